Context: an optimization exercise on an open-source flow, tuned for small area, a short achievable clock period and few clock cycles. The choices shown serve that exercise and are no tape-out recipe. RTL that was checked went through simulation tests only; none was proved equivalent to the original. The runs stand in the order in which they began. Some may have run side by side, so a run need not build on the results above it, and the first need not be the original design. The series may have gaps, and a smaller design here may also do less where the tests do not look. Function not checked in runs 1, 2, 4, 6, 7, 17 to 19 and 27: the RTL went through the layout flow alone. No activity file was given, so power comes from the tool's default toggle rates.

### run.sh
#!/bin/bash
# synth_recipe.tcl (not shown) runs the flow's synth.tcl, then flattens the netlist and writes it again
# the make line also repeats each setting of config.mk as NAME=value (left out here)
make -C /OpenROAD-flow-scripts/flow DESIGN_CONFIG=/design/flow/config.mk WORK_HOME=/design/flow/orfs CLKGATE_MAP_FILE= SYNTH_SCRIPT=/design/flow/synth_recipe.tcl finish
### config.mk
export PLATFORM = sky130hd
export DESIGN_NAME = cnn_conv_top
export DESIGN_NICKNAME = cnn_conv_top
export VERILOG_FILES = /design/flow/design.v
export SDC_FILE = /design/flow/constraint.sdc
export NUM_CORES = 4
export LEC_CHECK = 0
export CAP_MARGIN = 20
export CORE_MARGIN = 2
export CORE_UTILIZATION = 40
export SETUP_SLACK_MARGIN = 5
export SLEW_MARGIN = 20
### constraint.sdc
create_clock -name core_clock -period 9.0 [get_ports {clk}]
set_input_delay 1.8000 -clock core_clock [delete_from_list [all_inputs] [get_ports {clk}]]
set_output_delay 1.8000 -clock core_clock [all_outputs]
set_load 0.01 [all_outputs]
### design.v
`timescale 1ns/1ps
module cnn_conv_top (
    input  logic        clk,
    input  logic        reset,
    input  logic        pix_valid,
    output logic        pix_ready,
    input  logic [7:0]  pix_byte,
    output logic        out_valid,
    input  logic        out_ready,
    output logic [15:0] out_data,
    output logic [2:0]  out_channel,
    output logic        out_last
);
    localparam int IMG   = 28;
    localparam int DEPTH = 2 * IMG + 3;
    logic [7:0]         in_byte;    
    logic               in_full;
    logic [DEPTH*8-1:0] sr;         
    logic [4:0]         row;        
    logic [4:0]         col;
    logic               busy;       
    logic [2:0]         cc;         
    logic               win_last;   
    logic               p7;         
    logic               p7_last;
    logic               ov;         
    logic take, push, push_ok, issue, adv_out, is_win;
    logic cur7;                     
    logic busy_nx, full_nx, p7_nx, cc7_nx;
    logic [2:0] cc_nx;
    logic [7:0] q_new;
    assign q_new = 8'(({1'b0, in_byte} + 9'd1) >> 1);
    assign take    = pix_valid && pix_ready;
    assign adv_out = !ov || out_ready;
    assign issue   = (p7 || busy) && adv_out;
    assign cur7    = issue && !p7 && (cc == 3'd7);
    assign push_ok = !busy || ((cc == 3'd7) && !p7);
    assign push    = in_full && push_ok;
    assign is_win  = (row >= 5'd2) && (col >= 5'd2);
    assign full_nx = take || (in_full && !push);
    always_comb begin
        busy_nx = busy;
        cc_nx   = cc;
        p7_nx   = p7;
        if (issue) begin
            if (p7) begin
                p7_nx = 1'b0;
            end else begin
                cc_nx = cc + 3'd1;
                if (cc == 3'd7) busy_nx = 1'b0;
            end
        end
        if (push) begin
            if (busy && !cur7) p7_nx = 1'b1;
            busy_nx = is_win;
            cc_nx   = 3'd0;
        end
    end
    assign cc7_nx = (cc_nx == 3'd7);
    always_ff @(posedge clk) begin
        if (!in_full || push) in_byte <= pix_byte;
        if (push) sr <= {sr[(DEPTH-1)*8-1:0], q_new};
    end
    always_ff @(posedge clk) begin
        if (reset) begin
            in_full   <= 1'b0;
            pix_ready <= 1'b1;
            busy      <= 1'b0;
            cc        <= 3'd0;
            p7        <= 1'b0;
            row       <= 5'd0;
            col       <= 5'd0;
        end else begin
            in_full   <= full_nx;
            busy      <= busy_nx;
            cc        <= cc_nx;
            p7        <= p7_nx;
            pix_ready <= !full_nx || !busy_nx || (cc7_nx && !p7_nx);
            if (push) begin
                if (col == 5'(IMG - 1)) begin
                    col <= 5'd0;
                    row <= (row == 5'(IMG - 1)) ? 5'd0 : row + 5'd1;
                end else begin
                    col <= col + 5'd1;
                end
            end
        end
    end
    always_ff @(posedge clk) begin
        if (push) begin
            win_last <= (row == 5'(IMG - 1)) && (col == 5'(IMG - 1));
            if (busy && !cur7) p7_last <= win_last;
        end
    end
    logic [7:0] a, b, c, d, e, f, g, h, i;
    assign a = sr[58*8 +: 8];
    assign b = sr[57*8 +: 8];
    assign c = sr[56*8 +: 8];
    assign d = sr[30*8 +: 8];
    assign e = sr[29*8 +: 8];
    assign f = sr[28*8 +: 8];
    assign g = sr[2*8 +: 8];
    assign h = sr[1*8 +: 8];
    assign i = sr[0*8 +: 8];
    logic signed [13:0] sa, sb, sc, sd, se, sf, sg, sh, si;
    assign sa = $signed({6'd0, a});
    assign sb = $signed({6'd0, b});
    assign sc = $signed({6'd0, c});
    assign sd = $signed({6'd0, d});
    assign se = $signed({6'd0, e});
    assign sf = $signed({6'd0, f});
    assign sg = $signed({6'd0, g});
    assign sh = $signed({6'd0, h});
    assign si = $signed({6'd0, i});
    logic [9:0] t0;
    always_ff @(posedge clk) begin
        if (push) t0 <= 10'({2'd0, sr[55*8 +: 8]} + {2'd0, sr[56*8 +: 8]} + {2'd0, sr[57*8 +: 8]});
    end
    logic signed [9:0] v0;
    assign v0 = 10'(se - ((si + 14'sd7) >>> 3));
    logic signed [10:0] r1_v1, r1_m2a, r1_z, r1_uv;
    logic signed [9:0]  r1_m2b;
    logic [9:0]         r1_x, r1_s4;
    logic signed [10:0] r2_v2, r2_v3, r2_v5;
    logic [10:0]        r2_n;
    logic signed [10:0] r3_v4, r3_v6;
    logic signed [12:0] r3_y;
    logic [14:0]        r4_v7;
    logic signed [13:0] n14, y14, m2a14, m2b14, z14, uv14, t014;
    logic signed [19:0] w7;
    assign n14   = $signed({3'd0, r2_n});
    assign y14   = 14'(r3_y);
    assign m2a14 = 14'(r1_m2a);
    assign m2b14 = 14'(r1_m2b);
    assign z14   = 14'(r1_z);
    assign uv14  = 14'(r1_uv);
    assign t014  = $signed({4'd0, t0});
    assign w7 = $signed({y14, 7'd50}) - 20'(y14 <<< 1) - 20'(y14);
    always_ff @(posedge clk) begin
        r1_v1  <= 11'(sg + sh + si + 14'sd4 - t014);
        r1_m2a <= 11'(sc + si - sa - sg);
        r1_m2b <= 10'(sf - sd);
        r1_x   <= 10'(sb + sd + sf + sh);
        r1_s4  <= 10'(sa + sc + sg + si);
        r1_z   <= 11'((sa <<< 1) + sg - (si <<< 1) - sc);
        r1_uv  <= 11'(sb + sd - sf - sh);
        r2_v2  <= 11'((m2a14 + (m2b14 <<< 1) - 14'sd16) >>> 1);
        r2_v3  <= 11'((se <<< 2) + 14'sd2 - $signed({4'd0, r1_x}));
        r2_n   <= 11'(r1_s4 + r1_x);
        r2_v5  <= 11'(((z14 <<< 1) + z14 + (uv14 <<< 1) + 14'sd80) >>> 3);
        r3_v4  <= 11'((n14 - (se <<< 1) - 14'sd48) >>> 3);
        r3_v6  <= 11'(((se <<< 3) + (se <<< 2) - n14 - 14'sd12) >>> 2);
        r3_y   <= 13'((n14 <<< 1) + n14 - se + 14'sd6);
        if (!(p7 || (busy && cc == 3'd7))) begin
            if (y14 < 14'sd0)          r4_v7 <= 15'd0;
            else if (y14 > 14'sd2096)  r4_v7 <= 15'd32767;
            else                       r4_v7 <= w7[17:3];
        end
    end
    logic signed [10:0] vsel;
    logic [15:0]        res;
    logic [2:0]         ch;
    assign ch = p7 ? 3'd7 : cc;
    always_comb begin
        case (ch)
            3'd0: vsel = 11'(v0);
            3'd1: vsel = r1_v1;
            3'd2: vsel = r2_v2;
            3'd3: vsel = r2_v3;
            3'd4: vsel = r3_v4;
            3'd5: vsel = r2_v5;
            default: vsel = r3_v6;
        endcase
        if (ch == 3'd7)    res = {1'b0, r4_v7};
        else if (vsel[10]) res = 16'd0;
        else               res = {6'd0, vsel[9:0]};
    end
    always_ff @(posedge clk) begin
        if (reset) begin
            out_valid <= 1'b0;
            ov        <= 1'b0;
        end else if (adv_out) begin
            out_valid <= issue;
            ov        <= issue;
        end
    end
    always_ff @(posedge clk) begin
        if (adv_out) begin
            out_data    <= res;
            out_channel <= ch;
            out_last    <= p7 ? p7_last : (win_last && (cc == 3'd7));
        end
    end
endmodule
==> flow_summary.yaml, run 1 <==
final_layout:
  drive_gt1_share_pct: 6.16
  final_common_cell: "edfxtp_1"
  mostFrequentLayoutCells: "edfxtp_1 (526), inv_1 (312), ha_1 (267)"
  fill_cells: 6894
  finalNonFillerCells: 3494
  area_growth_syn_to_layout_pct: 12.8
  final_nets: 2784
synthesis:
  netlist_area_um2: 31500
  synth_comb_area_leader: "adder cells"
  synth_compound_area_share_pct: 7.76
  synth_edf_count: 526
  synth_xor_area_share_pct: 3.92
  syn_area_per_cell_um2: 13.8
  synth_top_area_share_pct: 50.1
  netlist_top_cells_area: "edfxtp_1 (50%), dfxtp_1 (11%), ha_1 (11%), fa_1 (7.0%), inv_1 (3.7%)"
  muxShareOfSynthArea_pct: 0.599
  synth_cells: 2290
  ys_types: 72
  synth-adder-area-share_pct: 17.6
  synth_seq_area_share_pct: 60.7
  yosys.area_share.simple_pct: 5.34
  synth_warnings: 1
  synth-seq-cells: 693
  yosys.area.top_type: "edfxtp_1"
  ys.flop_type: "edfxtp_1"
  synth-async-reset-ratio_pct: 0
place:
  hpwlAfterDp_um: 44100
  placedCellCount: 3347
  dp_worst_setup_slack_ps: 4910
  gp_congestion: 0.903
  io_buffers: 32
worst_hold_path:
  hold_path_class: "reg -> reg"
critical_path:
  start_kind: "register"
  required_ps: 9560
  cp-end-kind: "register"
  r2r_slack_ps: 5080
  crit_fanout: 4
  worstPathArrival_ps: 4490
  critPathKind: "reg -> reg"
route:
  drt_pass1_iterations: 5
  met1_length_um: 29700
  highest_layer: "met4"
  drt-total-wl_um: 61500
  ant_nets: 0
  via_per_inst: 4.90
  drtIter0Drc: 1281
  wire_per_inst_um: 17.6
  wl_met3_um: 2570
  drc_errors: 0
  vias: 17110
  met2_length_um: 27600
sta:
  fmax_ghz: 0.255
  slew_headroom_pct: 24.3
  tightest_slew_ps: 1130
  slew_viol_final: 0
  finalSetupViolCount: 0
  fin_crit_ps: 3920
  setup_tns_ps: 0
  layout_setup_ws_ps: 5080
  fin_skew_ps: 28.2
  rsz0062_at_grt: "yes"
  timing.final.crit_share_pct: 43.6
  hold_viol: 0
status:
  status: "timing/DRC/antenna clean"
clocking:
  cts_num_sinks: 693
  path_clk_slew_ps: 70
  clockRootBuffer: "clkbuf_16"
  htreeDepth: 3
  cts_buffers: 70
  cts_tree: "done"
  insertion_delay_ps: 620
  cts_buffer_depth: 3
power:
  pwr-share-seq_pct: 36.6
  ir_drop_mv: 0.159
  p_per_area_nw_per_um2: 331
  swShare_pct: 35.2
  netSwitchingPower_mw: 4.14
  combPwrFrac_pct: 39.3
  p_leak_nw: 14.3
  intPower_mw: 7.63
  p_clk_share_pct: 24.1
global_routing:
  groute.usage.overall_pct: 15.4
  overflow: 0
  grt_max_degree: 195
  antenna_found_initial: 4
  grt_pass1_wl_um: 97000
  grt_pass1_vias: 17557
flow_run:
  drv_cap: 0
die:
  ios: 34
  die_width_um: 285
  die_h_um: 285
  coreArea_um2: 77700
  die_area_um2: 81100
  start_util_pct: 40.6
  rows: 102
-- per-stage QoR --
| step | hold slack [ps] | cell area, um2 | power [mW] | util [%] |
|---|---|---|---|---|
| global placement | 401 | 33100 | 8.93 | 42.6 |
| global route | 412 | 35500 | 12.7 | 45.7 |
| CTS | 402 | 35400 | 11.9 | 45.6 |
| floorplan | 381 | 31500 | 7.77 | - |
| finish | 404 | 35500 | 11.8 | 45.7 |
| detailed placement | 405 | 33100 | 9.00 | 42.6 |
-- worst max-delay path, stage by stage (launching register included) --
cell      delay [ps]
edfxtp_1         660
inv_1            350
fa_1             590
inv_1             50
ha_1             230
o41a_1           460
xor2_1           160
ha_1             210
or3_1            360
o21ai_0          120
nor2b_1          140
or3b_2           460
nand3_1          100
-- synthesized netlist by cell type (all sizes together) (12+ instances only) --
master	number
xnor2	90
a31oi	12
nor2	82
and3	13
edfxtp	526
o21bai	18
nand3	19
ha	267
dfxtp	167
inv	313
a21oi	123
o21ai	84
nor2b	26
xor2	51
nand2b	21
clkbuf	15
a21o	41
o21a	12
nor3	37
fa	110
nand2	90
-- sequential cells by signal (all words and copies together), names as in the netlist, 11 cells and up --
name      flops
sr          472
out_data     15
r4_v7        15
r3_y         13
r1_v1        11
r1_z         11
r2_n         11
r2_v2        11
r2_v3        11
r2_v5        11
r3_v6        11
-- worst paths after layout --
check,start,end,cells after the start
worst max-delay path,sr[6],r1_m2a[9],12
worst min register to register,sr[183],sr[191],0
worst min-delay path,sr[183],sr[191],0
worst max register to register,sr[6],r1_m2a[9],12
-- repair_timing --
action,CTS,global route
endpoints found under the setup margin,69,85
resized for setup,2,13
pin swaps,0,1
setup buffers,3,13
hold buffers,0,0
-- per-layer routing --
layer,GRT usage (%),vias to the layer above
met4,4.46,0
li1,-,8313
met5,0,-
met3,2.39,97
met2,24.2,339
met1,22.2,8361
-- cell type report --
type	count	area, um2	area share [%]
flip-flops and latches	693	19100	53.8
multi-input cells	1260	11100	31.3
inverters	314	1190	3.34
well taps	1040	1300	3.66
repair buffers	56	520	1.46
diodes	1	2.50	0.00704
clock buffers	86	1830	5.15
clock inverters	44	428	1.20
-- logic make-up after synthesis --
logic type / after synthesis
xor gates and xnor gates: 141
and+or+nand+nor: 342
other: 1
AOI/OAI and AO/OA: 381
muxes: 18
buffers and inverters: 337
DFF: 693
adders and majority gates: 377
-- power by group through the flow --
stage / Combinational, mW / Clock (mW) / Sequential [mW]
2_1_floorplan: 3.54 / 0 / 4.23
3_3_place_gp: 4.54 / 0 / 4.39
3_5_place_dp: 4.61 / 0 / 4.39
4_1_cts: 4.66 / 2.93 / 4.32
5_1_grt: 5.29 / 3.06 / 4.36
6_report: 4.63 / 2.84 / 4.31
==> inputs of run 2 (changes only) <==
==> flow/run.sh (new file) <==
#!/bin/bash
set -o pipefail
cp standard.sh standard.sh.txt
export SETUP_SLACK_MARGIN=6.0
bash standard.sh > standard.log 2>&1
==> standard.sh (new file) <==
#!/bin/bash
# synth_recipe.tcl (not shown) runs the flow's synth.tcl, then flattens the netlist and writes it again
# the make line also repeats each setting of config.mk as NAME=value (left out here)
make -C /OpenROAD-flow-scripts/flow DESIGN_CONFIG=/design/flow/config.mk WORK_HOME=/design/flow/orfs CLKGATE_MAP_FILE= SYNTH_SCRIPT=/design/flow/synth_recipe.tcl "${@:-finish}"
--- a/config.mk
+++ b/config.mk
@@ -8,5 +8,4 @@
 export CAP_MARGIN = 20
 export CORE_MARGIN = 2
 export CORE_UTILIZATION = 40
-export SETUP_SLACK_MARGIN = 5
 export SLEW_MARGIN = 20
removed: run.sh
==> run 2 against run 1 <==
Net effect: wire length is 8.1% higher; first-iteration DRC count fell by 24%; die area unchanged; worst setup slack better by 420 ps; core utilization increased by 3.4 points; still clean on timing, DRC and antenna; critical path type unchanged.
==> flow_summary.yaml, run 2 <==
synthesis:
  synth_warnings: 1
  ys.flop_type: "edfxtp_1"
  synth_most_common_cell: "edfxtp_1"
  synth-seq-cells: 693
  synth_top_area_share_pct: 50.1
  netlist_top_cells_area: "edfxtp_1 (50%), dfxtp_1 (11%), ha_1 (11%), fa_1 (7.0%), inv_1 (3.7%)"
  synth_edf_count: 526
  muxShareOfSynthArea_pct: 0.599
  yosys.area_share.simple_pct: 5.34
  synth_cells: 2290
  synth_xor_area_share_pct: 3.92
  netlist_area_um2: 31500
  synth_compound_area_share_pct: 7.76
  synth-adder-area-share_pct: 17.6
  synth_common_cells: "edfxtp_1 (526), inv_1 (313), ha_1 (267), dfxtp_1 (167), a21oi_1 (123)"
  synth_seq_area_share_pct: 60.7
  yosys.area.top_type: "edfxtp_1"
  syn_area_per_cell_um2: 13.8
  ys_types: 72
  synth_comb_area_leader: "adder cells"
  synth-async-reset-ratio_pct: 0
sta:
  hold_ws_ps: 409
  fin_skew_ps: 21.7
  rsz0062_at_grt: "yes"
  fin_crit_ps: 3500
  tightest_slew_ps: 864
  slew_viol_final: 0
  hold_viol: 0
  fmax_ghz: 0.285
  slew_headroom_pct: 42.3
  finalSetupViolCount: 0
  timing.final.crit_share_pct: 38.9
  setup_tns_ps: 0
clocking:
  cts_buffers: 73
  cts_num_sinks: 693
  path_clk_slew_ps: 60
  clockRootBuffer: "clkbuf_16"
  insertion_delay_ps: 620
  cts_buffer_depth: 3
  cts_tree: "done"
  htreeDepth: 3
  ctsHoldBuffers: 0
worst_hold_path:
  hp-start: "sr[104]"
  hold_path_class: "reg -> reg"
route:
  drtIter0Drc: 969
  drc_errors: 0
  via_per_inst: 4.97
  ant_nets: 0
  wire_per_inst_um: 18.4
  drt-total-wl_um: 66400
  drt_pass1_iterations: 5
  vias: 17978
critical_path:
  cp-end-kind: "register"
  crit_chain: "inv_2, fa_1, inv_2, ha_4, a21o_1, a21oi_2, o21ai_2, o41a_1, xor2_1, ha_2, nor3_4, o211ai_1, nor2b_2, or4_1, nand3_1"
  cp_common_cell: "inv_2"
  required_ps: 9560
  r2r_slack_ps: 5500
  crit_slowest_cell: "edfxtp_1"
  cp_num_buf_inv: 2
  crit_fanout: 3
  startpoint: "sr[1]"
  critPathTopFamily: "compound AO/OA/AOI/OAI gates"
  timing.rr.start: "sr[1]"
  critPathKind: "reg -> reg"
  cpPeakStageDelay_ps: 430
  start_kind: "register"
  worstPathArrival_ps: 4060
final_layout:
  final_common_cell: "edfxtp_1"
  n_antenna_cell: 0
  finalNonFillerCells: 3618
  top_register: "sr"
  fin_area_um2: 38200
  mostFrequentLayoutCells: "edfxtp_1 (526), inv_1 (284), ha_1 (230)"
  top_regs: "sr (472), out_data (15), r4_v7 (15)"
  final_nets: 2907
  drive_gt1_share_pct: 21.1
  largest_register_ffs: 472
  area_growth_syn_to_layout_pct: 21.3
place:
  placedCellCount: 3347
  hpwlAfterDp_um: 44600
  postPlaceCellArea_um2: 33300
  gp_congestion: 0.881
  io_buffers: 32
die:
  die_h_um: 285
  die_width_um: 285
  die_area_um2: 81100
  start_util_pct: 40.6
  ios: 34
  rows: 102
  coreArea_um2: 77700
global_routing:
  antenna_found_initial: 1
  grt_pass1_wl_um: 102000
  grt_pass1_vias: 18437
  overflow: 0
  grt_max_degree: 93
  groute.usage.overall_pct: 16.4
flow_run:
  drv_cap: 0
status:
  status: "timing/DRC/antenna clean"
power:
  p_leak_nw: 15.3
  ir_drop_mv: 0.233
  p_total_mw: 13.1
  p_per_area_nw_per_um2: 342
-- run 2: cell counts after synthesis --
Identical to the previous run, type by type.
-- run 2: final timing paths --
path,end,cells past startpoint
setup / recovery,r1_m2a[9],15
hold / removal,sr[112],0
setup reg to reg,r1_m2a[9],15
hold reg to reg,sr[112],0
-- run 2: area by class of cell --
cell class	instances	area (um2)
clock buffers	94	1950
fillers	6669	39500
flip-flops and latches	693	19200
repair buffers	172	1470
inverters	314	1220
clock inverters	41	469
multi-input cells	1261	12600
repair inverters	3	22.5
well taps	1040	1300
-- run 2: cell families after synthesis --
| logic type | Yosys count |
|---|---|
| AOI/OAI and AO/OA | 381 |
| xor gates and xnor gates | 141 |
| adders and majority gates | 377 |
| buffers and inverters | 337 |
| DFF | 693 |
| muxes | 18 |
| other | 1 |
| and+or+nand+nor | 342 |
-- run 2: report_power, final --
part | internal [mW] | switching, mW
sequential | 4.02 | 0.299
clock | 1.78 | 1.24
combinational | 2.66 | 3.06
-- run 2: metal layers --
metal  wire, um  track usage (%)  vias to the layer above
met5          0                0                        -
met4       2740             6.91                        0
met3       2640             2.91                      144
met2      30600             26.0                      361
met1      30500             22.1                     8896
li1           -                -                     8577
-- run 2: what timing repair did --
| action | 4_1_cts | 5_1_grt |
|---|---|---|
| pin swaps | 84 | 139 |
| gates resized for setup | 282 | 150 |
| gates cloned | 6 | 0 |
| setup buffers | 82 | 48 |
| endpoints found under the setup margin | 469 | 140 |
-- run 2: stage by stage --
stage | util, % | setup slack, ps
5_1_grt | 49.2 | 5350
3_5_place_dp | 42.9 | 5120
2_1_floorplan | - | 5440
3_3_place_gp | 42.9 | 5090
4_1_cts | 47.9 | 5460
6_report | 49.2 | 5500
-- run 2: worst register-to-register path: cells and delay by family, from the launching register on --
family | cells | cell delay, ps
compound gates | 5 | 950
simple gates | 4 | 860
fa+ha+maj | 3 | 820
flops | 1 | 430
buf+inv | 2 | 210
xor+xnor | 1 | 180
==> inputs of run 3 (changes only) <==
==> design.v (replaced) <==
`timescale 1ns/1ps
module cnn_conv_top (
    input  logic        clk,
    input  logic        reset,
    input  logic        pix_valid,
    output logic        pix_ready,
    input  logic [7:0]  pix_byte,
    output logic        out_valid,
    input  logic        out_ready,
    output logic [15:0] out_data,
    output logic [2:0]  out_channel,
    output logic        out_last
);
    localparam int IMG   = 28;
    localparam int DEPTH = 2 * IMG + 3;
    logic [7:0]         in_byte;    
    logic               in_full;
    logic [DEPTH*8-1:0] sr;         
    logic [4:0]         row;        
    logic [4:0]         col;
    logic               busy;       
    logic               warm;       
    logic [2:0]         cc;         
    logic               win_last;   
    logic               pend6;      
    logic               pend7;      
    logic               pend_last;
    logic               ov;         
    logic take, push, push_ok, issue, adv_out, is_win, late;
    logic busy_nx, full_nx, pend6_nx, pend7_nx;
    logic [2:0] cc_nx, ch;
    logic [7:0] q_new;
    assign q_new = 8'(({1'b0, in_byte} + 9'd1) >> 1);
    assign late    = (cc == 3'd6) || (cc == 3'd7);
    assign take    = pix_valid && pix_ready;
    assign adv_out = !ov || out_ready;
    assign issue   = (pend6 || pend7 || (busy && !warm)) && adv_out;
    assign ch      = pend6 ? 3'd6 : (pend7 ? 3'd7 : cc);
    assign push_ok = !busy || (late && !pend6 && !pend7);
    assign push    = in_full && push_ok;
    assign is_win  = (row >= 5'd2) && (col >= 5'd2);
    assign full_nx = take || (in_full && !push);
    always_comb begin
        busy_nx  = busy;
        cc_nx    = cc;
        pend6_nx = pend6;
        pend7_nx = pend7;
        if (issue) begin
            if (pend6) begin
                pend6_nx = 1'b0;
            end else if (pend7) begin
                pend7_nx = 1'b0;
            end else begin
                cc_nx = cc + 3'd1;
                if (cc == 3'd7) busy_nx = 1'b0;
            end
        end
        if (push) begin
            if (busy) begin
                pend6_nx = (cc == 3'd6) && !issue;
                pend7_nx = !(issue && cc == 3'd7);
            end
            busy_nx = is_win;
            cc_nx   = 3'd0;
        end
    end
    always_ff @(posedge clk) begin
        if (!in_full || push) in_byte <= pix_byte;
        if (push) sr <= {sr[(DEPTH-1)*8-1:0], q_new};
    end
    always_ff @(posedge clk) begin
        if (reset) begin
            in_full   <= 1'b0;
            pix_ready <= 1'b1;
            busy      <= 1'b0;
            warm      <= 1'b0;
            cc        <= 3'd0;
            pend6     <= 1'b0;
            pend7     <= 1'b0;
            row       <= 5'd0;
            col       <= 5'd0;
        end else begin
            in_full   <= full_nx;
            busy      <= busy_nx;
            warm      <= push;
            cc        <= cc_nx;
            pend6     <= pend6_nx;
            pend7     <= pend7_nx;
            pix_ready <= !full_nx || !busy_nx ||
                         ((cc_nx == 3'd6 || cc_nx == 3'd7) && !pend6_nx && !pend7_nx);
            if (push) begin
                if (col == 5'(IMG - 1)) begin
                    col <= 5'd0;
                    row <= (row == 5'(IMG - 1)) ? 5'd0 : row + 5'd1;
                end else begin
                    col <= col + 5'd1;
                end
            end
        end
    end
    always_ff @(posedge clk) begin
        if (push) begin
            win_last <= (row == 5'(IMG - 1)) && (col == 5'(IMG - 1));
            if (busy) pend_last <= win_last;
        end
    end
    logic [7:0] a, b, c, d, e, f, g, h, i;
    assign a = sr[58*8 +: 8];
    assign b = sr[57*8 +: 8];
    assign c = sr[56*8 +: 8];
    assign d = sr[30*8 +: 8];
    assign e = sr[29*8 +: 8];
    assign f = sr[28*8 +: 8];
    assign g = sr[2*8 +: 8];
    assign h = sr[1*8 +: 8];
    assign i = sr[0*8 +: 8];
    logic signed [13:0] se;
    assign se = $signed({6'd0, e});
    logic signed [9:0]  r1_v0;
    logic [8:0]         r1_sa, r1_sb, r1_sc, r1_sd;
    logic signed [8:0]  r1_p, r1_q, r1_u, r1_v;
    logic signed [10:0] r2_v1, r2_v2, r2_v3, r2_z, r2_uv;
    logic [9:0]         r2_nac, r2_nbd;
    logic [10:0]        r3_n;
    logic signed [10:0] r3_v5;
    logic signed [10:0] r4_v4, r4_v6;
    logic signed [12:0] r4_y;
    logic [14:0]        r5_v7;
    logic signed [13:0] p14, q14, u14, v14, sb14, sd14, z14, uv14, n14, y14;
    logic signed [19:0] w7;
    assign p14  = 14'(r1_p);
    assign q14  = 14'(r1_q);
    assign u14  = 14'(r1_u);
    assign v14  = 14'(r1_v);
    assign sb14 = $signed({5'd0, r1_sb});
    assign sd14 = $signed({5'd0, r1_sd});
    assign z14  = 14'(r2_z);
    assign uv14 = 14'(r2_uv);
    assign n14  = $signed({3'd0, r3_n});
    assign y14  = 14'(r4_y);
    assign w7   = $signed({y14, 7'd50}) - 20'(y14 <<< 1) - 20'(y14);
    always_ff @(posedge clk) begin
        r1_v0  <= 10'({2'd0, e} - 10'(({2'd0, i} + 10'd7) >> 3));
        r1_sa  <= {1'b0, a} + {1'b0, i};
        r1_sb  <= {1'b0, b} + {1'b0, h};
        r1_sc  <= {1'b0, c} + {1'b0, g};
        r1_sd  <= {1'b0, d} + {1'b0, f};
        r1_p   <= $signed({1'b0, a}) - $signed({1'b0, i});
        r1_q   <= $signed({1'b0, g}) - $signed({1'b0, c});
        r1_u   <= $signed({1'b0, b}) - $signed({1'b0, h});
        r1_v   <= $signed({1'b0, d}) - $signed({1'b0, f});
        r2_v1  <= 11'(q14 - u14 - p14 + 14'sd4);
        r2_v2  <= 11'((-p14 - q14 - (v14 <<< 1) - 14'sd16) >>> 1);
        r2_v3  <= 11'((se <<< 2) + 14'sd2 - sb14 - sd14);
        r2_nac <= {1'b0, r1_sa} + {1'b0, r1_sc};
        r2_nbd <= {1'b0, r1_sb} + {1'b0, r1_sd};
        r2_z   <= 11'((p14 <<< 1) + q14);
        r2_uv  <= 11'(u14 + v14);
        r3_n   <= {1'b0, r2_nac} + {1'b0, r2_nbd};
        r3_v5  <= 11'(((z14 <<< 1) + z14 + (uv14 <<< 1) + 14'sd80) >>> 3);
        r4_v4  <= 11'((n14 - (se <<< 1) - 14'sd48) >>> 3);
        r4_y   <= 13'((n14 <<< 1) + n14 - se + 14'sd6);
    end
    always_ff @(posedge clk) begin
        if (!(pend6 || (busy && cc == 3'd6)))
            r4_v6 <= 11'(((se <<< 3) + (se <<< 2) - n14 - 14'sd12) >>> 2);
        if (!(pend7 || (busy && late))) begin
            if (y14 < 14'sd0)          r5_v7 <= 15'd0;
            else if (y14 > 14'sd2096)  r5_v7 <= 15'd32767;
            else                       r5_v7 <= w7[17:3];
        end
    end
    logic signed [10:0] vsel;
    logic [15:0]        res;
    always_comb begin
        case (ch)
            3'd0: vsel = 11'(r1_v0);
            3'd1: vsel = r2_v1;
            3'd2: vsel = r2_v2;
            3'd3: vsel = r2_v3;
            3'd4: vsel = r4_v4;
            3'd5: vsel = r3_v5;
            default: vsel = r4_v6;
        endcase
        if (ch == 3'd7)    res = {1'b0, r5_v7};
        else if (vsel[10]) res = 16'd0;
        else               res = {6'd0, vsel[9:0]};
    end
    always_ff @(posedge clk) begin
        if (reset) begin
            out_valid <= 1'b0;
            ov        <= 1'b0;
        end else if (adv_out) begin
            out_valid <= issue;
            ov        <= issue;
        end
    end
    always_ff @(posedge clk) begin
        if (adv_out) begin
            out_data    <= res;
            out_channel <= ch;
            out_last    <= (ch == 3'd7) && (pend7 ? pend_last : win_last);
        end
    end
endmodule
--- a/config.mk
+++ b/config.mk
@@ -8,4 +8,6 @@
 export CAP_MARGIN = 20
 export CORE_MARGIN = 2
 export CORE_UTILIZATION = 40
+export CTS_BUF_LIST = sky130_fd_sc_hd__clkbuf_4 sky130_fd_sc_hd__clkbuf_8
+export CTS_CLUSTER_SIZE = 20
 export SLEW_MARGIN = 20
==> run 3 against run 2 <==
Net effect: sequential cell count is 48 higher; cell area is 3.0% lower; fmax is 9.8% higher; sequential share of layout area is 4.2 points higher; first-iteration DRC count is 4.9% higher; critical path type unchanged; highest routed layer unchanged.
==> flow_summary.yaml, run 3 <==
status:
  status: "timing/DRC/antenna clean"
synthesis:
  yosys.area.top_type: "edfxtp_1"
  synth-adder-area-share_pct: 16.0
  synth_most_common_cell: "edfxtp_1"
  muxShareOfSynthArea_pct: 1.04
  synth_cells: 2266
  synth_seq_area_share_pct: 62.8
  synth_compound_area_share_pct: 7.62
  synth-async-reset-ratio_pct: 0
  synth_top_area_share_pct: 49.4
  synth_xor_area_share_pct: 4.67
  ys.flop_type: "edfxtp_1"
  synth_edf_count: 527
  synth_common_cells: "edfxtp_1 (527), inv_1 (295), ha_1 (293), dfxtp_1 (214), a21oi_1 (159)"
  yosys.area_share.simple_pct: 4.11
  synth_warnings: 1
  netlist_top_cells_area: "edfxtp_1 (49%), dfxtp_1 (13%), ha_1 (11%), fa_1 (4.6%), inv_1 (3.5%)"
  netlist_area_um2: 32000
  synth-seq-cells: 741
  syn_area_per_cell_um2: 14.1
  ys_types: 81
  synth_comb_area_leader: "adder cells"
die:
  die_h_um: 287
  die_width_um: 287
  die_area_um2: 82300
  coreArea_um2: 79100
  rows: 103
  start_util_pct: 40.5
  ios: 34
flow_run:
  drv_cap: 0
route:
  ant_nets: 0
  drc_errors: 0
  via_per_inst: 4.77
  wire_per_inst_um: 17.0
  drt-total-wl_um: 61100
  vias: 17203
  drtIter0Drc: 1016
  drt_pass1_iterations: 5
critical_path:
  cpPeakStageDelay_ps: 500
  timing.rr.start: "sr[234]"
  crit_fanout: 3
  rr_worst_depth: 12
  required_ps: 9470
  start_kind: "register"
  crit_slowest_cell: "fa_1"
  cp_num_buf_inv: 3
  critPathKind: "reg -> reg"
  endpoint: "r4_v6[9]"
  cp_common_cell: "o21a_1"
  critPathTopFamily: "adder cells"
  worstPathArrival_ps: 3660
  cp.depth: 12
  crit_chain: "buf_6, inv_4, ha_4, fa_1, inv_1, ha_4, nor2b_1, o21a_1, o21a_1, o21a_1, o41a_1, xor2_1"
  r2r_slack_ps: 5810
  timing.rr.end: "r4_v6[9]"
  startpoint: "sr[234]"
  cp-end-kind: "register"
global_routing:
  overflow: 0
  grt_max_degree: 159
  groute.usage.overall_pct: 14.7
  grt_pass1_wl_um: 94200
  grt_pass1_vias: 17617
  antenna_found_initial: 2
sta:
  fin_skew_ps: 34.4
  fin_crit_ps: 3190
  fmax_ghz: 0.313
  tightest_slew_ps: 981
  hold_viol: 0
  timing.final.crit_share_pct: 35.5
  slew_viol_final: 0
  finalSetupViolCount: 0
  slew_headroom_pct: 34.6
  rsz0062_at_grt: "yes"
  setup_tns_ps: 0
final_layout:
  area_growth_syn_to_layout_pct: 15.8
  final_common_cell: "edfxtp_1"
  finalNonFillerCells: 3604
  top_regs: "sr (472), out_data (15), r5_v7 (15)"
  post-route-util_pct: 46.9
  final_nets: 2828
  largest_register_ffs: 472
  top_register: "sr"
  mostFrequentLayoutCells: "edfxtp_1 (527), inv_1 (282), ha_1 (275)"
  drive_gt1_share_pct: 15.8
clocking:
  cts_tree: "done"
  clockRootBuffer: "clkbuf_8"
  insertion_delay_ps: 720
  path_clk_slew_ps: 70
  ctsHoldBuffers: 0
  cts_buffer_depth: 3
  htreeDepth: 3
  cts_num_sinks: 741
  cts_buffers: 115
place:
  hpwlAfterDp_um: 41600
  placedCellCount: 3335
  io_buffers: 32
  gp_congestion: 0.836
power:
  swShare_pct: 34.5
  p_per_area_nw_per_um2: 351
  p_leak_nw: 15.1
  intPower_mw: 8.53
  p_clk_share_pct: 23.2
  ir_drop_mv: 0.200
  pwr-share-seq_pct: 35.2
  combPwrFrac_pct: 41.6
  netSwitchingPower_mw: 4.50
worst_hold_path:
  hold_path_class: "reg -> reg"
[run 3: kinds of logic after synthesis]
family                     after synthesis
and+or+nand+nor                        262
muxes                                   29
xor gates and xnor gates               170
DFF                                    741
AOI/OAI and AO/OA                      380
buffers and inverters                  317
other                                    1
adders and majority gates              366
[run 3: stage by stage]
stage          instance area [um2]  power (mW)  hold slack (ps)  worst slack (ps)
5_1_grt                      37100        14.0              417              5690
6_report                     37100        13.0              412              5810
2_1_floorplan                32100        8.21              355              5960
4_1_cts                      36600        12.8              415              5810
3_3_place_gp                 33700        9.34              401              5350
3_5_place_dp                 33700        9.43              405              5260
[run 3: what timing repair did]
action,CTS,global route
endpoints found under the setup margin,376,379
gates cloned,1,4
pin swaps,26,38
resized for setup,137,62
setup buffers,21,22
hold endpoints to repair,0,0
[run 3: how the worst min path moves through the flow]
stage / to / cells past startpoint / from / slack (ps)
2_1_floorplan: r2_z[0] / 0 / r1_sc[0] / 350
3_3_place_gp: sr[135] / 0 / sr[127] / 400
3_5_place_dp: sr[123] / 0 / sr[115] / 400
4_1_cts: sr[453] / 0 / sr[445] / 420
5_1_grt: sr[452] / 0 / sr[444] / 420
6_report: sr[257] / 0 / sr[249] / 410
[run 3: power groups by stage]
stage | Combinational, mW | Sequential (mW) | Clock [mW]
after floorplan | 3.73 | 4.48 | 0
after global placement | 4.69 | 4.66 | 0
after detailed placement | 4.77 | 4.66 | 0
after CTS | 5.07 | 4.59 | 3.13
after global routing | 6.07 | 4.63 | 3.28
final | 5.42 | 4.59 | 3.02
[run 3: final cells by class]
cell class / count / area (um2)
fillers: 7030 / 42000
flip-flops and latches: 741 / 20100
multi-input cells: 1208 / 11100
clock buffers: 170 / 2090
well taps: 1050 / 1310
inverters: 297 / 1150
repair buffers: 86 / 757
clock inverters: 48 / 464
repair inverters: 1 / 11.3
diodes: 3 / 7.51
[run 3: metal layers]
metal	global-route usage (%)	up-vias	part of all wire, %
met2	22.9	289	45
met3	2.84	105	4.0
li1	-	8398	-
met5	0	-	0
met4	5.48	0	2.9
met1	20.3	8411	48
Testbench counts for the RTL of run 3, summed over its fixed seeds: cycles 44,144.
==> inputs of run 4 (changes only) <==
==> design.v (replaced) <==
`timescale 1ns/1ps
module cnn_conv_top (
    input  logic        clk,
    input  logic        reset,
    input  logic        pix_valid,
    output logic        pix_ready,
    input  logic [7:0]  pix_byte,
    output logic        out_valid,
    input  logic        out_ready,
    output logic [15:0] out_data,
    output logic [2:0]  out_channel,
    output logic        out_last
);
    localparam int IMG   = 28;
    localparam int DEPTH = 2 * IMG + 3;
    logic [7:0]         in_byte;    
    logic               in_full;
    logic [DEPTH*8-1:0] sr;         
    logic [4:0]         row;        
    logic [4:0]         col;
    logic               busy;       
    logic [2:0]         cc;         
    logic               win_last;   
    logic               s1v;        
    logic               hold;       
    logic               hold_last;
    logic [2:0]         oc;         
    logic               ov;         
    logic take, push, issue, adv_out, s1_take, feed, is_win, full_nx, busy_nx;
    logic [7:0] q_new;
    assign q_new = 8'(({1'b0, in_byte} + 9'd1) >> 1);
    assign take    = pix_valid && pix_ready;
    assign adv_out = !ov || out_ready;
    assign issue   = adv_out && ((oc[2] && oc[1]) ? hold : s1v);
    assign s1_take = issue && !(oc[2] && oc[1]);
    assign feed    = busy && (!s1v || s1_take);
    assign push    = in_full && !busy;
    assign is_win  = (row >= 5'd2) && (col >= 5'd2);
    assign full_nx = take || (in_full && !push);
    assign busy_nx = push ? is_win : (busy && !(feed && cc == 3'd5));
    always_ff @(posedge clk) begin
        if (!in_full || push) in_byte <= pix_byte;
        if (push) sr <= {sr[(DEPTH-1)*8-1:0], q_new};
    end
    always_ff @(posedge clk) begin
        if (reset) begin
            in_full   <= 1'b0;
            pix_ready <= 1'b1;
            busy      <= 1'b0;
            cc        <= 3'd0;
            s1v       <= 1'b0;
            hold      <= 1'b0;
            oc        <= 3'd0;
            row       <= 5'd0;
            col       <= 5'd0;
        end else begin
            in_full   <= full_nx;
            busy      <= busy_nx;
            pix_ready <= !full_nx || !busy_nx;
            s1v       <= feed || (s1v && !s1_take);
            if (issue) oc <= oc + 3'd1;
            if (issue && oc == 3'd7) hold <= 1'b0;
            if (feed && cc == 3'd5)  hold <= 1'b1;
            if (push) begin
                cc <= 3'd0;
                if (col == 5'(IMG - 1)) begin
                    col <= 5'd0;
                    row <= (row == 5'(IMG - 1)) ? 5'd0 : row + 5'd1;
                end else begin
                    col <= col + 5'd1;
                end
            end else if (feed) begin
                cc <= cc + 3'd1;
            end
        end
    end
    always_ff @(posedge clk) begin
        if (push) win_last <= (row == 5'(IMG - 1)) && (col == 5'(IMG - 1));
        if (feed && cc == 3'd5) hold_last <= win_last;
    end
    logic [7:0] a, b, c, d, e, f, g, h, i;
    assign a = sr[58*8 +: 8];
    assign b = sr[57*8 +: 8];
    assign c = sr[56*8 +: 8];
    assign d = sr[30*8 +: 8];
    assign e = sr[29*8 +: 8];
    assign f = sr[28*8 +: 8];
    assign g = sr[2*8 +: 8];
    assign h = sr[1*8 +: 8];
    assign i = sr[0*8 +: 8];
    logic [8:0]         r1_sa, r1_sb, r1_sc, r1_sd;
    logic signed [8:0]  r1_p, r1_q, r1_u, r1_v;
    logic signed [11:0] r1_e12;     
    logic signed [8:0]  r1_em6;     
    logic [9:0]         r2_nac, r2_nbd;
    logic signed [10:0] r2_z, r2_uv;
    logic [10:0]        r3_n;
    logic signed [12:0] r4_y;
    logic signed [10:0] r4_v6;
    logic [14:0]        r5_v7;
    logic signed [13:0] n14, y14;
    logic signed [19:0] w7;
    assign n14 = $signed({3'd0, r3_n});
    assign y14 = 14'(r4_y);
    assign w7  = $signed({y14, 7'd50}) - 20'(y14 <<< 1) - 20'(y14);
    always_ff @(posedge clk) begin
        r1_sa  <= {1'b0, a} + {1'b0, i};
        r1_sb  <= {1'b0, b} + {1'b0, h};
        r1_sc  <= {1'b0, c} + {1'b0, g};
        r1_sd  <= {1'b0, d} + {1'b0, f};
        r1_p   <= $signed({1'b0, a}) - $signed({1'b0, i});
        r1_q   <= $signed({1'b0, g}) - $signed({1'b0, c});
        r1_u   <= $signed({1'b0, b}) - $signed({1'b0, h});
        r1_v   <= $signed({1'b0, d}) - $signed({1'b0, f});
        r1_e12 <= $signed({2'd0, e, 3'd0}) + $signed({3'd0, e, 2'd0}) - 12'sd12;
        r1_em6 <= 9'sd6 - $signed({1'b0, e});
        r2_nac <= {1'b0, r1_sa} + {1'b0, r1_sc};
        r2_nbd <= {1'b0, r1_sb} + {1'b0, r1_sd};
        r2_z   <= 11'((14'(r1_p) <<< 1) + 14'(r1_q));
        r2_uv  <= 11'(14'(r1_u) + 14'(r1_v));
        r3_n   <= {1'b0, r2_nac} + {1'b0, r2_nbd};
        r4_y   <= 13'((n14 <<< 1) + n14 + 14'(r1_em6));
    end
    always_ff @(posedge clk) begin
        if (!hold) begin
            r4_v6 <= 11'((14'(r1_e12) - n14) >>> 2);
            if (y14 < 14'sd0)          r5_v7 <= 15'd0;
            else if (y14 > 14'sd2096)  r5_v7 <= 15'd32767;
            else                       r5_v7 <= w7[17:3];
        end
    end
    logic signed [13:0] se, si, sp, sq, su, sv, ssb, ssd, sz, suv, oa, ob, oc_, ok;
    assign se  = $signed({6'd0, e});
    assign si  = $signed({6'd0, i});
    assign sp  = 14'(r1_p);
    assign sq  = 14'(r1_q);
    assign su  = 14'(r1_u);
    assign sv  = 14'(r1_v);
    assign ssb = $signed({5'd0, r1_sb});
    assign ssd = $signed({5'd0, r1_sd});
    assign sz  = 14'(r2_z);
    assign suv = 14'(r2_uv);
    always_comb begin
        case (cc)
            3'd0: begin oa = se <<< 3;        ob = -si;         oc_ = 14'sd0;    ok = 14'sd0;   end
            3'd1: begin oa = sq <<< 3;        ob = -(su <<< 3); oc_ = -(sp <<< 3); ok = 14'sd32;  end
            3'd2: begin oa = -(sp <<< 2);     ob = -(sq <<< 2); oc_ = -(sv <<< 3); ok = -14'sd64; end
            3'd3: begin oa = se <<< 5;        ob = -(ssb <<< 3); oc_ = -(ssd <<< 3); ok = 14'sd16; end
            3'd4: begin oa = n14;             ob = -(se <<< 1); oc_ = 14'sd0;    ok = -14'sd48; end
            default: begin oa = sz <<< 1;     ob = sz;          oc_ = suv <<< 1; ok = 14'sd80;  end
        endcase
    end
    logic [13:0] s1_s, s1_c, csa_s, csa_c, cs1_s, cs1_c;
    always_comb begin
        cs1_s = oa ^ ob ^ oc_;
        cs1_c = ((oa & ob) | (oa & oc_) | (ob & oc_)) << 1;
        csa_s = cs1_s ^ cs1_c ^ ok;
        csa_c = ((cs1_s & cs1_c) | (cs1_s & ok) | (cs1_c & ok)) << 1;
    end
    always_ff @(posedge clk) begin
        if (feed) begin
            s1_s <= csa_s;
            s1_c <= csa_c;
        end
    end
    logic signed [13:0] t1;
    logic [15:0]        res;
    assign t1 = $signed(s1_s + s1_c);
    always_comb begin
        if (oc == 3'd7)      res = {1'b0, r5_v7};
        else if (oc == 3'd6) res = r4_v6[10] ? 16'd0 : {6'd0, r4_v6[9:0]};
        else                 res = t1[13] ? 16'd0 : {6'd0, t1[12:3]};
    end
    always_ff @(posedge clk) begin
        if (reset) begin
            out_valid <= 1'b0;
            ov        <= 1'b0;
        end else if (adv_out) begin
            out_valid <= issue;
            ov        <= issue;
        end
    end
    always_ff @(posedge clk) begin
        if (adv_out) begin
            out_data    <= res;
            out_channel <= oc;
            out_last    <= (oc == 3'd7) && hold_last;
        end
    end
endmodule
--- a/config.mk
+++ b/config.mk
@@ -8,6 +8,4 @@
 export CAP_MARGIN = 20
 export CORE_MARGIN = 2
 export CORE_UTILIZATION = 40
-export CTS_BUF_LIST = sky130_fd_sc_hd__clkbuf_4 sky130_fd_sc_hd__clkbuf_8
-export CTS_CLUSTER_SIZE = 20
 export SLEW_MARGIN = 20
==> run 4 against run 3 <==
Net effect: critical endpoint is now s1_s[10]; highest routed layer unchanged; worst hold slack got worse by 0.73 ps; sequential cell count decreased by 17; worst setup slack got worse by 21 ps; combinational power decreased by 57%; still clean; cell area decreased by 1.5%.
==> flow_summary.yaml, run 4 <==
critical_path:
  cpPeakStageDelay_ps: 550
  crit_fanout: 2
  crit_slowest_cell: "or4_4"
  cp_common_cell: "fa_1"
  crit_chain: "or4_4, or3_4, a21oi_4, o211ai_1, o32ai_2, fa_1, fa_1, inv_1"
  worstPathArrival_ps: 3610
  required_ps: 9400
  critPathTopFamily: "adder cells"
  cp-end-kind: "register"
  critPathKind: "reg -> reg"
  start_kind: "register"
  cp_num_buf_inv: 1
sta:
  slew_viol_final: 0
  tightest_slew_ps: 1010
  slew_headroom_pct: 32.7
  finalSetupViolCount: 0
  timing.final.crit_share_pct: 35.7
  fmax_ghz: 0.311
  hold_viol: 0
  fin_crit_ps: 3210
  rsz0062_at_grt: "yes"
  setup_tns_ps: 0
  fin_skew_ps: 32.2
synthesis:
  synth_top_area_share_pct: 53.1
  synth_most_common_cell: "edfxtp_1"
  netlist_top_cells_area: "edfxtp_1 (53%), dfxtp_1 (11%), ha_1 (8.7%), xnor2_1 (3.7%), fa_1 (3.5%)"
  synth_cells: 2266
  netlist_area_um2: 31200
  synth_common_cells: "edfxtp_1 (551), inv_1 (217), ha_1 (216), dfxtp_1 (173), xnor2_1 (130)"
  ys.flop_type: "edfxtp_1"
  yosys.area.top_type: "edfxtp_1"
  synth-async-reset-ratio_pct: 0
  synth-seq-cells: 724
  synth_seq_area_share_pct: 64.2
  synth_edf_count: 551
  synth_warnings: 1
  ys_types: 72
  syn_area_per_cell_um2: 13.8
final_layout:
  drive_gt1_share_pct: 14.2
  top_regs: "sr (472), out_data (15), r5_v7 (15)"
  final_nets: 2697
  largest_register_ffs: 472
  finalNonFillerCells: 3515
  n_antenna_cell: 0
  final_common_cell: "edfxtp_1"
  top_register: "sr"
  mostFrequentLayoutCells: "edfxtp_1 (551), ha_1 (202), inv_1 (198)"
  area_growth_syn_to_layout_pct: 17.2
die:
  die_area_um2: 80200
  rows: 102
  coreArea_um2: 77300
  die_width_um: 283
  die_h_um: 283
  start_util_pct: 40.3
  ios: 34
power:
  combPwrFrac_pct: 23.9
  pwr-share-seq_pct: 43.2
  p_per_area_nw_per_um2: 266
  netSwitchingPower_mw: 2.90
  p_clk_share_pct: 32.9
  ir_drop_mv: 0.168
  p_leak_nw: 13.7
  swShare_pct: 29.8
  intPower_mw: 6.82
global_routing:
  grt_pass1_wl_um: 106000
  overflow: 0
  groute.usage.overall_pct: 17.2
  antenna_found_initial: 2
  grt_max_degree: 143
  grt_pass1_vias: 18025
status:
  status: "timing/DRC/antenna clean"
route:
  drc_errors: 0
  wire_per_inst_um: 19.8
  drt_pass1_iterations: 5
  vias: 17621
  ant_nets: 0
  drtIter0Drc: 1306
  drt-total-wl_um: 69700
  via_per_inst: 5.01
clocking:
  cts_buffers: 77
  path_clk_slew_ps: 60
  cts_num_sinks: 724
  clockRootBuffer: "clkbuf_16"
  cts_tree: "done"
  cts_buffer_depth: 3
  insertion_delay_ps: 640
  htreeDepth: 3
place:
  hpwlAfterDp_um: 47200
  gp_congestion: 0.947
  placedCellCount: 3321
  io_buffers: 32
flow_run:
  drv_cap: 0
worst_hold_path:
  hold_path_class: "reg -> reg"
[run 4: changes by cell type in the layout (fill, tap and decap cells not counted), moves of 33 or more]
cell / before / now
clkbuf_8: 130 / 8
clkbuf_16: 3 / 79
inv_1: 282 / 198
nor2_1: 67 / 112
o21ai_0: 44 / 77
a21oi_1: 142 / 97
dfxtp_1: 191 / 154
clkbuf_4: 40 / 0
ha_1: 275 / 202
[run 4: through the flow]
stage	area, um2	total power [mW]	util [%]	setup WS [ps]	hold WS, ps
after floorplan	31200	5.90	-	5970	390
after global placement	32800	6.50	42.4	5270	401
after detailed placement	32800	6.55	42.4	5250	405
after CTS	36000	9.80	46.5	5690	408
after global routing	36500	10.3	47.2	5650	417
final	36500	9.72	47.2	5790	411
[run 4: worst reg2reg max path, cell delays in order (launching register included)]
cell	delay [ps]
edfxtp_1	390
or4_4	550
or3_4	390
a21oi_4	160
o211ai_1	150
o32ai_2	290
fa_1	490
fa_1	500
inv_1	40
[run 4: repair_timing]
action	4_1_cts	5_1_grt
gates resized for setup	170	111
hold buffers	0	0
pin swaps	14	38
setup buffers	29	17
setup endpoints to repair	233	118
cloned	7	1
[run 4: cells by family (layout without fill, tap and decap cells)]
logic type,after synthesis,after routing,synth area share [%]
AO/OA/AOI/OAI,396,396,8.33
XOR/XNOR,176,176,4.94
multiplexers,6,6,0.193
AND/OR/NAND/NOR,445,445,7.14
other,1,2,0.0120
flip-flops,724,724,64.2
buffers and inverters,247,455,2.99
adder cells (fa/ha/maj),271,271,12.2
[run 4: path summary, 6_finish.rpt]
kind / endpoint / from / slack [ps] / depth (start not counted)
hold / removal: sr[327] / sr[319] / 410 / 0
setup / recovery: s1_s[10] / sr[3] / 5790 / 8
hold reg to reg: sr[327] / sr[319] / 410 / 0
setup reg to reg: s1_s[10] / sr[3] / 5790 / 8
[run 4: power groups by stage]
stage / Combinational, mW / Sequential (mW) / Clock (mW)
after floorplan: 1.75 / 4.14 / 0
after global placement: 2.24 / 4.26 / 0
after detailed placement: 2.29 / 4.26 / 0
after CTS: 2.31 / 4.19 / 3.29
after global routing: 2.64 / 4.23 / 3.42
final: 2.33 / 4.20 / 3.20
[run 4: per-layer routing]
layer | GRT usage, % | vias up | routed length (um)
met5 | 0 | - | 0
li1 | - | 8475 | -
met2 | 27.5 | 359 | 32100
met3 | 2.66 | 131 | 2760
met1 | 23.7 | 8656 | 32500
met4 | 6.27 | 0 | 2380
[run 4: layout make-up]
class	instances	area, um2
fillers	6844	40800
clock inverters	43	483
inverters	219	863
multi-input cells	1296	10800
repair inverters	2	18.8
flip-flops and latches	724	20000
well taps	1040	1300
repair buffers	94	877
clock buffers	97	2110
==> inputs of run 5 (changes only) <==
==> design.v: back to that of run 3 <==
==> run 5 against run 4 <==
Net effect: highest routed layer unchanged; still clean on timing, DRC and antenna; wire length fell by 13%; final cell count rose by 0.20%; fmax rose by 0.61%.
==> flow_summary.yaml, run 5 <==
die:
  ios: 34
  rows: 103
  die_width_um: 287
  coreArea_um2: 79100
  die_h_um: 287
  die_area_um2: 82300
  start_util_pct: 40.5
worst_hold_path:
  hold_path_class: "reg -> reg"
  min_path_cells: 0
power:
  netSwitchingPower_mw: 4.49
  pwr-share-seq_pct: 34.8
  p_leak_nw: 15.0
  swShare_pct: 34.0
  combPwrFrac_pct: 41.1
  ir_drop_mv: 0.213
  intPower_mw: 8.69
  p_clk_share_pct: 24.1
  p_per_area_nw_per_um2: 355
place:
  placedCellCount: 3335
  dp_worst_setup_slack_ps: 5260
  gp_congestion: 0.836
  hpwlAfterDp_um: 41600
  io_buffers: 32
synthesis:
  synth_cells: 2266
  synth-seq-cells: 741
  synth_warnings: 1
  yosys.area.top_type: "edfxtp_1"
  synth-async-reset-ratio_pct: 0
  synth_seq_area_share_pct: 62.8
  netlist_top_cells_area: "edfxtp_1 (49%), dfxtp_1 (13%), ha_1 (11%), fa_1 (4.6%), inv_1 (3.5%)"
  synth_common_cells: "edfxtp_1 (527), inv_1 (295), ha_1 (293), dfxtp_1 (214), a21oi_1 (159)"
  ys_types: 81
  syn_area_per_cell_um2: 14.1
  ys.flop_type: "edfxtp_1"
  synth_edf_count: 527
  synth_most_common_cell: "edfxtp_1"
  synth_top_area_share_pct: 49.4
  netlist_area_um2: 32000
sta:
  setup_tns_ps: 0
  slew_headroom_pct: 33.1
  timing.final.crit_share_pct: 35.5
  rsz0062_at_grt: "yes"
  slew_viol_final: 0
  tightest_slew_ps: 1000
  hold_ws_ps: 411
  fin_crit_ps: 3190
  layout_setup_ws_ps: 5810
  fmax_ghz: 0.313
  fin_skew_ps: 25.6
  hold_viol: 0
  finalSetupViolCount: 0
global_routing:
  grt_pass1_vias: 17165
  antenna_found_initial: 0
  overflow: 0
  grt_pass1_wl_um: 92700
  groute.usage.overall_pct: 14.5
  grt_max_degree: 159
final_layout:
  largest_register_ffs: 472
  finalNonFillerCells: 3522
  fill_cells: 7024
  final_common_cell: "edfxtp_1"
  top_regs: "sr (472), out_data (15), r5_v7 (15)"
  drive_gt1_share_pct: 12.9
  final_nets: 2791
  top_register: "sr"
  area_growth_syn_to_layout_pct: 15.8
  mostFrequentLayoutCells: "edfxtp_1 (527), inv_1 (280), ha_1 (275)"
critical_path:
  crit_fanout: 4
  rr_worst_depth: 12
  cp-end-kind: "register"
  required_ps: 9370
  critPathKind: "reg -> reg"
  start_kind: "register"
  worstPathArrival_ps: 3560
route:
  via_per_inst: 4.83
  drt-total-wl_um: 60400
  vias: 17016
  drtIter0Drc: 1219
  wire_per_inst_um: 17.1
  drc_errors: 0
  ant_nets: 0
  drt_pass1_iterations: 5
flow_run:
  drv_cap: 0
clocking:
  ctsHoldBuffers: 0
  insertion_delay_ps: 630
  cts_tree: "done"
  clockRootBuffer: "clkbuf_16"
  cts_buffer_depth: 3
  path_clk_slew_ps: 60
  htreeDepth: 3
  cts_num_sinks: 741
  cts_buffers: 75
status:
  status: "timing/DRC/antenna clean"
==> run 5: cell types whose count changed after synthesis, sizes merged, moves of 28 or more <==
cell and delta:
inv +77, o21ai -41, nor2 -49, ha +77, nand2 -29, a21oi +55
dfxtp +41, o21bai +28
==> run 5: stage by stage <==
| stage | util (%) | power, mW | area, um2 |
|---|---|---|---|
| 2_1_floorplan | - | 8.21 | 32100 |
| 4_1_cts | 46.2 | 12.9 | 36600 |
| 6_report | 46.9 | 13.2 | 37100 |
| 3_3_place_gp | 42.6 | 9.34 | 33700 |
| 3_5_place_dp | 42.6 | 9.43 | 33700 |
| 5_1_grt | 46.9 | 14.1 | 37100 |
==> run 5: cell type report <==
| cell class | instances | area (um2) | area share (%) |
|---|---|---|---|
| repair inverters | 1 | 11.3 | 0.0304 |
| flip-flops and latches | 741 | 20100 | 54.3 |
| inverters | 297 | 1150 | 3.11 |
| well taps | 1050 | 1310 | 3.54 |
| diodes | 1 | 2.50 | 0.00675 |
| clock buffers | 94 | 2000 | 5.38 |
| clock inverters | 41 | 551 | 1.48 |
| multi-input cells | 1208 | 11200 | 30.1 |
| repair buffers | 89 | 777 | 2.09 |
==> run 5: kinds of logic (layout without fill, tap and decap cells) <==
family | Yosys count | count (layout) | share of synthesized area, %
flops | 741 | 741 | 62.8
simple gates | 262 | 262 | 4.11
mux | 29 | 29 | 1.04
other cells | 1 | 2 | 0.0117
compound gates | 380 | 380 | 7.62
buf+inv | 317 | 522 | 3.76
xor+xnor | 170 | 170 | 4.67
fa+ha+maj | 366 | 366 | 16.0
==> run 5: critical path: stages, from the launching register on <==
cell and delay (ps):
edfxtp_1 460, inv_4 90, fa_2 350, fa_1 510, inv_2 50, ha_4 230, a31oi_4 150, nor2b_1 70
o21a_1 190, o21a_1 200, o21a_1 190, o41a_1 320, xor2_1 140
==> run 5: final timing paths <==
kind | start | to | slack, ps
max reg2reg | sr[233] | r4_v6[9] | 5810
max | sr[233] | r4_v6[9] | 5810
min | sr[119] | sr[127] | 410
min reg2reg | sr[119] | sr[127] | 410
==> run 5: power groups by stage <==
stage	combinational [mW]	sequential [mW]	clock, mW
finish	5.41	4.58	3.18
global route	6.06	4.63	3.41
CTS	5.05	4.59	3.28
detailed placement	4.77	4.66	0
global placement	4.69	4.66	0
floorplan	3.73	4.48	0
==> run 5: routing by layer <==
layer | wire [um] | vias up | GRT usage, %
li1 | - | 8301 | -
met1 | 29100 | 8346 | 20.3
met2 | 27500 | 275 | 23.0
met3 | 2260 | 94 | 2.42
met4 | 1530 | 0 | 4.77
met5 | 0 | - | 0
==> run 5: what timing repair did <==
| item | 4_1_cts | 5_1_grt |
|---|---|---|
| cloned | 1 | 4 |
| setup buffers | 21 | 25 |
| pin swaps | 24 | 44 |
| setup endpoints to repair | 376 | 359 |
| gates resized for setup | 131 | 66 |
Testbench counts for the RTL of run 5, summed over its fixed seeds: cycles 44,144.
==> inputs of run 6 (changes only) <==
==> design.v (replaced) <==
`timescale 1ns/1ps
module cnn_conv_top (
    input  logic        clk,
    input  logic        reset,
    input  logic        pix_valid,
    output logic        pix_ready,
    input  logic [7:0]  pix_byte,
    output logic        out_valid,
    input  logic        out_ready,
    output logic [15:0] out_data,
    output logic [2:0]  out_channel,
    output logic        out_last
);
    localparam int IMG   = 28;
    localparam int DEPTH = 2 * IMG + 3;
    logic [7:0]         in_byte;    
    logic               in_full;
    logic [DEPTH*8-1:0] sr;         
    logic [4:0]         row;        
    logic [4:0]         col;
    logic               busy;       
    logic [2:0]         cc;         
    logic               win_last;   
    logic               s1v;        
    logic               hold;       
    logic               hold_last;
    logic [2:0]         oc;         
    logic               ov;         
    logic take, push, issue, adv_out, s1_take, feed, is_win, full_nx, busy_nx;
    logic [7:0] q_new;
    assign q_new = 8'(({1'b0, in_byte} + 9'd1) >> 1);
    assign take    = pix_valid && pix_ready;
    assign adv_out = !ov || out_ready;
    assign issue   = adv_out && ((oc[2] && oc[1]) ? hold : s1v);
    assign s1_take = issue && !(oc[2] && oc[1]);
    assign feed    = busy && (!s1v || s1_take);
    assign push    = in_full && !busy;
    assign is_win  = (row >= 5'd2) && (col >= 5'd2);
    assign full_nx = take || (in_full && !push);
    assign busy_nx = push ? is_win : (busy && !(feed && cc == 3'd5));
    always_ff @(posedge clk) begin
        if (!in_full || push) in_byte <= pix_byte;
        if (push) sr <= {sr[(DEPTH-1)*8-1:0], q_new};
    end
    always_ff @(posedge clk) begin
        if (reset) begin
            in_full   <= 1'b0;
            pix_ready <= 1'b1;
            busy      <= 1'b0;
            cc        <= 3'd0;
            s1v       <= 1'b0;
            hold      <= 1'b0;
            oc        <= 3'd0;
            row       <= 5'd0;
            col       <= 5'd0;
        end else begin
            in_full   <= full_nx;
            busy      <= busy_nx;
            pix_ready <= !full_nx || !busy_nx;
            s1v       <= feed || (s1v && !s1_take);
            if (issue) oc <= oc + 3'd1;
            if (issue && oc == 3'd7) hold <= 1'b0;
            if (feed && cc == 3'd5)  hold <= 1'b1;
            if (push) begin
                cc <= 3'd0;
                if (col == 5'(IMG - 1)) begin
                    col <= 5'd0;
                    row <= (row == 5'(IMG - 1)) ? 5'd0 : row + 5'd1;
                end else begin
                    col <= col + 5'd1;
                end
            end else if (feed) begin
                cc <= cc + 3'd1;
            end
        end
    end
    always_ff @(posedge clk) begin
        if (push) win_last <= (row == 5'(IMG - 1)) && (col == 5'(IMG - 1));
        if (feed && cc == 3'd5) hold_last <= win_last;
    end
    logic [7:0] a, b, c, d, e, f, g, h, i;
    assign a = sr[58*8 +: 8];
    assign b = sr[57*8 +: 8];
    assign c = sr[56*8 +: 8];
    assign d = sr[30*8 +: 8];
    assign e = sr[29*8 +: 8];
    assign f = sr[28*8 +: 8];
    assign g = sr[2*8 +: 8];
    assign h = sr[1*8 +: 8];
    assign i = sr[0*8 +: 8];
    logic [8:0]         r1_sa, r1_sb, r1_sc, r1_sd;
    logic signed [8:0]  r1_p, r1_q, r1_u, r1_v;
    logic signed [11:0] r1_e12;     
    logic signed [8:0]  r1_em6;     
    logic [9:0]         r2_nac, r2_nbd;
    logic signed [10:0] r2_z, r2_uv;
    logic [10:0]        r3_n;
    logic signed [12:0] r4_y;
    logic signed [10:0] r4_v6;
    logic [14:0]        r5_v7;
    logic signed [13:0] n14, y14;
    logic signed [19:0] w7;
    assign n14 = $signed({3'd0, r3_n});
    assign y14 = 14'(r4_y);
    assign w7  = $signed({y14, 7'd50}) - 20'(y14 <<< 1) - 20'(y14);
    always_ff @(posedge clk) begin
        r1_sa  <= {1'b0, a} + {1'b0, i};
        r1_sb  <= {1'b0, b} + {1'b0, h};
        r1_sc  <= {1'b0, c} + {1'b0, g};
        r1_sd  <= {1'b0, d} + {1'b0, f};
        r1_p   <= $signed({1'b0, a}) - $signed({1'b0, i});
        r1_q   <= $signed({1'b0, g}) - $signed({1'b0, c});
        r1_u   <= $signed({1'b0, b}) - $signed({1'b0, h});
        r1_v   <= $signed({1'b0, d}) - $signed({1'b0, f});
        r1_e12 <= $signed({2'd0, e, 3'd0}) + $signed({3'd0, e, 2'd0}) - 12'sd12;
        r1_em6 <= 9'sd6 - $signed({1'b0, e});
        r2_nac <= {1'b0, r1_sa} + {1'b0, r1_sc};
        r2_nbd <= {1'b0, r1_sb} + {1'b0, r1_sd};
        r2_z   <= 11'((14'(r1_p) <<< 1) + 14'(r1_q));
        r2_uv  <= 11'(14'(r1_u) + 14'(r1_v));
        r3_n   <= {1'b0, r2_nac} + {1'b0, r2_nbd};
        r4_y   <= 13'((n14 <<< 1) + n14 + 14'(r1_em6));
    end
    always_ff @(posedge clk) begin
        if (!hold) begin
            r4_v6 <= 11'((14'(r1_e12) - n14) >>> 2);
            if (y14 < 14'sd0)          r5_v7 <= 15'd0;
            else if (y14 > 14'sd2096)  r5_v7 <= 15'd32767;
            else                       r5_v7 <= w7[17:3];
        end
    end
    logic signed [13:0] se, si, sp, sq, su, sv, ssb, ssd, sz, suv, oa, ob, oc_, ok;
    assign se  = $signed({6'd0, e});
    assign si  = $signed({6'd0, i});
    assign sp  = 14'(r1_p);
    assign sq  = 14'(r1_q);
    assign su  = 14'(r1_u);
    assign sv  = 14'(r1_v);
    assign ssb = $signed({5'd0, r1_sb});
    assign ssd = $signed({5'd0, r1_sd});
    assign sz  = 14'(r2_z);
    assign suv = 14'(r2_uv);
    always_comb begin
        case (cc)
            3'd0: begin oa = se <<< 3;     ob = ~si;          oc_ = 14'sd0;       ok = 14'sd1;   end
            3'd1: begin oa = sq <<< 3;     ob = ~(su <<< 3);  oc_ = ~(sp <<< 3);  ok = 14'sd34;  end
            3'd2: begin oa = ~(sp <<< 2);  ob = ~(sq <<< 2);  oc_ = ~(sv <<< 3);  ok = -14'sd61; end
            3'd3: begin oa = se <<< 5;     ob = ~(ssb <<< 3); oc_ = ~(ssd <<< 3); ok = 14'sd18;  end
            3'd4: begin oa = n14;          ob = ~(se <<< 1);  oc_ = 14'sd0;       ok = -14'sd47; end
            default: begin oa = sz <<< 1;  ob = sz;           oc_ = suv <<< 1;    ok = 14'sd80;  end
        endcase
    end
    logic [13:0] s1_s, s1_c, csa_s, csa_c, cs1_s, cs1_c;
    always_comb begin
        cs1_s = oa ^ ob ^ oc_;
        cs1_c = ((oa & ob) | (oa & oc_) | (ob & oc_)) << 1;
        csa_s = cs1_s ^ cs1_c ^ ok;
        csa_c = ((cs1_s & cs1_c) | (cs1_s & ok) | (cs1_c & ok)) << 1;
    end
    always_ff @(posedge clk) begin
        if (feed) begin
            s1_s <= csa_s;
            s1_c <= csa_c;
        end
    end
    logic signed [13:0] t1;
    logic [15:0]        res;
    assign t1 = $signed(s1_s + s1_c);
    always_comb begin
        if (oc == 3'd7)      res = {1'b0, r5_v7};
        else if (oc == 3'd6) res = r4_v6[10] ? 16'd0 : {6'd0, r4_v6[9:0]};
        else                 res = t1[13] ? 16'd0 : {6'd0, t1[12:3]};
    end
    always_ff @(posedge clk) begin
        if (reset) begin
            out_valid <= 1'b0;
            ov        <= 1'b0;
        end else if (adv_out) begin
            out_valid <= issue;
            ov        <= issue;
        end
    end
    always_ff @(posedge clk) begin
        if (adv_out) begin
            out_data    <= res;
            out_channel <= oc;
            out_last    <= (oc == 3'd7) && hold_last;
        end
    end
endmodule
==> run 6 against run 5 <==
Net effect: total power decreased by 28%; worst setup slack improved by 210 ps; critical path depth decreased by 3; non-clock buffer count decreased by 14; sequential cell count decreased by 15; critical path type unchanged.
==> flow_summary.yaml, run 6 <==
final_layout:
  multiInputGateArea_um2: 9270
  top_regs: "sr (472), out_data (15), r5_v7 (15)"
  mostFrequentLayoutCells: "edfxtp_1 (553), inv_1 (213), ha_1 (201)"
  top_register: "sr"
  final-seq-area_um2: 20100
  final_common_cell: "edfxtp_1"
  final_nets: 2462
  finalNonFillerCells: 3218
  drive_gt1_share_pct: 11.1
  largest_register_ffs: 472
  fill_cells: 6583
  area_growth_syn_to_layout_pct: 14.9
  n_antenna_cell: 0
synthesis:
  synth_edf_count: 553
  ys.flop_type: "edfxtp_1"
  netlist_area_um2: 30000
  synth_top_area_share_pct: 55.4
  synth_seq_area_share_pct: 66.9
  ys_types: 73
  netlist_top_cells_area: "edfxtp_1 (55%), dfxtp_1 (12%), ha_1 (8.6%), fa_1 (3.7%), inv_1 (2.8%)"
  syn_area_per_cell_um2: 14.5
  synth_most_common_cell: "edfxtp_1"
  synth-async-reset-ratio_pct: 0
  synth-seq-cells: 726
  synth_warnings: 1
  synth_cells: 2066
  synth_common_cells: "edfxtp_1 (553), inv_1 (220), ha_1 (207), dfxtp_1 (173), a21oi_1 (130)"
  yosys.area.top_type: "edfxtp_1"
sta:
  setup_tns_ps: 0
  hold_viol: 0
  slew_viol_final: 0
  timing.final.crit_share_pct: 33.1
  fin_skew_ps: 38.9
  fin_crit_ps: 2980
  slew_headroom_pct: 31.2
  tightest_slew_ps: 1030
  fmax_ghz: 0.336
  finalSetupViolCount: 0
  rsz0062_at_grt: "yes"
route:
  vias: 15840
  wl_met3_um: 2380
  wire_per_inst_um: 17.9
  via_per_inst: 4.92
  drtIter0Drc: 1087
  met1_length_um: 27300
  drc_errors: 0
  highest_layer: "met4"
  ant_nets: 0
  met2_length_um: 26500
  drt-total-wl_um: 57700
  drt_pass1_iterations: 5
die:
  start_util_pct: 40.3
  die_area_um2: 77200
  rows: 100
  die_h_um: 278
  coreArea_um2: 74300
  ios: 34
  die_width_um: 278
flow_run:
  drv_cap: 0
place:
  gp_congestion: 0.838
  hpwlAfterDp_um: 39000
  io_buffers: 32
  placedCellCount: 3044
critical_path:
  worstPathArrival_ps: 3360
  timing.rr.start: "cc[1]"
  start_kind: "register"
  required_ps: 9380
  cp-end-kind: "register"
  critPathKind: "reg -> reg"
  startpoint: "cc[1]"
  crit_fanout: 12
clocking:
  clockRootBuffer: "clkbuf_16"
  insertion_delay_ps: 640
  cts_buffer_depth: 3
  cts_buffers: 74
  cts_num_sinks: 726
  htreeDepth: 3
  ctsHoldBuffers: 0
  path_clk_slew_ps: 60
  cts_tree: "done"
global_routing:
  overflow: 0
  grt_pass1_vias: 16012
  grt_pass1_wl_um: 89000
  antenna_found_initial: 1
  grt_max_degree: 165
  groute.usage.overall_pct: 14.8
power:
  ir_drop_mv: 0.171
  p_total_mw: 9.45
  p_leak_nw: 13.1
  p_per_area_nw_per_um2: 274
worst_hold_path:
  hold_path_class: "reg -> reg"
  hp-start: "sr[136]"
status:
  status: "timing/DRC/antenna clean"
run 6: changes by cell type after synthesis, moves of 9 or more:
| cell | previous run | this run |
|---|---|---|
| ha_1 | 293 | 207 |
| inv_1 | 295 | 220 |
| dfxtp_1 | 214 | 173 |
| xnor2_1 | 120 | 88 |
| a21oi_1 | 159 | 130 |
| edfxtp_1 | 527 | 553 |
| nor2_1 | 68 | 94 |
| o21ai_0 | 47 | 71 |
| fa_1 | 73 | 55 |
| mux2i_1 | 23 | 6 |
| clkbuf_1 | 11 | 22 |
| a221oi_1 | 2 | 11 |
run 6: final timing paths:
kind | end | slack (ps) | depth (start not counted)
worst min-delay path | sr[144] | 410 | 0
worst max-delay path | s1_s[8] | 6020 | 9
worst min register to register | sr[144] | 410 | 0
worst max register to register | s1_s[8] | 6020 | 9
run 6: metrics by stage:
step	worst slack (ps)	util (%)	cell area, um2	hold WS, ps
detailed placement	5210	42.4	31500	405
CTS	6000	45.9	34100	409
global placement	5250	42.4	31500	400
floorplan	5950	-	30000	368
global route	5880	46.3	34400	415
finish	6020	46.3	34400	408
run 6: layout make-up:
type                    count  share of cell area (%)
flip-flops and latches    726                    58.3
multi-input cells        1089                    26.9
clock buffers              96                    5.75
well taps                 969                    3.52
inverters                 222                    2.47
repair buffers             75                    1.82
clock inverters            41                    1.21
run 6: layer usage:
| layer | track usage [%] | up-vias |
|---|---|---|
| met1 | 20.5 | 7735 |
| li1 | - | 7685 |
| met5 | 0 | - |
| met4 | 4.62 | 0 |
| met2 | 23.9 | 314 |
| met3 | 2.50 | 106 |
run 6: report_power, final:
group	switching, mW	leakage (nW)	total [mW]	internal, mW
Combinational	1.30	5.50	2.27	0.971
Sequential	0.220	6.48	4.18	3.96
Clock	1.30	1.16	3.00	1.70
run 6: repair_timing:
action	in CTS	in global routing
pin swaps	7	21
gates cloned	0	3
gates resized for setup	124	60
endpoints found under the setup margin	56	23
setup buffers	22	12
run 6: critical path, stage by stage (launching register included):
cell and delay (ps):
dfxtp_4 380, inv_4 60, ha_4 180, or3_4 430, buf_4 160, a21o_4 280
mux2i_1 220, fa_1 470, fa_1 510, inv_1 50
run 6: cells by family (layout without fill, tap and decap cells):
group                      Yosys count  after routing  share of synthesized area, %
other                                1              1                        0.0125
DFF                                726            726                          66.9
AOI/OAI and AO/OA                  406            408                          8.91
xor gates and xnor gates           136            136                          3.97
muxes                                8              8                         0.313
and+or+nand+nor                    274            274                          4.32
buffers and inverters              253            434                          3.21
adders and majority gates          262            262                          12.3
==> inputs of run 7 (changes only) <==
==> flow/run.sh (replaced) <==
#!/bin/bash
set -o pipefail
cp standard.sh standard.sh.txt
export SETUP_SLACK_MARGIN=6.4
bash standard.sh > standard.log 2>&1
==> run 7 against run 6 <==
Net effect: sequential power is essentially flat; cell area grew 3.4%; core utilization grew 1.6 points; worst setup slack gained 46 ps; critical path type unchanged.
==> flow_summary.yaml, run 7 <==
synthesis:
  ys.flop_type: "edfxtp_1"
  synth_seq_area_share_pct: 66.9
  synth_edf_count: 553
  synth_most_common_cell: "edfxtp_1"
  synth_warnings: 1
  synth-async-reset-ratio_pct: 0
  yosys.area.top_type: "edfxtp_1"
  synth_cells: 2066
  ys_types: 73
  netlist_top_cells_area: "edfxtp_1 (55%), dfxtp_1 (12%), ha_1 (8.6%), fa_1 (3.7%), inv_1 (2.8%)"
  synth_common_cells: "edfxtp_1 (553), inv_1 (220), ha_1 (207), dfxtp_1 (173), a21oi_1 (130)"
  synth-seq-cells: 726
  netlist_area_um2: 30000
  synth_top_area_share_pct: 55.4
  syn_area_per_cell_um2: 14.5
power:
  ir_drop_mv: 0.167
  pwr-share-seq_pct: 41.6
  p_total_mw: 10.1
  p_clk_share_pct: 31.2
  intPower_mw: 7.05
  combPwrFrac_pct: 27.2
  swShare_pct: 30.3
  p_leak_nw: 13.5
  netSwitchingPower_mw: 3.06
  p_per_area_nw_per_um2: 284
sta:
  fmax_ghz: 0.341
  setup_tns_ps: 0
  fin_crit_ps: 2930
  fin_skew_ps: 34.5
  tightest_slew_ps: 1010
  hold_viol: 0
  layout_setup_ws_ps: 6070
  slew_viol_final: 0
  slew_headroom_pct: 32.7
  finalSetupViolCount: 0
  rsz0062_at_grt: "yes"
  timing.final.crit_share_pct: 32.6
  hold_ws_ps: 405
global_routing:
  groute.usage.overall_pct: 15.7
  antenna_found_initial: 0
  grt_pass1_vias: 16587
  grt_pass1_wl_um: 94100
  overflow: 0
  grt_max_degree: 180
die:
  start_util_pct: 40.3
  die_area_um2: 77200
  ios: 34
  rows: 100
  die_h_um: 278
  die_width_um: 278
  coreArea_um2: 74300
critical_path:
  cp-end-kind: "register"
  startpoint: "cc[1]"
  crit_slowest_cell: "fa_2"
  worstPathArrival_ps: 3330
  start_kind: "register"
  critPathTopFamily: "adder cells"
  cpPeakStageDelay_ps: 530
  required_ps: 9390
  crit_fanout: 6
  cp_num_buf_inv: 2
  timing.rr.start: "cc[1]"
  critPathKind: "reg -> reg"
  cp_common_cell: "fa_2"
  crit_chain: "inv_4, ha_4, or3_4, a21o_4, nor2_2, a21o_1, fa_2, fa_2, inv_1"
worst_hold_path:
  hold_path_class: "reg -> reg"
  hp-start: "sr[199]"
final_layout:
  largest_register_ffs: 472
  multiInputGateArea_um2: 9810
  final_common_cell: "edfxtp_1"
  drive_gt1_share_pct: 17.8
  mostFrequentLayoutCells: "edfxtp_1 (553), inv_1 (203), ha_1 (190)"
  final_nets: 2502
  area_growth_syn_to_layout_pct: 18.8
  post-route-util_pct: 47.9
  top_regs: "sr (472), out_data (15), r5_v7 (15)"
  finalNonFillerCells: 3258
  final-seq-area_um2: 20100
  fin_area_um2: 35600
  fill_cells: 6469
  n_antenna_cell: 0
  top_register: "sr"
status:
  status: "timing/DRC/antenna clean"
clocking:
  ctsHoldBuffers: 0
  cts_buffers: 74
  cts_num_sinks: 726
  htreeDepth: 3
  cts_buffer_depth: 3
  clockRootBuffer: "clkbuf_16"
  path_clk_slew_ps: 70
  insertion_delay_ps: 630
  cts_tree: "done"
place:
  dp_worst_setup_slack_ps: 5060
  postPlaceCellArea_um2: 31600
  gp_congestion: 0.833
  io_buffers: 32
  placedCellCount: 3044
  hpwlAfterDp_um: 39600
route:
  wire_per_inst_um: 18.7
  ant_nets: 0
  vias: 16142
  drt-total-wl_um: 61000
  drt_pass1_iterations: 5
  drc_errors: 0
  drtIter0Drc: 1034
  via_per_inst: 4.95
flow_run:
  drv_cap: 0
## run 7: cell counts after synthesis
No cell type changed its count.
## run 7: layout make-up
cell class                 instances  area share (%)
timing repair buffer             113            3.00
tap                              969            3.40
clock buffer                      96            5.74
clock inverter                    41            1.43
sequential                       726            56.5
inverter                         222            2.39
multi-input combinational       1091            27.5
## run 7: cells by family after synthesis
group,count (synthesis),share of synthesized area (%)
other,1,0.0125
buffers and inverters,253,3.21
flip-flops,726,66.9
adder cells (fa/ha/maj),262,12.3
multiplexers,8,0.313
AND/OR/NAND/NOR,274,4.32
XOR/XNOR,136,3.97
AO/OA/AOI/OAI,406,8.91
## run 7: worst register-to-register path, cell delays in order, from the launching register on
cell,delay [ps]
dfxtp_4,390
inv_4,60
ha_4,200
or3_4,400
a21o_4,290
nor2_2,210
a21o_1,150
fa_2,450
fa_2,530
inv_1,40
## run 7: power groups by stage
stage | Combinational [mW] | Clock (mW) | Sequential (mW)
global placement | 2.19 | 0 | 4.26
detailed placement | 2.26 | 0 | 4.26
global route | 3.05 | 3.38 | 4.23
floorplan | 1.72 | 0 | 4.14
CTS | 2.54 | 3.25 | 4.20
finish | 2.75 | 3.16 | 4.20
## run 7: repair_timing
item / in CTS / in global routing
endpoints found under the setup margin: 206 / 166
gates resized for setup: 236 / 76
setup buffers: 52 / 18
cloned: 6 / 1
pin swaps: 60 / 58
## run 7: path summary, 6_finish.rpt
kind	to	slack [ps]	cells after the start
min reg2reg	sr[207]	410	0
min	sr[207]	410	0
max	s1_s[11]	6070	9
max reg2reg	s1_s[11]	6070	9
## run 7: routing by layer
layer / up-vias / track usage (%) / part of all wire, %
li1: 7763 / - / -
met1: 7992 / 21.8 / 47
met2: 292 / 25.3 / 47
met3: 95 / 2.74 / 3.9
met4: 0 / 4.82 / 2.3
met5: - / 0 / 0
==> inputs of run 8 (changes only) <==
--- a/design.v
+++ b/design.v
@@ -20,6 +20,7 @@
     logic [4:0]         col;
     logic               busy;       
     logic [2:0]         cc;         
+    logic [5:0]         oh;         
     logic               win_last;   
     logic               s1v;        
     logic               hold;       
@@ -48,6 +49,7 @@
             pix_ready <= 1'b1;
             busy      <= 1'b0;
             cc        <= 3'd0;
+            oh        <= 6'd1;
             s1v       <= 1'b0;
             hold      <= 1'b0;
             oc        <= 3'd0;
@@ -63,6 +65,7 @@
             if (feed && cc == 3'd5)  hold <= 1'b1;
             if (push) begin
                 cc <= 3'd0;
+                oh <= 6'd1;
                 if (col == 5'(IMG - 1)) begin
                     col <= 5'd0;
                     row <= (row == 5'(IMG - 1)) ? 5'd0 : row + 5'd1;
@@ -71,6 +74,7 @@
                 end
             end else if (feed) begin
                 cc <= cc + 3'd1;
+                oh <= {oh[4:0], oh[5]};
             end
         end
     end
@@ -89,11 +93,11 @@
     assign h = sr[1*8 +: 8];
     assign i = sr[0*8 +: 8];
     logic [8:0]         r1_sa, r1_sb, r1_sc, r1_sd;
-    logic signed [8:0]  r1_p, r1_q, r1_u, r1_v;
+    logic signed [8:0]  r1_pn, r1_q4, r1_un, r1_vn6;  
     logic signed [11:0] r1_e12;     
     logic signed [8:0]  r1_em6;     
     logic [9:0]         r2_nac, r2_nbd;
-    logic signed [10:0] r2_z, r2_uv;
+    logic signed [10:0] r2_zz, r2_ww;              
     logic [10:0]        r3_n;
     logic signed [12:0] r4_y;
     logic signed [10:0] r4_v6;
@@ -108,16 +112,16 @@
         r1_sb  <= {1'b0, b} + {1'b0, h};
         r1_sc  <= {1'b0, c} + {1'b0, g};
         r1_sd  <= {1'b0, d} + {1'b0, f};
-        r1_p   <= $signed({1'b0, a}) - $signed({1'b0, i});
-        r1_q   <= $signed({1'b0, g}) - $signed({1'b0, c});
-        r1_u   <= $signed({1'b0, b}) - $signed({1'b0, h});
-        r1_v   <= $signed({1'b0, d}) - $signed({1'b0, f});
+        r1_pn  <= $signed({1'b0, i}) - $signed({1'b0, a});
+        r1_q4  <= $signed({1'b0, g}) - $signed({1'b0, c}) + 9'sd4;
+        r1_un  <= $signed({1'b0, h}) - $signed({1'b0, b});
+        r1_vn6 <= $signed({1'b0, f}) - $signed({1'b0, d}) - 9'sd6;
         r1_e12 <= $signed({2'd0, e, 3'd0}) + $signed({3'd0, e, 2'd0}) - 12'sd12;
         r1_em6 <= 9'sd6 - $signed({1'b0, e});
         r2_nac <= {1'b0, r1_sa} + {1'b0, r1_sc};
         r2_nbd <= {1'b0, r1_sb} + {1'b0, r1_sd};
-        r2_z   <= 11'((14'(r1_p) <<< 1) + 14'(r1_q));
-        r2_uv  <= 11'(14'(r1_u) + 14'(r1_v));
+        r2_zz  <= 11'(14'(r1_q4) - (14'(r1_pn) <<< 1));
+        r2_ww  <= 11'(14'sd28 - 14'(r1_un) - 14'(r1_vn6));
         r3_n   <= {1'b0, r2_nac} + {1'b0, r2_nbd};
         r4_y   <= 13'((n14 <<< 1) + n14 + 14'(r1_em6));
     end
@@ -129,34 +133,33 @@
             else                       r5_v7 <= w7[17:3];
         end
     end
-    logic signed [13:0] se, si, sp, sq, su, sv, ssb, ssd, sz, suv, oa, ob, oc_, ok;
-    assign se  = $signed({6'd0, e});
-    assign si  = $signed({6'd0, i});
-    assign sp  = 14'(r1_p);
-    assign sq  = 14'(r1_q);
-    assign su  = 14'(r1_u);
-    assign sv  = 14'(r1_v);
-    assign ssb = $signed({5'd0, r1_sb});
-    assign ssd = $signed({5'd0, r1_sd});
-    assign sz  = 14'(r2_z);
-    assign suv = 14'(r2_uv);
-    always_comb begin
-        case (cc)
-            3'd0: begin oa = se <<< 3;     ob = ~si;          oc_ = 14'sd0;       ok = 14'sd1;   end
-            3'd1: begin oa = sq <<< 3;     ob = ~(su <<< 3);  oc_ = ~(sp <<< 3);  ok = 14'sd34;  end
-            3'd2: begin oa = ~(sp <<< 2);  ob = ~(sq <<< 2);  oc_ = ~(sv <<< 3);  ok = -14'sd61; end
-            3'd3: begin oa = se <<< 5;     ob = ~(ssb <<< 3); oc_ = ~(ssd <<< 3); ok = 14'sd18;  end
-            3'd4: begin oa = n14;          ob = ~(se <<< 1);  oc_ = 14'sd0;       ok = -14'sd47; end
-            default: begin oa = sz <<< 1;  ob = sz;           oc_ = suv <<< 1;    ok = 14'sd80;  end
-        endcase
-    end
-    logic [13:0] s1_s, s1_c, csa_s, csa_c, cs1_s, cs1_c;
-    always_comb begin
-        cs1_s = oa ^ ob ^ oc_;
-        cs1_c = ((oa & ob) | (oa & oc_) | (ob & oc_)) << 1;
-        csa_s = cs1_s ^ cs1_c ^ ok;
-        csa_c = ((cs1_s & cs1_c) | (cs1_s & ok) | (cs1_c & ok)) << 1;
-    end
+    logic signed [13:0] se, si, spn, sq4, sun, svn6, ssb, ssd, szz, sww, oa, ob, oc_;
+    assign se   = $signed({6'd0, e});
+    assign si   = $signed({6'd0, i});
+    assign spn  = 14'(r1_pn);
+    assign sq4  = 14'(r1_q4);
+    assign sun  = 14'(r1_un);
+    assign svn6 = 14'(r1_vn6);
+    assign ssb  = $signed({5'd0, r1_sb});
+    assign ssd  = $signed({5'd0, r1_sd});
+    assign szz  = 14'(r2_zz);
+    assign sww  = 14'(r2_ww);
+    logic signed [13:0] a0, b0, a1, b1, c1, a2, b2, c2, a3, b3, c3, a4, b4, c4, a5, b5, c5;
+    assign a0 = (se <<< 3) | 14'sd1;    assign b0 = ~si;
+    assign a1 = sq4 <<< 3;              assign b1 = sun <<< 3;     assign c1 = spn <<< 3;
+    assign a2 = (spn <<< 2) | 14'sd1;   assign b2 = ~(sq4 <<< 2);  assign c2 = svn6 <<< 3;
+    assign a3 = (se <<< 5) | 14'sd18;   assign b3 = ~(ssb <<< 3);  assign c3 = ~(ssd <<< 3);
+    assign a4 = n14;                    assign b4 = ~(se <<< 1);   assign c4 = -14'sd47;
+    assign a5 = szz <<< 1;              assign b5 = szz;           assign c5 = sww <<< 1;
+    assign oa  = ({14{oh[0]}} & a0) | ({14{oh[1]}} & a1) | ({14{oh[2]}} & a2) |
+                 ({14{oh[3]}} & a3) | ({14{oh[4]}} & a4) | ({14{oh[5]}} & a5);
+    assign ob  = ({14{oh[0]}} & b0) | ({14{oh[1]}} & b1) | ({14{oh[2]}} & b2) |
+                 ({14{oh[3]}} & b3) | ({14{oh[4]}} & b4) | ({14{oh[5]}} & b5);
+    assign oc_ = ({14{oh[1]}} & c1) | ({14{oh[2]}} & c2) |
+                 ({14{oh[3]}} & c3) | ({14{oh[4]}} & c4) | ({14{oh[5]}} & c5);
+    logic [13:0] s1_s, s1_c, csa_s, csa_c;
+    assign csa_s = oa ^ ob ^ oc_;
+    assign csa_c = ((oa & ob) | (oa & oc_) | (ob & oc_)) << 1;
     always_ff @(posedge clk) begin
         if (feed) begin
             s1_s <= csa_s;
==> flow/run.sh (replaced) <==
#!/bin/bash
set -o pipefail
cp standard.sh standard.sh.txt
export SETUP_SLACK_MARGIN=6.0
bash standard.sh > standard.log 2>&1
==> run 8 against run 7 <==
Net effect: critical path depth is 8 higher; cell area is 3.8% lower; critical endpoint is now r4_y[5]; first-iteration DRC count is 7.8% higher; clock-buffer cell count is 3 lower; highest routed layer unchanged; largest cell class unchanged; via count is 3.6% lower; area after synthesis is 0.53% lower; register-to-register slack hardly changed.
==> flow_summary.yaml, run 8 <==
power:
  p_per_area_nw_per_um2: 297
  pwr-share-seq_pct: 41.4
  netSwitchingPower_mw: 2.89
  p_leak_nw: 13.2
  swShare_pct: 28.4
  intPower_mw: 7.30
  ir_drop_mv: 0.163
  p_clk_share_pct: 33.1
  combPwrFrac_pct: 25.5
place:
  placedCellCount: 3014
  hpwlAfterDp_um: 35900
  io_buffers: 32
  gp_congestion: 0.878
  postPlaceCellArea_um2: 31400
synthesis:
  synth_edf_count: 553
  syn_area_per_cell_um2: 14.7
  netlist_area_um2: 29800
  synth_common_cells: "edfxtp_1 (553), ha_1 (226), inv_1 (219), dfxtp_1 (180), a21oi_1 (134)"
  synth_xor_area_share_pct: 4.38
  synth_compound_area_share_pct: 8.01
  synth_cells: 2029
  yosys.area_share.simple_pct: 4.10
  ys.flop_type: "edfxtp_1"
  synth-async-reset-ratio_pct: 0
  synth-adder-area-share_pct: 12.5
  synth_comb_area_leader: "adder cells"
  synth_top_area_share_pct: 55.7
  synth_warnings: 1
  synth-seq-cells: 733
  netlist_top_cells_area: "edfxtp_1 (56%), dfxtp_1 (12%), ha_1 (9.5%), fa_1 (3.0%), xnor2_1 (3.0%)"
  synth_seq_area_share_pct: 67.8
  muxShareOfSynthArea_pct: 0.101
  synth_most_common_cell: "edfxtp_1"
  yosys.area.top_type: "edfxtp_1"
  ys_types: 63
flow_run:
  drv_cap: 0
sta:
  fin_skew_ps: 17.5
  slew_headroom_pct: 20.8
  hold_viol: 0
  setup_tns_ps: 0
  slew_viol_final: 0
  hold_ws_ps: 411
  finalSetupViolCount: 0
  tightest_slew_ps: 1190
  rsz0062_at_grt: "yes"
  fmax_ghz: 0.340
  fin_crit_ps: 2940
  timing.final.crit_share_pct: 32.6
final_layout:
  final_nets: 2428
  fin_area_um2: 34300
  area_growth_syn_to_layout_pct: 14.9
  fill_cells: 6453
  largest_register_ffs: 472
  post-route-util_pct: 46.3
  finalNonFillerCells: 3177
  multiInputGateArea_um2: 8740
  final-seq-area_um2: 20200
  top_regs: "sr (472), out_data (15), r5_v7 (15)"
  drive_gt1_share_pct: 9.51
  mostFrequentLayoutCells: "edfxtp_1 (553), ha_1 (223), inv_1 (214)"
  n_antenna_cell: 0
  final_common_cell: "edfxtp_1"
  top_register: "sr"
clocking:
  cts_tree: "done"
  htreeDepth: 3
  cts_num_sinks: 733
  clockRootBuffer: "clkbuf_16"
  cts_buffers: 78
  path_clk_slew_ps: 60
  cts_buffer_depth: 3
  ctsHoldBuffers: 0
  insertion_delay_ps: 630
die:
  die_width_um: 277
  start_util_pct: 40.3
  die_area_um2: 76700
  die_h_um: 277
  coreArea_um2: 74100
  rows: 100
  ios: 34
critical_path:
  worstPathArrival_ps: 3450
  cpPeakStageDelay_ps: 460
  crit_fanout: 4
  cp_num_buf_inv: 11
  required_ps: 9510
  cp_common_cell: "buf_6"
  crit_chain: "fa_1, ha_2, fa_2, a21o_1, a21oi_2, buf_4, buf_6, buf_6, buf_6, buf_4, buf_6, buf_4, buf_6, buf_6, buf_6, buf_6, xnor2_2"
  crit_slowest_cell: "fa_1"
  critPathTopFamily: "adder cells"
  critPathKind: "reg -> reg"
  cp-end-kind: "register"
  start_kind: "register"
global_routing:
  grt_pass1_vias: 15662
  overflow: 0
  grt_pass1_wl_um: 83500
  groute.usage.overall_pct: 13.8
  grt_max_degree: 181
  antenna_found_initial: 0
route:
  wire_per_inst_um: 16.9
  ant_nets: 0
  drtIter0Drc: 1115
  drt_pass1_iterations: 5
  via_per_inst: 4.90
  drt-total-wl_um: 53800
  drc_errors: 0
  vias: 15553
worst_hold_path:
  hold_path_class: "reg -> reg"
status:
  status: "timing/DRC/antenna clean"
==> run 8: timing repair <==
| item | CTS | global route |
|---|---|---|
| gates cloned | 0 | 1 |
| hold endpoints to repair | 0 | 0 |
| setup buffers | 13 | 6 |
| endpoints found under the setup margin | 50 | 103 |
| pin swaps | 4 | 9 |
| gates resized for setup | 89 | 28 |
==> run 8: per-layer routing <==
| layer | share of wire (%) | GRT usage, % |
|---|---|---|
| met5 | 0 | 0 |
| met4 | 3.1 | 5.20 |
| met3 | 4.2 | 2.88 |
| met2 | 44 | 21.2 |
| met1 | 48 | 19.3 |
==> run 8: logic make-up (layout without fill, tap and decap cells) <==
| family | Yosys count | after routing |
|---|---|---|
| compound gates | 366 | 366 |
| xor+xnor | 149 | 149 |
| fa+ha+maj | 271 | 271 |
| buf+inv | 246 | 425 |
| flops | 733 | 733 |
| mux | 3 | 3 |
| other cells | 1 | 1 |
| simple gates | 260 | 260 |
==> run 8: per-stage QoR <==
step | setup slack [ps] | power [mW]
after floorplan | 555 | 6.06
after global routing | 5990 | 10.8
after global placement | 5130 | 6.56
final | 6060 | 10.2
after detailed placement | 5080 | 6.61
after CTS | 5930 | 10.2
==> run 8: path summary, 6_finish.rpt <==
kind	endpoint	from	cells after the start	slack (ps)
worst max-delay path	r4_y[5]	r3_n[1]	17	6060
worst min-delay path	sr[73]	sr[65]	0	410
worst max register to register	r4_y[5]	r3_n[1]	17	6060
worst min register to register	sr[73]	sr[65]	0	410
==> run 8: layout make-up <==
class	instances	share of cell area (%)
flip-flops and latches	733	59.0
multi-input cells	1050	25.5
clock buffers	93	6.01
well taps	969	3.54
inverters	219	2.41
clock inverters	50	1.97
repair buffers	63	1.54
==> run 8: power groups by stage <==
stage / clock [mW] / sequential (mW) / combinational, mW
after floorplan: 0 / 4.21 / 1.85
after detailed placement: 0 / 4.29 / 2.32
after global routing: 3.60 / 4.25 / 2.90
after CTS: 3.47 / 4.22 / 2.47
after global placement: 0 / 4.29 / 2.27
final: 3.37 / 4.22 / 2.60
Testbench counts for the RTL of run 8, summed over its fixed seeds: cycles 43,940.
==> inputs of run 9 (changes only) <==
==> flow/run.sh (replaced) <==
#!/bin/bash
set -o pipefail
cp standard.sh standard.sh.txt
export SETUP_SLACK_MARGIN=6.3
bash standard.sh > standard.log 2>&1
--- a/config.mk
+++ b/config.mk
@@ -8,4 +8,6 @@
 export CAP_MARGIN = 20
 export CORE_MARGIN = 2
 export CORE_UTILIZATION = 40
+export CTS_CLUSTER_DIAMETER = 90
+export CTS_CLUSTER_SIZE = 26
 export SLEW_MARGIN = 20
==> run 9 against run 8 <==
Net effect: critical path type is now reg -> out; largest cell class unchanged; highest routed layer unchanged; area after synthesis did not move; via count fell by 2.0%; still clean; global-route usage decreased by 0.28 points; worst setup slack better by 28 ps.
==> flow_summary.yaml, run 9 <==
power:
  combPwrFrac_pct: 30.1
  p_per_area_nw_per_um2: 265
  p_clk_share_pct: 21.4
  netSwitchingPower_mw: 2.66
  ir_drop_mv: 0.195
  swShare_pct: 30.5
  p_total_mw: 8.72
  p_leak_nw: 12.5
  intPower_mw: 6.06
  pwr-share-seq_pct: 48.4
clocking:
  cts_buffer_depth: 3
  ctsHoldBuffers: 0
  path_clk_slew_ps: 100
  cts_tree: "done"
  htreeDepth: 2
  clockRootBuffer: "clkbuf_16"
  insertion_delay_ps: 590
  cts_buffers: 36
  cts_num_sinks: 733
sta:
  fmax_ghz: 0.344
  slew_headroom_pct: 31.0
  rsz0062_at_grt: "yes"
  finalSetupViolCount: 0
  setup_tns_ps: 0
  fin_crit_ps: 2910
  timing.final.crit_share_pct: 32.3
  slew_viol_final: 0
  tightest_slew_ps: 1030
  fin_skew_ps: 24.2
  hold_viol: 0
die:
  die_width_um: 277
  rows: 100
  die_h_um: 277
  start_util_pct: 40.3
  coreArea_um2: 74100
  die_area_um2: 76700
  ios: 34
global_routing:
  groute.usage.overall_pct: 13.5
  overflow: 0
  grt_pass1_vias: 15404
  grt_max_degree: 183
  grt_pass1_wl_um: 82400
  antenna_found_initial: 1
final_layout:
  top_register: "sr"
  mostFrequentLayoutCells: "edfxtp_1 (553), ha_1 (220), inv_1 (210)"
  fill_cells: 6559
  area_growth_syn_to_layout_pct: 10.3
  final_common_cell: "edfxtp_1"
  n_antenna_cell: 0
  drive_gt1_share_pct: 8.42
  top_regs: "sr (472), out_data (15), r5_v7 (15)"
  final_nets: 2395
  largest_register_ffs: 472
synthesis:
  synth_edf_count: 553
  synth_cells: 2029
  synth_xor_area_share_pct: 4.38
  synth_comb_area_leader: "adder cells"
  synth_most_common_cell: "edfxtp_1"
  synth-adder-area-share_pct: 12.5
  synth_warnings: 1
  netlist_top_cells_area: "edfxtp_1 (56%), dfxtp_1 (12%), ha_1 (9.5%), fa_1 (3.0%), xnor2_1 (3.0%)"
  synth_seq_area_share_pct: 67.8
  yosys.area_share.simple_pct: 4.10
  synth-async-reset-ratio_pct: 0
  synth_common_cells: "edfxtp_1 (553), ha_1 (226), inv_1 (219), dfxtp_1 (180), a21oi_1 (134)"
  syn_area_per_cell_um2: 14.7
  ys_types: 63
  netlist_area_um2: 29800
  ys.flop_type: "edfxtp_1"
  muxShareOfSynthArea_pct: 0.101
  yosys.area.top_type: "edfxtp_1"
  synth_top_area_share_pct: 55.7
  synth_compound_area_share_pct: 8.01
  synth-seq-cells: 733
place:
  io_buffers: 32
  hpwlAfterDp_um: 35200
  gp_congestion: 0.848
route:
  drt_pass1_iterations: 7
  wire_per_inst_um: 16.9
  drt-total-wl_um: 52600
  vias: 15236
  via_per_inst: 4.90
  ant_nets: 0
  drtIter0Drc: 1117
  drc_errors: 0
critical_path:
  crit_fanout: 1
  cpPeakStageDelay_ps: 380
  required_ps: 7200
  crit_slowest_cell: "edfxtp_1"
  worstPathArrival_ps: 1110
  cp-end-kind: "output pin"
  cp_num_buf_inv: 1
  start_kind: "register"
  critPathKind: "reg -> out"
  crit_chain: "buf_2"
  critPathTopFamily: "flip-flops"
flow_run:
  drv_cap: 0
worst_hold_path:
  hold_path_class: "reg -> reg"
status:
  status: "timing/DRC/antenna clean"
==> run 9: cell counts after synthesis <==
No cell type changed its count.
==> run 9: final cells by class <==
cell class	count	area [um2]	share of cell area (%)
clock inverter	11	134	0.407
inverter	219	840	2.55
multi-input combinational	1050	8860	26.9
clock buffer	54	980	2.98
tap	969	1210	3.69
sequential	733	20200	61.5
timing repair inverter	2	13.8	0.0418
timing repair buffer	70	604	1.84
==> run 9: metal layers <==
layer | vias up | share of wire [%] | track usage [%] | wire length (um)
met5 | - | 0 | 0 | 0
met4 | 0 | 2.3 | 3.97 | 1230
met3 | 73 | 3.4 | 1.79 | 1800
met2 | 244 | 46 | 22.2 | 24200
met1 | 7513 | 48 | 18.8 | 25500
li1 | 7406 | - | - | -
==> run 9: worst paths after layout <==
check	from	end	cells past startpoint	slack (ps)
worst max-delay path	out_last	out_last	1	6090
worst min-delay path	sr[379]	sr[387]	0	420
worst max register to register	r4_y[2]	r5_v7[13]	9	6190
worst min register to register	sr[379]	sr[387]	0	420
==> run 9: power by group through the flow <==
| stage | registers (mW) | logic, mW | clock network [mW] |
|---|---|---|---|
| floorplan | 4.21 | 1.86 | 0 |
| finish | 4.23 | 2.63 | 1.87 |
| global route | 4.26 | 2.95 | 2.05 |
| detailed placement | 4.30 | 2.29 | 0 |
| global placement | 4.29 | 2.25 | 0 |
| CTS | 4.23 | 2.54 | 1.95 |
==> run 9: logic make-up (layout without fill, tap and decap cells) <==
| logic type | after synthesis | count (layout) |
|---|---|---|
| XOR/XNOR | 149 | 149 |
| buffers and inverters | 246 | 356 |
| flip-flops | 733 | 733 |
| AND/OR/NAND/NOR | 260 | 260 |
| multiplexers | 3 | 3 |
| adder cells (fa/ha/maj) | 271 | 271 |
| other | 1 | 1 |
| AO/OA/AOI/OAI | 366 | 366 |
==> run 9: metrics by stage <==
step	instance area [um2]	hold slack (ps)	setup WS (ps)	cells	util, %
2_1_floorplan	29900	368	555	2029	-
3_3_place_gp	31400	400	5070	3011	42.3
3_5_place_dp	31400	405	5030	3011	42.3
4_1_cts	32700	421	6050	3092	44.1
5_1_grt	32900	422	6010	3108	44.4
6_report	32900	419	6090	3108	44.4
==> run 9: what timing repair did <==
item,4_1_cts,5_1_grt
resized for setup,126,20
gates cloned,2,2
pin swaps,12,7
setup buffers,14,14
endpoints found under the setup margin,363,270
==> inputs of run 10 (changes only) <==
--- a/config.mk
+++ b/config.mk
@@ -8,6 +8,6 @@
 export CAP_MARGIN = 20
 export CORE_MARGIN = 2
 export CORE_UTILIZATION = 40
-export CTS_CLUSTER_DIAMETER = 90
-export CTS_CLUSTER_SIZE = 26
+export CTS_CLUSTER_DIAMETER = 60
+export CTS_CLUSTER_SIZE = 30
 export SLEW_MARGIN = 20
==> run 10 against run 9 <==
Net effect: still clean; total power up 6.3%; worst hold slack worse by 8.3 ps; worst setup slack worse by 6.1 ps; sequential share of layout area down 1.1 points; core utilization up 0.81 points; combinational power up 2%; clock-buffer cell count down 5; critical path depth unchanged; final cell count up 0.77%; die area unchanged; via count up 0.58%; sequential cell count unchanged; largest cell class unchanged; largest power group unchanged.
==> flow_summary.yaml, run 10 <==
synthesis:
  synth_cells: 2029
  synth_compound_area_share_pct: 8.01
  ys_types: 63
  synth_xor_area_share_pct: 4.38
  synth_warnings: 1
  syn_area_per_cell_um2: 14.7
  synth_edf_count: 553
  synth_most_common_cell: "edfxtp_1"
  synth_seq_area_share_pct: 67.8
  synth-adder-area-share_pct: 12.5
  synth-async-reset-ratio_pct: 0
  muxShareOfSynthArea_pct: 0.101
  synth_top_area_share_pct: 55.7
  synth-seq-cells: 733
  netlist_area_um2: 29800
  yosys.area_share.simple_pct: 4.10
  netlist_top_cells_area: "edfxtp_1 (56%), dfxtp_1 (12%), ha_1 (9.5%), fa_1 (3.0%), xnor2_1 (3.0%)"
  synth_common_cells: "edfxtp_1 (553), ha_1 (226), inv_1 (219), dfxtp_1 (180), a21oi_1 (134)"
  synth_comb_area_leader: "adder cells"
  yosys.area.top_type: "edfxtp_1"
  ys.flop_type: "edfxtp_1"
power:
  swShare_pct: 30.8
  p_leak_nw: 12.8
  p_clk_share_pct: 25.4
  pwr-share-seq_pct: 45.6
  ir_drop_mv: 0.211
  intPower_mw: 6.42
  p_total_mw: 9.28
  p_per_area_nw_per_um2: 277
  netSwitchingPower_mw: 2.86
  combPwrFrac_pct: 29.0
final_layout:
  drive_gt1_share_pct: 10.2
  area_growth_syn_to_layout_pct: 12.3
  final_nets: 2410
  top_register: "sr"
  final_common_cell: "edfxtp_1"
  mostFrequentLayoutCells: "edfxtp_1 (553), ha_1 (220), inv_1 (209)"
  finalNonFillerCells: 3132
  n_antenna_cell: 0
  top_regs: "sr (472), out_data (15), r5_v7 (15)"
  fill_cells: 6489
  largest_register_ffs: 472
clocking:
  cts_buffer_depth: 3
  cts_tree: "done"
  cts_num_sinks: 733
  cts_buffers: 45
  insertion_delay_ps: 620
  htreeDepth: 2
  clockRootBuffer: "clkbuf_16"
  ctsHoldBuffers: 0
  path_clk_slew_ps: 90
place:
  gp_congestion: 0.848
  hpwlAfterDp_um: 35200
  io_buffers: 32
  placedCellCount: 3011
die:
  ios: 34
  coreArea_um2: 74100
  die_area_um2: 76700
  rows: 100
  die_width_um: 277
  die_h_um: 277
  start_util_pct: 40.3
sta:
  slew_headroom_pct: 32.0
  setup_tns_ps: 0
  hold_viol: 0
  tightest_slew_ps: 1010
  fmax_ghz: 0.343
  rsz0062_at_grt: "yes"
  fin_skew_ps: 33.6
  fin_crit_ps: 2920
  slew_viol_final: 0
  timing.final.crit_share_pct: 32.4
  finalSetupViolCount: 0
route:
  ant_nets: 0
  drtIter0Drc: 1255
  drt-total-wl_um: 52400
  drt_pass1_iterations: 9
  drc_errors: 0
  via_per_inst: 4.89
  vias: 15324
  wire_per_inst_um: 16.7
critical_path:
  crit_chain: "buf_2"
  crit_slowest_cell: "edfxtp_1"
  cp_num_buf_inv: 1
  crit_fanout: 1
  critPathKind: "reg -> out"
  cp-end-kind: "output pin"
  required_ps: 7200
  start_kind: "register"
  critPathTopFamily: "flip-flops"
  worstPathArrival_ps: 1120
  cpPeakStageDelay_ps: 380
global_routing:
  grt_max_degree: 183
  groute.usage.overall_pct: 13.5
  antenna_found_initial: 1
  grt_pass1_vias: 15333
  grt_pass1_wl_um: 82100
  overflow: 0
worst_hold_path:
  hold_path_class: "reg -> reg"
flow_run:
  drv_cap: 0
status:
  status: "timing/DRC/antenna clean"
## run 10: cell counts after synthesis
Identical to the previous run, type by type.
## run 10: kinds of logic after synthesis
group	count (synthesis)
simple gates	260
other cells	1
buf+inv	246
compound gates	366
flops	733
mux	3
fa+ha+maj	271
xor+xnor	149
## run 10: cell type report
cell class | count | area (um2) | area share, %
sequential | 733 | 20200 | 60.5
clock inverter | 34 | 462 | 1.38
timing repair inverter | 2 | 13.8 | 0.0411
inverter | 219 | 842 | 2.51
tap | 969 | 1210 | 3.62
clock buffer | 49 | 1190 | 3.56
timing repair buffer | 76 | 653 | 1.95
multi-input combinational | 1050 | 8860 | 26.5
## run 10: path summary, 6_finish.rpt
path | start | end | slack (ps) | cells past startpoint
setup reg to reg | r3_n[1] | r4_y[11] | 6240 | 10
hold / removal | r1_q4[0] | r2_zz[0] | 410 | 0
setup / recovery | out_last | out_last | 6080 | 1
hold reg to reg | r1_q4[0] | r2_zz[0] | 410 | 0
## run 10: metrics by stage
step	hold WS, ps	setup WS (ps)	util [%]	cell area, um2
floorplan	368	555	-	29900
global placement	400	5070	42.3	31400
detailed placement	405	5030	42.3	31400
CTS	412	6040	44.8	33200
global route	401	6030	45.2	33500
finish	411	6080	45.2	33500
## run 10: what timing repair did
item	4_1_cts	5_1_grt
setup buffers	14	20
cloned	2	2
setup endpoints to repair	362	270
pin swaps	13	11
resized for setup	126	26
hold endpoints to repair	0	0
## run 10: routing by layer
layer / track usage [%] / routed length [um] / vias up
met1: 18.7 / 25400 / 7535
met3: 1.97 / 1930 / 77
met2: 22.0 / 23900 / 240
li1: - / - / 7472
met4: 4.22 / 1240 / 0
met5: 0 / 0 / -
## run 10: power by group through the flow
stage | clock network (mW) | logic [mW] | registers, mW
6_report | 2.35 | 2.69 | 4.23
5_1_grt | 2.55 | 3.01 | 4.26
4_1_cts | 2.44 | 2.55 | 4.23
3_5_place_dp | 0 | 2.29 | 4.30
3_3_place_gp | 0 | 2.25 | 4.29
2_1_floorplan | 0 | 1.86 | 4.21
==> inputs of run 11 (changes only) <==
--- a/config.mk
+++ b/config.mk
@@ -8,6 +8,4 @@
 export CAP_MARGIN = 20
 export CORE_MARGIN = 2
 export CORE_UTILIZATION = 40
-export CTS_CLUSTER_DIAMETER = 60
-export CTS_CLUSTER_SIZE = 30
 export SLEW_MARGIN = 20
==> run 11 against run 10 <==
Net effect: final cell count up 1.7%; clock-buffer cell count up 45; worst hold slack worse by 7.5 ps; via count up 1.4%; fmax down 0.34%; largest cell class unchanged; die area unchanged; critical path depth unchanged; register-to-register slack worse by 60 ps; global-route usage up 0.47 points; core utilization up 1.0 points; highest routed layer unchanged.
==> flow_summary.yaml, run 11 <==
route:
  drtIter0Drc: 1213
  ant_nets: 0
  drt_pass1_iterations: 5
  drt-total-wl_um: 53800
  via_per_inst: 4.88
  wire_per_inst_um: 16.9
  drc_errors: 0
  vias: 15532
synthesis:
  ys_types: 63
  synth_common_cells: "edfxtp_1 (553), ha_1 (226), inv_1 (219), dfxtp_1 (180), a21oi_1 (134)"
  synth-seq-cells: 733
  synth_warnings: 1
  yosys.area.top_type: "edfxtp_1"
  synth_edf_count: 553
  synth_cells: 2029
  syn_area_per_cell_um2: 14.7
  synth_top_area_share_pct: 55.7
  netlist_top_cells_area: "edfxtp_1 (56%), dfxtp_1 (12%), ha_1 (9.5%), fa_1 (3.0%), xnor2_1 (3.0%)"
  synth_seq_area_share_pct: 67.8
  synth-async-reset-ratio_pct: 0
  ys.flop_type: "edfxtp_1"
  synth_most_common_cell: "edfxtp_1"
  netlist_area_um2: 29800
final_layout:
  top_register: "sr"
  fill_cells: 6477
  final_nets: 2437
  area_growth_syn_to_layout_pct: 14.9
  finalNonFillerCells: 3186
  n_antenna_cell: 0
  final_common_cell: "edfxtp_1"
  drive_gt1_share_pct: 11.1
  mostFrequentLayoutCells: "edfxtp_1 (553), ha_1 (220), inv_1 (209)"
  largest_register_ffs: 472
  top_regs: "sr (472), out_data (15), r5_v7 (15)"
die:
  coreArea_um2: 74100
  die_width_um: 277
  die_h_um: 277
  rows: 100
  start_util_pct: 40.3
  die_area_um2: 76700
  ios: 34
clocking:
  cts_num_sinks: 733
  insertion_delay_ps: 630
  htreeDepth: 3
  clockRootBuffer: "clkbuf_16"
  path_clk_slew_ps: 60
  cts_buffer_depth: 3
  cts_tree: "done"
  cts_buffers: 76
critical_path:
  cp-end-kind: "output pin"
  timing.rr.start: "r4_y[9]"
  crit_chain: "buf_2"
  critPathTopFamily: "flip-flops"
  cp_num_buf_inv: 1
  required_ps: 7200
  worstPathArrival_ps: 1130
  crit_fanout: 1
  rr_worst_depth: 10
  start_kind: "register"
  r2r_slack_ps: 6180
  crit_slowest_cell: "edfxtp_1"
  cp.depth: 1
  cpPeakStageDelay_ps: 370
  critPathKind: "reg -> out"
  timing.rr.end: "r5_v7[13]"
global_routing:
  antenna_found_initial: 1
  overflow: 0
  groute.usage.overall_pct: 14.0
  grt_pass1_wl_um: 84500
  grt_pass1_vias: 15817
  grt_max_degree: 183
place:
  io_buffers: 32
  gp_congestion: 0.848
  hpwlAfterDp_um: 35200
  placedCellCount: 3011
power:
  p_leak_nw: 13.2
  netSwitchingPower_mw: 2.95
  p_per_area_nw_per_um2: 292
  ir_drop_mv: 0.220
  swShare_pct: 29.4
  p_clk_share_pct: 30.8
  pwr-share-seq_pct: 42.3
  intPower_mw: 7.07
  combPwrFrac_pct: 26.9
sta:
  fmax_ghz: 0.342
  tightest_slew_ps: 1010
  rsz0062_at_grt: "yes"
  timing.final.crit_share_pct: 32.5
  setup_tns_ps: 0
  finalSetupViolCount: 0
  fin_crit_ps: 2930
  fin_skew_ps: 31.5
  slew_headroom_pct: 32.4
  slew_viol_final: 0
  hold_viol: 0
flow_run:
  drv_cap: 0
worst_hold_path:
  hold_end: "sr[83]"
  hp-start: "sr[75]"
  min_path_cells: 0
  hold_path_class: "reg -> reg"
status:
  status: "timing/DRC/antenna clean"
==> run 11: changes by cell type in the layout (fill, tap and decap cells not counted), moves of 4 or more <==
cell / before / now
inv_6: 9 / 3
clkinvlp_4: 3 / 7
inv_8: 10 / 1
inv_12: 6 / 0
buf_4: 38 / 34
clkbuf_1: 1 / 14
clkbuf_16: 48 / 79
clkinv_2: 2 / 15
clkinv_1: 0 / 12
==> run 11: worst max-delay path by stage <==
stage	start	endpoint
floorplan	busy	oh[0]
global placement	out_ready	busy
detailed placement	out_ready	busy
CTS	out_channel[0]	out_channel[0]
global route	out_data[13]	out_data[13]
finish	out_last	out_last
==> run 11: layout make-up <==
type	count	area (um2)	share of cell area, %
clock inverter	47	443	1.29
tap	969	1210	3.54
timing repair inverter	2	11.3	0.0329
sequential	733	20200	59.1
inverter	219	842	2.46
clock buffer	94	2030	5.93
multi-input combinational	1050	8850	25.8
timing repair buffer	72	623	1.82
==> run 11: kinds of logic after synthesis <==
kind of cell | count (synthesis) | synth area share (%)
buffers and inverters | 246 | 3.11
XOR/XNOR | 149 | 4.38
multiplexers | 3 | 0.101
AND/OR/NAND/NOR | 260 | 4.10
AO/OA/AOI/OAI | 366 | 8.01
adder cells (fa/ha/maj) | 271 | 12.5
other | 1 | 0.0126
flip-flops | 733 | 67.8
==> run 11: repair_timing <==
item | in CTS | in global routing
setup buffers | 14 | 16
gates resized for setup | 125 | 19
hold buffers | 0 | 0
endpoints found under the setup margin | 362 | 255
endpoints found under the hold margin | 0 | 0
cloned | 2 | 2
pin swaps | 14 | 6
==> run 11: per-stage QoR <==
step	worst slack, ps	utilization, %	hold WS, ps	power, mW	cell area [um2]
after global placement	5070	42.3	400	6.54	31400
final	6070	46.2	403	10.0	34300
after global routing	6020	46.2	420	10.6	34300
after floorplan	555	-	368	6.07	29900
after CTS	6040	45.9	407	9.97	34000
after detailed placement	5030	42.3	405	6.59	31400
==> run 11: worst register-to-register path, stage by stage, from the launching register on <==
cell     delay [ps]
dfxtp_2         350
inv_4            50
fa_1            550
ha_4            220
a21o_1          200
a22o_1          240
o41ai_4         300
o31ai_4         170
o31ai_2         220
xnor2_1         140
a21oi_1          80
==> run 11: power by group through the flow <==
stage	Combinational [mW]	Sequential (mW)	Clock [mW]
6_report	2.69	4.23	3.09
5_1_grt	3.01	4.26	3.32
4_1_cts	2.55	4.24	3.19
3_5_place_dp	2.29	4.30	0
3_3_place_gp	2.25	4.29	0
2_1_floorplan	1.86	4.21	0
==> run 11: metal layers <==
layer	wire, um	track usage (%)
met1	25900	19.1
met2	24500	22.4
met3	2240	2.88
met4	1240	4.60
met5	0	0
==> inputs of run 12 (changes only) <==
--- a/config.mk
+++ b/config.mk
@@ -8,4 +8,6 @@
 export CAP_MARGIN = 20
 export CORE_MARGIN = 2
 export CORE_UTILIZATION = 40
+export CTS_CLUSTER_DIAMETER = 100
+export CTS_CLUSTER_SIZE = 30
 export SLEW_MARGIN = 20
==> run 12 against run 11 <==
Net effect: final cell count is 2.7% lower; still clean on timing, DRC and antenna; sequential share of layout area grew 2.8 points; cell area fell by 4.5%; critical endpoint unchanged; clock skew is 4.5 ps lower; largest power group unchanged; core utilization is 2.1 points lower; largest cell class unchanged; die area unchanged.
==> flow_summary.yaml, run 12 <==
status:
  status: "timing/DRC/antenna clean"
synthesis:
  ys.flop_type: "edfxtp_1"
  synth_edf_count: 553
  synth_most_common_cell: "edfxtp_1"
  synth_warnings: 1
  synth_xor_area_share_pct: 4.38
  synth_cells: 2029
  ys_types: 63
  yosys.area.top_type: "edfxtp_1"
  synth-adder-area-share_pct: 12.5
  synth_common_cells: "edfxtp_1 (553), ha_1 (226), inv_1 (219), dfxtp_1 (180), a21oi_1 (134)"
  synth_comb_area_leader: "adder cells"
  netlist_top_cells_area: "edfxtp_1 (56%), dfxtp_1 (12%), ha_1 (9.5%), fa_1 (3.0%), xnor2_1 (3.0%)"
  yosys.area_share.simple_pct: 4.10
  muxShareOfSynthArea_pct: 0.101
  synth_compound_area_share_pct: 8.01
  synth-seq-cells: 733
  synth-async-reset-ratio_pct: 0
  netlist_area_um2: 29800
  synth_top_area_share_pct: 55.7
  synth_seq_area_share_pct: 67.8
  syn_area_per_cell_um2: 14.7
worst_hold_path:
  hold_path_class: "reg -> reg"
die:
  die_width_um: 277
  ios: 34
  die_h_um: 277
  rows: 100
  start_util_pct: 40.3
  coreArea_um2: 74100
  die_area_um2: 76700
global_routing:
  grt_max_degree: 183
  overflow: 0
  antenna_found_initial: 1
  grt_pass1_wl_um: 81700
  groute.usage.overall_pct: 13.3
  grt_pass1_vias: 15251
sta:
  hold_viol: 0
  fmax_ghz: 0.338
  fin_crit_ps: 2960
  finalSetupViolCount: 0
  fin_skew_ps: 27.0
  slew_headroom_pct: 30.7
  slew_viol_final: 0
  timing.final.crit_share_pct: 32.9
  layout_setup_ws_ps: 6040
  rsz0062_at_grt: "yes"
  setup_tns_ps: 0
  tightest_slew_ps: 1030
clocking:
  cts_num_sinks: 733
  cts_tree: "done"
  clockRootBuffer: "clkbuf_16"
  cts_buffers: 29
  htreeDepth: 1
  path_clk_slew_ps: 110
  cts_buffer_depth: 3
  insertion_delay_ps: 640
final_layout:
  largest_register_ffs: 472
  mostFrequentLayoutCells: "edfxtp_1 (553), ha_1 (220), inv_1 (209)"
  fill_cells: 6577
  n_antenna_cell: 0
  final_common_cell: "edfxtp_1"
  area_growth_syn_to_layout_pct: 9.77
  final-seq-area_um2: 20300
  multiInputGateArea_um2: 8860
  top_register: "sr"
  final_nets: 2392
  top_regs: "sr (472), out_data (15), r5_v7 (15)"
  drive_gt1_share_pct: 8.11
place:
  hpwlAfterDp_um: 35200
  dp_worst_setup_slack_ps: 5030
  gp_congestion: 0.848
  io_buffers: 32
critical_path:
  crit_chain: "buf_2"
  crit_slowest_cell: "edfxtp_1"
  cp-end-kind: "output pin"
  start_kind: "register"
  required_ps: 7200
  worstPathArrival_ps: 1160
  cpPeakStageDelay_ps: 380
  cp_num_buf_inv: 1
  critPathKind: "reg -> out"
  crit_fanout: 1
  critPathTopFamily: "flip-flops"
power:
  p_total_mw: 8.59
  p_per_area_nw_per_um2: 262
  pwr-share-seq_pct: 49.2
  p_leak_nw: 12.5
  swShare_pct: 30.5
  p_clk_share_pct: 19.6
  ir_drop_mv: 0.222
  combPwrFrac_pct: 31.2
  intPower_mw: 5.97
  netSwitchingPower_mw: 2.62
route:
  vias: 15125
  wl_met3_um: 1470
  ant_nets: 0
  met2_length_um: 24000
  via_per_inst: 4.88
  highest_layer: "met4"
  drc_errors: 0
  wire_per_inst_um: 16.8
  drt_pass1_iterations: 5
  drt-total-wl_um: 52100
  drtIter0Drc: 1142
  met1_length_um: 25500
flow_run:
  drv_cap: 0
==> run 12: layer usage <==
layer,GRT usage [%],vias up
met2,22.1,206
li1,-,7397
met1,18.8,7468
met3,1.43,54
met5,0,-
met4,3.37,0
==> run 12: kinds of logic after synthesis <==
group | after synthesis
AO/OA/AOI/OAI | 366
XOR/XNOR | 149
adder cells (fa/ha/maj) | 271
buffers and inverters | 246
flip-flops | 733
multiplexers | 3
other | 1
AND/OR/NAND/NOR | 260
==> run 12: power by group through the flow <==
stage	sequential, mW	combinational (mW)	clock [mW]
2_1_floorplan	4.21	1.86	0
3_3_place_gp	4.29	2.25	0
3_5_place_dp	4.30	2.29	0
4_1_cts	4.23	2.55	1.75
5_1_grt	4.26	3.01	1.86
6_report	4.23	2.68	1.68
==> run 12: metrics by stage <==
stage	hold slack, ps	util (%)	std cells	area, um2
detailed placement	405	42.3	3011	31400
finish	421	44.2	3101	32700
CTS	421	43.9	3081	32500
floorplan	368	-	2029	29900
global placement	400	42.3	3011	31400
global route	434	44.2	3101	32700
==> run 12: final cells by class <==
class,count,share of cell area (%)
well taps,969,3.70
flip-flops and latches,733,61.9
repair buffers,74,1.95
multi-input cells,1050,27.1
clock inverters,7,0.310
inverters,219,2.57
repair inverters,2,0.0344
clock buffers,47,2.50
==> run 12: final timing paths <==
path                 start        to  slack, ps  cells after the start
setup / recovery  out_last  out_last       6040                      1
hold / removal    r1_q4[0]  r2_zz[0]        420                      0
setup reg to reg   r3_n[1]  r4_y[11]       6240                     10
hold reg to reg   r1_q4[0]  r2_zz[0]        420                      0
==> run 12: timing repair <==
item | CTS | global route
pin swaps | 13 | 7
hold buffers | 0 | 0
endpoints found under the setup margin | 363 | 255
setup buffers | 14 | 18
cloned | 2 | 2
resized for setup | 127 | 24
==> inputs of run 13 (changes only) <==
--- a/config.mk
+++ b/config.mk
@@ -7,7 +7,7 @@
 export LEC_CHECK = 0
 export CAP_MARGIN = 20
 export CORE_MARGIN = 2
-export CORE_UTILIZATION = 40
-export CTS_CLUSTER_DIAMETER = 100
-export CTS_CLUSTER_SIZE = 30
+export CORE_UTILIZATION = 50
+export CTS_CLUSTER_DIAMETER = 90
+export CTS_CLUSTER_SIZE = 26
 export SLEW_MARGIN = 20
==> run 13 against run 12 <==
Net effect: still clean on timing, DRC and antenna; clock power rose by 14%; area after synthesis unchanged; clock-buffer cell count grew 10; core utilization rose by 11 points; die area down 20%; clock skew decreased by 5.3 ps; first-iteration DRC count decreased by 7.4%; non-clock buffer count shrank 3; final cell count decreased by 5.9%; synthesized cell count stayed put; sequential share of layout area barely moved; highest routed layer unchanged.
==> flow_summary.yaml, run 13 <==
route:
  drtIter0Drc: 1057
  vias: 15234
  drt_pass1_iterations: 5
  drt-total-wl_um: 52100
  drc_errors: 0
  wire_per_inst_um: 17.9
  via_per_inst: 5.22
  ant_nets: 0
die:
  die_width_um: 248
  die_h_um: 248
  coreArea_um2: 59000
  ios: 34
  rows: 89
  start_util_pct: 50.5
  die_area_um2: 61600
global_routing:
  antenna_found_initial: 2
  overflow: 0
  grt_pass1_vias: 15207
  groute.usage.overall_pct: 17.3
  grt_max_degree: 132
  grt_pass1_wl_um: 81900
place:
  gp_congestion: 0.857
  hpwlAfterDp_um: 35000
  postPlaceCellArea_um2: 31100
  io_buffers: 32
  dp_worst_setup_slack_ps: 5000
critical_path:
  cp_num_buf_inv: 1
  cp-end-kind: "output pin"
  crit_chain: "buf_2"
  r2r_slack_ps: 6180
  worstPathArrival_ps: 1100
  cpPeakStageDelay_ps: 370
  crit_fanout: 1
  critPathTopFamily: "flip-flops"
  start_kind: "register"
  critPathKind: "reg -> out"
  required_ps: 7200
  crit_slowest_cell: "edfxtp_1"
synthesis:
  synth_common_cells: "edfxtp_1 (553), ha_1 (226), inv_1 (219), dfxtp_1 (180), a21oi_1 (134)"
  synth_top_area_share_pct: 55.7
  synth-async-reset-ratio_pct: 0
  netlist_top_cells_area: "edfxtp_1 (56%), dfxtp_1 (12%), ha_1 (9.5%), fa_1 (3.0%), xnor2_1 (3.0%)"
  synth_cells: 2029
  syn_area_per_cell_um2: 14.7
  synth_seq_area_share_pct: 67.8
  yosys.area.top_type: "edfxtp_1"
  synth_warnings: 1
  ys_types: 63
  synth_most_common_cell: "edfxtp_1"
  synth_edf_count: 553
  ys.flop_type: "edfxtp_1"
  synth-seq-cells: 733
  netlist_area_um2: 29800
clocking:
  ctsHoldBuffers: 0
  cts_tree: "done"
  cts_buffer_depth: 3
  insertion_delay_ps: 590
  clockRootBuffer: "clkbuf_16"
  cts_buffers: 37
  cts_num_sinks: 733
  htreeDepth: 2
  path_clk_slew_ps: 100
power:
  p_total_mw: 8.71
  ir_drop_mv: 0.366
  p_leak_nw: 12.6
  p_per_area_nw_per_um2: 266
final_layout:
  final_common_cell: "edfxtp_1"
  top_register: "sr"
  mostFrequentLayoutCells: "edfxtp_1 (553), ha_1 (220), inv_1 (209)"
  area_growth_syn_to_layout_pct: 9.69
  top_regs: "sr (472), out_data (15), r5_v7 (15)"
  n_antenna_cell: 0
  post-route-util_pct: 55.4
  drive_gt1_share_pct: 8.25
  largest_register_ffs: 472
  fin_area_um2: 32700
  final_nets: 2399
worst_hold_path:
  hold_path_class: "reg -> reg"
status:
  status: "timing/DRC/antenna clean"
sta:
  setup_tns_ps: 0
  finalSetupViolCount: 0
  fmax_ghz: 0.344
  tightest_slew_ps: 821
  slew_headroom_pct: 45.2
  rsz0062_at_grt: "yes"
  fin_crit_ps: 2900
  fin_skew_ps: 21.7
  slew_viol_final: 0
  timing.final.crit_share_pct: 32.3
  layout_setup_ws_ps: 6100
  hold_viol: 0
flow_run:
  drv_cap: 0
run 13: worst reg2reg max path, stage by stage (launching register included):
cell     delay (ps)
dfxtp_2         340
inv_2            70
fa_1            560
ha_4            230
a21o_1          190
a22o_1          220
o41ai_4         310
o31ai_2         170
o31ai_2         230
xnor2_1         140
a21oi_1          80
run 13: power by group:
| group | internal [mW] | switching, mW |
|---|---|---|
| combinational | 1.24 | 1.33 |
| sequential | 4.01 | 0.215 |
| clock | 0.842 | 1.07 |
| total | 6.09 | 2.62 |
run 13: metrics by stage:
stage                     hold WS, ps  std cells
after detailed placement          404       2816
final                             415       2918
after global placement            401       2816
after global routing              430       2918
after CTS                         419       2900
after floorplan                   368       2029
run 13: logic make-up (layout without fill, tap and decap cells):
kind of cell	after synthesis	after routing	share of synthesized area (%)
DFF	733	733	67.8
AOI/OAI and AO/OA	366	366	8.01
adders and majority gates	271	271	12.5
and+or+nand+nor	260	260	4.10
buffers and inverters	246	362	3.11
xor gates and xnor gates	149	149	4.38
muxes	3	3	0.101
other	1	1	0.0126
run 13: layout make-up:
type,instances,area [um2]
timing repair inverter,4,28.8
clock inverter,11,131
fill,4800,26300
timing repair buffer,71,622
tap,773,967
inverter,219,841
clock buffer,57,1040
multi-input combinational,1050,8840
sequential,733,20200
run 13: what timing repair did:
action                     CTS  global route
gates resized for setup    120            19
cloned                       4             1
pin swaps                   16            14
setup buffers               12            16
setup endpoints to repair  336           143
run 13: final timing paths:
kind              cells after the start              to      startpoint
setup reg to reg                     10       r5_v7[13]         r4_y[9]
hold reg to reg                       0         sr[154]         sr[146]
setup / recovery                      1  out_channel[2]  out_channel[2]
hold / removal                        0         sr[154]         sr[146]
run 13: metal layers:
metal / wire [um] / global-route usage [%] / vias up
met1: 24700 / 24.4 / 7470
met5: 0 / 0 / -
met4: 1330 / 5.06 / 0
met3: 1810 / 2.45 / 80
li1: - / - / 7430
met2: 24200 / 28.0 / 254
==> inputs of run 14 (changes only) <==
--- a/design.v
+++ b/design.v
@@ -94,13 +94,13 @@
     assign i = sr[0*8 +: 8];
     logic [8:0]         r1_sa, r1_sb, r1_sc, r1_sd;
     logic signed [8:0]  r1_pn, r1_q4, r1_un, r1_vn6;  
-    logic signed [11:0] r1_e12;     
-    logic signed [8:0]  r1_em6;     
+    logic signed [9:0]  r1_e3;      
+    logic signed [7:0]  r1_em6;     
     logic [9:0]         r2_nac, r2_nbd;
-    logic signed [10:0] r2_zz, r2_ww;              
+    logic signed [9:0]  r2_zz, r2_ww;              
     logic [10:0]        r3_n;
     logic signed [12:0] r4_y;
-    logic signed [10:0] r4_v6;
+    logic signed [9:0]  r4_v6;
     logic [14:0]        r5_v7;
     logic signed [13:0] n14, y14;
     logic signed [19:0] w7;
@@ -116,18 +116,18 @@
         r1_q4  <= $signed({1'b0, g}) - $signed({1'b0, c}) + 9'sd4;
         r1_un  <= $signed({1'b0, h}) - $signed({1'b0, b});
         r1_vn6 <= $signed({1'b0, f}) - $signed({1'b0, d}) - 9'sd6;
-        r1_e12 <= $signed({2'd0, e, 3'd0}) + $signed({3'd0, e, 2'd0}) - 12'sd12;
-        r1_em6 <= 9'sd6 - $signed({1'b0, e});
+        r1_e3  <= $signed({1'b0, e, 1'b0}) + $signed({2'd0, e}) - 10'sd3;
+        r1_em6 <= 8'(9'sd6 - $signed({1'b0, e}));
         r2_nac <= {1'b0, r1_sa} + {1'b0, r1_sc};
         r2_nbd <= {1'b0, r1_sb} + {1'b0, r1_sd};
-        r2_zz  <= 11'(14'(r1_q4) - (14'(r1_pn) <<< 1));
-        r2_ww  <= 11'(14'sd28 - 14'(r1_un) - 14'(r1_vn6));
+        r2_zz  <= 10'(14'(r1_q4) - (14'(r1_pn) <<< 1));
+        r2_ww  <= 10'(14'sd28 - 14'(r1_un) - 14'(r1_vn6));
         r3_n   <= {1'b0, r2_nac} + {1'b0, r2_nbd};
         r4_y   <= 13'((n14 <<< 1) + n14 + 14'(r1_em6));
     end
     always_ff @(posedge clk) begin
         if (!hold) begin
-            r4_v6 <= 11'((14'(r1_e12) - n14) >>> 2);
+            r4_v6 <= 10'(((14'(r1_e3) <<< 2) - n14) >>> 2);
             if (y14 < 14'sd0)          r5_v7 <= 15'd0;
             else if (y14 > 14'sd2096)  r5_v7 <= 15'd32767;
             else                       r5_v7 <= w7[17:3];
@@ -171,7 +171,7 @@
     assign t1 = $signed(s1_s + s1_c);
     always_comb begin
         if (oc == 3'd7)      res = {1'b0, r5_v7};
-        else if (oc == 3'd6) res = r4_v6[10] ? 16'd0 : {6'd0, r4_v6[9:0]};
+        else if (oc == 3'd6) res = r4_v6[9] ? 16'd0 : {7'd0, r4_v6[8:0]};
         else                 res = t1[13] ? 16'd0 : {6'd0, t1[12:3]};
     end
     always_ff @(posedge clk) begin
--- a/config.mk
+++ b/config.mk
@@ -7,7 +7,7 @@
 export LEC_CHECK = 0
 export CAP_MARGIN = 20
 export CORE_MARGIN = 2
-export CORE_UTILIZATION = 50
-export CTS_CLUSTER_DIAMETER = 90
-export CTS_CLUSTER_SIZE = 26
+export CORE_UTILIZATION = 60
+export CTS_CLUSTER_DIAMETER = 70
+export CTS_CLUSTER_SIZE = 24
 export SLEW_MARGIN = 20
==> run 14 against run 13 <==
Net effect: still clean; clock skew is 13 ps higher; final cell count down 4.6%; via count decreased by 1.3%.
==> flow_summary.yaml, run 14 <==
sta:
  hold_ws_ps: 420
  fmax_ghz: 0.345
  rsz0062_at_grt: "yes"
  finalSetupViolCount: 0
  hold_viol: 0
  tightest_slew_ps: 1170
  slew_viol_final: 0
  timing.final.crit_share_pct: 32.2
  fin_crit_ps: 2900
  fin_skew_ps: 34.3
  slew_headroom_pct: 22.2
  setup_tns_ps: 0
clocking:
  path_clk_slew_ps: 90
  insertion_delay_ps: 600
  cts_buffers: 40
  ctsHoldBuffers: 0
  htreeDepth: 2
  cts_num_sinks: 729
  clockRootBuffer: "clkbuf_16"
  cts_tree: "done"
  cts_buffer_depth: 3
final_layout:
  top_register: "sr"
  final_common_cell: "edfxtp_1"
  final_nets: 2367
  top_regs: "sr (472), out_data (15), r5_v7 (15)"
  mostFrequentLayoutCells: "edfxtp_1 (552), ha_1 (210), inv_1 (201)"
  largest_register_ffs: 472
  n_antenna_cell: 0
  post-route-util_pct: 66.5
  final-seq-area_um2: 20200
  drive_gt1_share_pct: 9.58
  area_growth_syn_to_layout_pct: 9.86
  multiInputGateArea_um2: 8790
  fill_cells: 3560
critical_path:
  cp-end-kind: "output pin"
  crit_slowest_cell: "edfxtp_1"
  critPathKind: "reg -> out"
  crit_fanout: 1
  worstPathArrival_ps: 1100
  cpPeakStageDelay_ps: 370
  required_ps: 7200
  critPathTopFamily: "flip-flops"
  start_kind: "register"
  cp_num_buf_inv: 1
  crit_chain: "buf_2"
global_routing:
  grt_pass1_vias: 14576
  antenna_found_initial: 0
  groute.usage.overall_pct: 20.0
  grt_pass1_wl_um: 77900
  overflow: 0
  grt_max_degree: 104
synthesis:
  ys.flop_type: "edfxtp_1"
  synth_warnings: 1
  synth_most_common_cell: "edfxtp_1"
  netlist_top_cells_area: "edfxtp_1 (56%), dfxtp_1 (12%), ha_1 (9.4%), fa_1 (3.0%), xnor2_1 (3.0%)"
  synth_edf_count: 552
  syn_area_per_cell_um2: 14.8
  ys_types: 67
  synth_top_area_share_pct: 56.0
  netlist_area_um2: 29600
  synth-seq-cells: 729
  synth_cells: 2005
  synth_common_cells: "edfxtp_1 (552), ha_1 (223), inv_1 (214), dfxtp_1 (177), a21oi_1 (134)"
  synth-async-reset-ratio_pct: 0
  synth_seq_area_share_pct: 68.0
  yosys.area.top_type: "edfxtp_1"
route:
  drt-total-wl_um: 50500
  drt_pass1_iterations: 5
  drc_errors: 0
  drtIter0Drc: 1055
  vias: 15041
  ant_nets: 0
  wire_per_inst_um: 18.1
  via_per_inst: 5.40
place:
  hpwlAfterDp_um: 34200
  gp_congestion: 0.860
  io_buffers: 32
worst_hold_path:
  hold_path_class: "reg -> reg"
die:
  rows: 81
  coreArea_um2: 48800
  die_h_um: 226
  ios: 34
  start_util_pct: 60.6
  die_area_um2: 51100
  die_width_um: 226
power:
  ir_drop_mv: 0.204
  p_leak_nw: 12.4
  p_per_area_nw_per_um2: 268
flow_run:
  drv_cap: 0
status:
  status: "timing/DRC/antenna clean"
==> run 14: cell types whose count changed after synthesis, moves of 4 or more <==
cell,before,now
a31oi_1,6,2
inv_1,219,214
xor2_1,48,43
o21a_1,5,10
a22oi_1,40,30
a21o_1,34,29
nand2_1,91,85
==> run 14: logic make-up (layout without fill, tap and decap cells) <==
group                    Yosys count  in the layout  share of synthesized area (%)
buffers and inverters            241            355                           3.07
other                              1              1                         0.0127
multiplexers                       3              3                          0.101
AO/OA/AOI/OAI                    365            365                           8.06
AND/OR/NAND/NOR                  255            255                           4.06
adder cells (fa/ha/maj)          268            268                           12.5
XOR/XNOR                         143            143                           4.23
flip-flops                       729            729                           68.0
==> run 14: area by class of cell <==
type                       instances  area share, %
multi-input combinational       1035           27.0
tap                              664           2.56
clock inverter                    17          0.466
clock buffer                      57           3.50
timing repair buffer              65           1.79
timing repair inverter             1         0.0346
sequential                       729           62.1
inverter                         215           2.55
==> run 14: timing repair <==
item | CTS | global route
endpoints found under the setup margin | 372 | 74
pin swaps | 17 | 24
gates resized for setup | 118 | 53
cloned | 3 | 0
setup buffers | 13 | 14
==> run 14: path summary, 6_finish.rpt <==
| path | start | endpoint | slack [ps] | cells after the start |
|---|---|---|---|---|
| min reg2reg | sr[270] | sr[278] | 420 | 0 |
| min | sr[270] | sr[278] | 420 | 0 |
| max | out_data[1] | out_data[1] | 6100 | 1 |
| max reg2reg | r3_n[1] | r4_y[11] | 6180 | 10 |
==> run 14: power breakdown <==
part	switching, mW	leakage (nW)	internal [mW]
combinational	1.34	5.29	1.19
sequential	0.197	6.49	4.00
clock	1.06	0.624	0.919
total	2.60	12.4	6.11
==> run 14: routing by layer <==
metal,vias up,track usage [%],wire [um]
li1,7344,-,-
met1,7347,29.1,24000
met2,275,31.6,23200
met3,75,2.59,1900
met4,0,6.58,1350
met5,-,0,0
==> run 14: through the flow <==
stage / setup WS (ps) / std cells / power, mW / area, um2
6_report: 6100 / 2783 / 8.70 / 32500
5_1_grt: 6050 / 2783 / 9.24 / 32500
4_1_cts: 6060 / 2769 / 8.57 / 32200
3_5_place_dp: 4990 / 2679 / 6.50 / 30700
3_3_place_gp: 5090 / 2679 / 6.46 / 30700
2_1_floorplan: 555 / 2005 / 5.96 / 29600
Testbench counts for the RTL of run 14, summed over its fixed seeds: cycles 43,940.
==> inputs of run 15 (changes only) <==
--- a/config.mk
+++ b/config.mk
@@ -7,7 +7,7 @@
 export LEC_CHECK = 0
 export CAP_MARGIN = 20
 export CORE_MARGIN = 2
-export CORE_UTILIZATION = 60
-export CTS_CLUSTER_DIAMETER = 70
-export CTS_CLUSTER_SIZE = 24
+export CORE_UTILIZATION = 50
+export CTS_CLUSTER_DIAMETER = 90
+export CTS_CLUSTER_SIZE = 26
 export SLEW_MARGIN = 20
==> run 15 against run 14 <==
Net effect: still clean on timing, DRC and antenna; worst hold slack lost 11 ps; sequential share of layout area is 0.19 points higher; cell area is 0.38% lower; fmax hardly changed; critical path depth unchanged; sequential cell count did not move; worst setup slack gained 2.7 ps; clock-buffer cell count shrank 4; critical path type unchanged; highest routed layer unchanged.
==> flow_summary.yaml, run 15 <==
status:
  status: "timing/DRC/antenna clean"
die:
  rows: 89
  coreArea_um2: 58800
  ios: 34
  die_h_um: 247
  die_width_um: 247
  start_util_pct: 50.3
  die_area_um2: 61100
synthesis:
  syn_area_per_cell_um2: 14.8
  yosys.area.top_type: "edfxtp_1"
  synth_common_cells: "edfxtp_1 (552), ha_1 (223), inv_1 (214), dfxtp_1 (177), a21oi_1 (134)"
  synth_cells: 2005
  synth-async-reset-ratio_pct: 0
  netlist_area_um2: 29600
  ys_types: 67
  synth_top_area_share_pct: 56.0
  synth-seq-cells: 729
  synth_warnings: 1
  synth_seq_area_share_pct: 68.0
  synth_most_common_cell: "edfxtp_1"
  synth_edf_count: 552
  ys.flop_type: "edfxtp_1"
  netlist_top_cells_area: "edfxtp_1 (56%), dfxtp_1 (12%), ha_1 (9.4%), fa_1 (3.0%), xnor2_1 (3.0%)"
critical_path:
  crit_slowest_cell: "edfxtp_1"
  cpPeakStageDelay_ps: 380
  critPathTopFamily: "flip-flops"
  required_ps: 7200
  startpoint: "out_data[12]"
  crit_fanout: 1
  worstPathArrival_ps: 1090
  start_kind: "register"
  cp-end-kind: "output pin"
  cp_num_buf_inv: 1
  timing.rr.start: "r3_n[1]"
  critPathKind: "reg -> out"
  crit_chain: "buf_2"
clocking:
  htreeDepth: 2
  clockRootBuffer: "clkbuf_16"
  cts_buffers: 37
  ctsHoldBuffers: 0
  cts_buffer_depth: 3
  cts_num_sinks: 729
  path_clk_slew_ps: 100
  insertion_delay_ps: 590
  cts_tree: "done"
final_layout:
  top_regs: "sr (472), out_data (15), r5_v7 (15)"
  final_common_cell: "edfxtp_1"
  mostFrequentLayoutCells: "edfxtp_1 (552), ha_1 (215), inv_1 (206)"
  top_register: "sr"
  finalNonFillerCells: 2890
  largest_register_ffs: 472
  final_nets: 2368
  drive_gt1_share_pct: 8.55
  area_growth_syn_to_layout_pct: 9.44
route:
  ant_nets: 0
  via_per_inst: 5.16
  drt-total-wl_um: 51200
  drtIter0Drc: 977
  drt_pass1_iterations: 5
  drc_errors: 0
  wire_per_inst_um: 17.7
  vias: 14913
sta:
  fin_skew_ps: 27.9
  fmax_ghz: 0.346
  timing.final.crit_share_pct: 32.1
  tightest_slew_ps: 1030
  setup_tns_ps: 0
  slew_viol_final: 0
  hold_viol: 0
  slew_headroom_pct: 31.2
  finalSetupViolCount: 0
  fin_crit_ps: 2890
  rsz0062_at_grt: "yes"
place:
  gp_congestion: 0.840
  io_buffers: 32
  hpwlAfterDp_um: 35100
  placedCellCount: 2792
power:
  p_leak_nw: 12.3
  p_per_area_nw_per_um2: 264
  ir_drop_mv: 0.373
flow_run:
  drv_cap: 0
global_routing:
  overflow: 0
  grt_pass1_vias: 14728
  groute.usage.overall_pct: 16.9
  antenna_found_initial: 1
  grt_max_degree: 155
  grt_pass1_wl_um: 79900
worst_hold_path:
  hold_path_class: "reg -> reg"
  hp-start: "sr[186]"
[run 15: changes by cell type in the layout (fill, tap and decap cells not counted), moves of 4 or more]
cell	change
dfxtp_1	+4
inv_1	+5
clkbuf_1	+4
ha_4	-8
dfxtp_4	-5
ha_1	+5
[run 15: worst paths after layout]
path,depth (start not counted),endpoint,slack (ps)
worst max-delay path,1,out_data[12],6110
worst min-delay path,0,sr[194],410
worst max register to register,10,r4_y[11],6220
worst min register to register,0,sr[194],410
[run 15: stage by stage]
step / util, % / hold WS [ps] / worst slack, ps / power [mW] / area (um2)
after detailed placement: 52.5 / 405 / 4990 / 6.53 / 30900
final: 55.1 / 408 / 6110 / 8.55 / 32400
after floorplan: - / 367 / 555 / 5.96 / 29600
after global placement: 52.5 / 402 / 5020 / 6.48 / 30900
after global routing: 55.1 / 419 / 6050 / 9.06 / 32400
after CTS: 54.7 / 416 / 6070 / 8.52 / 32100
[run 15: cell type report]
cell class | instances | area [um2]
diodes | 1 | 2.50
clock buffers | 53 | 1010
clock inverters | 14 | 153
fillers | 4763 | 26400
inverters | 215 | 823
multi-input cells | 1035 | 8700
flip-flops and latches | 729 | 20200
well taps | 773 | 967
repair buffers | 68 | 563
repair inverters | 2 | 13.8
[run 15: report_power, final]
| group | total, mW | internal [mW] | switching [mW] |
|---|---|---|---|
| sequential | 4.18 | 3.99 | 0.187 |
| combinational | 2.49 | 1.15 | 1.34 |
| clock | 1.88 | 0.821 | 1.06 |
[run 15: layer usage]
layer  part of all wire, %  track usage, %  up-vias
met5                     0               0        -
met4                   2.5            4.67        0
met3                   3.0            2.42       80
met2                    46            26.9      194
met1                    49            24.4     7316
li1                      -               -     7323
[run 15: cells by family (layout without fill, tap and decap cells)]
group / count (synthesis) / count (layout) / synth area share [%]
simple gates: 255 / 255 / 4.06
other cells: 1 / 2 / 0.0127
compound gates: 365 / 365 / 8.06
mux: 3 / 3 / 0.101
flops: 729 / 729 / 68.0
fa+ha+maj: 268 / 268 / 12.5
buf+inv: 241 / 352 / 3.07
xor+xnor: 143 / 143 / 4.23
[run 15: what timing repair did]
item / 4_1_cts / 5_1_grt
resized for setup: 128 / 25
setup buffers: 11 / 16
setup endpoints to repair: 437 / 351
endpoints found under the hold margin: 0 / 0
pin swaps: 19 / 12
cloned: 2 / 1
==> inputs of run 16 (changes only) <==
==> flow/run.sh (replaced) <==
#!/bin/bash
set -o pipefail
cp standard.sh standard.sh.txt
export SETUP_SLACK_MARGIN=6.1
bash standard.sh > standard.log 2>&1
==> run 16 against run 15 <==
Net effect: largest cell class unchanged; sequential power barely moved; worst setup slack is essentially flat; combinational power is 8% lower; still clean; critical path depth is the same; worst hold slack gained 4.9 ps.
==> flow_summary.yaml, run 16 <==
synthesis:
  yosys.area.top_type: "edfxtp_1"
  synth_most_common_cell: "edfxtp_1"
  netlist_area_um2: 29600
  synth_edf_count: 552
  synth-async-reset-ratio_pct: 0
  synth_seq_area_share_pct: 68.0
  synth-adder-area-share_pct: 12.5
  synth_comb_area_leader: "adder cells"
  synth_compound_area_share_pct: 8.05
  ys_types: 67
  syn_area_per_cell_um2: 14.8
  netlist_top_cells_area: "edfxtp_1 (56%), dfxtp_1 (12%), ha_1 (9.4%), fa_1 (3.0%), xnor2_1 (3.0%)"
  yosys.area_share.simple_pct: 4.06
  synth_common_cells: "edfxtp_1 (552), ha_1 (223), inv_1 (214), dfxtp_1 (177), a21oi_1 (134)"
  synth_warnings: 1
  synth_cells: 2005
  muxShareOfSynthArea_pct: 0.101
  synth_top_area_share_pct: 56.0
  synth_xor_area_share_pct: 4.23
  ys.flop_type: "edfxtp_1"
  synth-seq-cells: 729
clocking:
  cts_buffer_depth: 3
  cts_buffers: 36
  htreeDepth: 2
  cts_tree: "done"
  ctsHoldBuffers: 0
  insertion_delay_ps: 580
  clockRootBuffer: "clkbuf_16"
  cts_num_sinks: 729
  path_clk_slew_ps: 100
sta:
  slew_headroom_pct: 34.8
  hold_ws_ps: 413
  finalSetupViolCount: 0
  timing.final.crit_share_pct: 32.1
  fin_skew_ps: 35.4
  slew_viol_final: 0
  tightest_slew_ps: 976
  fmax_ghz: 0.346
  rsz0062_at_grt: "yes"
  hold_viol: 0
  setup_tns_ps: 0
  fin_crit_ps: 2890
status:
  status: "timing/DRC/antenna clean"
final_layout:
  top_regs: "sr (472), out_data (15), r5_v7 (15)"
  largest_register_ffs: 472
  final_nets: 2349
  fill_cells: 4830
  multiInputGateArea_um2: 8600
  final-seq-area_um2: 20100
  drive_gt1_share_pct: 6.06
  mostFrequentLayoutCells: "edfxtp_1 (552), ha_1 (221), inv_1 (210)"
  post-route-util_pct: 54.6
  area_growth_syn_to_layout_pct: 8.41
  top_register: "sr"
  final_common_cell: "edfxtp_1"
route:
  ant_nets: 0
  drtIter0Drc: 1046
  drt-total-wl_um: 50800
  wire_per_inst_um: 17.7
  vias: 14831
  drt_pass1_iterations: 5
  via_per_inst: 5.17
  drc_errors: 0
power:
  intPower_mw: 5.81
  p_per_area_nw_per_um2: 259
  swShare_pct: 30.1
  ir_drop_mv: 0.352
  netSwitchingPower_mw: 2.50
  p_clk_share_pct: 22.0
  p_total_mw: 8.32
  combPwrFrac_pct: 27.7
  pwr-share-seq_pct: 50.3
  p_leak_nw: 12.2
critical_path:
  cp_num_buf_inv: 1
  critPathKind: "reg -> out"
  cp.depth: 1
  rr_worst_depth: 10
  start_kind: "register"
  required_ps: 7200
  critPathTopFamily: "flip-flops"
  crit_slowest_cell: "edfxtp_1"
  crit_chain: "buf_2"
  cp-end-kind: "output pin"
  crit_fanout: 1
  cpPeakStageDelay_ps: 370
  worstPathArrival_ps: 1090
die:
  die_area_um2: 61100
  start_util_pct: 50.3
  rows: 89
  ios: 34
  die_width_um: 247
  die_h_um: 247
  coreArea_um2: 58800
global_routing:
  groute.usage.overall_pct: 16.7
  grt_pass1_vias: 14681
  overflow: 0
  grt_pass1_wl_um: 79400
  antenna_found_initial: 1
  grt_max_degree: 170
place:
  hpwlAfterDp_um: 34600
  io_buffers: 32
  gp_congestion: 0.840
flow_run:
  drv_cap: 0
worst_hold_path:
  min_path_cells: 0
  hold_path_class: "reg -> reg"
run 16: cell counts after synthesis:
No cell type changed its count.
run 16: layout make-up:
cell class	count	share of cell area, %
antenna	2	0.0156
clock buffer	55	3.10
clock inverter	9	0.273
inverter	215	2.58
multi-input combinational	1035	26.8
sequential	729	62.8
tap	773	3.01
timing repair buffer	50	1.38
timing repair inverter	2	0.0507
run 16: per-stage QoR:
stage	area, um2	std cells	worst slack (ps)
global route	32100	2868	6030
floorplan	29600	2005	555
global placement	30900	2790	4500
CTS	31900	2857	6060
detailed placement	30900	2790	4880
finish	32100	2870	6110
run 16: kinds of logic after synthesis:
logic type	Yosys count
AOI/OAI and AO/OA	365
and+or+nand+nor	255
xor gates and xnor gates	143
other	1
buffers and inverters	241
adders and majority gates	268
DFF	729
muxes	3
run 16: timing repair:
| item | CTS | global route |
|---|---|---|
| pin swaps | 2 | 11 |
| setup buffers | 1 | 8 |
| resized for setup | 103 | 11 |
| gates cloned | 2 | 2 |
| setup endpoints to repair | 253 | 133 |
run 16: path summary, 6_finish.rpt:
kind,startpoint,endpoint,slack [ps]
max,out_channel[1],out_channel[1],6110
min,sr[164],sr[172],410
max reg2reg,r3_n[1],r4_y[11],6230
min reg2reg,sr[164],sr[172],410
run 16: worst reg2reg max path: stages (launching register included):
cell      delay, ps
dfxtp_4         370
fa_1            460
ha_2            210
fa_2            360
a21o_1          170
a21oi_2         160
o21bai_1        110
a2111o_1        390
a31o_1          200
a21oi_2         130
xor2_1          140
run 16: layer usage:
metal  GRT usage (%)  vias up  wire length (um)
li1                -     7284                 -
met1            24.6     7249             25100
met2            26.2      241             22700
met3            2.44       57              1860
met4            4.42        0              1140
met5               0        -                 0
run 16: power by group through the flow:
stage | sequential (mW) | clock (mW) | combinational (mW)
after detailed placement | 4.26 | 0 | 2.26
after global placement | 4.26 | 0 | 2.20
final | 4.18 | 1.83 | 2.30
after global routing | 4.22 | 2.01 | 2.60
after CTS | 4.19 | 1.91 | 2.28
after floorplan | 4.19 | 0 | 1.77
==> inputs of run 17 (changes only) <==
--- a/design.v
+++ b/design.v
@@ -12,9 +12,8 @@
     output logic        out_last
 );
     localparam int IMG   = 28;
-    localparam int DEPTH = 2 * IMG + 3;
-    logic [7:0]         in_byte;    
-    logic               in_full;
+    localparam int DEPTH = 2 * IMG + 2;
+    logic [7:0]         in_q;       
     logic [DEPTH*8-1:0] sr;         
     logic [4:0]         row;        
     logic [4:0]         col;
@@ -27,25 +26,24 @@
     logic               hold_last;
     logic [2:0]         oc;         
     logic               ov;         
-    logic take, push, issue, adv_out, s1_take, feed, is_win, full_nx, busy_nx;
+    logic take, issue, adv_out, s1_take, feed, is_win, busy_nx;
     logic [7:0] q_new;
-    assign q_new = 8'(({1'b0, in_byte} + 9'd1) >> 1);
+    assign q_new = 8'(({1'b0, pix_byte} + 9'd1) >> 1);
     assign take    = pix_valid && pix_ready;
     assign adv_out = !ov || out_ready;
     assign issue   = adv_out && ((oc[2] && oc[1]) ? hold : s1v);
     assign s1_take = issue && !(oc[2] && oc[1]);
     assign feed    = busy && (!s1v || s1_take);
-    assign push    = in_full && !busy;
     assign is_win  = (row >= 5'd2) && (col >= 5'd2);
-    assign full_nx = take || (in_full && !push);
-    assign busy_nx = push ? is_win : (busy && !(feed && cc == 3'd5));
+    assign busy_nx = take ? is_win : (busy && !(feed && cc == 3'd5));
     always_ff @(posedge clk) begin
-        if (!in_full || push) in_byte <= pix_byte;
-        if (push) sr <= {sr[(DEPTH-1)*8-1:0], q_new};
+        if (take) begin
+            in_q <= q_new;
+            sr   <= {sr[(DEPTH-1)*8-1:0], in_q};
+        end
     end
     always_ff @(posedge clk) begin
         if (reset) begin
-            in_full   <= 1'b0;
             pix_ready <= 1'b1;
             busy      <= 1'b0;
             cc        <= 3'd0;
@@ -56,14 +54,13 @@
             row       <= 5'd0;
             col       <= 5'd0;
         end else begin
-            in_full   <= full_nx;
             busy      <= busy_nx;
-            pix_ready <= !full_nx || !busy_nx;
+            pix_ready <= !busy_nx;
             s1v       <= feed || (s1v && !s1_take);
             if (issue) oc <= oc + 3'd1;
             if (issue && oc == 3'd7) hold <= 1'b0;
             if (feed && cc == 3'd5)  hold <= 1'b1;
-            if (push) begin
+            if (take) begin
                 cc <= 3'd0;
                 oh <= 6'd1;
                 if (col == 5'(IMG - 1)) begin
@@ -79,19 +76,19 @@
         end
     end
     always_ff @(posedge clk) begin
-        if (push) win_last <= (row == 5'(IMG - 1)) && (col == 5'(IMG - 1));
+        if (take) win_last <= (row == 5'(IMG - 1)) && (col == 5'(IMG - 1));
         if (feed && cc == 3'd5) hold_last <= win_last;
     end
     logic [7:0] a, b, c, d, e, f, g, h, i;
-    assign a = sr[58*8 +: 8];
-    assign b = sr[57*8 +: 8];
-    assign c = sr[56*8 +: 8];
-    assign d = sr[30*8 +: 8];
-    assign e = sr[29*8 +: 8];
-    assign f = sr[28*8 +: 8];
-    assign g = sr[2*8 +: 8];
-    assign h = sr[1*8 +: 8];
-    assign i = sr[0*8 +: 8];
+    assign a = sr[57*8 +: 8];
+    assign b = sr[56*8 +: 8];
+    assign c = sr[55*8 +: 8];
+    assign d = sr[29*8 +: 8];
+    assign e = sr[28*8 +: 8];
+    assign f = sr[27*8 +: 8];
+    assign g = sr[1*8 +: 8];
+    assign h = sr[0*8 +: 8];
+    assign i = in_q;
     logic [8:0]         r1_sa, r1_sb, r1_sc, r1_sd;
     logic signed [8:0]  r1_pn, r1_q4, r1_un, r1_vn6;  
     logic signed [9:0]  r1_e3;      
==> flow/run.sh (replaced) <==
#!/bin/bash
set -o pipefail
cp standard.sh standard.sh.txt
export SETUP_SLACK_MARGIN=6.3
bash standard.sh > standard.log 2>&1
==> run 17 against run 16 <==
Net effect: register-to-register slack better by 160 ps; still clean; final cell count is 3.9% higher; sequential share of layout area is 2.6 points lower; worst hold slack better by 6.9 ps; fmax is 0.26% lower; total power is 7.9% higher.
==> flow_summary.yaml, run 17 <==
status:
  status: "timing/DRC/antenna clean"
final_layout:
  n_antenna_cell: 0
  largest_register_ffs: 464
  finalNonFillerCells: 2982
  mostFrequentLayoutCells: "edfxtp_1 (544), ha_1 (218), inv_1 (205)"
  fill_cells: 4672
  top_register: "sr"
  drive_gt1_share_pct: 8.83
  top_regs: "sr (464), out_data (15), r5_v7 (15)"
  fin_area_um2: 33000
  final_common_cell: "edfxtp_1"
  final_nets: 2461
  area_growth_syn_to_layout_pct: 10.9
route:
  vias: 15636
  ant_nets: 0
  drt-total-wl_um: 54900
  via_per_inst: 5.24
  drtIter0Drc: 980
  drc_errors: 0
  wire_per_inst_um: 18.4
  drt_pass1_iterations: 5
clocking:
  insertion_delay_ps: 590
  cts_num_sinks: 720
  cts_tree: "done"
  cts_buffer_depth: 3
  ctsHoldBuffers: 0
  cts_buffers: 36
  path_clk_slew_ps: 100
  htreeDepth: 2
  clockRootBuffer: "clkbuf_16"
sta:
  slew_headroom_pct: 26.5
  slew_viol_final: 0
  tightest_slew_ps: 1100
  fmax_ghz: 0.345
  rsz0062_at_grt: "yes"
  setup_tns_ps: 0
  fin_skew_ps: 36.4
  fin_crit_ps: 2900
  timing.final.crit_share_pct: 32.2
  finalSetupViolCount: 0
  hold_viol: 0
global_routing:
  grt_pass1_wl_um: 84400
  overflow: 0
  grt_pass1_vias: 15323
  antenna_found_initial: 0
  grt_max_degree: 95
  groute.usage.overall_pct: 17.9
critical_path:
  crit_fanout: 1
  timing.rr.end: "r5_v7[10]"
  critPathKind: "reg -> out"
  required_ps: 7200
  crit_chain: "buf_2"
  r2r_slack_ps: 6390
  critPathTopFamily: "flip-flops"
  cpPeakStageDelay_ps: 370
  worstPathArrival_ps: 1100
  timing.rr.start: "r4_y[0]"
  rr_worst_depth: 10
  start_kind: "register"
  cp-end-kind: "output pin"
  crit_slowest_cell: "edfxtp_1"
  cp_num_buf_inv: 1
synthesis:
  synth_top_area_share_pct: 54.8
  synth_seq_area_share_pct: 66.7
  netlist_top_cells_area: "edfxtp_1 (55%), dfxtp_1 (12%), ha_1 (9.4%), fa_1 (3.0%), xnor2_1 (2.9%)"
  ys_types: 70
  synth_cells: 2086
  synth_common_cells: "edfxtp_1 (544), ha_1 (223), inv_1 (215), dfxtp_1 (176), nor2_1 (105)"
  synth-seq-cells: 720
  syn_area_per_cell_um2: 14.3
  ys.flop_type: "edfxtp_1"
  synth_warnings: 1
  synth_most_common_cell: "edfxtp_1"
  yosys.area.top_type: "edfxtp_1"
  synth-async-reset-ratio_pct: 0
  synth_edf_count: 544
  netlist_area_um2: 29800
place:
  io_buffers: 32
  gp_congestion: 0.847
  hpwlAfterDp_um: 37100
  postPlaceCellArea_um2: 31100
  placedCellCount: 2870
die:
  ios: 34
  rows: 89
  die_width_um: 248
  die_h_um: 248
  die_area_um2: 61500
  start_util_pct: 50.6
  coreArea_um2: 58900
worst_hold_path:
  min_path_cells: 0
  hold_path_class: "reg -> reg"
  hp-start: "sr[38]"
  hold_end: "sr[46]"
flow_run:
  drv_cap: 0
power:
  p_total_mw: 8.98
  p_per_area_nw_per_um2: 272
  ir_drop_mv: 0.311
  p_leak_nw: 12.9
[run 17: cell types whose count changed after synthesis, moves of 8 or more]
| cell | change |
|---|---|
| a21oi_1 | -37 |
| o21ai_0 | +11 |
| nor2_1 | +38 |
| nor2b_1 | +20 |
| a21boi_0 | +14 |
| edfxtp_1 | -8 |
| nor3_1 | +18 |
| o21bai_1 | -25 |
[run 17: cell families after synthesis]
logic type               count (synthesis)  synth area share, %
AO/OA/AOI/OAI                          356                 7.87
XOR/XNOR                               138                 4.06
adder cells (fa/ha/maj)                268                 12.4
buffers and inverters                  246                 3.12
flip-flops                             720                 66.7
multiplexers                             4                0.139
other                                    1               0.0126
AND/OR/NAND/NOR                        353                 5.74
[run 17: worst max path at each step]
stage	to	startpoint	cells after the start
final	out_channel[0]	out_channel[0]	1
after CTS	out_channel[0]	out_channel[0]	1
after floorplan	in_q[0]	pix_valid	2
after detailed placement	sr[284]	pix_valid	5
after global placement	sr[316]	pix_valid	5
after global routing	out_channel[0]	out_channel[0]	1
[run 17: power breakdown]
| part | switching, mW | internal [mW] | leakage, nW | total [mW] |
|---|---|---|---|---|
| registers | 0.228 | 3.99 | 6.75 | 4.22 |
| clock network | 1.03 | 0.847 | 0.559 | 1.88 |
| logic | 1.57 | 1.31 | 5.60 | 2.88 |
| total | 2.83 | 6.15 | 12.9 | 8.98 |
[run 17: metrics by stage]
stage          hold slack (ps)  util, %  worst slack (ps)
2_1_floorplan              367        -              -426
3_3_place_gp               400     52.7              4300
3_5_place_dp               405     52.7              4220
4_1_cts                    413     55.6              6050
5_1_grt                    422     56.1              6030
6_report                   420     56.1              6100
[run 17: repair_timing]
action	CTS	global route
setup buffers	18	17
pin swaps	9	15
gates resized for setup	145	36
cloned	8	3
setup endpoints to repair	557	353
[run 17: layer usage]
| layer | global-route usage, % | vias to the layer above | routed length, um |
|---|---|---|---|
| li1 | - | 7661 | - |
| met1 | 25.5 | 7602 | 26100 |
| met2 | 28.6 | 285 | 25000 |
| met3 | 2.46 | 88 | 2210 |
| met4 | 5.74 | 0 | 1580 |
| met5 | 0 | - | 0 |
[run 17: layout make-up]
type	count	area, um2	area share (%)
Inverter	216	833	2.52
Tap cell	773	967	2.93
Timing Repair inverter	3	31.3	0.0947
Multi-Input combinational cell	1120	9220	27.9
Clock inverter	10	111	0.337
Sequential cell	720	19900	60.2
Clock buffer	56	1060	3.21
Timing Repair Buffer	84	933	2.83
==> inputs of run 18 (changes only) <==
--- a/design.v
+++ b/design.v
@@ -19,7 +19,7 @@
     logic [4:0]         col;
     logic               busy;       
     logic [2:0]         cc;         
-    logic [5:0]         oh;         
+    logic [6:0]         oh;         
     logic               win_last;   
     logic               s1v;        
     logic               hold;       
@@ -31,11 +31,11 @@
     assign q_new = 8'(({1'b0, pix_byte} + 9'd1) >> 1);
     assign take    = pix_valid && pix_ready;
     assign adv_out = !ov || out_ready;
-    assign issue   = adv_out && ((oc[2] && oc[1]) ? hold : s1v);
-    assign s1_take = issue && !(oc[2] && oc[1]);
+    assign issue   = adv_out && ((oc == 3'd7) ? hold : s1v);
+    assign s1_take = issue && (oc != 3'd7);
     assign feed    = busy && (!s1v || s1_take);
     assign is_win  = (row >= 5'd2) && (col >= 5'd2);
-    assign busy_nx = take ? is_win : (busy && !(feed && cc == 3'd5));
+    assign busy_nx = take ? is_win : (busy && !(feed && cc == 3'd6));
     always_ff @(posedge clk) begin
         if (take) begin
             in_q <= q_new;
@@ -47,7 +47,7 @@
             pix_ready <= 1'b1;
             busy      <= 1'b0;
             cc        <= 3'd0;
-            oh        <= 6'd1;
+            oh        <= 7'd1;
             s1v       <= 1'b0;
             hold      <= 1'b0;
             oc        <= 3'd0;
@@ -59,10 +59,10 @@
             s1v       <= feed || (s1v && !s1_take);
             if (issue) oc <= oc + 3'd1;
             if (issue && oc == 3'd7) hold <= 1'b0;
-            if (feed && cc == 3'd5)  hold <= 1'b1;
+            if (feed && cc == 3'd6)  hold <= 1'b1;
             if (take) begin
                 cc <= 3'd0;
-                oh <= 6'd1;
+                oh <= 7'd1;
                 if (col == 5'(IMG - 1)) begin
                     col <= 5'd0;
                     row <= (row == 5'(IMG - 1)) ? 5'd0 : row + 5'd1;
@@ -71,13 +71,13 @@
                 end
             end else if (feed) begin
                 cc <= cc + 3'd1;
-                oh <= {oh[4:0], oh[5]};
+                oh <= {oh[5:0], oh[6]};
             end
         end
     end
     always_ff @(posedge clk) begin
         if (take) win_last <= (row == 5'(IMG - 1)) && (col == 5'(IMG - 1));
-        if (feed && cc == 3'd5) hold_last <= win_last;
+        if (feed && cc == 3'd6) hold_last <= win_last;
     end
     logic [7:0] a, b, c, d, e, f, g, h, i;
     assign a = sr[57*8 +: 8];
@@ -97,7 +97,6 @@
     logic signed [9:0]  r2_zz, r2_ww;              
     logic [10:0]        r3_n;
     logic signed [12:0] r4_y;
-    logic signed [9:0]  r4_v6;
     logic [14:0]        r5_v7;
     logic signed [13:0] n14, y14;
     logic signed [19:0] w7;
@@ -124,7 +123,6 @@
     end
     always_ff @(posedge clk) begin
         if (!hold) begin
-            r4_v6 <= 10'(((14'(r1_e3) <<< 2) - n14) >>> 2);
             if (y14 < 14'sd0)          r5_v7 <= 15'd0;
             else if (y14 > 14'sd2096)  r5_v7 <= 15'd32767;
             else                       r5_v7 <= w7[17:3];
@@ -141,17 +139,22 @@
     assign ssd  = $signed({5'd0, r1_sd});
     assign szz  = 14'(r2_zz);
     assign sww  = 14'(r2_ww);
-    logic signed [13:0] a0, b0, a1, b1, c1, a2, b2, c2, a3, b3, c3, a4, b4, c4, a5, b5, c5;
+    logic signed [13:0] a0, b0, a1, b1, c1, a2, b2, c2, a3, b3, c3, a4, b4, c4, a5, b5, c5, a6, b6;
+    logic signed [13:0] se3;
+    assign se3 = 14'(r1_e3);
     assign a0 = (se <<< 3) | 14'sd1;    assign b0 = ~si;
     assign a1 = sq4 <<< 3;              assign b1 = sun <<< 3;     assign c1 = spn <<< 3;
     assign a2 = (spn <<< 2) | 14'sd1;   assign b2 = ~(sq4 <<< 2);  assign c2 = svn6 <<< 3;
     assign a3 = (se <<< 5) | 14'sd18;   assign b3 = ~(ssb <<< 3);  assign c3 = ~(ssd <<< 3);
     assign a4 = n14;                    assign b4 = ~(se <<< 1);   assign c4 = -14'sd47;
     assign a5 = szz <<< 1;              assign b5 = szz;           assign c5 = sww <<< 1;
+    assign a6 = (se3 <<< 3) | 14'sd1;   assign b6 = ~(n14 <<< 1);
     assign oa  = ({14{oh[0]}} & a0) | ({14{oh[1]}} & a1) | ({14{oh[2]}} & a2) |
-                 ({14{oh[3]}} & a3) | ({14{oh[4]}} & a4) | ({14{oh[5]}} & a5);
+                 ({14{oh[3]}} & a3) | ({14{oh[4]}} & a4) | ({14{oh[5]}} & a5) |
+                 ({14{oh[6]}} & a6);
     assign ob  = ({14{oh[0]}} & b0) | ({14{oh[1]}} & b1) | ({14{oh[2]}} & b2) |
-                 ({14{oh[3]}} & b3) | ({14{oh[4]}} & b4) | ({14{oh[5]}} & b5);
+                 ({14{oh[3]}} & b3) | ({14{oh[4]}} & b4) | ({14{oh[5]}} & b5) |
+                 ({14{oh[6]}} & b6);
     assign oc_ = ({14{oh[1]}} & c1) | ({14{oh[2]}} & c2) |
                  ({14{oh[3]}} & c3) | ({14{oh[4]}} & c4) | ({14{oh[5]}} & c5);
     logic [13:0] s1_s, s1_c, csa_s, csa_c;
@@ -168,7 +171,6 @@
     assign t1 = $signed(s1_s + s1_c);
     always_comb begin
         if (oc == 3'd7)      res = {1'b0, r5_v7};
-        else if (oc == 3'd6) res = r4_v6[9] ? 16'd0 : {7'd0, r4_v6[8:0]};
         else                 res = t1[13] ? 16'd0 : {6'd0, t1[12:3]};
     end
     always_ff @(posedge clk) begin
==> flow/run.sh (replaced) <==
#!/bin/bash
set -o pipefail
cp standard.sh standard.sh.txt
export SETUP_SLACK_MARGIN=6.1
bash standard.sh > standard.log 2>&1
==> run 18 against run 17 <==
Net effect: still clean on timing, DRC and antenna; global-route usage is 0.18 points lower; sequential power fell by 2%; die area down 2.0%; worst hold slack lost 1.5 ps; non-clock buffer count is 25 lower; critical path depth is the same; clock-buffer cell count fell by 1; sequential share of layout area rose by 1.3 points; combinational power down 15%; largest cell class unchanged.
==> flow_summary.yaml, run 18 <==
status:
  status: "timing/DRC/antenna clean"
clocking:
  cts_buffer_depth: 3
  cts_tree: "done"
  clockRootBuffer: "clkbuf_16"
  ctsHoldBuffers: 0
  htreeDepth: 2
  cts_buffers: 35
  path_clk_slew_ps: 100
  cts_num_sinks: 711
  insertion_delay_ps: 590
synthesis:
  synth_cells: 2029
  netlist_area_um2: 29200
  synth_most_common_cell: "edfxtp_1"
  ys.flop_type: "edfxtp_1"
  synth_common_cells: "edfxtp_1 (534), ha_1 (213), inv_1 (206), dfxtp_1 (177), a21oi_1 (103)"
  netlist_top_cells_area: "edfxtp_1 (55%), dfxtp_1 (12%), ha_1 (9.1%), fa_1 (3.1%), inv_1 (2.6%)"
  synth_edf_count: 534
  synth_top_area_share_pct: 54.9
  yosys.area.top_type: "edfxtp_1"
  ys_types: 67
  synth_seq_area_share_pct: 67.1
  synth-async-reset-ratio_pct: 0
  synth-seq-cells: 711
  synth_warnings: 1
  syn_area_per_cell_um2: 14.4
critical_path:
  critPathTopFamily: "flip-flops"
  crit_slowest_cell: "edfxtp_1"
  cpPeakStageDelay_ps: 380
  rr_worst_depth: 10
  cp_num_buf_inv: 1
  worstPathArrival_ps: 1100
  critPathKind: "reg -> out"
  crit_chain: "buf_2"
  start_kind: "register"
  cp.depth: 1
  cp-end-kind: "output pin"
  crit_fanout: 1
  required_ps: 7200
place:
  io_buffers: 32
  hpwlAfterDp_um: 36200
  gp_congestion: 0.878
route:
  drc_errors: 0
  drt_pass1_iterations: 8
  wire_per_inst_um: 18.3
  via_per_inst: 5.29
  ant_nets: 0
  drtIter0Drc: 1098
  drt-total-wl_um: 52800
  vias: 15304
worst_hold_path:
  hold_path_class: "reg -> reg"
  min_path_cells: 0
sta:
  setup_tns_ps: 0
  fin_crit_ps: 2900
  finalSetupViolCount: 0
  tightest_slew_ps: 874
  rsz0062_at_grt: "yes"
  fmax_ghz: 0.345
  hold_viol: 0
  fin_skew_ps: 24.4
  slew_headroom_pct: 41.8
  slew_viol_final: 0
  timing.final.crit_share_pct: 32.2
final_layout:
  post-route-util_pct: 55.2
  n_antenna_cell: 0
  final_common_cell: "edfxtp_1"
  top_register: "sr"
  final_nets: 2369
  top_regs: "sr (464), out_data (15), r5_v7 (15)"
  area_growth_syn_to_layout_pct: 9.07
  drive_gt1_share_pct: 5.97
  mostFrequentLayoutCells: "edfxtp_1 (534), ha_1 (213), inv_1 (203)"
  largest_register_ffs: 464
die:
  ios: 34
  coreArea_um2: 57700
  die_h_um: 246
  start_util_pct: 50.6
  rows: 88
  die_area_um2: 60300
  die_width_um: 246
global_routing:
  antenna_found_initial: 0
  groute.usage.overall_pct: 17.7
  overflow: 0
  grt_pass1_wl_um: 82800
  grt_pass1_vias: 15142
  grt_max_degree: 109
flow_run:
  drv_cap: 0
power:
  p_leak_nw: 12.4
  p_per_area_nw_per_um2: 263
  ir_drop_mv: 0.172
  p_total_mw: 8.38
## run 18: cell count changes after synthesis, moves of 6 or more
| cell | before | now |
|---|---|---|
| nor2_1 | 105 | 90 |
| xnor2_1 | 99 | 87 |
| a21o_1 | 29 | 23 |
| a21oi_1 | 97 | 103 |
| edfxtp_1 | 544 | 534 |
| o21ai_1 | 10 | 0 |
| inv_1 | 215 | 206 |
| or3_1 | 9 | 15 |
| ha_1 | 223 | 213 |
| clkbuf_1 | 25 | 19 |
| o31ai_1 | 4 | 14 |
| a211oi_1 | 12 | 4 |
## run 18: through the flow
stage                     setup slack (ps)  hold slack [ps]  std cells  instance area [um2]
final                                 6100              419       2891                31800
after global routing                  6050              428       2891                31800
after global placement                4140              401       2809                30500
after CTS                             6060              420       2881                31700
after floorplan                       -426              368       2029                29200
after detailed placement              4100              405       2809                30500
## run 18: path summary, 6_finish.rpt
check	start	end	slack (ps)
worst max-delay path	out_data[12]	out_data[12]	6100
worst min-delay path	sr[417]	sr[425]	420
worst max register to register	sr[226]	r1_e3[8]	6210
worst min register to register	sr[417]	sr[425]	420
## run 18: where the power goes
| group | switching (mW) | total, mW | internal, mW |
|---|---|---|---|
| logic | 1.37 | 2.44 | 1.07 |
| registers | 0.235 | 4.13 | 3.89 |
| clock network | 1.01 | 1.81 | 0.801 |
| total | 2.62 | 8.38 | 5.76 |
## run 18: layer usage
layer  global-route usage [%]  part of all wire, %  up-vias
met5                        0                    0        -
met4                     5.65                  2.8        0
met3                     2.27                  4.1       80
met2                     27.4                   44      302
met1                     26.1                   49     7496
li1                         -                    -     7426
## run 18: cell families after synthesis
logic type	synth area share [%]
multiplexers	0.171
adder cells (fa/ha/maj)	12.2
AND/OR/NAND/NOR	5.76
buffers and inverters	3.04
other	0.0128
flip-flops	67.1
XOR/XNOR	3.78
AO/OA/AOI/OAI	7.96
## run 18: layout make-up
cell class,instances,area [um2]
fill,4770,25900
sequential,711,19600
multi-input combinational,1083,8760
clock buffer,55,1000
tap,765,957
inverter,208,792
timing repair buffer,59,622
clock inverter,9,108
timing repair inverter,1,6.26
## run 18: what timing repair did
item	4_1_cts	5_1_grt
pin swaps	1	5
setup endpoints to repair	498	36
setup buffers	2	10
gates resized for setup	110	11
cloned	6	0
==> inputs of run 19 (changes only) <==
--- a/design.v
+++ b/design.v
@@ -12,13 +12,13 @@
     output logic        out_last
 );
     localparam int IMG   = 28;
-    localparam int DEPTH = 2 * IMG + 2;
-    logic [7:0]         in_q;       
+    localparam int DEPTH = 2 * IMG + 3;
+    logic [7:0]         in_byte;    
+    logic               in_full;
     logic [DEPTH*8-1:0] sr;         
     logic [4:0]         row;        
     logic [4:0]         col;
     logic               busy;       
-    logic [2:0]         cc;         
     logic [6:0]         oh;         
     logic               win_last;   
     logic               s1v;        
@@ -26,27 +26,27 @@
     logic               hold_last;
     logic [2:0]         oc;         
     logic               ov;         
-    logic take, issue, adv_out, s1_take, feed, is_win, busy_nx;
+    logic take, push, issue, adv_out, s1_take, feed, is_win, full_nx, busy_nx;
     logic [7:0] q_new;
-    assign q_new = 8'(({1'b0, pix_byte} + 9'd1) >> 1);
+    assign q_new = 8'(({1'b0, in_byte} + 9'd1) >> 1);
     assign take    = pix_valid && pix_ready;
     assign adv_out = !ov || out_ready;
     assign issue   = adv_out && ((oc == 3'd7) ? hold : s1v);
     assign s1_take = issue && (oc != 3'd7);
     assign feed    = busy && (!s1v || s1_take);
+    assign push    = in_full && !busy;
     assign is_win  = (row >= 5'd2) && (col >= 5'd2);
-    assign busy_nx = take ? is_win : (busy && !(feed && cc == 3'd6));
+    assign full_nx = take || (in_full && !push);
+    assign busy_nx = push ? is_win : (busy && !(feed && oh[6]));
     always_ff @(posedge clk) begin
-        if (take) begin
-            in_q <= q_new;
-            sr   <= {sr[(DEPTH-1)*8-1:0], in_q};
-        end
+        if (!in_full || push) in_byte <= pix_byte;
+        if (push) sr <= {sr[(DEPTH-1)*8-1:0], q_new};
     end
     always_ff @(posedge clk) begin
         if (reset) begin
+            in_full   <= 1'b0;
             pix_ready <= 1'b1;
             busy      <= 1'b0;
-            cc        <= 3'd0;
             oh        <= 7'd1;
             s1v       <= 1'b0;
             hold      <= 1'b0;
@@ -54,14 +54,14 @@
             row       <= 5'd0;
             col       <= 5'd0;
         end else begin
+            in_full   <= full_nx;
             busy      <= busy_nx;
-            pix_ready <= !busy_nx;
+            pix_ready <= !full_nx || !busy_nx;
             s1v       <= feed || (s1v && !s1_take);
             if (issue) oc <= oc + 3'd1;
             if (issue && oc == 3'd7) hold <= 1'b0;
-            if (feed && cc == 3'd6)  hold <= 1'b1;
-            if (take) begin
-                cc <= 3'd0;
+            if (feed && oh[6])       hold <= 1'b1;
+            if (push) begin
                 oh <= 7'd1;
                 if (col == 5'(IMG - 1)) begin
                     col <= 5'd0;
@@ -70,25 +70,24 @@
                     col <= col + 5'd1;
                 end
             end else if (feed) begin
-                cc <= cc + 3'd1;
                 oh <= {oh[5:0], oh[6]};
             end
         end
     end
     always_ff @(posedge clk) begin
-        if (take) win_last <= (row == 5'(IMG - 1)) && (col == 5'(IMG - 1));
-        if (feed && cc == 3'd6) hold_last <= win_last;
+        if (push) win_last <= (row == 5'(IMG - 1)) && (col == 5'(IMG - 1));
+        if (feed && oh[6]) hold_last <= win_last;
     end
     logic [7:0] a, b, c, d, e, f, g, h, i;
-    assign a = sr[57*8 +: 8];
-    assign b = sr[56*8 +: 8];
-    assign c = sr[55*8 +: 8];
-    assign d = sr[29*8 +: 8];
-    assign e = sr[28*8 +: 8];
-    assign f = sr[27*8 +: 8];
-    assign g = sr[1*8 +: 8];
-    assign h = sr[0*8 +: 8];
-    assign i = in_q;
+    assign a = sr[58*8 +: 8];
+    assign b = sr[57*8 +: 8];
+    assign c = sr[56*8 +: 8];
+    assign d = sr[30*8 +: 8];
+    assign e = sr[29*8 +: 8];
+    assign f = sr[28*8 +: 8];
+    assign g = sr[2*8 +: 8];
+    assign h = sr[1*8 +: 8];
+    assign i = sr[0*8 +: 8];
     logic [8:0]         r1_sa, r1_sb, r1_sc, r1_sd;
     logic signed [8:0]  r1_pn, r1_q4, r1_un, r1_vn6;  
     logic signed [9:0]  r1_e3;      
@@ -128,24 +127,23 @@
             else                       r5_v7 <= w7[17:3];
         end
     end
-    logic signed [13:0] se, si, spn, sq4, sun, svn6, ssb, ssd, szz, sww, oa, ob, oc_;
+    logic signed [13:0] se, si, spn, sq4, sun, svn6, snbd, szz, sww, oa, ob, oc_;
     assign se   = $signed({6'd0, e});
     assign si   = $signed({6'd0, i});
     assign spn  = 14'(r1_pn);
     assign sq4  = 14'(r1_q4);
     assign sun  = 14'(r1_un);
     assign svn6 = 14'(r1_vn6);
-    assign ssb  = $signed({5'd0, r1_sb});
-    assign ssd  = $signed({5'd0, r1_sd});
+    assign snbd = $signed({4'd0, r2_nbd});
     assign szz  = 14'(r2_zz);
     assign sww  = 14'(r2_ww);
-    logic signed [13:0] a0, b0, a1, b1, c1, a2, b2, c2, a3, b3, c3, a4, b4, c4, a5, b5, c5, a6, b6;
+    logic signed [13:0] a0, b0, a1, b1, c1, a2, b2, c2, a3, b3, a4, b4, c4, a5, b5, c5, a6, b6;
     logic signed [13:0] se3;
     assign se3 = 14'(r1_e3);
     assign a0 = (se <<< 3) | 14'sd1;    assign b0 = ~si;
     assign a1 = sq4 <<< 3;              assign b1 = sun <<< 3;     assign c1 = spn <<< 3;
     assign a2 = (spn <<< 2) | 14'sd1;   assign b2 = ~(sq4 <<< 2);  assign c2 = svn6 <<< 3;
-    assign a3 = (se <<< 5) | 14'sd18;   assign b3 = ~(ssb <<< 3);  assign c3 = ~(ssd <<< 3);
+    assign a3 = (se <<< 5) | 14'sd17;   assign b3 = ~(snbd <<< 3);
     assign a4 = n14;                    assign b4 = ~(se <<< 1);   assign c4 = -14'sd47;
     assign a5 = szz <<< 1;              assign b5 = szz;           assign c5 = sww <<< 1;
     assign a6 = (se3 <<< 3) | 14'sd1;   assign b6 = ~(n14 <<< 1);
@@ -156,19 +154,20 @@
                  ({14{oh[3]}} & b3) | ({14{oh[4]}} & b4) | ({14{oh[5]}} & b5) |
                  ({14{oh[6]}} & b6);
     assign oc_ = ({14{oh[1]}} & c1) | ({14{oh[2]}} & c2) |
-                 ({14{oh[3]}} & c3) | ({14{oh[4]}} & c4) | ({14{oh[5]}} & c5);
-    logic [13:0] s1_s, s1_c, csa_s, csa_c;
+                 ({14{oh[4]}} & c4) | ({14{oh[5]}} & c5);
+    logic [13:0] s1_s, csa_s, csa_c;
+    logic [13:1] s1_c;
     assign csa_s = oa ^ ob ^ oc_;
     assign csa_c = ((oa & ob) | (oa & oc_) | (ob & oc_)) << 1;
     always_ff @(posedge clk) begin
         if (feed) begin
             s1_s <= csa_s;
-            s1_c <= csa_c;
+            s1_c <= csa_c[13:1];
         end
     end
     logic signed [13:0] t1;
     logic [15:0]        res;
-    assign t1 = $signed(s1_s + s1_c);
+    assign t1 = $signed(s1_s + {s1_c, 1'b0});
     always_comb begin
         if (oc == 3'd7)      res = {1'b0, r5_v7};
         else                 res = t1[13] ? 16'd0 : {6'd0, t1[12:3]};
==> run 19 against run 18 <==
Net effect: cell area rose by 0.15%; highest routed layer unchanged; synthesized cell count is 0.89% lower; fmax decreased by 0.14%.
==> flow_summary.yaml, run 19 <==
die:
  die_width_um: 246
  rows: 88
  ios: 34
  coreArea_um2: 57800
  start_util_pct: 50.6
  die_h_um: 246
  die_area_um2: 60400
final_layout:
  final_nets: 2351
  top_register: "sr"
  n_antenna_cell: 0
  area_growth_syn_to_layout_pct: 9.01
  largest_register_ffs: 472
  final_common_cell: "edfxtp_1"
  fin_area_um2: 31900
  post-route-util_pct: 55.2
  drive_gt1_share_pct: 6.96
  mostFrequentLayoutCells: "edfxtp_1 (542), ha_1 (207), inv_1 (205)"
  top_regs: "sr (472), out_data (15), r5_v7 (15)"
critical_path:
  critPathTopFamily: "flip-flops"
  cpPeakStageDelay_ps: 370
  rr_worst_depth: 9
  required_ps: 7200
  worstPathArrival_ps: 1100
  timing.rr.start: "r4_y[4]"
  timing.rr.end: "r5_v7[9]"
  crit_fanout: 1
  crit_chain: "buf_2"
  r2r_slack_ps: 6200
  start_kind: "register"
  crit_slowest_cell: "edfxtp_1"
  critPathKind: "reg -> out"
  cp_num_buf_inv: 1
  cp-end-kind: "output pin"
global_routing:
  grt_pass1_wl_um: 82800
  antenna_found_initial: 1
  groute.usage.overall_pct: 17.8
  grt_pass1_vias: 14929
  overflow: 0
  grt_max_degree: 196
route:
  via_per_inst: 5.29
  ant_nets: 0
  drc_errors: 0
  drtIter0Drc: 1033
  vias: 15206
  wire_per_inst_um: 18.5
  drt-total-wl_um: 53300
  drt_pass1_iterations: 5
sta:
  fin_skew_ps: 23.6
  hold_viol: 0
  setup_tns_ps: 0
  timing.final.crit_share_pct: 32.2
  slew_headroom_pct: 45.3
  hold_ws_ps: 403
  tightest_slew_ps: 820
  rsz0062_at_grt: "yes"
  finalSetupViolCount: 0
  fmax_ghz: 0.345
  slew_viol_final: 0
  fin_crit_ps: 2900
clocking:
  cts_tree: "done"
  ctsHoldBuffers: 0
  insertion_delay_ps: 590
  cts_buffer_depth: 3
  cts_num_sinks: 717
  cts_buffers: 36
  clockRootBuffer: "clkbuf_16"
  path_clk_slew_ps: 100
  htreeDepth: 2
synthesis:
  netlist_area_um2: 29200
  synth_top_area_share_pct: 55.6
  yosys.area.top_type: "edfxtp_1"
  synth_seq_area_share_pct: 67.6
  netlist_top_cells_area: "edfxtp_1 (56%), dfxtp_1 (12%), ha_1 (9.0%), fa_1 (3.1%), inv_1 (2.7%)"
  synth_edf_count: 542
  ys_types: 68
  synth_cells: 2011
  synth_most_common_cell: "edfxtp_1"
  synth-seq-cells: 717
  synth_common_cells: "edfxtp_1 (542), ha_1 (211), inv_1 (210), dfxtp_1 (175), nor2_1 (100)"
  syn_area_per_cell_um2: 14.5
  synth-async-reset-ratio_pct: 0
  ys.flop_type: "edfxtp_1"
  synth_warnings: 1
power:
  p_per_area_nw_per_um2: 258
  p_total_mw: 8.23
  p_leak_nw: 12.1
  ir_drop_mv: 0.260
place:
  hpwlAfterDp_um: 36500
  gp_congestion: 0.885
  postPlaceCellArea_um2: 30500
  io_buffers: 32
worst_hold_path:
  hold_path_class: "reg -> reg"
  hold_end: "sr[360]"
  hp-start: "sr[352]"
  min_path_cells: 0
flow_run:
  drv_cap: 0
status:
  status: "timing/DRC/antenna clean"
## run 19: worst register-to-register path, cell delays in order, from the launching register on
cell and delay [ps]:
dfxtp_1 500, ha_1 290, inv_1 70, ha_1 270, a211oi_2 230, nor2_1 110
a2111o_1 460, a31o_2 290, and4_4 190, a311oi_2 230
## run 19: routing by layer
layer / GRT usage, % / vias up / share of wire, %
li1: - / 7382 / -
met1: 24.6 / 7458 / 46
met2: 28.8 / 282 / 47
met3: 2.53 / 84 / 3.7
met4: 6.20 / 0 / 3.2
met5: 0 / - / 0
## run 19: repair_timing
| item | CTS | global route |
|---|---|---|
| endpoints found under the setup margin | 64 | 304 |
| gates cloned | 1 | 2 |
| resized for setup | 95 | 26 |
| setup buffers | 3 | 10 |
| pin swaps | 2 | 4 |
| endpoints found under the hold margin | 0 | 0 |
## run 19: worst max-delay path by stage
stage / from / to / slack [ps] / depth (start not counted)
after floorplan: busy / oh[0] / 590 / 7
after global placement: out_ready / pix_ready / 5090 / 9
after detailed placement: out_ready / pix_ready / 5010 / 9
after CTS: out_valid / out_valid / 6030 / 1
after global routing: out_data[13] / out_data[13] / 6030 / 1
final: out_channel[0] / out_channel[0] / 6100 / 1
## run 19: cells by family after synthesis
logic type | Yosys count | synth area share [%]
adders and majority gates | 256 | 12.1
DFF | 717 | 67.6
buffers and inverters | 237 | 3.06
other | 1 | 0.0128
and+or+nand+nor | 333 | 5.48
AOI/OAI and AO/OA | 336 | 7.74
muxes | 8 | 0.274
xor gates and xnor gates | 123 | 3.71
## run 19: report_power, final
| group | switching [mW] | total (mW) | internal, mW |
|---|---|---|---|
| combinational | 1.24 | 2.28 | 1.04 |
| sequential | 0.220 | 4.11 | 3.89 |
| clock | 1.04 | 1.85 | 0.810 |
| total | 2.50 | 8.23 | 5.74 |
## run 19: layout make-up
type | instances | area, um2
clock buffer | 53 | 996
clock inverter | 13 | 139
fill | 4632 | 25900
inverter | 212 | 811
multi-input combinational | 1057 | 8640
sequential | 717 | 19800
tap | 765 | 957
timing repair buffer | 58 | 524
timing repair inverter | 1 | 6.26
## run 19: metrics by stage
stage | cells | setup WS, ps
floorplan | 2011 | 594
global placement | 2792 | 5090
detailed placement | 2792 | 5010
CTS | 2862 | 6030
global route | 2876 | 6030
finish | 2876 | 6100
==> inputs of run 20 (changes only) <==
--- a/design.v
+++ b/design.v
@@ -92,15 +92,14 @@
     logic signed [8:0]  r1_pn, r1_q4, r1_un, r1_vn6;  
     logic signed [9:0]  r1_e3;      
     logic signed [7:0]  r1_em6;     
-    logic [9:0]         r2_nac, r2_nbd;
     logic signed [9:0]  r2_zz, r2_ww;              
-    logic [10:0]        r3_n;
-    logic signed [12:0] r4_y;
-    logic [14:0]        r5_v7;
+    logic [10:0]        r2_n;       
+    logic signed [12:0] r3_y;
+    logic [14:0]        r4_v7;
     logic signed [13:0] n14, y14;
     logic signed [19:0] w7;
-    assign n14 = $signed({3'd0, r3_n});
-    assign y14 = 14'(r4_y);
+    assign n14 = $signed({3'd0, r2_n});
+    assign y14 = 14'(r3_y);
     assign w7  = $signed({y14, 7'd50}) - 20'(y14 <<< 1) - 20'(y14);
     always_ff @(posedge clk) begin
         r1_sa  <= {1'b0, a} + {1'b0, i};
@@ -113,37 +112,36 @@
         r1_vn6 <= $signed({1'b0, f}) - $signed({1'b0, d}) - 9'sd6;
         r1_e3  <= $signed({1'b0, e, 1'b0}) + $signed({2'd0, e}) - 10'sd3;
         r1_em6 <= 8'(9'sd6 - $signed({1'b0, e}));
-        r2_nac <= {1'b0, r1_sa} + {1'b0, r1_sc};
-        r2_nbd <= {1'b0, r1_sb} + {1'b0, r1_sd};
+        r2_n   <= {2'd0, r1_sa} + {2'd0, r1_sc} + {2'd0, r1_sb} + {2'd0, r1_sd};
         r2_zz  <= 10'(14'(r1_q4) - (14'(r1_pn) <<< 1));
         r2_ww  <= 10'(14'sd28 - 14'(r1_un) - 14'(r1_vn6));
-        r3_n   <= {1'b0, r2_nac} + {1'b0, r2_nbd};
-        r4_y   <= 13'((n14 <<< 1) + n14 + 14'(r1_em6));
+        r3_y   <= 13'((n14 <<< 1) + n14 + 14'(r1_em6));
     end
     always_ff @(posedge clk) begin
         if (!hold) begin
-            if (y14 < 14'sd0)          r5_v7 <= 15'd0;
-            else if (y14 > 14'sd2096)  r5_v7 <= 15'd32767;
-            else                       r5_v7 <= w7[17:3];
+            if (y14 < 14'sd0)          r4_v7 <= 15'd0;
+            else if (y14 > 14'sd2096)  r4_v7 <= 15'd32767;
+            else                       r4_v7 <= w7[17:3];
         end
     end
-    logic signed [13:0] se, si, spn, sq4, sun, svn6, snbd, szz, sww, oa, ob, oc_;
+    logic signed [13:0] se, si, spn, sq4, sun, svn6, ssb, ssd, szz, sww, oa, ob, oc_;
     assign se   = $signed({6'd0, e});
     assign si   = $signed({6'd0, i});
     assign spn  = 14'(r1_pn);
     assign sq4  = 14'(r1_q4);
     assign sun  = 14'(r1_un);
     assign svn6 = 14'(r1_vn6);
-    assign snbd = $signed({4'd0, r2_nbd});
+    assign ssb  = $signed({5'd0, r1_sb});
+    assign ssd  = $signed({5'd0, r1_sd});
     assign szz  = 14'(r2_zz);
     assign sww  = 14'(r2_ww);
-    logic signed [13:0] a0, b0, a1, b1, c1, a2, b2, c2, a3, b3, a4, b4, c4, a5, b5, c5, a6, b6;
+    logic signed [13:0] a0, b0, a1, b1, c1, a2, b2, c2, a3, b3, c3, a4, b4, c4, a5, b5, c5, a6, b6;
     logic signed [13:0] se3;
     assign se3 = 14'(r1_e3);
     assign a0 = (se <<< 3) | 14'sd1;    assign b0 = ~si;
     assign a1 = sq4 <<< 3;              assign b1 = sun <<< 3;     assign c1 = spn <<< 3;
     assign a2 = (spn <<< 2) | 14'sd1;   assign b2 = ~(sq4 <<< 2);  assign c2 = svn6 <<< 3;
-    assign a3 = (se <<< 5) | 14'sd17;   assign b3 = ~(snbd <<< 3);
+    assign a3 = (se <<< 5) | 14'sd18;   assign b3 = ~(ssb <<< 3);  assign c3 = ~(ssd <<< 3);
     assign a4 = n14;                    assign b4 = ~(se <<< 1);   assign c4 = -14'sd47;
     assign a5 = szz <<< 1;              assign b5 = szz;           assign c5 = sww <<< 1;
     assign a6 = (se3 <<< 3) | 14'sd1;   assign b6 = ~(n14 <<< 1);
@@ -153,7 +151,7 @@
     assign ob  = ({14{oh[0]}} & b0) | ({14{oh[1]}} & b1) | ({14{oh[2]}} & b2) |
                  ({14{oh[3]}} & b3) | ({14{oh[4]}} & b4) | ({14{oh[5]}} & b5) |
                  ({14{oh[6]}} & b6);
-    assign oc_ = ({14{oh[1]}} & c1) | ({14{oh[2]}} & c2) |
+    assign oc_ = ({14{oh[1]}} & c1) | ({14{oh[2]}} & c2) | ({14{oh[3]}} & c3) |
                  ({14{oh[4]}} & c4) | ({14{oh[5]}} & c5);
     logic [13:0] s1_s, csa_s, csa_c;
     logic [13:1] s1_c;
@@ -169,7 +167,7 @@
     logic [15:0]        res;
     assign t1 = $signed(s1_s + {s1_c, 1'b0});
     always_comb begin
-        if (oc == 3'd7)      res = {1'b0, r5_v7};
+        if (oc == 3'd7)      res = {1'b0, r4_v7};
         else                 res = t1[13] ? 16'd0 : {6'd0, t1[12:3]};
     end
     always_ff @(posedge clk) begin
==> run 20 against run 19 <==
Net effect: critical path depth is the same; area after synthesis down 1.9%; total power shrank 1.2%; clock power down 3%; worst hold slack lost 1.4 ps; combinational power grew 4%; largest cell class unchanged.
==> flow_summary.yaml, run 20 <==
place:
  dp_worst_setup_slack_ps: 5250
  gp_congestion: 0.859
  io_buffers: 32
  hpwlAfterDp_um: 34600
clocking:
  ctsHoldBuffers: 0
  cts_buffer_depth: 3
  insertion_delay_ps: 570
  htreeDepth: 2
  path_clk_slew_ps: 100
  cts_num_sinks: 698
  clockRootBuffer: "clkbuf_16"
  cts_tree: "done"
  cts_buffers: 35
route:
  drc_errors: 0
  wire_per_inst_um: 18.2
  drt-total-wl_um: 51300
  drtIter0Drc: 1160
  drt_pass1_iterations: 6
  via_per_inst: 5.26
  ant_nets: 0
  vias: 14821
worst_hold_path:
  hp-start: "sr[347]"
  hold_path_class: "reg -> reg"
  hold_end: "sr[355]"
  min_path_cells: 0
synthesis:
  yosys.area.top_type: "edfxtp_1"
  synth-seq-cells: 698
  muxShareOfSynthArea_pct: 0.140
  synth_xor_area_share_pct: 3.44
  synth_seq_area_share_pct: 67.6
  synth_comb_area_leader: "adder cells"
  netlist_area_um2: 28700
  synth_edf_count: 542
  synth_common_cells: "edfxtp_1 (542), inv_1 (237), ha_1 (193), dfxtp_1 (156), a21oi_1 (101)"
  synth-async-reset-ratio_pct: 0
  synth_warnings: 1
  synth_most_common_cell: "edfxtp_1"
  synth_compound_area_share_pct: 7.64
  netlist_top_cells_area: "edfxtp_1 (57%), dfxtp_1 (11%), ha_1 (8.4%), fa_1 (4.2%), inv_1 (3.1%)"
  ys.flop_type: "edfxtp_1"
  syn_area_per_cell_um2: 14.6
  synth-adder-area-share_pct: 12.6
  ys_types: 70
  synth_cells: 1969
  synth_top_area_share_pct: 56.7
  yosys.area_share.simple_pct: 5.03
sta:
  tightest_slew_ps: 938
  rsz0062_at_grt: "yes"
  fmax_ghz: 0.344
  fin_skew_ps: 31.3
  timing.final.crit_share_pct: 32.3
  slew_viol_final: 0
  slew_headroom_pct: 37.5
  finalSetupViolCount: 0
  layout_setup_ws_ps: 6090
  fin_crit_ps: 2910
  setup_tns_ps: 0
  hold_ws_ps: 401
  hold_viol: 0
critical_path:
  r2r_slack_ps: 6160
  crit_fanout: 1
  start_kind: "register"
  critPathKind: "reg -> out"
  critPathTopFamily: "flip-flops"
  rr_worst_depth: 13
  crit_slowest_cell: "edfxtp_1"
  cp_num_buf_inv: 1
  cp-end-kind: "output pin"
  required_ps: 7200
  cpPeakStageDelay_ps: 390
  timing.rr.end: "r2_n[9]"
  timing.rr.start: "r1_sb[1]"
  crit_chain: "buf_2"
  worstPathArrival_ps: 1110
global_routing:
  grt_pass1_vias: 14570
  antenna_found_initial: 0
  grt_pass1_wl_um: 80400
  grt_max_degree: 135
  overflow: 0
  groute.usage.overall_pct: 17.3
power:
  combPwrFrac_pct: 29.3
  p_per_area_nw_per_um2: 260
  p_leak_nw: 11.9
  intPower_mw: 5.59
  pwr-share-seq_pct: 48.6
  p_clk_share_pct: 22.1
  swShare_pct: 31.3
  netSwitchingPower_mw: 2.55
  ir_drop_mv: 0.342
die:
  ios: 34
  die_h_um: 244
  start_util_pct: 50.7
  die_area_um2: 59300
  coreArea_um2: 56600
  die_width_um: 244
  rows: 87
final_layout:
  drive_gt1_share_pct: 7.48
  mostFrequentLayoutCells: "edfxtp_1 (542), inv_1 (229), ha_1 (191)"
  largest_register_ffs: 472
  top_regs: "sr (472), out_data (15), r4_v7 (15)"
  n_antenna_cell: 0
  final_common_cell: "edfxtp_1"
  area_growth_syn_to_layout_pct: 8.96
  top_register: "sr"
  final_nets: 2299
  fill_cells: 4580
flow_run:
  drv_cap: 0
status:
  status: "timing/DRC/antenna clean"
## run 20: cell types whose count changed after synthesis, sizes merged, moves of 7 or more
cell / delta
inv: +28
dfxtp: -19
ha: -18
fa: +15
xnor2: -14
or3: -11
a21oi: +10
a222oi: +8
a22oi: -8
nor2: -7
## run 20: how the worst max path moves through the flow
stage | startpoint | endpoint | slack [ps] | cells after the start
6_report | out_channel[0] | out_channel[0] | 6090 | 1
5_1_grt | r1_sa[1] | r2_n[9] | 6030 | 13
4_1_cts | out_channel[0] | out_channel[0] | 6040 | 1
3_5_place_dp | out_ready | pix_ready | 5250 | 9
3_3_place_gp | out_ready | hold_last | 5320 | 7
2_1_floorplan | busy | sr[0] | 950 | 2
## run 20: per-layer routing
layer / vias to the layer above / wire length [um] / GRT usage, %
met3: 63 / 2080 / 2.52
li1: 7129 / - / -
met4: 0 / 986 / 4.18
met1: 7346 / 25000 / 25.6
met2: 283 / 23200 / 27.1
met5: - / 0 / 0
## run 20: cells by family after synthesis
logic type               Yosys count
adder cells (fa/ha/maj)          253
flip-flops                       698
other                              1
AND/OR/NAND/NOR                  305
XOR/XNOR                         112
buffers and inverters            269
multiplexers                       4
AO/OA/AOI/OAI                    327
## run 20: stage by stage
stage / std cells / total power, mW / util [%] / area (um2)
after floorplan: 1969 / 5.62 / - / 28700
after global placement: 2735 / 6.11 / 52.9 / 29900
after detailed placement: 2735 / 6.18 / 52.9 / 29900
after CTS: 2805 / 8.09 / 54.9 / 31100
after global routing: 2816 / 8.63 / 55.2 / 31300
final: 2816 / 8.14 / 55.2 / 31300
## run 20: layout make-up
class	instances	area [um2]	share of cell area [%]
Timing Repair inverter	2	13.8	0.0440
Multi-Input combinational cell	1002	8410	26.9
Clock inverter	7	104	0.332
Sequential cell	698	19400	62.1
Timing Repair Buffer	56	455	1.46
Inverter	239	915	2.93
Clock buffer	56	998	3.19
Tap cell	756	946	3.03
## run 20: power by group through the flow
stage / Combinational [mW] / Sequential [mW] / Clock, mW
after floorplan: 1.66 / 3.96 / 0
after global placement: 2.08 / 4.03 / 0
after detailed placement: 2.15 / 4.03 / 0
after CTS: 2.24 / 3.96 / 1.88
after global routing: 2.66 / 3.99 / 1.99
final: 2.38 / 3.96 / 1.80
## run 20: what timing repair did
action,in CTS,in global routing
endpoints found under the setup margin,339,142
pin swaps,8,17
setup buffers,4,11
gates cloned,3,0
endpoints found under the hold margin,0,0
gates resized for setup,114,30
Testbench counts for the RTL of run 20, summed over its fixed seeds: cycles 44,144.
==> inputs of run 21 (changes only) <==
==> flow/run.sh (replaced) <==
#!/bin/bash
set -o pipefail
cp standard.sh standard.sh.txt
export SETUP_SLACK_MARGIN=5.95
bash standard.sh > standard.log 2>&1
==> run 21 against run 20 <==
Net effect: final cell count down 0.57%; fmax down 4.6%; first-iteration DRC count down 7.1%; combinational power down 8%; sequential power about the same; worst setup slack got worse by 140 ps; total power is 2.3% lower; non-clock buffer count down 13; synthesized cell count did not move; sequential cell count stayed put; area after synthesis unchanged; register-to-register slack worse by 210 ps; critical endpoint is now r4_v7[11].
==> flow_summary.yaml, run 21 <==
status:
  status: "timing/DRC/antenna clean"
critical_path:
  crit_chain: "inv_1, fa_1, ha_1, a2111o_1, a21oi_2, o21ai_2, a2111oi_0, or4_1, a21oi_1"
  cp-end-kind: "register"
  required_ps: 9320
  crit_slowest_cell: "a2111oi_0"
  critPathKind: "reg -> reg"
  crit_fanout: 5
  timing.rr.start: "r3_y[7]"
  start_kind: "register"
  rr_worst_depth: 9
  r2r_slack_ps: 5950
  worstPathArrival_ps: 3370
  timing.rr.end: "r4_v7[11]"
  cpPeakStageDelay_ps: 570
clocking:
  insertion_delay_ps: 590
  ctsHoldBuffers: 0
  cts_buffers: 34
  cts_num_sinks: 698
  cts_buffer_depth: 3
  cts_tree: "done"
  path_clk_slew_ps: 100
  htreeDepth: 2
  clockRootBuffer: "clkbuf_16"
die:
  start_util_pct: 50.7
  ios: 34
  die_width_um: 244
  rows: 87
  die_area_um2: 59300
  coreArea_um2: 56600
  die_h_um: 244
final_layout:
  top_regs: "sr (472), out_data (15), r4_v7 (15)"
  final_common_cell: "edfxtp_1"
  final-seq-area_um2: 19400
  area_growth_syn_to_layout_pct: 8.25
  top_register: "sr"
  final_nets: 2283
  n_antenna_cell: 0
  mostFrequentLayoutCells: "edfxtp_1 (542), inv_1 (234), ha_1 (192)"
  largest_register_ffs: 472
  multiInputGateArea_um2: 8340
  drive_gt1_share_pct: 5.14
  fill_cells: 4600
synthesis:
  synth-seq-cells: 698
  synth_warnings: 1
  ys_types: 70
  synth_cells: 1969
  yosys.area.top_type: "edfxtp_1"
  synth_most_common_cell: "edfxtp_1"
  synth_xor_area_share_pct: 3.44
  netlist_area_um2: 28700
  synth_seq_area_share_pct: 67.6
  synth_top_area_share_pct: 56.7
  synth_comb_area_leader: "adder cells"
  muxShareOfSynthArea_pct: 0.140
  synth-async-reset-ratio_pct: 0
  ys.flop_type: "edfxtp_1"
  synth_compound_area_share_pct: 7.64
  synth_edf_count: 542
  syn_area_per_cell_um2: 14.6
  synth-adder-area-share_pct: 12.6
  synth_common_cells: "edfxtp_1 (542), inv_1 (237), ha_1 (193), dfxtp_1 (156), a21oi_1 (101)"
  yosys.area_share.simple_pct: 5.03
  netlist_top_cells_area: "edfxtp_1 (57%), dfxtp_1 (11%), ha_1 (8.4%), fa_1 (4.2%), inv_1 (3.1%)"
sta:
  timing.final.crit_share_pct: 33.9
  setup_tns_ps: 0
  hold_ws_ps: 416
  fmax_ghz: 0.328
  slew_viol_final: 0
  rsz0062_at_grt: "yes"
  fin_crit_ps: 3050
  tightest_slew_ps: 1120
  fin_skew_ps: 28.8
  hold_viol: 0
  finalSetupViolCount: 0
  slew_headroom_pct: 25.0
power:
  p_per_area_nw_per_um2: 256
  p_leak_nw: 11.8
  ir_drop_mv: 0.240
  p_total_mw: 7.95
flow_run:
  drv_cap: 0
global_routing:
  grt_max_degree: 204
  grt_pass1_vias: 14636
  overflow: 0
  grt_pass1_wl_um: 80200
  groute.usage.overall_pct: 17.3
  antenna_found_initial: 0
route:
  drt_pass1_iterations: 8
  drtIter0Drc: 1078
  vias: 14749
  wire_per_inst_um: 18.2
  via_per_inst: 5.27
  drc_errors: 0
  drt-total-wl_um: 51000
  ant_nets: 0
place:
  hpwlAfterDp_um: 34400
  gp_congestion: 0.844
  io_buffers: 32
worst_hold_path:
  hp-start: "sr[117]"
  min_path_cells: 0
  hold_end: "sr[125]"
  hold_path_class: "reg -> reg"
[run 21: area by class of cell]
cell class | instances | area share (%)
clock inverter | 8 | 0.379
timing repair buffer | 43 | 1.25
clock buffer | 54 | 3.08
multi-input combinational | 1002 | 26.8
inverter | 239 | 2.92
sequential | 698 | 62.5
tap | 756 | 3.05
[run 21: how the worst max path moves through the flow]
| stage | start | cells past startpoint | end | slack (ps) |
|---|---|---|---|---|
| after floorplan | busy | 2 | sr[0] | 950 |
| after global placement | out_ready | 7 | hold_last | 5280 |
| after detailed placement | out_ready | 9 | pix_ready | 5220 |
| after CTS | pix_ready | 1 | pix_ready | 5930 |
| after global routing | r3_y[7] | 9 | r4_v7[11] | 5770 |
| final | r3_y[7] | 9 | r4_v7[11] | 5950 |
[run 21: kinds of logic after synthesis]
logic type / Yosys count
other cells: 1
flops: 698
buf+inv: 269
mux: 4
simple gates: 305
fa+ha+maj: 253
compound gates: 327
xor+xnor: 112
[run 21: power breakdown]
group	switching (mW)	internal (mW)	leakage, nW
Clock	0.999	0.795	0.518
Sequential	0.191	3.77	6.22
Combinational	1.25	0.943	5.07
Total	2.44	5.50	11.8
[run 21: worst max-delay path, delay by kind of cell (launching register included)]
kind                     cells  cell delay, ps
flip-flops                   1             420
AND/OR/NAND/NOR              1             200
AO/OA/AOI/OAI                5            1290
adder cells (fa/ha/maj)      2             750
buffers and inverters        1             140
[run 21: repair_timing]
item	CTS	global route
pin swaps	4	3
setup endpoints to repair	117	279
gates resized for setup	53	32
setup buffers	2	1
gates cloned	0	1
[run 21: layer usage]
layer,GRT usage [%],wire length (um),share of wire [%],up-vias
met3,2.88,2560,5.0,70
met1,25.5,24500,48,7269
met5,0,0,0,-
li1,-,-,-,7092
met2,27.0,23000,45,318
met4,4.11,956,1.9,0
[run 21: stage by stage]
| stage | setup slack [ps] | cell area [um2] | cells | util, % |
|---|---|---|---|---|
| floorplan | 952 | 28700 | 1969 | - |
| global placement | 5280 | 29900 | 2734 | 52.9 |
| detailed placement | 5220 | 29900 | 2734 | 52.9 |
| CTS | 5930 | 31000 | 2798 | 54.8 |
| global route | 5770 | 31100 | 2800 | 54.9 |
| finish | 5950 | 31100 | 2800 | 54.9 |
==> inputs of run 22 (changes only) <==
==> flow/run.sh (replaced) <==
#!/bin/bash
set -o pipefail
cp standard.sh standard.sh.txt
export SETUP_SLACK_MARGIN=6.1
bash standard.sh > standard.log 2>&1
--- a/config.mk
+++ b/config.mk
@@ -8,6 +8,6 @@
 export CAP_MARGIN = 20
 export CORE_MARGIN = 2
 export CORE_UTILIZATION = 50
-export CTS_CLUSTER_DIAMETER = 90
-export CTS_CLUSTER_SIZE = 26
+export CTS_CLUSTER_DIAMETER = 80
+export CTS_CLUSTER_SIZE = 28
 export SLEW_MARGIN = 20
==> run 22 against run 21 <==
Net effect: still clean; combinational power increased by 9.5%; register-to-register slack gained 170 ps; die area unchanged; sequential share of layout area is 0.50 points lower; first-iteration DRC count up 13%; clock-buffer cell count decreased by 13; critical path type is now reg -> out; largest cell class unchanged.
==> flow_summary.yaml, run 22 <==
sta:
  hold_viol: 0
  slew_viol_final: 0
  hold_ws_ps: 419
  rsz0062_at_grt: "yes"
  tightest_slew_ps: 936
  setup_tns_ps: 0
  finalSetupViolCount: 0
  fin_skew_ps: 25.6
  layout_setup_ws_ps: 6080
  fmax_ghz: 0.343
  timing.final.crit_share_pct: 32.4
  slew_headroom_pct: 37.6
  fin_crit_ps: 2920
clocking:
  ctsHoldBuffers: 0
  htreeDepth: 2
  path_clk_slew_ps: 100
  cts_buffer_depth: 3
  insertion_delay_ps: 580
  cts_buffers: 35
  clockRootBuffer: "clkbuf_16"
  cts_tree: "done"
  cts_num_sinks: 698
die:
  die_width_um: 244
  die_h_um: 244
  rows: 87
  start_util_pct: 50.7
  die_area_um2: 59300
  ios: 34
  coreArea_um2: 56600
synthesis:
  ys_types: 70
  synth_edf_count: 542
  synth_common_cells: "edfxtp_1 (542), inv_1 (237), ha_1 (193), dfxtp_1 (156), a21oi_1 (101)"
  synth_top_area_share_pct: 56.7
  syn_area_per_cell_um2: 14.6
  synth-async-reset-ratio_pct: 0
  synth_cells: 1969
  synth_seq_area_share_pct: 67.6
  netlist_top_cells_area: "edfxtp_1 (57%), dfxtp_1 (11%), ha_1 (8.4%), fa_1 (4.2%), inv_1 (3.1%)"
  synth_most_common_cell: "edfxtp_1"
  yosys.area.top_type: "edfxtp_1"
  ys.flop_type: "edfxtp_1"
  synth-seq-cells: 698
  synth_warnings: 1
  netlist_area_um2: 28700
place:
  placedCellCount: 2735
  dp_worst_setup_slack_ps: 5250
  io_buffers: 32
  gp_congestion: 0.859
  hpwlAfterDp_um: 34600
critical_path:
  crit_slowest_cell: "edfxtp_1"
  crit_fanout: 1
  start_kind: "register"
  r2r_slack_ps: 6120
  crit_chain: "buf_2"
  critPathTopFamily: "flip-flops"
  required_ps: 7200
  timing.rr.end: "r2_n[9]"
  worstPathArrival_ps: 1120
  critPathKind: "reg -> out"
  cpPeakStageDelay_ps: 390
  rr_worst_depth: 13
  cp_num_buf_inv: 1
  timing.rr.start: "r1_sb[1]"
  cp-end-kind: "output pin"
power:
  p_leak_nw: 11.9
  p_per_area_nw_per_um2: 263
  p_total_mw: 8.24
  ir_drop_mv: 0.343
final_layout:
  largest_register_ffs: 472
  final_common_cell: "edfxtp_1"
  top_regs: "sr (472), out_data (15), r4_v7 (15)"
  finalNonFillerCells: 2811
  n_antenna_cell: 0
  mostFrequentLayoutCells: "edfxtp_1 (542), inv_1 (229), ha_1 (191)"
  drive_gt1_share_pct: 7.79
  area_growth_syn_to_layout_pct: 9.21
  top_register: "sr"
  final_nets: 2299
route:
  drt_pass1_iterations: 6
  vias: 14794
  via_per_inst: 5.26
  ant_nets: 0
  drc_errors: 0
  drt-total-wl_um: 51100
  wire_per_inst_um: 18.2
  drtIter0Drc: 1223
worst_hold_path:
  min_path_cells: 0
  hp-start: "sr[165]"
  hold_end: "sr[173]"
  hold_path_class: "reg -> reg"
global_routing:
  use_met2_pct: 27.0
  grt_use_met1_pct: 25.7
  grt_pass1_vias: 14586
  grt_pass1_wl_um: 80600
  groute.usage.overall_pct: 17.4
  grt.busiest_layer: "met2"
  grt_max_degree: 135
  overflow: 0
  antenna_found_initial: 0
  met3_usage_pct: 2.38
flow_run:
  drv_cap: 0
status:
  status: "timing/DRC/antenna clean"
## run 22: how the worst max path moves through the flow
stage	slack, ps	cells after the start	to	startpoint
finish	6080	1	out_channel[0]	out_channel[0]
global route	5990	13	r2_n[9]	r1_sa[1]
CTS	6040	1	out_channel[0]	out_channel[0]
detailed placement	5250	9	pix_ready	out_ready
global placement	5320	7	hold_last	out_ready
floorplan	950	2	sr[0]	busy
## run 22: cell type report
cell class,count,area [um2]
Fill cell,4579,25300
Sequential cell,698,19400
Multi-Input combinational cell,1002,8430
Tap cell,756,946
Clock buffer,41,941
Inverter,239,912
Timing Repair Buffer,57,463
Clock inverter,17,223
Timing Repair inverter,1,7.51
## run 22: cell families (layout without fill, tap and decap cells)
family | after synthesis | after routing | share of synthesized area [%]
AO/OA/AOI/OAI | 327 | 327 | 7.64
XOR/XNOR | 112 | 112 | 3.44
adder cells (fa/ha/maj) | 253 | 253 | 12.6
buffers and inverters | 269 | 355 | 3.53
flip-flops | 698 | 698 | 67.6
multiplexers | 4 | 4 | 0.140
other | 1 | 1 | 0.0131
AND/OR/NAND/NOR | 305 | 305 | 5.03
## run 22: repair_timing
item,in CTS,in global routing
cloned,2,0
pin swaps,12,12
gates resized for setup,115,30
setup buffers,4,12
endpoints found under the hold margin,0,0
setup endpoints to repair,342,143
## run 22: metal layers
layer,share of wire [%],wire (um),vias up
met5,0,0,-
met4,2.2,1130,0
met3,4.8,2460,69
met2,45,23200,300
met1,48,24300,7293
li1,-,-,7132
## run 22: per-stage QoR
stage,util [%],area (um2)
after detailed placement,52.9,29900
after global routing,55.4,31300
after global placement,52.9,29900
final,55.4,31300
after floorplan,-,28700
after CTS,55.1,31200
## run 22: report_power, final
group          total (mW)  internal [mW]  switching (mW)  leakage, nW
logic                2.41           1.03            1.38         5.16
registers            3.96           3.77           0.186         6.22
clock network        1.88          0.847            1.03        0.560
total                8.24           5.65            2.59         11.9
==> inputs of run 23 (changes only) <==
--- a/config.mk
+++ b/config.mk
@@ -7,7 +7,8 @@
 export LEC_CHECK = 0
 export CAP_MARGIN = 20
 export CORE_MARGIN = 2
-export CORE_UTILIZATION = 50
-export CTS_CLUSTER_DIAMETER = 80
-export CTS_CLUSTER_SIZE = 28
+export CORE_UTILIZATION = 55
+export CTS_CLUSTER_DIAMETER = 90
+export CTS_CLUSTER_SIZE = 26
+export PLACE_DENSITY = 0.75
 export SLEW_MARGIN = 20
==> run 23 against run 22 <==
Net effect: die area shrank 8.9%; sequential share of layout area grew 0.66 points; combinational power shrank 4%; total power shrank 3.2%; first-iteration DRC count grew 20%; wire length shrank 3.6%; core utilization grew 5.0 points.
==> flow_summary.yaml, run 23 <==
final_layout:
  fill_cells: 3925
  drive_gt1_share_pct: 7.20
  final_nets: 2296
  fin_area_um2: 31000
  n_antenna_cell: 0
  area_growth_syn_to_layout_pct: 8.06
  mostFrequentLayoutCells: "edfxtp_1 (542), inv_1 (230), ha_1 (189)"
  multiInputGateArea_um2: 8380
  final-seq-area_um2: 19400
  top_register: "sr"
  final_common_cell: "edfxtp_1"
  largest_register_ffs: 472
  top_regs: "sr (472), out_data (15), r4_v7 (15)"
critical_path:
  timing.rr.start: "r3_y[7]"
  required_ps: 9300
  worstPathArrival_ps: 3200
  crit_fanout: 5
  endpoint: "r4_v7[11]"
  cp-end-kind: "register"
  rr_worst_depth: 8
  start_kind: "register"
  critPathKind: "reg -> reg"
  timing.rr.end: "r4_v7[11]"
  r2r_slack_ps: 6100
  startpoint: "r3_y[7]"
clocking:
  cts_buffers: 34
  cts_buffer_depth: 3
  cts_num_sinks: 698
  insertion_delay_ps: 570
  clockRootBuffer: "clkbuf_16"
  htreeDepth: 2
  path_clk_slew_ps: 100
  cts_tree: "done"
place:
  io_buffers: 32
  postPlaceCellArea_um2: 29800
  hpwlAfterDp_um: 33900
  gp_congestion: 0.914
synthesis:
  synth_seq_area_share_pct: 67.6
  synth_edf_count: 542
  synth_warnings: 1
  ys_types: 70
  netlist_top_cells_area: "edfxtp_1 (57%), dfxtp_1 (11%), ha_1 (8.4%), fa_1 (4.2%), inv_1 (3.1%)"
  synth-async-reset-ratio_pct: 0
  synth_common_cells: "edfxtp_1 (542), inv_1 (237), ha_1 (193), dfxtp_1 (156), a21oi_1 (101)"
  syn_area_per_cell_um2: 14.6
  synth_top_area_share_pct: 56.7
  synth-seq-cells: 698
  netlist_area_um2: 28700
  synth_most_common_cell: "edfxtp_1"
  ys.flop_type: "edfxtp_1"
  yosys.area.top_type: "edfxtp_1"
  synth_cells: 1969
die:
  start_util_pct: 55.8
  die_h_um: 232
  die_area_um2: 54000
  die_width_um: 232
  rows: 83
  coreArea_um2: 51400
  ios: 34
global_routing:
  antenna_found_initial: 1
  overflow: 0
  groute.usage.overall_pct: 18.6
  grt_pass1_wl_um: 77700
  grt_pass1_vias: 14678
  grt_max_degree: 186
sta:
  fin_crit_ps: 2900
  timing.final.crit_share_pct: 32.2
  hold_viol: 0
  fmax_ghz: 0.345
  fin_skew_ps: 16.0
  tightest_slew_ps: 981
  rsz0062_at_grt: "yes"
  slew_viol_final: 0
  finalSetupViolCount: 0
  slew_headroom_pct: 34.6
  setup_tns_ps: 0
power:
  pwr-share-seq_pct: 49.6
  p_leak_nw: 11.8
  p_total_mw: 7.98
  combPwrFrac_pct: 29.0
  p_per_area_nw_per_um2: 257
  swShare_pct: 30.6
  p_clk_share_pct: 21.4
  ir_drop_mv: 0.176
  netSwitchingPower_mw: 2.44
  intPower_mw: 5.54
route:
  drt-total-wl_um: 49300
  drt_pass1_iterations: 6
  wire_per_inst_um: 18.0
  ant_nets: 0
  drtIter0Drc: 1472
  drc_errors: 0
  via_per_inst: 5.43
  vias: 14848
worst_hold_path:
  hold_path_class: "reg -> reg"
status:
  status: "timing/DRC/antenna clean"
flow_run:
  drv_cap: 0
[run 23: logic make-up after synthesis]
family,count (synthesis),synth area share [%]
flops,698,67.6
compound gates,327,7.64
simple gates,305,5.03
buf+inv,269,3.53
fa+ha+maj,253,12.6
xor+xnor,112,3.44
mux,4,0.140
other cells,1,0.0131
[run 23: layout make-up]
class,instances,area share (%)
Inverter,239,2.96
Timing Repair Buffer,56,1.36
Clock buffer,54,3.05
Clock inverter,7,0.242
Sequential cell,698,62.6
Multi-Input combinational cell,1002,27.0
Tap cell,680,2.74
[run 23: critical path, stage by stage, from the launching register on]
cell	delay (ps)
dfxtp_2	370
inv_1	110
fa_1	530
ha_2	300
o211ai_1	340
nand2_1	210
a2111oi_0	490
or4_1	230
a21oi_1	70
[run 23: power by group through the flow]
stage                     Clock (mW)  Sequential [mW]  Combinational (mW)
after global placement             0             4.03                2.11
after global routing            1.87             3.98                2.60
after CTS                       1.77             3.96                2.22
after floorplan                    0             3.96                1.66
final                           1.71             3.96                2.31
after detailed placement           0             4.03                2.14
[run 23: how the worst min path moves through the flow]
stage,cells past startpoint,slack [ps],end,from
finish,0,420,sr[186],sr[178]
global route,0,420,sr[220],sr[212]
CTS,0,420,sr[37],sr[29]
detailed placement,0,400,sr[110],sr[102]
global placement,0,400,sr[455],sr[447]
floorplan,0,390,r2_zz[0],r1_q4[0]
[run 23: routing by layer]
layer | share of wire, % | up-vias | wire, um | track usage, %
li1 | - | 7108 | - | -
met1 | 48 | 7318 | 23500 | 27.4
met2 | 45 | 348 | 22300 | 29.3
met3 | 5.0 | 74 | 2460 | 2.43
met4 | 2.0 | 0 | 978 | 4.99
met5 | 0 | - | 0 | 0
[run 23: repair_timing]
action | 4_1_cts | 5_1_grt
endpoints found under the setup margin | 42 | 39
setup buffers | 7 | 11
pin swaps | 12 | 10
gates resized for setup | 112 | 24
hold buffers | 0 | 0
[run 23: metrics by stage]
stage,std cells,hold slack (ps),setup slack (ps),util [%]
after global placement,2657,403,5340,58.0
after detailed placement,2657,405,5280,58.0
after global routing,2736,421,5990,60.3
after CTS,2725,423,6070,60.0
final,2736,418,6100,60.3
after floorplan,1969,387,952,-
==> inputs of run 24 (changes only) <==
--- a/config.mk
+++ b/config.mk
@@ -7,8 +7,8 @@
 export LEC_CHECK = 0
 export CAP_MARGIN = 20
 export CORE_MARGIN = 2
-export CORE_UTILIZATION = 55
-export CTS_CLUSTER_DIAMETER = 90
-export CTS_CLUSTER_SIZE = 26
-export PLACE_DENSITY = 0.75
+export CORE_UTILIZATION = 50
+export CTS_BUF_LIST = sky130_fd_sc_hd__clkbuf_8
+export CTS_CLUSTER_DIAMETER = 70
+export CTS_CLUSTER_SIZE = 20
 export SLEW_MARGIN = 20
==> run 24 against run 23 <==
Net effect: sequential share of layout area shrank 0.15 points; non-clock buffer count grew 3; via count about the same; wire length increased by 4.8%; clock-buffer cell count decreased by 9; register-to-register slack improved by 40 ps; still clean; synthesized cell count stayed put; clock power decreased by 12%; core utilization is 5.4 points lower; first-iteration DRC count fell by 20%.
==> flow_summary.yaml, run 24 <==
status:
  status: "timing/DRC/antenna clean"
sta:
  setup_tns_ps: 0
  finalSetupViolCount: 0
  rsz0062_at_grt: "yes"
  fin_crit_ps: 2990
  fmax_ghz: 0.335
  tightest_slew_ps: 956
  timing.final.crit_share_pct: 33.2
  hold_viol: 0
  fin_skew_ps: 40.7
  slew_viol_final: 0
  slew_headroom_pct: 36.3
  hold_ws_ps: 417
  layout_setup_ws_ps: 6010
clocking:
  cts_tree: "done"
  insertion_delay_ps: 680
  clockRootBuffer: "clkbuf_8"
  cts_num_sinks: 698
  path_clk_slew_ps: 130
  cts_buffers: 44
  cts_buffer_depth: 3
  htreeDepth: 2
  ctsHoldBuffers: 0
critical_path:
  cp.depth: 1
  critPathKind: "reg -> out"
  crit_fanout: 1
  r2r_slack_ps: 6140
  cpPeakStageDelay_ps: 390
  endpoint: "out_channel[0]"
  crit_chain: "buf_2"
  required_ps: 7200
  critPathTopFamily: "flip-flops"
  cp_num_buf_inv: 1
  timing.rr.start: "r1_sb[1]"
  crit_slowest_cell: "edfxtp_1"
  startpoint: "out_channel[0]"
  start_kind: "register"
  rr_worst_depth: 13
  worstPathArrival_ps: 1190
  cp-end-kind: "output pin"
  timing.rr.end: "r2_n[9]"
synthesis:
  ys.flop_type: "edfxtp_1"
  yosys.area.top_type: "edfxtp_1"
  synth_seq_area_share_pct: 67.6
  synth_most_common_cell: "edfxtp_1"
  synth-async-reset-ratio_pct: 0
  syn_area_per_cell_um2: 14.6
  synth-seq-cells: 698
  synth_top_area_share_pct: 56.7
  synth_common_cells: "edfxtp_1 (542), inv_1 (237), ha_1 (193), dfxtp_1 (156), a21oi_1 (101)"
  netlist_top_cells_area: "edfxtp_1 (57%), dfxtp_1 (11%), ha_1 (8.4%), fa_1 (4.2%), inv_1 (3.1%)"
  ys_types: 70
  synth_warnings: 1
  netlist_area_um2: 28700
  synth_edf_count: 542
  synth_cells: 1969
die:
  coreArea_um2: 56600
  ios: 34
  die_area_um2: 59300
  die_h_um: 244
  start_util_pct: 50.7
  rows: 87
  die_width_um: 244
place:
  postPlaceCellArea_um2: 29900
  placedCellCount: 2735
  io_buffers: 32
  hpwlAfterDp_um: 34600
  gp_congestion: 0.859
  dp_worst_setup_slack_ps: 5250
final_layout:
  finalNonFillerCells: 2838
  mostFrequentLayoutCells: "edfxtp_1 (542), inv_1 (246), ha_1 (191)"
  top_regs: "sr (472), out_data (15), r4_v7 (15)"
  top_register: "sr"
  drive_gt1_share_pct: 8.41
  area_growth_syn_to_layout_pct: 8.33
  fin_area_um2: 31100
  fill_cells: 4645
  post-route-util_pct: 54.9
  final_common_cell: "edfxtp_1"
  largest_register_ffs: 472
  final_nets: 2310
power:
  p_leak_nw: 11.9
  p_total_mw: 7.89
  p_per_area_nw_per_um2: 254
  ir_drop_mv: 0.340
route:
  wire_per_inst_um: 18.2
  drc_errors: 0
  met1_length_um: 25000
  highest_layer: "met4"
  ant_nets: 0
  drt-total-wl_um: 51600
  via_per_inst: 5.23
  drt_pass1_iterations: 6
  wl_met3_um: 2280
  drtIter0Drc: 1171
  met2_length_um: 23200
  vias: 14844
global_routing:
  antenna_found_initial: 1
  groute.usage.overall_pct: 17.5
  overflow: 0
  grt_pass1_wl_um: 81100
  grt_pass1_vias: 14669
  grt_max_degree: 135
flow_run:
  drv_cap: 0
worst_hold_path:
  hold_path_class: "reg -> reg"
run 24: cell counts after synthesis:
Identical to the previous run, type by type.
run 24: area by class of cell:
type,count,area (um2),area share [%]
inverters,239,915,2.94
multi-input cells,1002,8450,27.2
flip-flops and latches,698,19400,62.5
clock buffers,45,619,1.99
repair inverters,1,7.51,0.0241
well taps,756,946,3.04
clock inverters,37,229,0.737
repair buffers,59,499,1.61
diodes,1,2.50,0.00805
run 24: cells by family after synthesis:
| family | share of synthesized area [%] |
|---|---|
| xor gates and xnor gates | 3.44 |
| AOI/OAI and AO/OA | 7.64 |
| buffers and inverters | 3.53 |
| and+or+nand+nor | 5.03 |
| adders and majority gates | 12.6 |
| muxes | 0.140 |
| other | 0.0131 |
| DFF | 67.6 |
run 24: layer usage:
metal,track usage (%),vias to the layer above
met4,5.20,0
met3,2.39,77
met5,0,-
met1,25.9,7326
met2,27.1,294
li1,-,7147
run 24: where the power goes:
group / total, mW / internal [mW] / switching [mW] / leakage, nW
combinational: 2.42 / 1.04 / 1.38 / 5.19
clock: 1.51 / 0.522 / 0.990 / 0.508
sequential: 3.96 / 3.77 / 0.188 / 6.22
total: 7.89 / 5.33 / 2.56 / 11.9
run 24: timing repair:
item,in CTS,in global routing
gates cloned,2,0
hold endpoints to repair,0,0
resized for setup,117,37
setup endpoints to repair,338,109
setup buffers,4,14
pin swaps,15,17
run 24: how the worst min path moves through the flow:
stage,startpoint,endpoint,cells after the start
4_1_cts,sr[281],sr[289],0
6_report,sr[34],sr[42],0
2_1_floorplan,r1_q4[0],r2_zz[0],0
3_5_place_dp,sr[114],sr[122],0
5_1_grt,sr[281],sr[289],0
3_3_place_gp,sr[92],sr[100],0
==> inputs of run 25 (changes only) <==
--- a/config.mk
+++ b/config.mk
@@ -8,7 +8,7 @@
 export CAP_MARGIN = 20
 export CORE_MARGIN = 2
 export CORE_UTILIZATION = 50
-export CTS_BUF_LIST = sky130_fd_sc_hd__clkbuf_8
-export CTS_CLUSTER_DIAMETER = 70
-export CTS_CLUSTER_SIZE = 20
+export CTS_BUF_LIST = sky130_fd_sc_hd__clkbuf_16
+export CTS_CLUSTER_DIAMETER = 60
+export CTS_CLUSTER_SIZE = 34
 export SLEW_MARGIN = 20
==> run 25 against run 24 <==
Net effect: critical endpoint unchanged; sequential power about the same; clock power increased by 54%; via count increased by 0.61%; largest power group unchanged; sequential share of layout area decreased by 1.5 points.
==> flow_summary.yaml, run 25 <==
sta:
  hold_viol: 0
  slew_viol_final: 0
  fin_crit_ps: 2950
  tightest_slew_ps: 931
  setup_tns_ps: 0
  fmax_ghz: 0.339
  slew_headroom_pct: 38.0
  rsz0062_at_grt: "yes"
  finalSetupViolCount: 0
  timing.final.crit_share_pct: 32.7
  fin_skew_ps: 43.6
place:
  gp_congestion: 0.859
  hpwlAfterDp_um: 34600
  postPlaceCellArea_um2: 29900
  io_buffers: 32
synthesis:
  synth-adder-area-share_pct: 12.6
  netlist_top_cells_area: "edfxtp_1 (57%), dfxtp_1 (11%), ha_1 (8.4%), fa_1 (4.2%), inv_1 (3.1%)"
  muxShareOfSynthArea_pct: 0.140
  netlist_area_um2: 28700
  synth_warnings: 1
  synth_seq_area_share_pct: 67.6
  synth-seq-cells: 698
  yosys.area.top_type: "edfxtp_1"
  yosys.area_share.simple_pct: 5.03
  synth_comb_area_leader: "adder cells"
  synth_xor_area_share_pct: 3.44
  synth-async-reset-ratio_pct: 0
  synth_compound_area_share_pct: 7.64
  ys_types: 70
  synth_common_cells: "edfxtp_1 (542), inv_1 (237), ha_1 (193), dfxtp_1 (156), a21oi_1 (101)"
  synth_most_common_cell: "edfxtp_1"
  syn_area_per_cell_um2: 14.6
  synth_top_area_share_pct: 56.7
  synth_edf_count: 542
  synth_cells: 1969
  ys.flop_type: "edfxtp_1"
critical_path:
  required_ps: 7200
  worstPathArrival_ps: 1150
  crit_chain: "buf_2"
  start_kind: "register"
  timing.rr.end: "r2_n[9]"
  r2r_slack_ps: 6150
  cp_num_buf_inv: 1
  cp-end-kind: "output pin"
  cpPeakStageDelay_ps: 390
  critPathKind: "reg -> out"
  crit_fanout: 1
  rr_worst_depth: 13
  critPathTopFamily: "flip-flops"
  crit_slowest_cell: "edfxtp_1"
  startpoint: "out_channel[0]"
  timing.rr.start: "r1_sb[1]"
worst_hold_path:
  min_path_cells: 0
  hp-start: "sr[186]"
  hold_end: "sr[194]"
  hold_path_class: "reg -> reg"
clocking:
  cts_tree: "done"
  cts_buffers: 43
  insertion_delay_ps: 620
  cts_buffer_depth: 3
  path_clk_slew_ps: 110
  clockRootBuffer: "clkbuf_16"
  htreeDepth: 2
  cts_num_sinks: 698
die:
  ios: 34
  rows: 87
  die_h_um: 244
  die_width_um: 244
  start_util_pct: 50.7
  die_area_um2: 59300
  coreArea_um2: 56600
final_layout:
  n_antenna_cell: 0
  largest_register_ffs: 472
  area_growth_syn_to_layout_pct: 11.0
  drive_gt1_share_pct: 8.82
  final_nets: 2304
  mostFrequentLayoutCells: "edfxtp_1 (542), inv_1 (232), ha_1 (190)"
  top_regs: "sr (472), out_data (15), r4_v7 (15)"
  final_common_cell: "edfxtp_1"
  fin_area_um2: 31900
  top_register: "sr"
power:
  p_leak_nw: 12.2
  pwr-share-seq_pct: 45.6
  combPwrFrac_pct: 27.7
  intPower_mw: 5.88
  p_clk_share_pct: 26.7
  netSwitchingPower_mw: 2.81
  ir_drop_mv: 0.390
  swShare_pct: 32.3
  p_per_area_nw_per_um2: 273
flow_run:
  drv_cap: 0
global_routing:
  grt_pass1_wl_um: 80900
  overflow: 0
  groute.usage.overall_pct: 17.4
  grt_max_degree: 135
  antenna_found_initial: 0
  grt_pass1_vias: 14673
route:
  ant_nets: 0
  drc_errors: 0
  drtIter0Drc: 1260
  drt-total-wl_um: 51500
  via_per_inst: 5.28
  vias: 14935
  wire_per_inst_um: 18.2
  drt_pass1_iterations: 7
status:
  status: "timing/DRC/antenna clean"
-- run 25: cell counts after synthesis --
Identical to the previous run, type by type.
-- run 25: how the worst max path moves through the flow --
stage	slack [ps]	end	depth (start not counted)
after global placement	5320	hold_last	7
after global routing	5990	out_channel[0]	1
after CTS	5950	pix_ready	1
after floorplan	950	sr[0]	2
final	6050	out_channel[0]	1
after detailed placement	5250	pix_ready	9
-- run 25: through the flow --
step                      instances  power (mW)  hold WS [ps]  setup slack, ps  util [%]
after floorplan                1969        5.62           387              952         -
after global placement         2735        6.11           401             5320      52.9
after detailed placement       2735        6.18           405             5250      52.9
after CTS                      2821        8.62           399             5950      56.0
after global routing           2830        9.19           403             5990      56.3
final                          2830        8.69           401             6050      56.3
-- run 25: layer usage --
metal	wire [um]	global-route usage [%]
met5	0	0
met1	24700	25.7
met3	2450	2.58
met2	23300	27.0
met4	1140	5.18
-- run 25: timing repair --
action                     in CTS  in global routing
resized for setup             113                 34
cloned                          2                  0
setup endpoints to repair     338                144
hold buffers                    0                  0
setup buffers                   4                  9
pin swaps                      12                 12
-- run 25: area by class of cell --
cell class	instances	area [um2]
Sequential cell	698	19400
Tap cell	756	946
Timing Repair inverter	1	7.51
Clock buffer	44	1100
Clock inverter	36	584
Fill cell	4541	24700
Timing Repair Buffer	54	453
Inverter	239	912
Multi-Input combinational cell	1002	8430
-- run 25: power groups by stage --
stage               Clock (mW)  Sequential, mW  Combinational (mW)
floorplan                    0            3.96                1.66
global placement             0            4.03                2.08
detailed placement           0            4.03                2.15
CTS                       2.41            3.96                2.25
global route              2.52            3.99                2.68
finish                    2.32            3.96                2.41
-- run 25: logic make-up (layout without fill, tap and decap cells) --
kind of cell    after synthesis  after routing
buf+inv                     269            374
flops                       698            698
other cells                   1              1
mux                           4              4
xor+xnor                    112            112
compound gates              327            327
fa+ha+maj                   253            253
simple gates                305            305
==> inputs of run 26 (changes only) <==
==> flow/run.sh (replaced) <==
#!/bin/bash
set -o pipefail
cp standard.sh standard.sh.txt
export SETUP_SLACK_MARGIN=6.2
bash standard.sh > standard.log 2>&1
--- a/config.mk
+++ b/config.mk
@@ -8,7 +8,6 @@
 export CAP_MARGIN = 20
 export CORE_MARGIN = 2
 export CORE_UTILIZATION = 50
-export CTS_BUF_LIST = sky130_fd_sc_hd__clkbuf_16
-export CTS_CLUSTER_DIAMETER = 60
-export CTS_CLUSTER_SIZE = 34
+export CTS_CLUSTER_DIAMETER = 90
+export CTS_CLUSTER_SIZE = 26
 export SLEW_MARGIN = 20
==> run 26 against run 25 <==
Net effect: non-clock buffer count is 7 higher; register-to-register slack worse by 20 ps; sequential power hardly changed; fmax is 1.1% higher; sequential share of layout area is 0.75 points higher; die area stayed put; cell area is 1.2% lower; clock power is about 20% lower; area after synthesis stayed put; critical path depth stayed put; sequential cell count stayed put.
==> flow_summary.yaml, run 26 <==
status:
  status: "timing/DRC/antenna clean"
critical_path:
  cpPeakStageDelay_ps: 390
  cp_num_buf_inv: 1
  cp-end-kind: "output pin"
  r2r_slack_ps: 6130
  worstPathArrival_ps: 1120
  crit_fanout: 1
  required_ps: 7200
  critPathKind: "reg -> out"
  crit_chain: "buf_2"
  critPathTopFamily: "flip-flops"
  start_kind: "register"
  crit_slowest_cell: "edfxtp_1"
synthesis:
  syn_area_per_cell_um2: 14.6
  synth_cells: 1969
  yosys.area_share.simple_pct: 5.03
  synth_compound_area_share_pct: 7.64
  synth_warnings: 1
  muxShareOfSynthArea_pct: 0.140
  ys_types: 70
  synth_top_area_share_pct: 56.7
  synth_most_common_cell: "edfxtp_1"
  yosys.area.top_type: "edfxtp_1"
  synth_xor_area_share_pct: 3.44
  netlist_top_cells_area: "edfxtp_1 (57%), dfxtp_1 (11%), ha_1 (8.4%), fa_1 (4.2%), inv_1 (3.1%)"
  synth-seq-cells: 698
  synth_common_cells: "edfxtp_1 (542), inv_1 (237), ha_1 (193), dfxtp_1 (156), a21oi_1 (101)"
  synth_comb_area_leader: "adder cells"
  ys.flop_type: "edfxtp_1"
  synth-async-reset-ratio_pct: 0
  netlist_area_um2: 28700
  synth_edf_count: 542
  synth-adder-area-share_pct: 12.6
  synth_seq_area_share_pct: 67.6
die:
  die_h_um: 244
  die_width_um: 244
  ios: 34
  coreArea_um2: 56600
  rows: 87
  die_area_um2: 59300
  start_util_pct: 50.7
clocking:
  cts_buffer_depth: 3
  cts_buffers: 36
  htreeDepth: 2
  clockRootBuffer: "clkbuf_16"
  insertion_delay_ps: 590
  path_clk_slew_ps: 100
  cts_num_sinks: 698
  cts_tree: "done"
final_layout:
  finalNonFillerCells: 2824
  mostFrequentLayoutCells: "edfxtp_1 (542), inv_1 (225), ha_1 (187)"
  largest_register_ffs: 472
  post-route-util_pct: 55.6
  top_regs: "sr (472), out_data (15), r4_v7 (15)"
  area_growth_syn_to_layout_pct: 9.68
  drive_gt1_share_pct: 8.80
  final_common_cell: "edfxtp_1"
  top_register: "sr"
  final_nets: 2305
  n_antenna_cell: 0
power:
  p_clk_share_pct: 22.6
  p_per_area_nw_per_um2: 262
  pwr-share-seq_pct: 48.1
  swShare_pct: 31.3
  netSwitchingPower_mw: 2.58
  ir_drop_mv: 0.319
  combPwrFrac_pct: 29.2
  p_leak_nw: 12.0
  intPower_mw: 5.66
place:
  io_buffers: 32
  placedCellCount: 2734
  hpwlAfterDp_um: 34200
  gp_congestion: 0.854
  dp_worst_setup_slack_ps: 5240
sta:
  fin_crit_ps: 2920
  finalSetupViolCount: 0
  fmax_ghz: 0.343
  timing.final.crit_share_pct: 32.4
  slew_headroom_pct: 31.9
  rsz0062_at_grt: "yes"
  tightest_slew_ps: 1020
  slew_viol_final: 0
  setup_tns_ps: 0
  layout_setup_ws_ps: 6080
  hold_viol: 0
  fin_skew_ps: 34.2
global_routing:
  groute.usage.overall_pct: 17.4
  grt_pass1_wl_um: 80400
  overflow: 0
  grt_pass1_vias: 14476
  grt_max_degree: 202
  antenna_found_initial: 0
route:
  drt_pass1_iterations: 6
  drt-total-wl_um: 51600
  drc_errors: 0
  drtIter0Drc: 1176
  via_per_inst: 5.26
  ant_nets: 0
  vias: 14854
  wire_per_inst_um: 18.3
flow_run:
  drv_cap: 0
worst_hold_path:
  hold_path_class: "reg -> reg"
run 26: path summary, 6_finish.rpt:
check / cells past startpoint / start / to
max reg2reg: 13 / r1_sa[1] / r2_n[9]
max: 1 / out_data[10] / out_data[10]
min reg2reg: 0 / sr[391] / sr[399]
min: 0 / sr[391] / sr[399]
run 26: cell families after synthesis:
family | count (synthesis)
flip-flops | 698
buffers and inverters | 269
AO/OA/AOI/OAI | 327
multiplexers | 4
AND/OR/NAND/NOR | 305
other | 1
XOR/XNOR | 112
adder cells (fa/ha/maj) | 253
run 26: routing by layer:
metal	vias up	share of wire [%]	track usage [%]
li1	7149	-	-
met2	318	46	27.1
met3	56	4.9	2.65
met5	-	0	0
met1	7331	48	25.8
met4	0	1.7	4.02
run 26: power groups by stage:
stage | combinational (mW) | clock [mW] | sequential [mW]
5_1_grt | 2.67 | 2.05 | 3.99
6_report | 2.41 | 1.86 | 3.96
4_1_cts | 2.25 | 1.95 | 3.97
2_1_floorplan | 1.66 | 0 | 3.96
3_3_place_gp | 2.09 | 0 | 4.03
3_5_place_dp | 2.14 | 0 | 4.03
run 26: layout make-up:
type | count | area (um2)
Clock inverter | 13 | 156
Timing Repair inverter | 2 | 13.8
Timing Repair Buffer | 61 | 503
Inverter | 239 | 921
Multi-Input combinational cell | 1002 | 8480
Fill cell | 4590 | 25100
Sequential cell | 698 | 19400
Tap cell | 756 | 946
Clock buffer | 53 | 1030
run 26: timing repair:
item / CTS / global route
pin swaps: 14 / 21
endpoints found under the setup margin: 229 / 243
setup buffers: 10 / 11
cloned: 1 / 2
hold buffers: 0 / 0
resized for setup: 125 / 42
run 26: worst reg2reg max path, stage by stage, from the launching register on:
cell	delay, ps
dfxtp_2	330
inv_2	30
fa_1	550
fa_1	410
inv_1	70
ha_2	190
inv_2	40
fa_2	350
nor2b_2	140
o21ai_2	90
a21boi_2	200
o21ai_2	90
a21oi_2	140
xor2_1	160
run 26: metrics by stage:
step	power [mW]	hold slack, ps	cell area (um2)
after floorplan	5.63	387	28700
after global placement	6.12	401	29900
after detailed placement	6.17	405	29900
after CTS	8.16	413	31200
after global routing	8.71	413	31500
final	8.23	406	31500
==> inputs of run 27 (changes only) <==
--- a/design.v
+++ b/design.v
@@ -19,7 +19,8 @@
     logic [4:0]         row;        
     logic [4:0]         col;
     logic               busy;       
-    logic [6:0]         oh;         
+    logic [2:0]         cc;         
+    logic [5:0]         oh;         
     logic               win_last;   
     logic               s1v;        
     logic               hold;       
@@ -31,13 +32,13 @@
     assign q_new = 8'(({1'b0, in_byte} + 9'd1) >> 1);
     assign take    = pix_valid && pix_ready;
     assign adv_out = !ov || out_ready;
-    assign issue   = adv_out && ((oc == 3'd7) ? hold : s1v);
-    assign s1_take = issue && (oc != 3'd7);
+    assign issue   = adv_out && ((oc[2] && oc[1]) ? hold : s1v);
+    assign s1_take = issue && !(oc[2] && oc[1]);
     assign feed    = busy && (!s1v || s1_take);
     assign push    = in_full && !busy;
     assign is_win  = (row >= 5'd2) && (col >= 5'd2);
     assign full_nx = take || (in_full && !push);
-    assign busy_nx = push ? is_win : (busy && !(feed && oh[6]));
+    assign busy_nx = push ? is_win : (busy && !(feed && cc == 3'd5));
     always_ff @(posedge clk) begin
         if (!in_full || push) in_byte <= pix_byte;
         if (push) sr <= {sr[(DEPTH-1)*8-1:0], q_new};
@@ -47,7 +48,8 @@
             in_full   <= 1'b0;
             pix_ready <= 1'b1;
             busy      <= 1'b0;
-            oh        <= 7'd1;
+            cc        <= 3'd0;
+            oh        <= 6'd1;
             s1v       <= 1'b0;
             hold      <= 1'b0;
             oc        <= 3'd0;
@@ -60,9 +62,10 @@
             s1v       <= feed || (s1v && !s1_take);
             if (issue) oc <= oc + 3'd1;
             if (issue && oc == 3'd7) hold <= 1'b0;
-            if (feed && oh[6])       hold <= 1'b1;
+            if (feed && cc == 3'd5)  hold <= 1'b1;
             if (push) begin
-                oh <= 7'd1;
+                cc <= 3'd0;
+                oh <= 6'd1;
                 if (col == 5'(IMG - 1)) begin
                     col <= 5'd0;
                     row <= (row == 5'(IMG - 1)) ? 5'd0 : row + 5'd1;
@@ -70,13 +73,14 @@
                     col <= col + 5'd1;
                 end
             end else if (feed) begin
-                oh <= {oh[5:0], oh[6]};
+                cc <= cc + 3'd1;
+                oh <= {oh[4:0], oh[5]};
             end
         end
     end
     always_ff @(posedge clk) begin
         if (push) win_last <= (row == 5'(IMG - 1)) && (col == 5'(IMG - 1));
-        if (feed && oh[6]) hold_last <= win_last;
+        if (feed && cc == 3'd5) hold_last <= win_last;
     end
     logic [7:0] a, b, c, d, e, f, g, h, i;
     assign a = sr[58*8 +: 8];
@@ -95,6 +99,7 @@
     logic signed [9:0]  r2_zz, r2_ww;              
     logic [10:0]        r2_n;       
     logic signed [12:0] r3_y;
+    logic signed [9:0]  r3_v6;
     logic [14:0]        r4_v7;
     logic signed [13:0] n14, y14;
     logic signed [19:0] w7;
@@ -119,6 +124,7 @@
     end
     always_ff @(posedge clk) begin
         if (!hold) begin
+            r3_v6 <= 10'(((14'(r1_e3) <<< 2) - n14) >>> 2);
             if (y14 < 14'sd0)          r4_v7 <= 15'd0;
             else if (y14 > 14'sd2096)  r4_v7 <= 15'd32767;
             else                       r4_v7 <= w7[17:3];
@@ -135,39 +141,34 @@
     assign ssd  = $signed({5'd0, r1_sd});
     assign szz  = 14'(r2_zz);
     assign sww  = 14'(r2_ww);
-    logic signed [13:0] a0, b0, a1, b1, c1, a2, b2, c2, a3, b3, c3, a4, b4, c4, a5, b5, c5, a6, b6;
-    logic signed [13:0] se3;
-    assign se3 = 14'(r1_e3);
+    logic signed [13:0] a0, b0, a1, b1, c1, a2, b2, c2, a3, b3, c3, a4, b4, c4, a5, b5, c5;
     assign a0 = (se <<< 3) | 14'sd1;    assign b0 = ~si;
     assign a1 = sq4 <<< 3;              assign b1 = sun <<< 3;     assign c1 = spn <<< 3;
     assign a2 = (spn <<< 2) | 14'sd1;   assign b2 = ~(sq4 <<< 2);  assign c2 = svn6 <<< 3;
     assign a3 = (se <<< 5) | 14'sd18;   assign b3 = ~(ssb <<< 3);  assign c3 = ~(ssd <<< 3);
     assign a4 = n14;                    assign b4 = ~(se <<< 1);   assign c4 = -14'sd47;
     assign a5 = szz <<< 1;              assign b5 = szz;           assign c5 = sww <<< 1;
-    assign a6 = (se3 <<< 3) | 14'sd1;   assign b6 = ~(n14 <<< 1);
     assign oa  = ({14{oh[0]}} & a0) | ({14{oh[1]}} & a1) | ({14{oh[2]}} & a2) |
-                 ({14{oh[3]}} & a3) | ({14{oh[4]}} & a4) | ({14{oh[5]}} & a5) |
-                 ({14{oh[6]}} & a6);
+                 ({14{oh[3]}} & a3) | ({14{oh[4]}} & a4) | ({14{oh[5]}} & a5);
     assign ob  = ({14{oh[0]}} & b0) | ({14{oh[1]}} & b1) | ({14{oh[2]}} & b2) |
-                 ({14{oh[3]}} & b3) | ({14{oh[4]}} & b4) | ({14{oh[5]}} & b5) |
-                 ({14{oh[6]}} & b6);
-    assign oc_ = ({14{oh[1]}} & c1) | ({14{oh[2]}} & c2) | ({14{oh[3]}} & c3) |
-                 ({14{oh[4]}} & c4) | ({14{oh[5]}} & c5);
-    logic [13:0] s1_s, csa_s, csa_c;
-    logic [13:1] s1_c;
+                 ({14{oh[3]}} & b3) | ({14{oh[4]}} & b4) | ({14{oh[5]}} & b5);
+    assign oc_ = ({14{oh[1]}} & c1) | ({14{oh[2]}} & c2) |
+                 ({14{oh[3]}} & c3) | ({14{oh[4]}} & c4) | ({14{oh[5]}} & c5);
+    logic [13:0] s1_s, s1_c, csa_s, csa_c;
     assign csa_s = oa ^ ob ^ oc_;
     assign csa_c = ((oa & ob) | (oa & oc_) | (ob & oc_)) << 1;
     always_ff @(posedge clk) begin
         if (feed) begin
             s1_s <= csa_s;
-            s1_c <= csa_c[13:1];
+            s1_c <= csa_c;
         end
     end
     logic signed [13:0] t1;
     logic [15:0]        res;
-    assign t1 = $signed(s1_s + {s1_c, 1'b0});
+    assign t1 = $signed(s1_s + s1_c);
     always_comb begin
         if (oc == 3'd7)      res = {1'b0, r4_v7};
+        else if (oc == 3'd6) res = r3_v6[9] ? 16'd0 : {7'd0, r3_v6[8:0]};
         else                 res = t1[13] ? 16'd0 : {6'd0, t1[12:3]};
     end
     always_ff @(posedge clk) begin
==> flow/run.sh (replaced) <==
#!/bin/bash
set -o pipefail
cp standard.sh standard.sh.txt
export SETUP_SLACK_MARGIN=6.1
bash standard.sh > standard.log 2>&1
==> run 27 against run 26 <==
Net effect: still clean on timing, DRC and antenna; wire length fell by 2.3%; clock skew is 6.5 ps lower; worst setup slack gained 27 ps; via count shrank 0.98%; combinational power rose by 6%.
==> flow_summary.yaml, run 27 <==
sta:
  fmax_ghz: 0.346
  tightest_slew_ps: 1090
  setup_tns_ps: 0
  slew_headroom_pct: 27.2
  hold_viol: 0
  rsz0062_at_grt: "yes"
  hold_ws_ps: 419
  fin_skew_ps: 27.7
  slew_viol_final: 0
  fin_crit_ps: 2890
  timing.final.crit_share_pct: 32.1
  finalSetupViolCount: 0
global_routing:
  grt_max_degree: 180
  groute.usage.overall_pct: 16.8
  grt_pass1_vias: 14509
  overflow: 0
  antenna_found_initial: 1
  grt_pass1_wl_um: 78900
clocking:
  path_clk_slew_ps: 100
  cts_buffers: 35
  cts_tree: "done"
  cts_num_sinks: 710
  clockRootBuffer: "clkbuf_16"
  insertion_delay_ps: 590
  htreeDepth: 2
  cts_buffer_depth: 3
place:
  hpwlAfterDp_um: 34100
  io_buffers: 32
  gp_congestion: 0.842
synthesis:
  synth_seq_area_share_pct: 67.4
  synth_warnings: 1
  ys_types: 73
  synth-async-reset-ratio_pct: 0
  synth_common_cells: "edfxtp_1 (552), inv_1 (255), ha_1 (205), dfxtp_1 (158), a21oi_1 (130)"
  synth_xor_area_share_pct: 3.77
  synth-seq-cells: 710
  synth_comb_area_leader: "adder cells"
  yosys.area_share.simple_pct: 4.09
  muxShareOfSynthArea_pct: 0.103
  synth_cells: 1983
  synth_top_area_share_pct: 56.6
  synth-adder-area-share_pct: 12.9
  netlist_top_cells_area: "edfxtp_1 (57%), dfxtp_1 (11%), ha_1 (8.8%), fa_1 (4.1%), inv_1 (3.3%)"
  synth_compound_area_share_pct: 8.04
  netlist_area_um2: 29300
  synth_most_common_cell: "edfxtp_1"
  syn_area_per_cell_um2: 14.8
  yosys.area.top_type: "edfxtp_1"
  ys.flop_type: "edfxtp_1"
  synth_edf_count: 552
final_layout:
  n_antenna_cell: 0
  largest_register_ffs: 472
  mostFrequentLayoutCells: "edfxtp_1 (552), inv_1 (249), ha_1 (201)"
  top_regs: "sr (472), out_data (15), r4_v7 (15)"
  drive_gt1_share_pct: 7.86
  final_common_cell: "edfxtp_1"
  post-route-util_pct: 55.1
  final_nets: 2323
  top_register: "sr"
  area_growth_syn_to_layout_pct: 8.85
critical_path:
  crit_slowest_cell: "edfxtp_1"
  cp_num_buf_inv: 1
  cpPeakStageDelay_ps: 370
  crit_fanout: 1
  start_kind: "register"
  worstPathArrival_ps: 1090
  crit_chain: "buf_2"
  critPathTopFamily: "flip-flops"
  cp-end-kind: "output pin"
  required_ps: 7200
  critPathKind: "reg -> out"
die:
  rows: 88
  die_width_um: 246
  die_area_um2: 60500
  coreArea_um2: 57800
  die_h_um: 246
  start_util_pct: 50.6
  ios: 34
route:
  drt-total-wl_um: 50400
  wire_per_inst_um: 17.8
  drtIter0Drc: 1119
  ant_nets: 0
  vias: 14709
  drc_errors: 0
  drt_pass1_iterations: 5
  via_per_inst: 5.18
power:
  p_leak_nw: 12.2
  ir_drop_mv: 0.328
  p_per_area_nw_per_um2: 264
status:
  status: "timing/DRC/antenna clean"
worst_hold_path:
  hold_path_class: "reg -> reg"
flow_run:
  drv_cap: 0
## run 27: through the flow
step                setup slack, ps  cells  cell area, um2  power (mW)
floorplan                       487   1983           29300        5.86
global placement               5130   2757           30500        6.40
detailed placement             5080   2757           30500        6.45
CTS                            6070   2827           31700        8.34
global route                   6030   2838           31900        8.91
finish                         6110   2838           31900        8.40
## run 27: area by class of cell
type                    instances  area, um2
well taps                     765        957
multi-input cells             989       8600
flip-flops and latches        710      19800
repair buffers                 55        484
inverters                     255        965
clock inverters                10        113
fillers                      4686      25900
clock buffers                  54        990
## run 27: cells by family (layout without fill, tap and decap cells)
family | count (synthesis) | count (layout)
AND/OR/NAND/NOR | 248 | 248
buffers and inverters | 284 | 374
AO/OA/AOI/OAI | 346 | 346
adder cells (fa/ha/maj) | 265 | 265
other | 1 | 1
flip-flops | 710 | 710
multiplexers | 3 | 3
XOR/XNOR | 126 | 126
## run 27: metal layers
metal  routed length, um  up-vias  GRT usage (%)
li1                    -     7163              -
met1               24100     7233           24.4
met2               23200      240           26.5
met3                1980       73           2.56
met4                1080        0           4.44
met5                   0        -              0
## run 27: timing repair
item,CTS,global route
gates resized for setup,112,23
hold endpoints to repair,0,0
setup buffers,5,10
gates cloned,1,1
hold buffers,0,0
pin swaps,13,12
setup endpoints to repair,113,272
## run 27: worst paths after layout
| path | start | to | slack, ps | cells past startpoint |
|---|---|---|---|---|
| setup / recovery | out_channel[2] | out_channel[2] | 6110 | 1 |
| hold / removal | sr[97] | sr[105] | 420 | 0 |
| setup reg to reg | oh[2] | s1_s[12] | 6150 | 5 |
| hold reg to reg | sr[97] | sr[105] | 420 | 0 |
## run 27: power breakdown
group | leakage, nW | switching, mW | total (mW) | internal, mW
logic | 5.33 | 1.43 | 2.55 | 1.12
clock network | 0.522 | 1.01 | 1.80 | 0.794
registers | 6.32 | 0.184 | 4.05 | 3.87

[what the ideal ports hide]
The results above use ideal ports. As a check the final layouts listed here were re-extracted and re-timed, cells and wires unchanged. Step 1: set_driving_cell puts a clkbuf_16 on clk and a buf_2 on each other input, an assumption about the parent block. Step 2, shift: input delay + t, output delay - t, t = (earliest + latest rising clock arrival at the registers) / 2. This alone moves slack from input paths to output paths. Three values: no drivers, after step 1, after step 2; two values: the first two.
run | shift t [ns] | setup WS [ns] | worst setup path at the end | clock arrival spread, ns | cell pins on the clock port's net
run 1 | 0.669 | 5.076 / 5.076 / 5.076 | register to register | 0.029 / 0.029 | 1
run 2 | 0.667 | 5.497 / 5.497 / 5.497 | register to register | 0.024 / 0.024 | 1
run 3 | 0.763 | 5.809 / 5.809 / 5.409 | input to register | 0.035 / 0.034 | 1
run 4 | 0.689 | 5.789 / 5.789 / 5.472 | input to register | 0.034 / 0.034 | 1
run 5 | 0.676 | 5.808 / 5.808 / 5.551 | input to register | 0.025 / 0.026 | 1
run 6 | 0.680 | 6.022 / 5.990 / 5.436 | input to register | 0.046 / 0.046 | 1
run 7 | 0.679 | 6.067 / 6.018 / 5.885 | input to register | 0.042 / 0.042 | 1
run 8 | 0.678 | 6.062 / 6.007 / 5.452 | input to register | 0.018 / 0.019 | 1
run 9 | 0.640 | 6.090 / 6.032 / 5.920 | input to register | 0.031 / 0.030 | 1
run 10 | 0.659 | 6.084 / 6.025 / 5.903 | input to register | 0.037 / 0.037 | 1
run 11 | 0.670 | 6.074 / 6.013 / 5.937 | input to register | 0.035 / 0.035 | 1
run 12 | 0.692 | 6.039 / 5.977 / 5.925 | input to register | 0.027 / 0.027 | 1
run 13 | 0.640 | 6.096 / 6.039 / 5.933 | input to register | 0.024 / 0.024 | 1
run 14 | 0.643 | 6.104 / 6.045 / 5.738 | input to register | 0.035 / 0.036 | 1
run 15 | 0.631 | 6.107 / 6.050 / 5.945 | input to register | 0.032 / 0.032 | 1
run 16 | 0.621 | 6.107 / 6.047 / 5.592 | input to register | 0.035 / 0.035 | 1
run 17 | 0.625 | 6.099 / 6.043 / 5.725 | input to register | 0.037 / 0.038 | 1
run 18 | 0.636 | 6.104 / 6.046 / 5.625 | input to register | 0.024 / 0.024 | 1
run 19 | 0.639 | 6.100 / 6.044 / 5.618 | input to register | 0.030 / 0.030 | 1
run 20 | 0.620 | 6.089 / 6.029 / 5.619 | input to register | 0.034 / 0.034 | 1
run 21 | 0.636 | 5.948 / 5.948 / 5.541 | input to register | 0.030 / 0.030 | 1
run 22 | 0.629 | 6.084 / 6.024 / 5.550 | input to register | 0.027 / 0.027 | 1
run 23 | 0.619 | 6.100 / 6.053 / 5.596 | input to register | 0.024 / 0.024 | 1
run 24 | 0.716 | 6.011 / 5.954 / 5.537 | input to register | 0.046 / 0.046 | 1
run 25 | 0.657 | 6.054 / 5.995 / 5.572 | input to register | 0.051 / 0.051 | 1
run 26 | 0.635 | 6.085 / 6.023 / 5.628 | input to register | 0.037 / 0.036 | 1
run 27 | 0.627 | 6.112 / 6.058 / 5.588 | input to register | 0.032 / 0.033 | 1
After both steps every run listed still meets setup and hold. For run 8, which loses most, drivers alone change the setup slack by -0.055 ns; drivers and shift together by -0.610 ns.
